This is an optimization exercise on Yosys and OpenROAD, whose aim is small area, a short achievable clock period and few clock cycles, not a production implementation.
At most, simulation tests tie the RTL to the original design; equivalence was not proved.
Order is by start time. A run may have started before the one above it ended, and the first run may already hold edits.
Some runs may be left out. An edit can pass the tests and still lose a function that they never use.
Only the layout flow was run in runs 1 and 3 to 6; the RTL was not checked for function there.

### flow/run.sh
#!/bin/bash
# synth_recipe.tcl (not shown) runs the flow's synth.tcl, then flattens the netlist and writes it again
# the make line also repeats each setting of config.mk as NAME=value (left out here)
make -C /OpenROAD-flow-scripts/flow DESIGN_CONFIG=/design/flow/config.mk WORK_HOME=/design/flow/orfs CLKGATE_MAP_FILE= SYNTH_SCRIPT=/design/flow/synth_recipe.tcl finish
### flow/config.mk
export PLATFORM = sky130hd
export DESIGN_NAME = exec_core
export DESIGN_NICKNAME = exec_core
export VERILOG_FILES = /design/flow/design.v
export SDC_FILE = /design/flow/constraint.sdc
export NUM_CORES = 4
export LEC_CHECK = 0
export CAP_MARGIN = 20
export CORE_MARGIN = 2
export CORE_UTILIZATION = 40
export PLACE_DENSITY = 0.6
export SLEW_MARGIN = 20
### flow/constraint.sdc
create_clock -name core_clock -period 6.0 [get_ports {clk}]
set_input_delay 1.2000 -clock core_clock [delete_from_list [all_inputs] [get_ports {clk}]]
set_output_delay 1.2000 -clock core_clock [all_outputs]
set_load 0.01 [all_outputs]
### flow/design.v
package isa_pkg;
	localparam int WORD_W = 32;
	typedef logic [WORD_W-1:0] word_t;
	typedef logic [4:0] reg_idx_t;
	typedef logic [4:0] shamt_t;
	typedef logic [15:0] imm16_t;
	typedef enum logic [4:0] {
		ADD,
		ADDU,
		SUB,
		SUBU,
		AND,
		OR,
		XOR,
		NOR,
		SLT,
		SLTU,
		SLL,
		SRL,
		SRA,
		LUI,
		DIV,
		DIVU,
		MTHI,
		MTLO,
		MFHI,
		MFLO
	} alu_op_t;
	typedef enum logic [1:0] {
		SRC_REG,
		SRC_SIGN_IMM,
		SRC_ZERO_IMM
	} src2_sel_t;
	typedef enum logic {
		SA_FIELD,
		SA_REG
	} sa_sel_t;
	localparam int DIV_CYCLES = 33;
	localparam int DIV_CNT_W = $clog2(DIV_CYCLES);
	typedef logic [DIV_CNT_W-1:0] div_cnt_t;
	typedef struct packed {
		alu_op_t   op;
		word_t     src1;
		word_t     src2;
		imm16_t    imm;
		src2_sel_t src2_sel;
		sa_sel_t   sa_sel;
		shamt_t    shamt;
		reg_idx_t  waddr;
	} ex_req_t;
	typedef struct packed {
		alu_op_t  op;
		word_t    alu_result;
		logic     overflow;
		reg_idx_t waddr;
		word_t    src1;
	} ex_to_wb_t;
	typedef struct packed {
		word_t quotient;
		word_t remainder;
	} div_res_t;
	typedef struct packed {
		logic     wen;
		reg_idx_t waddr;
		word_t    wdata;
	} wb_out_t;
endpackage
`timescale 1ns/1ps
import isa_pkg::*;
module alu (
	input  isa_pkg::alu_op_t op,
	input  isa_pkg::word_t   a,
	input  isa_pkg::word_t   b,
	input  isa_pkg::shamt_t  sa,
	output isa_pkg::word_t   result,
	output logic             overflow
);
	isa_pkg::word_t      sum;
	isa_pkg::word_t      diff;
	logic [32:0] diff_ext;
	logic       add_ovf;
	logic       sub_ovf;
	logic       less_signed;
	logic       less_unsigned;
	assign sum = a + b;
	assign diff_ext = {1'b0, a} - {1'b0, b};
	assign diff = diff_ext[31:0];
	assign add_ovf = (a[31] == b[31]) && (sum[31] != a[31]);
	assign sub_ovf = (a[31] != b[31]) && (diff[31] != a[31]);
	assign less_signed = diff[31] ^ sub_ovf;
	assign less_unsigned = diff_ext[32];
	always_comb
	begin
		case (op)
			ADD, ADDU: result = sum;
			SUB, SUBU: result = diff;
			AND:       result = a & b;
			OR:        result = a | b;
			XOR:       result = a ^ b;
			NOR:       result = ~(a | b);
			SLT:       result = {31'd0, less_signed};
			SLTU:      result = {31'd0, less_unsigned};
			SLL:       result = b << sa;
			SRL:       result = b >> sa;
			SRA:       result = $signed(b) >>> sa;
			LUI:       result = {b[15:0], 16'd0};
			default:   result = '0;
		endcase
	end
	always_comb
	begin
		case (op)
			ADD:     overflow = add_ovf;
			SUB:     overflow = sub_ovf;
			default: overflow = 1'b0;
		endcase
	end
endmodule
`timescale 1ns/1ps
import isa_pkg::*;
module div_unit (
	input  logic               clk,
	input  logic               resetn,
	input  logic               start,
	input  logic               is_signed,
	input  isa_pkg::word_t     a,
	input  isa_pkg::word_t     b,
	output logic               done,
	output isa_pkg::div_res_t res
);
	logic        busy;
	isa_pkg::div_cnt_t    count;
	isa_pkg::word_t       quot;
	isa_pkg::word_t       rem;
	isa_pkg::word_t       divisor;
	logic        q_neg;
	logic        r_neg;
	isa_pkg::word_t       a_mag;
	isa_pkg::word_t       b_mag;
	logic [32:0] trial;
	logic        load;
	assign load = start && !busy;
	assign a_mag = (is_signed && a[31]) ? -a : a;
	assign b_mag = (is_signed && b[31]) ? -b : b;
	assign trial = {rem, quot[31]} - {1'b0, divisor};
	assign done = busy && (count == isa_pkg::div_cnt_t'(DIV_CYCLES - 1));
	always_ff @(posedge clk)
	begin
		if (!resetn)
		begin
			busy <= 1'b0;
			count <= '0;
		end
		else if (load)
		begin
			busy <= 1'b1;
			count <= '0;
		end
		else if (done)
		begin
			busy <= 1'b0;
		end
		else if (busy)
		begin
			count <= count + 1'b1;
		end
	end
	always_ff @(posedge clk)
	begin
		if (load)
		begin
			quot <= a_mag;
			rem <= '0;
			divisor <= b_mag;
			q_neg <= is_signed && (a[31] ^ b[31]);
			r_neg <= is_signed && a[31];
		end
		else if (busy && !done)
		begin
			if (!trial[32])
			begin
				rem <= trial[31:0];
				quot <= {quot[30:0], 1'b1};
			end
			else
			begin
				rem <= {rem[30:0], quot[31]};
				quot <= {quot[30:0], 1'b0};
			end
		end
	end
	assign res.quotient = q_neg ? -quot : quot;
	assign res.remainder = r_neg ? -rem : rem;
endmodule
`timescale 1ns/1ps
import isa_pkg::*;
module ex_issue (
	input  logic                clk,
	input  logic                resetn,
	input  logic                in_valid,
	input  isa_pkg::ex_req_t   in_req,
	input  isa_pkg::word_t      alu_result,
	input  logic                alu_overflow,
	input  logic                div_done,
	input  logic                wb_allowin,
	output logic                in_allowin,
	output isa_pkg::alu_op_t    alu_op,
	output isa_pkg::word_t      alu_a,
	output isa_pkg::word_t      alu_b,
	output isa_pkg::shamt_t     alu_sa,
	output logic                div_start,
	output logic                div_signed,
	output isa_pkg::word_t      div_a,
	output isa_pkg::word_t      div_b,
	output logic                ex_valid,
	output isa_pkg::ex_to_wb_t ex_out
);
	logic              valid;
	isa_pkg::ex_req_t req;
	logic              is_div;
	logic              div_complete;
	logic              ready_go;
	assign is_div = (req.op == DIV) || (req.op == DIVU);
	assign ready_go = !is_div || div_done || div_complete;
	assign in_allowin = !valid || (ready_go && wb_allowin);
	assign ex_valid = valid && ready_go;
	always_ff @(posedge clk)
	begin
		if (!resetn)
		begin
			valid <= 1'b0;
		end
		else if (in_allowin)
		begin
			valid <= in_valid;
		end
	end
	always_ff @(posedge clk)
	begin
		if (in_valid && in_allowin)
		begin
			req <= in_req;
		end
	end
	always_ff @(posedge clk)
	begin
		if (!resetn)
		begin
			div_complete <= 1'b0;
		end
		else if (in_allowin)
		begin
			div_complete <= 1'b0;
		end
		else if (div_done)
		begin
			div_complete <= 1'b1;
		end
	end
	assign div_start = valid && is_div && !div_complete;
	assign div_signed = (req.op == DIV);
	assign div_a = req.src1;
	assign div_b = req.src2;
	assign alu_op = req.op;
	assign alu_a = req.src1;
	always_comb
	begin
		case (req.src2_sel)
			SRC_SIGN_IMM: alu_b = {{16{req.imm[15]}}, req.imm};
			SRC_ZERO_IMM: alu_b = {16'd0, req.imm};
			default:      alu_b = req.src2;
		endcase
	end
	assign alu_sa = (req.sa_sel == SA_REG) ? req.src1[4:0] : req.shamt;
	assign ex_out.op = req.op;
	assign ex_out.alu_result = alu_result;
	assign ex_out.overflow = alu_overflow;
	assign ex_out.waddr = req.waddr;
	assign ex_out.src1 = req.src1;
endmodule
`timescale 1ns/1ps
import isa_pkg::*;
module wb_commit (
	input  logic                clk,
	input  logic                resetn,
	input  logic                ex_valid,
	input  isa_pkg::ex_to_wb_t ex_in,
	input  isa_pkg::div_res_t  div_res,
	input  logic                out_allowin,
	output logic                wb_allowin,
	output logic                out_valid,
	output isa_pkg::wb_out_t   out_wb
);
	isa_pkg::word_t   hi;
	isa_pkg::word_t   lo;
	isa_pkg::wb_out_t next_wb;
	logic    accept;
	assign wb_allowin = !out_valid || out_allowin;
	assign accept = ex_valid && wb_allowin;
	always_comb
	begin
		next_wb.waddr = ex_in.waddr;
		next_wb.wdata = ex_in.alu_result;
		case (ex_in.op)
			DIV, DIVU, MTHI, MTLO:
			begin
				next_wb.wen = 1'b0;
			end
			MFHI:
			begin
				next_wb.wdata = hi;
				next_wb.wen = 1'b1;
			end
			MFLO:
			begin
				next_wb.wdata = lo;
				next_wb.wen = 1'b1;
			end
			default:
			begin
				next_wb.wen = !ex_in.overflow;
			end
		endcase
	end
	always_ff @(posedge clk)
	begin
		if (!resetn)
		begin
			out_valid <= 1'b0;
		end
		else if (wb_allowin)
		begin
			out_valid <= ex_valid;
		end
	end
	always_ff @(posedge clk)
	begin
		if (accept)
		begin
			out_wb <= next_wb;
		end
	end
	always_ff @(posedge clk)
	begin
		if (!resetn)
		begin
			hi <= '0;
			lo <= '0;
		end
		else if (accept)
		begin
			case (ex_in.op)
				DIV, DIVU:
				begin
					hi <= div_res.remainder;
					lo <= div_res.quotient;
				end
				MTHI: hi <= ex_in.src1;
				MTLO: lo <= ex_in.src1;
				default:
				begin
					hi <= hi;
					lo <= lo;
				end
			endcase
		end
	end
endmodule
`timescale 1ns/1ps
import isa_pkg::*;
module exec_core (
	input  logic        clk,
	input  logic        resetn,
	input  logic        in_valid,
	input  logic [4:0]  in_op,
	input  logic [31:0] in_src1,
	input  logic [31:0] in_src2,
	input  logic [15:0] in_imm,
	input  logic [1:0]  in_src2_sel,
	input  logic        in_sa_sel,
	input  logic [4:0]  in_shamt,
	input  logic [4:0]  in_waddr,
	input  logic        out_allowin,
	output logic        in_allowin,
	output logic        out_valid,
	output logic        out_wen,
	output logic [4:0]  out_waddr,
	output logic [31:0] out_wdata
);
	isa_pkg::ex_req_t   in_req;
	isa_pkg::wb_out_t   out_wb;
	assign in_req.op       = isa_pkg::alu_op_t'(in_op);
	assign in_req.src1     = in_src1;
	assign in_req.src2     = in_src2;
	assign in_req.imm      = in_imm;
	assign in_req.src2_sel = isa_pkg::src2_sel_t'(in_src2_sel);
	assign in_req.sa_sel   = isa_pkg::sa_sel_t'(in_sa_sel);
	assign in_req.shamt    = in_shamt;
	assign in_req.waddr    = in_waddr;
	assign out_wen   = out_wb.wen;
	assign out_waddr = out_wb.waddr;
	assign out_wdata = out_wb.wdata;
	isa_pkg::alu_op_t   alu_op;
	isa_pkg::word_t     alu_a;
	isa_pkg::word_t     alu_b;
	isa_pkg::shamt_t    alu_sa;
	isa_pkg::word_t     alu_result;
	logic      alu_overflow;
	logic      div_start;
	logic      div_signed;
	isa_pkg::word_t     div_a;
	isa_pkg::word_t     div_b;
	logic      div_done;
	isa_pkg::div_res_t  div_res;
	logic      ex_valid;
	isa_pkg::ex_to_wb_t ex_out;
	logic      wb_allowin;
	ex_issue u_ex_issue (
		.clk          (clk),
		.resetn       (resetn),
		.in_valid     (in_valid),
		.in_req       (in_req),
		.alu_result   (alu_result),
		.alu_overflow (alu_overflow),
		.div_done     (div_done),
		.wb_allowin   (wb_allowin),
		.in_allowin   (in_allowin),
		.alu_op       (alu_op),
		.alu_a        (alu_a),
		.alu_b        (alu_b),
		.alu_sa       (alu_sa),
		.div_start    (div_start),
		.div_signed   (div_signed),
		.div_a        (div_a),
		.div_b        (div_b),
		.ex_valid     (ex_valid),
		.ex_out       (ex_out)
	);
	alu u_alu (
		.op       (alu_op),
		.a        (alu_a),
		.b        (alu_b),
		.sa       (alu_sa),
		.result   (alu_result),
		.overflow (alu_overflow)
	);
	div_unit u_div_unit (
		.clk       (clk),
		.resetn    (resetn),
		.start     (div_start),
		.is_signed (div_signed),
		.a         (div_a),
		.b         (div_b),
		.done      (div_done),
		.res       (div_res)
	);
	wb_commit u_wb_commit (
		.clk         (clk),
		.resetn      (resetn),
		.ex_valid    (ex_valid),
		.ex_in       (ex_out),
		.div_res     (div_res),
		.out_allowin (out_allowin),
		.wb_allowin  (wb_allowin),
		.out_valid   (out_valid),
		.out_wb      (out_wb)
	);
endmodule
==> impl_results.md, run 1 <==
- # resized after CTS: 0
- Vias per inst: 6.42
- CP bufs+invs: 4
- Seq/Total Area, Yosys: 0.326
- First-pass GRT wire length: around 170000 um
- Outcome: no timing/DRC/antenna violations
- Via count: 25200
- R2r setup slk: 0.55 ns
- Row cnt: 91
- #FFs+latches synth: 308
- DRC Markers: 0
- Ys Warns: 4
- Antenna Violating Nets Remaining: 0
- Bufs on Longest Clock Path: 3
- Critical Path Start Type: flip-flop
- Nets: approximately 3300
- Vias in the first global route: ~24000
- Starting DRT DRC Count: between 3000 and 4000
- CTS root buffer: clkbuf_16
- CP max FO: 27
- Clk slew on worst S/H paths: 0.06 ns
- Setup TNS: 0 ns
- Critical path class: reg2reg
- Worst EP arrival: 5.80 ns
- CP Data Required Time: 6.34 ns
- Placeable Area: 61800 um2
- Mean post-synth cell area: 8.51 um2
- Hold Path Class: reg2reg
- GR Util All Layers: 0.359
- Fin. max-slew vios: 0
- CTS tree: built
- Cell family with most CP delay: compound AO/OA/AOI/OAI gates
- Die Span Y: 254 um
- Hpwl dp: 91300 um
- Filler cells: approximately 6000
- Number of synthesized flops with an enable pin: 202
- Clock Skews: 0.0297 ns
- Largest net degree at the start of global routing: 74
- Share of post-route cells with drive strength above 1: 0.0931
- Gr ovfl total: 0
- Wire per inst: 30.1 um
- Worst stage delay on the critical path: 0.55 ns
- Final Hold Fails: 0
- Asr flop ratio synth: 0
- Initial antenna violation count: 6
- GPL Wtd Cong: 1.05
- Synth-to-Final Area Change: 16.4%
- Port Buffers: ~140
- Achievable clock frequency: roughly 0.18 GHz
- Rel. slew slack: 0.259
- Die area: about 65000 um2
- Crit-path cells: inv_1 -> ha_1 -> buf_4 -> o21ai_0 -> inv_1 -> ha_1 -> a2111oi_4 -> a211oi_1 -> o31ai_1 -> buf_4 -> o2111ai_2 -> and3_1 -> o41ai_2 -> o31ai_1 -> fa_1 -> xor2_1 -> nand3_1 -> mux2i_1 -> nand2_1 -> nand2_1 -> a21oi_1
- Final Cycle Share: 0.909
- Post-CTS setup buffer count: 0
- Num Clock Sinks: about 310
- Top FF cell, synth: edfxtp_1
- Mapped Nets: 3193
- Count of maximum capacitance violations: 0
- Post-synthesis cell count: roughly 2900
- RSZ-0062 raised after global routing: no
- Initial core utilization: 0.406
- Setup crit end kind: flip-flop
- # hold bufs at CTS: 0
- Post-Route WL: 118000 um
- Slew @ Worst Pin: approximately 1.1 ns
- CTS Buf Count: 39
- Post-synth design cell area: 25100 um2
- Top Ports: roughly 140
- DIE WIDTH: 254 um
- H-tree depth: 2
- DRT Pass-1 Iters: 7
- Final setup violation count: 0
- Post-synth cell types: 80
- Slowest-stage cell, CP: fa_1
- Min Tclk post-route: 5.45 ns
- Clk Latency, worst-skew pair: 0.59 ns
layer usage:
layer  global-route usage  share of wire  vias up
li1                     -              -    11100
met1                0.478           0.40    12300
met2                0.521           0.41     1499
met3               0.0930           0.11      295
met4                0.217          0.069        6
met5                    0        0.00031        -
final timing paths:
kind | from | endpoint | depth (start not counted)
setup / recovery | u_ex_issue.req[11]$_DFFE_PP_ | u_wb_commit.out_wb[37]$_DFFE_PP_ | 21
setup reg to reg | u_ex_issue.req[11]$_DFFE_PP_ | u_wb_commit.out_wb[37]$_DFFE_PP_ | 21
hold reg to reg | u_ex_issue.req[1]$_DFFE_PP_ | u_wb_commit.out_wb[33]$_DFFE_PP_ | 0
hold / removal | u_ex_issue.req[1]$_DFFE_PP_ | u_wb_commit.out_wb[33]$_DFFE_PP_ | 0
final cells by class:
type / count / area, um2 / share of cell area
flip-flops and latches: 308 / 8190 / 0.280
inverters: 162 / 608 / 0.0208
well taps: 837 / 1050 / 0.0359
clock buffers: 50 / 1090 / 0.0373
repair buffers: 261 / 2310 / 0.0793
clock inverters: 22 / 272 / 0.00930
diodes: 1 / 2.50 / 0.0000857
multi-input cells: 2280 / 15700 / 0.537
per-stage QoR:
step	instance area, um2	setup WS (ns)	std cells	hold slack [ns]	utilization
floorplan	25100	0.772	2948	0.400	-
global placement	27800	0.416	3847	0.401	0.450
detailed placement	27800	0.441	3847	0.406	0.450
CTS	29200	0.456	3919	0.419	0.472
global route	29200	0.132	3920	0.439	0.472
finish	29200	0.547	3921	0.420	0.472
cell usage in the layout, fill, tap and decap left out, drive strengths merged, types with 15 or more instances in the layout:
| cell | n |
|---|---|
| a31oi | 36 |
| nor2 | 207 |
| a22oi | 28 |
| nand4 | 16 |
| buf | 121 |
| xor2 | 84 |
| o41ai | 18 |
| inv | 165 |
| nand2b | 25 |
| o31ai | 42 |
| edfxtp | 202 |
| and3 | 18 |
| a21boi | 52 |
| a222oi | 15 |
| clkbuf | 50 |
| a21o | 28 |
| o21ai | 200 |
| o211ai | 86 |
| ha | 139 |
| o22ai | 34 |
| o21a | 16 |
| o21bai | 21 |
| mux2 | 22 |
| a211oi | 39 |
| mux2i | 90 |
| nor3 | 65 |
| nor2b | 27 |
| or3 | 19 |
| dfxtp | 106 |
| a21oi | 204 |
| xnor2 | 99 |
| clkdlybuf4s50 | 140 |
| a221oi | 15 |
| nand2 | 359 |
| mux4 | 35 |
| nand3 | 54 |
cells by family (layout without fill, tap and decap cells):
family / Yosys count / count (layout) / share of synthesized area
AO/OA/AOI/OAI: 941 / 941 / 0.248
buffers and inverters: 360 / 495 / 0.0545
AND/OR/NAND/NOR: 866 / 866 / 0.157
other: 0 / 1 / 0
flip-flops: 308 / 308 / 0.326
multiplexers: 147 / 147 / 0.0772
XOR/XNOR: 183 / 183 / 0.0639
adder cells (fa/ha/maj): 143 / 143 / 0.0725
Yosys cell counts (all sizes together) (18+ instances only):
| library cell | number | area share |
|---|---|---|
| buf | 24 | 0.0042 |
| inv | 161 | 0.024 |
| a21oi | 204 | 0.041 |
| edfxtp | 202 | 0.24 |
| o41ai | 18 | 0.0063 |
| a211oi | 39 | 0.012 |
| nand2 | 359 | 0.054 |
| mux2i | 90 | 0.036 |
| xor2 | 84 | 0.029 |
| a22oi | 28 | 0.0084 |
| dfxtp | 106 | 0.085 |
| o21ai | 200 | 0.040 |
| nand2b | 25 | 0.0062 |
| a21boi | 52 | 0.016 |
| nor2 | 207 | 0.031 |
| nor2b | 27 | 0.0067 |
| mux4 | 35 | 0.031 |
| a21o | 28 | 0.0084 |
| xnor2 | 99 | 0.035 |
| o211ai | 86 | 0.026 |
| o21bai | 21 | 0.0063 |
| and3 | 18 | 0.0045 |
| mux2 | 22 | 0.0099 |
| or3 | 19 | 0.0049 |
| ha | 139 | 0.069 |
| o22ai | 34 | 0.0085 |
| clkbuf | 174 | 0.026 |
| nor3 | 65 | 0.013 |
| nand3 | 54 | 0.011 |
| o31ai | 42 | 0.013 |
| a31oi | 36 | 0.0090 |
sequential cells by signal, summed over array words and instances, names as in the netlist, 6 cells and up:
register	count
u_ex_issue.req	98
u_wb_commit.out_wb	38
u_div_unit.divisor	32
u_div_unit.quot	32
u_div_unit.rem	32
u_wb_commit.hi	32
u_wb_commit.lo	32
u_div_unit.count	6
worst register-to-register path, cell delays in order (launching register included):
cell	delay, ns
edfxtp_1	0.37
inv_1	0.06
ha_1	0.39
buf_4	0.25
o21ai_0	0.38
inv_1	0.18
ha_1	0.29
a2111oi_4	0.49
a211oi_1	0.19
o31ai_1	0.29
buf_4	0.20
o2111ai_2	0.20
and3_1	0.27
o41ai_2	0.34
o31ai_1	0.14
fa_1	0.55
xor2_1	0.16
nand3_1	0.09
mux2i_1	0.15
nand2_1	0.07
nand2_1	0.08
a21oi_1	0.05
Power of run 1 is not shown: the default activity estimate is doubtful for this run.
==> run 2, diff against run 1 <==
==> flow/design.v (replaced) <==
package isa_pkg;
	localparam logic [4:0] OP_ADD  = 5'd0;
	localparam logic [4:0] OP_ADDU = 5'd1;
	localparam logic [4:0] OP_SUB  = 5'd2;
	localparam logic [4:0] OP_SUBU = 5'd3;
	localparam logic [4:0] OP_AND  = 5'd4;
	localparam logic [4:0] OP_OR   = 5'd5;
	localparam logic [4:0] OP_XOR  = 5'd6;
	localparam logic [4:0] OP_NOR  = 5'd7;
	localparam logic [4:0] OP_SLT  = 5'd8;
	localparam logic [4:0] OP_SLTU = 5'd9;
	localparam logic [4:0] OP_SLL  = 5'd10;
	localparam logic [4:0] OP_SRL  = 5'd11;
	localparam logic [4:0] OP_SRA  = 5'd12;
	localparam logic [4:0] OP_LUI  = 5'd13;
	localparam logic [4:0] OP_DIV  = 5'd14;
	localparam logic [4:0] OP_DIVU = 5'd15;
	localparam logic [4:0] OP_MTHI = 5'd16;
	localparam logic [4:0] OP_MTLO = 5'd17;
	localparam logic [4:0] OP_MFHI = 5'd18;
	localparam logic [4:0] OP_MFLO = 5'd19;
endpackage
`timescale 1ns/1ps
module alu (
	input  logic [4:0]  op,
	input  logic [31:0] a,
	input  logic [31:0] b,
	input  logic [4:0]  sa,
	output logic [31:0] result,
	output logic        overflow
);
	logic        sub;
	logic [31:0] bx;
	logic [32:0] sum;
	logic        ovf;
	logic        less;
	logic [31:0] b_rev;
	logic [31:0] sh_in;
	logic        sh_fill;
	logic [31:0] sh_out;
	logic [31:0] sh_rev;
	assign sub = (op == isa_pkg::OP_SUB) || (op == isa_pkg::OP_SUBU) ||
	             (op == isa_pkg::OP_SLT) || (op == isa_pkg::OP_SLTU);
	assign bx  = b ^ {32{sub}};
	assign sum = {1'b0, a} + {1'b0, bx} + {32'd0, sub};
	assign ovf = (a[31] == bx[31]) && (sum[31] != a[31]);
	assign less = (op == isa_pkg::OP_SLT) ? (sum[31] ^ ovf) : !sum[32];
	always_comb
	begin
		for (int i = 0; i < 32; i++)
			b_rev[i] = b[31 - i];
	end
	assign sh_in   = (op == isa_pkg::OP_SLL) ? b_rev : b;
	assign sh_fill = (op == isa_pkg::OP_SRA) && b[31];
	logic [63:0] sh_wide;
	assign sh_wide = {{32{sh_fill}}, sh_in} >> sa;
	assign sh_out  = sh_wide[31:0];
	always_comb
	begin
		for (int i = 0; i < 32; i++)
			sh_rev[i] = sh_out[31 - i];
	end
	always_comb
	begin
		case (op)
			isa_pkg::OP_ADD, isa_pkg::OP_ADDU,
			isa_pkg::OP_SUB, isa_pkg::OP_SUBU: result = sum[31:0];
			isa_pkg::OP_AND:  result = a & b;
			isa_pkg::OP_OR:   result = a | b;
			isa_pkg::OP_XOR:  result = a ^ b;
			isa_pkg::OP_NOR:  result = ~(a | b);
			isa_pkg::OP_SLT, isa_pkg::OP_SLTU: result = {31'd0, less};
			isa_pkg::OP_SLL:  result = sh_rev;
			isa_pkg::OP_SRL, isa_pkg::OP_SRA: result = sh_out;
			isa_pkg::OP_LUI:  result = {b[15:0], 16'd0};
			default:          result = '0;
		endcase
	end
	assign overflow = ((op == isa_pkg::OP_ADD) || (op == isa_pkg::OP_SUB)) && ovf;
endmodule
`timescale 1ns/1ps
module div_unit (
	input  logic        clk,
	input  logic        resetn,
	input  logic        load_div,    
	input  logic        is_signed,
	input  logic        load_hi,     
	input  logic        load_lo,     
	input  logic [31:0] a,
	input  logic [31:0] b,
	output logic        busy,
	output logic [31:0] hi,
	output logic [31:0] lo
);
	typedef enum logic [2:0] {
		S_IDLE,
		S_NEGA,
		S_NEGD,
		S_ALIGN,
		S_ITER,
		S_FIXQ,
		S_FIXR
	} state_t;
	state_t      st;
	logic [31:0] dv;
	logic [4:0]  cnt;
	logic        a_neg;
	logic        b_neg;
	logic        q_neg;
	logic [31:0] sub_x;
	logic [31:0] sub_y;
	logic [32:0] diff;
	logic [5:0]  lz_a;
	logic [5:0]  lz_d;
	logic [5:0]  align_sh;
	logic        no_iter;
	state_t      st_fix;
	assign busy = (st != S_IDLE);
	assign sub_x = (st == S_ITER) ? hi : 32'd0;
	always_comb
	begin
		case (st)
			S_NEGA, S_FIXQ: sub_y = lo;
			S_FIXR:         sub_y = hi;
			default:        sub_y = dv;
		endcase
	end
	assign diff = {1'b0, sub_x} - {1'b0, sub_y};
	function automatic logic [5:0] lzc(input logic [31:0] v);
		logic [5:0] n;
		n = 6'd32;
		for (int i = 0; i < 32; i++)
			if (v[i]) n = 31 - i;
		lzc = n;
	endfunction
	assign lz_a = lzc(lo);
	assign lz_d = lzc(dv);
	assign align_sh = lz_d - lz_a;
	assign no_iter = lz_d[5] || (lz_d < lz_a);
	assign st_fix = q_neg ? S_FIXQ : (a_neg ? S_FIXR : S_IDLE);
	always_ff @(posedge clk)
	begin
		if (!resetn)
		begin
			st <= S_IDLE;
			hi <= '0;
			lo <= '0;
		end
		else
		begin
			case (st)
				S_IDLE:
				begin
					if (load_div)
					begin
						lo <= a;
						dv <= b;
						a_neg <= is_signed && a[31];
						b_neg <= is_signed && b[31];
						q_neg <= is_signed && (a[31] ^ b[31]);
						st <= (is_signed && a[31]) ? S_NEGA :
						      (is_signed && b[31]) ? S_NEGD : S_ALIGN;
					end
					if (load_hi)
						hi <= a;
					if (load_lo)
						lo <= a;
				end
				S_NEGA:
				begin
					lo <= diff[31:0];
					st <= b_neg ? S_NEGD : S_ALIGN;
				end
				S_NEGD:
				begin
					dv <= diff[31:0];
					st <= S_ALIGN;
				end
				S_ALIGN:
				begin
					hi <= lo;
					lo <= {32{lz_d[5]}};
					dv <= dv << align_sh[4:0];
					cnt <= align_sh[4:0];
					st <= no_iter ? st_fix : S_ITER;
				end
				S_ITER:
				begin
					if (!diff[32])
						hi <= diff[31:0];
					lo <= {lo[30:0], !diff[32]};
					dv <= {1'b0, dv[31:1]};
					cnt <= cnt - 5'd1;
					if (cnt == 5'd0)
						st <= st_fix;
				end
				S_FIXQ:
				begin
					lo <= diff[31:0];
					st <= a_neg ? S_FIXR : S_IDLE;
				end
				S_FIXR:
				begin
					hi <= diff[31:0];
					st <= S_IDLE;
				end
				default:
				begin
					st <= S_IDLE;
				end
			endcase
		end
	end
endmodule
`timescale 1ns/1ps
module ex_issue (
	input  logic        in_valid,
	input  logic [4:0]  in_op,
	input  logic [31:0] in_src2,
	input  logic [15:0] in_imm,
	input  logic [1:0]  in_src2_sel,
	input  logic        in_sa_sel,
	input  logic [4:0]  in_shamt,
	input  logic [31:0] in_src1,
	input  logic        div_busy,
	input  logic        wb_allowin,
	output logic        in_allowin,
	output logic        accept,
	output logic [31:0] alu_b,
	output logic [4:0]  alu_sa,
	output logic        load_div,
	output logic        div_signed,
	output logic        load_hi,
	output logic        load_lo
);
	logic is_div;
	logic is_hilo;
	assign is_div  = (in_op == isa_pkg::OP_DIV) || (in_op == isa_pkg::OP_DIVU);
	assign is_hilo = is_div || (in_op == isa_pkg::OP_MTHI) || (in_op == isa_pkg::OP_MTLO) ||
	                 (in_op == isa_pkg::OP_MFHI) || (in_op == isa_pkg::OP_MFLO);
	assign in_allowin = wb_allowin && !(div_busy && is_hilo);
	assign accept = in_valid && in_allowin;
	assign load_div   = accept && is_div;
	assign div_signed = (in_op == isa_pkg::OP_DIV);
	assign load_hi    = accept && (in_op == isa_pkg::OP_MTHI);
	assign load_lo    = accept && (in_op == isa_pkg::OP_MTLO);
	always_comb
	begin
		case (in_src2_sel)
			2'd1:    alu_b = {{16{in_imm[15]}}, in_imm};
			2'd2:    alu_b = {16'd0, in_imm};
			default: alu_b = in_src2;
		endcase
	end
	assign alu_sa = in_sa_sel ? in_src1[4:0] : in_shamt;
endmodule
`timescale 1ns/1ps
module wb_commit (
	input  logic        clk,
	input  logic        resetn,
	input  logic        in_valid,
	input  logic        in_allowin,
	input  logic [4:0]  op,
	input  logic [4:0]  waddr,
	input  logic [31:0] alu_result,
	input  logic        alu_overflow,
	input  logic [31:0] hi,
	input  logic [31:0] lo,
	input  logic        out_allowin,
	output logic        wb_allowin,
	output logic        out_valid,
	output logic        out_wen,
	output logic [4:0]  out_waddr,
	output logic [31:0] out_wdata
);
	logic        next_wen;
	logic [31:0] next_wdata;
	assign wb_allowin = !out_valid || out_allowin;
	always_comb
	begin
		next_wdata = alu_result;
		case (op)
			isa_pkg::OP_DIV, isa_pkg::OP_DIVU,
			isa_pkg::OP_MTHI, isa_pkg::OP_MTLO:
			begin
				next_wen = 1'b0;
			end
			isa_pkg::OP_MFHI:
			begin
				next_wdata = hi;
				next_wen = 1'b1;
			end
			isa_pkg::OP_MFLO:
			begin
				next_wdata = lo;
				next_wen = 1'b1;
			end
			default:
			begin
				next_wen = !alu_overflow;
			end
		endcase
	end
	always_ff @(posedge clk)
	begin
		if (!resetn)
			out_valid <= 1'b0;
		else if (wb_allowin)
			out_valid <= in_valid && in_allowin;
	end
	always_ff @(posedge clk)
	begin
		if (wb_allowin)
		begin
			out_wen   <= next_wen;
			out_waddr <= waddr;
			out_wdata <= next_wdata;
		end
	end
endmodule
`timescale 1ns/1ps
module exec_core (
	input  logic        clk,
	input  logic        resetn,
	input  logic        in_valid,
	input  logic [4:0]  in_op,
	input  logic [31:0] in_src1,
	input  logic [31:0] in_src2,
	input  logic [15:0] in_imm,
	input  logic [1:0]  in_src2_sel,
	input  logic        in_sa_sel,
	input  logic [4:0]  in_shamt,
	input  logic [4:0]  in_waddr,
	input  logic        out_allowin,
	output logic        in_allowin,
	output logic        out_valid,
	output logic        out_wen,
	output logic [4:0]  out_waddr,
	output logic [31:0] out_wdata
);
	logic        wb_allowin;
	logic        accept;
	logic [31:0] alu_b;
	logic [4:0]  alu_sa;
	logic [31:0] alu_result;
	logic        alu_overflow;
	logic        load_div;
	logic        div_signed;
	logic        load_hi;
	logic        load_lo;
	logic        div_busy;
	logic [31:0] hi;
	logic [31:0] lo;
	ex_issue u_ex_issue (
		.in_valid    (in_valid),
		.in_op       (in_op),
		.in_src2     (in_src2),
		.in_imm      (in_imm),
		.in_src2_sel (in_src2_sel),
		.in_sa_sel   (in_sa_sel),
		.in_shamt    (in_shamt),
		.in_src1     (in_src1),
		.div_busy    (div_busy),
		.wb_allowin  (wb_allowin),
		.in_allowin  (in_allowin),
		.accept      (accept),
		.alu_b       (alu_b),
		.alu_sa      (alu_sa),
		.load_div    (load_div),
		.div_signed  (div_signed),
		.load_hi     (load_hi),
		.load_lo     (load_lo)
	);
	alu u_alu (
		.op       (in_op),
		.a        (in_src1),
		.b        (alu_b),
		.sa       (alu_sa),
		.result   (alu_result),
		.overflow (alu_overflow)
	);
	div_unit u_div_unit (
		.clk       (clk),
		.resetn    (resetn),
		.load_div  (load_div),
		.is_signed (div_signed),
		.load_hi   (load_hi),
		.load_lo   (load_lo),
		.a         (in_src1),
		.b         (in_src2),
		.busy      (div_busy),
		.hi        (hi),
		.lo        (lo)
	);
	wb_commit u_wb_commit (
		.clk          (clk),
		.resetn       (resetn),
		.in_valid     (in_valid),
		.in_allowin   (in_allowin),
		.op           (in_op),
		.waddr        (in_waddr),
		.alu_result   (alu_result),
		.alu_overflow (alu_overflow),
		.hi           (hi),
		.lo           (lo),
		.out_allowin  (out_allowin),
		.wb_allowin   (wb_allowin),
		.out_valid    (out_valid),
		.out_wen      (out_wen),
		.out_waddr    (out_waddr),
		.out_wdata    (out_wdata)
	);
endmodule
==> impl_results.md, run 2 <==
- # resized after CTS: 0 (unchanged)
- Fin. max-slew vios: 0 (unchanged)
- GPL Wtd Cong: 1.03 (-2.0%)
- Final Hold Fails: 0 (unchanged)
- Post-synth design cell area: 20600 um2 (-18%)
- Ys Warns: 4 (unchanged)
- CP Data Required Time: 6.24 ns (-0.10 ns)
- Top Ports: 142 (unchanged)
- Worst EP arrival: 5.77 ns (-0.03 ns)
- Share of post-route cells with drive strength above 1: 0.109 (+0.0160)
- DRT Pass-1 Iters: 8 (+1)
- Post-CTS setup buffer count: 0 (unchanged)
- CP max FO: 21 (-22%)
- RSZ-0062 raised after global routing: no
- #FFs+latches synth: 146 (-53%)
- Starting DRT DRC Count: 3931 (+25%)
- Most common library cell in the layout ignoring fill and taps: nand2_1
- Placeable Area: 51100 um2 (-17%)
- Hpwl dp: 91300 um (about the same)
- # hold bufs at CTS: 0 (unchanged)
- Footprint of the multi-input gates: 15700 um2 (-0.14%)
- Vias per inst: 6.96 (+8.4%)
- Row cnt: 83 (-8.8%)
- Asr flop ratio synth: 0 (unchanged)
- Synth top area share: 0.114 (-0.128)
- Clk Latency, worst-skew pair: 0.50 ns (-0.09 ns)
- Mapped Nets: 3074 (-3.7%)
- Gr ovfl total: 0 (unchanged)
- Post-Route WL: 116000 um (-1.4%)
- Mean post-synth cell area: 7.28 um2 (-15%)
- Bufs on Longest Clock Path: 2 (-1)
- Rel. slew slack: 0.195 (-0.0647)
- Die Span Y: 231 um (-9.2%)
- Seq/Total Area, Yosys: 0.180 (-0.147)
- CTS tree: built
- First-pass GRT wire length: 165000 um (-1.5%)
- Initial antenna violation count: 10 (+4)
- Ranking of synthesized cells by area: edfxtp_1 11%, ha_1 8.3%, dfxtp_1 6.6%, a21oi_1 6.3%, nand2_1 5.9%
- Nets: 3172 (-3.8%)
- Port Buffers: 141 (unchanged)
- Number of synthesized flops with an enable pin: 78 (-61%)
- Most common cell in the netlist: nand2_1
- Top FF cell, synth: edfxtp_1
- Hold Path Class: reg2reg
- Filler cells: 5261 (-13%)
- GR Util All Layers: 0.426 (+0.0664)
- Final Cycle Share: 0.923 (+0.0139)
- Count of maximum capacitance violations: 0 (unchanged)
- CTS root buffer: clkbuf_16
- Setup crit end kind: flip-flop
- Min Tclk post-route: 5.54 ns (+0.0833 ns)
- Largest area contributor in the netlist: edfxtp_1
- Antenna Violating Nets Remaining: 0 (unchanged)
- Post-synthesis cell count: 2832 (-3.9%)
- Slew @ Worst Pin: 1.20 ns (+0.0960 ns)
- Post-synth cell types: 93 (+16%)
- Largest net degree at the start of global routing: 66 (-11%)
- Achievable clock frequency: 0.181 GHz (-1.5%)
- Wire per inst: 32.0 um (+6.6%)
- Clk slew on worst S/H paths: 0.08 ns (+0.02 ns)
- CTS Buf Count: 17 (-56%)
- DIE WIDTH: 231 um (-9.2%)
- Outcome: no timing/DRC/antenna violations
- Die area: 53300 um2 (-18%)
- Initial core utilization: 0.403 (-0.00254)
- H-tree depth: 4 (+2)
- Critical Path Start Type: input pin
- Most frequent cells in the layout: 322 x nand2_1, 257 x a21oi_1, 238 x nor2_1
- Flip-flop and latch area: 3700 um2 (-55%)
- Top post-synthesis cells by count: 324 x nand2_1, 259 x a21oi_1, 245 x nor2_1
- Critical path class: in2reg
- Clock Skews: 0.0166 ns (-0.0132 ns)
- Vias in the first global route: 23000 (-2.5%)
- Setup TNS: 0 ns (unchanged)
- Via count: 25200 (+0.32%)
- Synth-to-Final Area Change: 16.7%
- Final setup violation count: 0 (unchanged)
- Num Clock Sinks: 146 (-53%)
- DRC Markers: 0 (unchanged)
run 2: changes by cell type in the layout (fill, tap and decap cells not counted), sizes merged, moves of 42 or more:
cell,before,now
edfxtp,202,78
xor2,84,19
buf,121,182
a21oi,204,263
inv,165,110
o21ai,200,255
a21boi,52,10
run 2: final timing paths:
check                                               startpoint                                  end  slack, ns  cells past startpoint
worst min-delay path            u_div_unit.hi[10]$_SDFFE_PN0P_       u_div_unit.hi[10]$_SDFFE_PN0P_       0.51                      2
worst min register to register  u_div_unit.hi[10]$_SDFFE_PN0P_       u_div_unit.hi[10]$_SDFFE_PN0P_       0.51                      2
worst max register to register   u_div_unit.st[0]$_SDFFE_PN0P_          u_div_unit.dv[24]$_DFFE_PP_       0.52                     17
worst max-delay path                            in_src2_sel[0]  u_wb_commit.out_wdata[24]$_DFFE_PP_       0.46                     15
run 2: kinds of logic (layout without fill, tap and decap cells):
logic type	after synthesis	count (layout)	synth area share
AOI/OAI and AO/OA	1049	1049	0.335
DFF	146	146	0.180
and+or+nand+nor	873	873	0.192
buffers and inverters	345	456	0.0668
adders and majority gates	140	140	0.0861
xor gates and xnor gates	117	117	0.0497
other	0	5	0
muxes	162	162	0.0914
run 2: critical path: stages:
cell	delay, ns
clkdlybuf4s50_1	0.49
inv_1	0.05
ha_2	0.53
buf_4	0.24
nand3b_1	0.16
buf_4	0.31
buf_4	0.28
a21oi_1	0.16
a211oi_1	0.51
a31oi_1	0.26
a21oi_1	0.35
mux2i_1	0.30
o21ai_0	0.46
nand2_1	0.09
or3_1	0.35
run 2: final cells by class:
cell class	instances	share of cell area
timing repair buffer	321	0.117
antenna	5	0.000520
clock buffer	20	0.0199
inverter	103	0.0161
sequential	146	0.154
tap	680	0.0354
multi-input combinational	2341	0.651
clock inverter	12	0.00583
run 2: through the flow:
step | std cells | hold WS [ns] | util | cell area, um2 | setup WS, ns
after CTS | 3623 | 0.506 | 0.470 | 24000 | 0.680
after floorplan | 2832 | 0.452 | - | 20600 | 1.05
after detailed placement | 3591 | 0.496 | 0.458 | 23400 | 0.189
after global routing | 3623 | 0.539 | 0.470 | 24000 | 0.219
after global placement | 3591 | 0.486 | 0.458 | 23400 | 0.113
final | 3628 | 0.509 | 0.471 | 24000 | 0.464
run 2: metal layers:
metal | routed length [um] | track usage | part of all wire | vias up
li1 | - | - | - | 10800
met1 | 49300 | 0.608 | 0.42 | 12300
met2 | 45900 | 0.584 | 0.39 | 1861
met3 | 15800 | 0.132 | 0.14 | 281
met4 | 5250 | 0.176 | 0.045 | 4
met5 | 24 | 0 | 0.00021 | -
Testbench counts for the RTL of run 2, summed over its fixed seeds: cycles 18,900.
Power of run 2 is not shown: the default activity estimate is doubtful for this run.
==> run 3, diff against run 2 <==
--- a/flow/design.v
+++ b/flow/design.v
@@ -27,4 +27,8 @@
 	input  logic [31:0] b,
 	input  logic [4:0]  sa,
+	input  logic        align,       
+	input  logic [31:0] align_val,
+	input  logic [4:0]  align_sh,
+	output logic [31:0] align_res,
 	output logic [31:0] result,
 	output logic        overflow
@@ -40,8 +44,11 @@
 	logic [31:0] sh_out;
 	logic [31:0] sh_rev;
+	logic [31:0] v_rev;
+	logic [4:0]  sh_amt;
+	logic [63:0] sh_wide;
 	assign sub = (op == isa_pkg::OP_SUB) || (op == isa_pkg::OP_SUBU) ||
 	             (op == isa_pkg::OP_SLT) || (op == isa_pkg::OP_SLTU);
 	assign bx  = b ^ {32{sub}};
-	assign sum = {1'b0, a} + {1'b0, bx} + {32'd0, sub};
+	add32 u_add (.a(a), .b(bx), .ci(sub), .s(sum));
 	assign ovf = (a[31] == bx[31]) && (sum[31] != a[31]);
 	assign less = (op == isa_pkg::OP_SLT) ? (sum[31] ^ ovf) : !sum[32];
@@ -51,8 +58,13 @@
 			b_rev[i] = b[31 - i];
 	end
-	assign sh_in   = (op == isa_pkg::OP_SLL) ? b_rev : b;
-	assign sh_fill = (op == isa_pkg::OP_SRA) && b[31];
-	logic [63:0] sh_wide;
-	assign sh_wide = {{32{sh_fill}}, sh_in} >> sa;
+	always_comb
+	begin
+		for (int i = 0; i < 32; i++)
+			v_rev[i] = align_val[31 - i];
+	end
+	assign sh_in   = align ? v_rev : (op == isa_pkg::OP_SLL) ? b_rev : b;
+	assign sh_fill = !align && (op == isa_pkg::OP_SRA) && b[31];
+	assign sh_amt  = align ? align_sh : sa;
+	assign sh_wide = {{32{sh_fill}}, sh_in} >> sh_amt;
 	assign sh_out  = sh_wide[31:0];
 	always_comb
@@ -61,4 +73,5 @@
 			sh_rev[i] = sh_out[31 - i];
 	end
+	assign align_res = sh_rev;
 	always_comb
 	begin
@@ -79,4 +92,44 @@
 	assign overflow = ((op == isa_pkg::OP_ADD) || (op == isa_pkg::OP_SUB)) && ovf;
 endmodule
+module add32 (
+	input  logic [31:0] a,
+	input  logic [31:0] b,
+	input  logic        ci,
+	output logic [32:0] s
+);
+	logic [31:0] p;
+	logic [31:0] g;
+	logic [31:0] gg;
+	logic [31:0] pp;
+	logic [31:0] gn;
+	logic [31:0] pn;
+	always_comb
+	begin
+		p = a ^ b;
+		g = a & b;
+		gg = g;
+		pp = p;
+		gg[0] = g[0] | (p[0] & ci);
+		for (int l = 0; l < 5; l++)
+		begin
+			gn = gg;
+			pn = pp;
+			for (int i = 0; i < 32; i++)
+			begin
+				if (((i >> l) & 1) == 1)
+				begin
+					gn[i] = gg[i] | (pp[i] & gg[((i >> l) << l) - 1]);
+					pn[i] = pp[i] & pp[((i >> l) << l) - 1];
+				end
+			end
+			gg = gn;
+			pp = pn;
+		end
+		s[0] = p[0] ^ ci;
+		for (int i = 1; i < 32; i++)
+			s[i] = p[i] ^ gg[i - 1];
+		s[32] = gg[31];
+	end
+endmodule
 `timescale 1ns/1ps
 module div_unit (
@@ -90,4 +143,8 @@
 	input  logic [31:0] b,
 	output logic        busy,
+	output logic        align,       
+	output logic [31:0] align_val,
+	output logic [4:0]  align_sh,
+	input  logic [31:0] align_res,   
 	output logic [31:0] hi,
 	output logic [31:0] lo
@@ -113,8 +170,11 @@
 	logic [5:0]  lz_a;
 	logic [5:0]  lz_d;
-	logic [5:0]  align_sh;
+	logic [5:0]  align_sh_w;
 	logic        no_iter;
 	state_t      st_fix;
 	assign busy = (st != S_IDLE);
+	assign align = (st == S_ALIGN);
+	assign align_val = dv;
+	assign align_sh = align_sh_w[4:0];
 	assign sub_x = (st == S_ITER) ? hi : 32'd0;
 	always_comb
@@ -126,5 +186,7 @@
 		endcase
 	end
-	assign diff = {1'b0, sub_x} - {1'b0, sub_y};
+	logic [32:0] sum_xy;
+	add32 u_sub (.a(sub_x), .b(~sub_y), .ci(1'b1), .s(sum_xy));
+	assign diff = {!sum_xy[32], sum_xy[31:0]};
 	function automatic logic [5:0] lzc(input logic [31:0] v);
 		logic [5:0] n;
@@ -136,9 +198,25 @@
 	assign lz_a = lzc(lo);
 	assign lz_d = lzc(dv);
-	assign align_sh = lz_d - lz_a;
+	assign align_sh_w = lz_d - lz_a;
 	assign no_iter = lz_d[5] || (lz_d < lz_a);
 	assign st_fix = q_neg ? S_FIXQ : (a_neg ? S_FIXR : S_IDLE);
 	always_ff @(posedge clk)
 	begin
+		case (st)
+			S_IDLE:
+			begin
+				dv <= b;
+				a_neg <= is_signed && a[31];
+				b_neg <= is_signed && b[31];
+				q_neg <= is_signed && (a[31] ^ b[31]);
+			end
+			S_NEGD:  dv <= diff[31:0];
+			S_ALIGN: dv <= align_res;
+			S_ITER:  dv <= {1'b0, dv[31:1]};
+			default: ;
+		endcase
+	end
+	always_ff @(posedge clk)
+	begin
 		if (!resetn)
 		begin
@@ -155,8 +233,4 @@
 					begin
 						lo <= a;
-						dv <= b;
-						a_neg <= is_signed && a[31];
-						b_neg <= is_signed && b[31];
-						q_neg <= is_signed && (a[31] ^ b[31]);
 						st <= (is_signed && a[31]) ? S_NEGA :
 						      (is_signed && b[31]) ? S_NEGD : S_ALIGN;
@@ -174,5 +248,4 @@
 				S_NEGD:
 				begin
-					dv <= diff[31:0];
 					st <= S_ALIGN;
 				end
@@ -181,6 +254,5 @@
 					hi <= lo;
 					lo <= {32{lz_d[5]}};
-					dv <= dv << align_sh[4:0];
-					cnt <= align_sh[4:0];
+					cnt <= align_sh_w[4:0];
 					st <= no_iter ? st_fix : S_ITER;
 				end
@@ -190,5 +262,4 @@
 						hi <= diff[31:0];
 					lo <= {lo[30:0], !diff[32]};
-					dv <= {1'b0, dv[31:1]};
 					cnt <= cnt - 5'd1;
 					if (cnt == 5'd0)
@@ -224,4 +295,5 @@
 	input  logic [31:0] in_src1,
 	input  logic        div_busy,
+	input  logic        div_align,
 	input  logic        wb_allowin,
 	output logic        in_allowin,
@@ -236,8 +308,11 @@
 	logic is_div;
 	logic is_hilo;
+	logic is_shift;
 	assign is_div  = (in_op == isa_pkg::OP_DIV) || (in_op == isa_pkg::OP_DIVU);
 	assign is_hilo = is_div || (in_op == isa_pkg::OP_MTHI) || (in_op == isa_pkg::OP_MTLO) ||
 	                 (in_op == isa_pkg::OP_MFHI) || (in_op == isa_pkg::OP_MFLO);
-	assign in_allowin = wb_allowin && !(div_busy && is_hilo);
+	assign is_shift = (in_op == isa_pkg::OP_SLL) || (in_op == isa_pkg::OP_SRL) ||
+	                  (in_op == isa_pkg::OP_SRA);
+	assign in_allowin = wb_allowin && !(div_busy && is_hilo) && !(div_align && is_shift);
 	assign accept = in_valid && in_allowin;
 	assign load_div   = accept && is_div;
@@ -350,4 +425,8 @@
 	logic        load_lo;
 	logic        div_busy;
+	logic        div_align;
+	logic [31:0] align_val;
+	logic [4:0]  align_sh;
+	logic [31:0] align_res;
 	logic [31:0] hi;
 	logic [31:0] lo;
@@ -362,4 +441,5 @@
 		.in_src1     (in_src1),
 		.div_busy    (div_busy),
+		.div_align   (div_align),
 		.wb_allowin  (wb_allowin),
 		.in_allowin  (in_allowin),
@@ -377,4 +457,8 @@
 		.b        (alu_b),
 		.sa       (alu_sa),
+		.align     (div_align),
+		.align_val (align_val),
+		.align_sh  (align_sh),
+		.align_res (align_res),
 		.result   (alu_result),
 		.overflow (alu_overflow)
@@ -390,4 +474,8 @@
 		.b         (in_src2),
 		.busy      (div_busy),
+		.align     (div_align),
+		.align_val (align_val),
+		.align_sh  (align_sh),
+		.align_res (align_res),
 		.hi        (hi),
 		.lo        (lo)
--- a/flow/config.mk
+++ b/flow/config.mk
@@ -10,3 +10,4 @@
 export CORE_UTILIZATION = 40
 export PLACE_DENSITY = 0.6
+export SETUP_SLACK_MARGIN = 2.0
 export SLEW_MARGIN = 20
==> impl_results.md, run 3 <==
- Outcome: no timing/DRC/antenna violations
- #FFs+latches synth: 146 (unchanged)
- Ys Warns: 5 (+1)
- Post-synth design cell area: 18200 um2 (-12%)
- Port Buffers: 141 (unchanged)
- Ranking of synthesized cells by area: edfxtp_1 13%, ha_1 9.3%, dfxtp_1 7.5%, a21oi_1 6.0%, nand2_1 5.4%
- Hpwl dp: 82100 um (-10%)
- CP Data Required Time: 6.23 ns (about the same)
- Initial antenna violation count: 3 (-7)
- Filler cells: 4171 (-21%)
- Final Hold Fails: 0 (unchanged)
- Post-synthesis cell count: 2396 (-15%)
- First-pass GRT wire length: 154000 um (-6.4%)
- Wire per inst: 32.5 um (+1.4%)
- Number of synthesized flops with an enable pin: 78 (unchanged)
- RSZ-0062 raised after global routing: yes
- Achievable clock frequency: 0.185 GHz (+2.5%)
- Via count: 23400 (-7.2%)
- Die area: 47200 um2 (-11%)
- Critical Path Start Type: flip-flop
- Row cnt: 78 (-6.0%)
- Top post-synthesis cells by count: 261 x nand2_1, 217 x a21oi_1, 209 x nor2_1
- Top Ports: 142 (unchanged)
- Inst Count DP: 3202 (-11%)
- Clk Latency, worst-skew pair: 0.51 ns (about the same)
- Synth top area share: 0.129 (+0.0151)
- Mapped Nets: 2644 (-14%)
- DRC Markers: 0 (unchanged)
- Fin. max-slew vios: 0 (unchanged)
- Count of maximum capacitance violations: 0 (unchanged)
- CP max FO: 7 (-67%)
- Final Cycle Share: 0.900 (-0.0224)
- GR Util All Layers: 0.454 (+0.0286)
- Vias in the first global route: 21600 (-6.2%)
- Die Span Y: 217 um (-5.9%)
- H-tree depth: 4 (unchanged)
- Seq/Total Area, Yosys: 0.204 (+0.0238)
- Critical path class: reg2reg
- Clk slew on worst S/H paths: 0.07 ns (about the same)
- DRT Pass-1 Iters: 8 (unchanged)
- Rel. slew slack: 0.339 (+0.145)
- Share of post-route cells with drive strength above 1: 0.299 (+0.190)
- Most frequent cells in the layout: 321 x buf_4, 238 x nand2_1, 177 x a21oi_1
- CTS tree: built
- Largest area contributor in the netlist: edfxtp_1
- Slew @ Worst Pin: 0.990 ns (-0.214 ns)
- Worst r2r path cells: 26 (+9)
- Num Clock Sinks: 146 (unchanged)
- Antenna Violating Nets Remaining: 0 (unchanged)
- Mean post-synth cell area: 7.59 um2 (+4.4%)
- Initial core utilization: 0.404 (about the same)
- Most common cell in the netlist: nand2_1
- Synth-to-Final Area Change: 44.6%
- Worst hold stages: 2 (unchanged)
- DIE WIDTH: 217 um (-5.9%)
- Most common library cell in the layout ignoring fill and taps: buf_4
- Nets: 3037 (-4.3%)
- GPL Wtd Cong: 1.06 (+3.0%)
- Final setup violation count: 0 (unchanged)
- Non-filler instance count after layout: 3405 (-6.1%)
- Placeable Area: 45100 um2 (-12%)
- Post-synth cell types: 95 (+2.2%)
- Min Tclk post-route: 5.40 ns (-0.134 ns)
- CTS Buf Count: 17 (unchanged)
- Gr ovfl total: 0 (unchanged)
- Clock Skews: 0.0228 ns (+0.00617 ns)
- Top FF cell, synth: edfxtp_1
- Asr flop ratio synth: 0 (unchanged)
- Worst EP arrival: 5.63 ns (-0.14 ns)
- Hold Path Class: reg2reg
- Bufs on Longest Clock Path: 2 (unchanged)
- Vias per inst: 6.88 (-1.1%)
- Starting DRT DRC Count: 3396 (-14%)
- CTS root buffer: clkbuf_16
- Setup crit end kind: flip-flop
- Post-Route WL: 111000 um (-4.8%)
- # hold bufs at CTS: 0 (unchanged)
- Largest net degree at the start of global routing: 59 (-11%)
run 3: changes by cell type in the layout (fill, tap and decap cells not counted), moves of 69 or more:
cell / change
buf_4: +145
nand2_1: -84
nor2_1: -70
buf_6: +73
o21ai_0: -129
mux2i_1: -69
a21oi_1: -80
run 3: worst paths after layout:
| kind | from | to | slack, ns |
|---|---|---|---|
| max | u_div_unit.dv[1]$_DFFE_PP_ | u_wb_commit.out_wdata[1]$_DFFE_PP_ | 0.60 |
| min | u_div_unit.hi[31]$_SDFFE_PN0P_ | u_div_unit.hi[31]$_SDFFE_PN0P_ | 0.54 |
| max reg2reg | u_div_unit.dv[1]$_DFFE_PP_ | u_wb_commit.out_wdata[1]$_DFFE_PP_ | 0.60 |
| min reg2reg | u_div_unit.hi[31]$_SDFFE_PN0P_ | u_div_unit.hi[31]$_SDFFE_PN0P_ | 0.54 |
run 3: logic make-up after synthesis:
group,share of synthesized area
AOI/OAI and AO/OA,0.345
and+or+nand+nor,0.172
buffers and inverters,0.0731
adders and majority gates,0.105
DFF,0.204
xor gates and xnor gates,0.0549
muxes,0.0467
run 3: metal layers:
metal | track usage | vias up | share of wire
met5 | 0 | - | 0
met4 | 0.307 | 0 | 0.086
met3 | 0.127 | 491 | 0.13
met2 | 0.667 | 1862 | 0.41
met1 | 0.577 | 11300 | 0.38
li1 | - | 9802 | -
run 3: critical path, cell delays in order, from the launching register on:
cell and delay, ns:
edfxtp_1 0.40, nand2b_1 0.12, a21oi_1 0.07, o21bai_1 0.20, a21oi_1 0.09, o21bai_1 0.27
a21oi_2 0.13, o31ai_2 0.26, a21oi_1 0.10, o21a_1 0.18, o41ai_2 0.33, ha_2 0.29
inv_2 0.04, fa_2 0.35, xor2_1 0.20, buf_4 0.20, nor2_4 0.05, a21o_4 0.24
buf_4 0.15, mux2i_2 0.19, buf_4 0.14, nor2_1 0.04, nor3_2 0.27, a21o_1 0.17
a221oi_4 0.08, buf_6 0.15, a221o_1 0.39
run 3: final cells by class:
type | instances | area (um2) | share of cell area
Antenna cell | 3 | 7.51 | 0.000285
Sequential cell | 146 | 3710 | 0.141
Multi-Input combinational cell | 1937 | 15400 | 0.585
Clock buffer | 20 | 437 | 0.0166
Inverter | 114 | 437 | 0.0166
Timing Repair Buffer | 573 | 5440 | 0.207
Tap cell | 600 | 751 | 0.0285
Clock inverter | 12 | 133 | 0.00504
run 3: stage by stage:
| step | TNS (ns) | util | instance area (um2) | hold slack (ns) | setup WS, ns |
|---|---|---|---|---|---|
| detailed placement | -0.0281 | 0.486 | 21900 | 0.523 | -0.0281 |
| global route | 0 | 0.583 | 26300 | 0.558 | 0.493 |
| finish | 0 | 0.584 | 26300 | 0.543 | 0.599 |
| floorplan | 0 | - | 18700 | 0.470 | 0.658 |
| global placement | 0 | 0.486 | 21900 | 0.505 | 0.0561 |
| CTS | 0 | 0.550 | 24800 | 0.548 | 0.837 |
run 3: what timing repair did:
action                                  CTS  global route
endpoints found under the setup margin  127           134
setup buffers                            95            63
cloned                                    8             2
pin swaps                               113            99
gates resized for setup                 314           214
Power of run 3 is not shown: the default activity estimate is doubtful for this run.
==> run 4, diff against run 3 <==
--- a/flow/design.v
+++ b/flow/design.v
@@ -154,4 +154,5 @@
 		S_NEGA,
 		S_NEGD,
+		S_LZ,
 		S_ALIGN,
 		S_ITER,
@@ -176,5 +177,5 @@
 	assign align = (st == S_ALIGN);
 	assign align_val = dv;
-	assign align_sh = align_sh_w[4:0];
+	assign align_sh = cnt;
 	assign sub_x = (st == S_ITER) ? hi : 32'd0;
 	always_comb
@@ -234,5 +235,5 @@
 						lo <= a;
 						st <= (is_signed && a[31]) ? S_NEGA :
-						      (is_signed && b[31]) ? S_NEGD : S_ALIGN;
+						      (is_signed && b[31]) ? S_NEGD : S_LZ;
 					end
 					if (load_hi)
@@ -244,16 +245,29 @@
 				begin
 					lo <= diff[31:0];
-					st <= b_neg ? S_NEGD : S_ALIGN;
+					st <= b_neg ? S_NEGD : S_LZ;
 				end
 				S_NEGD:
 				begin
-					st <= S_ALIGN;
+					st <= S_LZ;
+				end
+				S_LZ:
+				begin
+					cnt <= align_sh_w[4:0];
+					if (no_iter)
+					begin
+						hi <= lo;
+						lo <= {32{lz_d[5]}};
+						st <= st_fix;
+					end
+					else
+					begin
+						st <= S_ALIGN;
+					end
 				end
 				S_ALIGN:
 				begin
 					hi <= lo;
-					lo <= {32{lz_d[5]}};
-					cnt <= align_sh_w[4:0];
-					st <= no_iter ? st_fix : S_ITER;
+					lo <= '0;
+					st <= S_ITER;
 				end
 				S_ITER:
--- a/flow/config.mk
+++ b/flow/config.mk
@@ -6,8 +6,8 @@
 export NUM_CORES = 4
 export LEC_CHECK = 0
+export ABC_AREA = 1
 export CAP_MARGIN = 20
 export CORE_MARGIN = 2
 export CORE_UTILIZATION = 40
 export PLACE_DENSITY = 0.6
-export SETUP_SLACK_MARGIN = 2.0
 export SLEW_MARGIN = 20
==> impl_results.md, run 4 <==
- Antenna Violating Nets Remaining: 0 (unchanged)
- Die area: 45800 um2 (-3.0%)
- Nets: 3070 (+1.1%)
- Min Tclk post-route: 5.56 ns (+0.159 ns)
- CTS root buffer: clkbuf_16
- Worst Slack Setup Final: 0.439 ns (-0.159 ns)
- Die Span Y: 214 um (-1.5%)
- Post-synth cell types: 69 (-27%)
- Synth-to-Final Area Change: 17.2%
- CP Data Required Time: 6.20 ns (-0.03 ns)
- Placeable Area: 43300 um2 (-4.0%)
- CTS tree: built
- Count of maximum capacitance violations: 0 (unchanged)
- Number of synthesized flops with an enable pin: 78 (unchanged)
- Critical path class: in2reg
- GPL Wtd Cong: 1.03 (-2.6%)
- Slew @ Worst Pin: 0.995 ns (+0.00511 ns)
- Inst Count DP: 3381 (+5.6%)
- Fin. max-slew vios: 0 (unchanged)
- Clock Skews: 0.0157 ns (-0.00702 ns)
- Mapped Nets: 2930 (+11%)
- Largest net degree at the start of global routing: 82 (+39%)
- Ranking of synthesized cells by area: nand2_1 13%, edfxtp_1 13%, ha_1 9.9%, dfxtp_1 7.7%, inv_1 6.3%
- Final instance area: 20700 um2 (-21%)
- Ys Warns: 5 (unchanged)
- Final Hold Fails: 0 (unchanged)
- DRC Markers: 0 (unchanged)
- Critical Path Start Type: input pin
- Clk slew on worst S/H paths: 0.07 ns (about the same)
- CP max FO: 5 (-2)
- Most frequent cells in the layout: 630 x nand2_1, 294 x inv_1, 204 x nor2_1
- H-tree depth: 4 (unchanged)
- Dpl ws: -0.205 ns (-0.177 ns)
- Final Cycle Share: 0.927 (+0.0265)
- # hold bufs at CTS: 0 (unchanged)
- Mean post-synth cell area: 6.59 um2 (-13%)
- Vias in the first global route: 19700 (-8.5%)
- Post-synthesis cell count: 2678 (+12%)
- Setup crit end kind: flip-flop
- Seq/Total Area, Yosys: 0.210 (+0.00635)
- Antenna diodes: 0 (-3)
- Synth top area share: 0.135 (+0.00593)
- #FFs+latches synth: 146 (unchanged)
- Num Clock Sinks: 146 (unchanged)
- R2r setup slk: 0.66 ns (+0.06 ns)
- DRT Pass-1 Iters: 8 (unchanged)
- Wire per inst: 26.7 um (-18%)
- Via count: 20800 (-11%)
- Worst EP arrival: 5.76 ns (+0.13 ns)
- Asr flop ratio synth: 0 (unchanged)
- Top FF cell, synth: edfxtp_1
- Hold Path Class: reg2reg
- CTS Buf Count: 17 (unchanged)
- Most common library cell in the layout ignoring fill and taps: nand2_1
- Largest area contributor in the netlist: nand2_1
- Non-filler instance count after layout: 3416 (+0.32%)
- GR Util All Layers: 0.391 (-0.0634)
- Hpwl dp: 71500 um (-13%)
- Port Buffers: 141 (unchanged)
- Area of placed instances: 20000 um2 (-8.5%)
- Starting DRT DRC Count: 2529 (-26%)
- Initial antenna violation count: 0 (-3)
- Gr ovfl total: 0 (unchanged)
- First-pass GRT wire length: 133000 um (-14%)
- Row cnt: 76 (-2.6%)
- Post-synth design cell area: 17600 um2 (-3.0%)
- Vias per inst: 6.09 (-11%)
- Initial core utilization: 0.408 (+0.00427)
- Bufs on Longest Clock Path: 2 (unchanged)
- Post-Route WL: 91100 um (-18%)
- Share of post-route cells with drive strength above 1: 0.113 (-0.186)
- Top Ports: 142 (unchanged)
- Outcome: no timing/DRC/antenna violations
- Clk Latency, worst-skew pair: 0.48 ns (-0.03 ns)
- Core Util, Final: 0.478 (-0.106)
- Top post-synthesis cells by count: 633 x nand2_1, 295 x inv_1, 209 x nor2_1
- Final setup violation count: 0 (unchanged)
- Rel. slew slack: 0.336 (-0.00341)
- Most common cell in the netlist: nand2_1
- Achievable clock frequency: 0.180 GHz (-2.9%)
- DIE WIDTH: 214 um (-1.5%)
## run 4: changes by cell type in the layout (fill, tap and decap cells not counted), moves of 70 or more
| cell | before | now |
|---|---|---|
| inv_1 | 106 | 294 |
| nand3_1 | 30 | 116 |
| buf_6 | 73 | 0 |
| o21ai_1 | 42 | 112 |
| nand2_1 | 238 | 630 |
| buf_4 | 321 | 118 |
## run 4: final timing paths
| kind | from | to | cells after the start |
|---|---|---|---|
| worst max-delay path | in_src2_sel[0] | u_wb_commit.out_wdata[16]$_DFFE_PP_ | 28 |
| worst min-delay path | u_div_unit.hi[20]$_SDFFE_PN0P_ | u_div_unit.hi[20]$_SDFFE_PN0P_ | 2 |
| worst max register to register | u_div_unit.dv[2]$_DFFE_PP_ | u_div_unit.lo[11]$_SDFFE_PN0P_ | 51 |
| worst min register to register | u_div_unit.hi[20]$_SDFFE_PN0P_ | u_div_unit.hi[20]$_SDFFE_PN0P_ | 2 |
## run 4: worst max-delay path, cell delays in order
cell and delay [ns]:
clkdlybuf4s50_1 0.48, inv_1 0.05, ha_2 0.33, inv_6 0.08, buf_4 0.13, nand2_1 0.06, o21ai_2 0.14, inv_1 0.08
xor2_1 0.18, ha_1 0.31, a31oi_2 0.11, o21ai_2 0.25, nand2_2 0.09, a21boi_2 0.15, nor2_1 0.08, o21ai_2 0.16
nand2_2 0.09, nand2_1 0.09, a21o_1 0.21, nand2_1 0.09, nand2_2 0.08, fa_1 0.42, a221oi_1 0.28, o211ai_1 0.12
a21oi_1 0.15, o21ai_1 0.08, a21oi_1 0.14, o221ai_1 0.12
## run 4: final cells by class
| class | count | area [um2] |
|---|---|---|
| inverter | 336 | 1270 |
| timing repair buffer | 264 | 2410 |
| multi-input combinational | 2053 | 12000 |
| tap | 585 | 732 |
| clock inverter | 11 | 76.3 |
| fill | 4519 | 22600 |
| clock buffer | 21 | 483 |
| sequential | 146 | 3700 |
## run 4: per-layer routing
| layer | track usage | up-vias | part of all wire | wire (um) |
|---|---|---|---|---|
| met5 | 0 | - | 0 | 0 |
| met4 | 0.310 | 0 | 0.091 | 8340 |
| met3 | 0.0660 | 265 | 0.090 | 8210 |
| met2 | 0.581 | 1265 | 0.42 | 38000 |
| met1 | 0.500 | 9753 | 0.40 | 36500 |
| li1 | - | 9518 | - | - |
## run 4: cells by family after synthesis
family                   count (synthesis)  share of synthesized area
AO/OA/AOI/OAI                          792                      0.288
XOR/XNOR                                45                     0.0223
flip-flops                             146                      0.210
adder cells (fa/ha/maj)                150                      0.111
AND/OR/NAND/NOR                       1057                      0.250
multiplexers                             9                    0.00582
buffers and inverters                  479                      0.113
## run 4: timing repair
item                                    CTS  global route
endpoints found under the setup margin    0            17
endpoints found under the hold margin     0             0
setup buffers                             0             1
gates resized for setup                   0             6
## run 4: metrics by stage
step / TNS [ns] / hold slack [ns]
6_report: 0 / 0.471
4_1_cts: 0 / 0.472
3_3_place_gp: -0.196 / 0.463
2_1_floorplan: 0 / 0.444
3_5_place_dp: -0.305 / 0.463
5_1_grt: -0.0199 / 0.500
Power of run 4 is not shown: the default activity estimate is doubtful for this run.
==> run 5, diff against run 4 <==
--- a/flow/config.mk
+++ b/flow/config.mk
@@ -6,5 +6,4 @@
 export NUM_CORES = 4
 export LEC_CHECK = 0
-export ABC_AREA = 1
 export CAP_MARGIN = 20
 export CORE_MARGIN = 2
==> impl_results.md, run 5 <==
- Placeable Area: 45500 um2 (+5.1%)
- Via count: 22300 (+7.2%)
- Top FF cell, synth: edfxtp_1
- Most common library cell in the layout ignoring fill and taps: a21oi_1
- #FFs+latches synth: 146 (unchanged)
- Num Clock Sinks: 146 (unchanged)
- Mean post-synth cell area: 7.73 um2 (+17%)
- Setup TNS: 0 ns (unchanged)
- Gr ovfl total: 0 (unchanged)
- Row cnt: 78 (+2.6%)
- Clock Skews: 0.0243 ns (+0.00859 ns)
- Final instance area: 21800 um2 (+5.5%)
- Critical Path Start Type: input pin
- Outcome: no timing/DRC/antenna violations
- Largest net degree at the start of global routing: 81 (-1.2%)
- Hpwl dp: 84700 um (+18%)
- Core Util, Final: 0.480 (+0.00192)
- Vias per inst: 7.10 (+17%)
- Clk Latency, worst-skew pair: 0.52 ns (+0.04 ns)
- Post-synth design cell area: 18500 um2 (+4.6%)
- Nets: 2776 (-9.6%)
- CTS tree: built
- Post-synth cell types: 95 (+38%)
- Post-synthesis cell count: 2386 (-11%)
- Ranking of synthesized cells by area: edfxtp_1 13%, ha_1 9.4%, dfxtp_1 7.4%, a21oi_1 5.4%, a22oi_1 4.1%
- CTS root buffer: clkbuf_16
- Achievable clock frequency: 0.178 GHz (-0.84%)
- Rel. slew slack: 0.314 (-0.0214)
- Wire per inst: 34.9 um (+31%)
- Most frequent cells in the layout: 197 x a21oi_1, 180 x nand2_1, 179 x buf_4
- Final Cycle Share: 0.935 (+0.00787)
- Min Tclk post-route: 5.61 ns (+0.0472 ns)
- Post-Route WL: 110000 um (+20%)
- Asr flop ratio synth: 0 (unchanged)
- Post-CTS setup buffer count: 0 (unchanged)
- Starting DRT DRC Count: 3526 (+39%)
- Bufs on Longest Clock Path: 2 (unchanged)
- Initial antenna violation count: 4 (+4)
- Fin. max-slew vios: 0 (unchanged)
- Mapped Nets: 2638 (-10%)
- Dpl ws: 0.0805 ns (+0.286 ns)
- First-pass GRT wire length: 153000 um (+15%)
- GPL Wtd Cong: 1.05 (+1.2%)
- Largest area contributor in the netlist: edfxtp_1
- Initial core utilization: 0.406 (-0.00198)
- Synth top area share: 0.127 (-0.00776)
- CP Data Required Time: 6.26 ns (+0.06 ns)
- Hold Path Class: reg2reg
- Critical path class: in2reg
- Ys Warns: 5 (unchanged)
- Number of synthesized flops with an enable pin: 78 (unchanged)
- Top Ports: 142 (unchanged)
- H-tree depth: 4 (unchanged)
- CP max FO: 12 (+7)
- GR Util All Layers: 0.451 (+0.0603)
- Antenna Violating Nets Remaining: 0 (unchanged)
- Count of maximum capacitance violations: 0 (unchanged)
- CTS Buf Count: 17 (unchanged)
- Share of post-route cells with drive strength above 1: 0.114 (+0.000880)
- Setup crit end kind: flip-flop
- Most common cell in the netlist: a21oi_1
- Slew @ Worst Pin: 1.03 ns (+0.0300 ns)
- Port Buffers: 141 (unchanged)
- Seq/Total Area, Yosys: 0.201 (-0.00924)
- Area of placed instances: 21200 um2 (+5.7%)
- Die Span Y: 219 um (+2.2%)
- Final Hold Fails: 0 (unchanged)
- DIE WIDTH: 219 um (+2.2%)
- Worst EP arrival: 5.87 ns (+0.11 ns)
- RSZ-0062 raised after global routing: no
- DRC Markers: 0 (unchanged)
- Final setup violation count: 0 (unchanged)
- Synth-to-Final Area Change: 18.3%
- Clk slew on worst S/H paths: 0.07 ns (about the same)
- Vias in the first global route: 20600 (+4.1%)
- Worst Slack Setup Final: 0.392 ns (-0.0472 ns)
- Top post-synthesis cells by count: 198 x a21oi_1, 185 x nor2_1, 181 x nand2_1
- DRT Pass-1 Iters: 10 (+2)
- Die area: 47900 um2 (+4.5%)
-- run 5: cell type report --
class,count,area (um2)
Antenna cell,6,15.0
Clock buffer,18,450
Clock inverter,14,165
Fill cell,4553,23700
Inverter,118,443
Multi-Input combinational cell,1918,13500
Sequential cell,146,3700
Tap cell,600,751
Timing Repair Buffer,323,2810
-- run 5: cells by family (layout without fill, tap and decap cells) --
family | Yosys count | in the layout | share of synthesized area
buf+inv | 322 | 473 | 0.0738
simple gates | 672 | 672 | 0.178
xor+xnor | 76 | 76 | 0.0361
fa+ha+maj | 150 | 150 | 0.106
mux | 59 | 59 | 0.0356
compound gates | 961 | 961 | 0.370
other cells | 0 | 6 | 0
flops | 146 | 146 | 0.201
-- run 5: layer usage --
layer / global-route usage / share of wire
met1: 0.575 / 0.38
met2: 0.657 / 0.41
met3: 0.131 / 0.12
met4: 0.302 / 0.081
met5: 0 / 0.00012
-- run 5: worst max-delay path: stages --
cell and delay [ns]:
clkdlybuf4s50_1 0.43, inv_1 0.07, ha_1 0.45, buf_4 0.23, o21ai_0 0.14, o21ai_1 0.55, xnor2_1 0.18, ha_1 0.33
nand4_1 0.07, a21oi_1 0.18, a22oi_1 0.11, o311a_1 0.41, inv_1 0.13, a21oi_1 0.18, o31ai_1 0.51, nand2_1 0.17
a211oi_1 0.25, a21bo_2 0.25
-- run 5: stage by stage --
step	hold slack, ns	std cells
after floorplan	0.455	2386
after global placement	0.493	3105
after detailed placement	0.501	3105
after CTS	0.511	3137
after global routing	0.534	3137
final	0.511	3143
-- run 5: final timing paths --
| kind | startpoint | end | slack [ns] | cells after the start |
|---|---|---|---|---|
| min reg2reg | u_div_unit.hi[19]$_SDFFE_PN0P_ | u_div_unit.hi[19]$_SDFFE_PN0P_ | 0.51 | 2 |
| max reg2reg | u_div_unit.lo[0]$_SDFFE_PN0P_ | u_div_unit.hi[26]$_SDFFE_PN0P_ | 0.42 | 22 |
| min | u_div_unit.hi[19]$_SDFFE_PN0P_ | u_div_unit.hi[19]$_SDFFE_PN0P_ | 0.51 | 2 |
| max | in_src2_sel[1] | u_wb_commit.out_wdata[0]$_DFFE_PP_ | 0.39 | 18 |
-- run 5: repair_timing --
item	in CTS	in global routing
setup endpoints to repair	0	9
gates resized for setup	0	2
hold buffers	0	0
Power of run 5 is not shown: the default activity estimate is doubtful for this run.
==> run 6, diff against run 5 <==
--- a/flow/design.v
+++ b/flow/design.v
@@ -132,4 +132,14 @@
 	end
 endmodule
+module add33 (
+	input  logic [32:0] a,
+	input  logic [32:0] b,
+	input  logic        ci,
+	output logic [32:0] s
+);
+	logic [32:0] low;
+	add32 u_low (.a(a[31:0]), .b(b[31:0]), .ci(ci), .s(low));
+	assign s = {a[32] ^ b[32] ^ low[32], low[31:0]};
+endmodule
 `timescale 1ns/1ps
 module div_unit (
@@ -150,15 +160,13 @@
 	output logic [31:0] lo
 );
-	typedef enum logic [2:0] {
-		S_IDLE,
-		S_NEGA,
-		S_NEGD,
-		S_LZ,
-		S_ALIGN,
-		S_ITER,
-		S_FIXQ,
-		S_FIXR
-	} state_t;
-	state_t      st;
+	logic        s_nega;     
+	logic        s_negd;     
+	logic        s_lz;       
+	logic        s_align;    
+	logic        s_iter;     
+	logic        s_fixc;     
+	logic        s_fixq;     
+	logic        s_fixr;     
+	logic        hs;         
 	logic [31:0] dv;
 	logic [4:0]  cnt;
@@ -166,28 +174,36 @@
 	logic        b_neg;
 	logic        q_neg;
-	logic [31:0] sub_x;
-	logic [31:0] sub_y;
-	logic [32:0] diff;
+	logic        x_en;
+	logic [31:0] y;
+	logic        inv;
+	logic [32:0] sum;
 	logic [5:0]  lz_a;
 	logic [5:0]  lz_d;
-	logic [5:0]  align_sh_w;
+	logic [5:0]  lz_diff;
 	logic        no_iter;
-	state_t      st_fix;
-	assign busy = (st != S_IDLE);
-	assign align = (st == S_ALIGN);
+	logic        last;
+	logic        to_fixq;
+	logic        to_fixr;
+	assign busy = s_nega || s_negd || s_lz || s_align || s_iter || s_fixc || s_fixq || s_fixr;
+	assign align = s_align;
 	assign align_val = dv;
 	assign align_sh = cnt;
-	assign sub_x = (st == S_ITER) ? hi : 32'd0;
+	assign x_en = s_iter || s_fixc;
 	always_comb
 	begin
-		case (st)
-			S_NEGA, S_FIXQ: sub_y = lo;
-			S_FIXR:         sub_y = hi;
-			default:        sub_y = dv;
-		endcase
-	end
-	logic [32:0] sum_xy;
-	add32 u_sub (.a(sub_x), .b(~sub_y), .ci(1'b1), .s(sum_xy));
-	assign diff = {!sum_xy[32], sum_xy[31:0]};
+		if (s_nega || s_fixq)
+			y = lo;
+		else if (s_fixr)
+			y = hi;
+		else
+			y = dv;
+	end
+	assign inv = s_iter ? !hs : !s_fixc;
+	add33 u_add (
+		.a  ({x_en && hs, hi & {32{x_en}}}),
+		.b  ({inv, y ^ {32{inv}}}),
+		.ci (inv),
+		.s  (sum)
+	);
 	function automatic logic [5:0] lzc(input logic [31:0] v);
 		logic [5:0] n;
@@ -199,22 +215,66 @@
 	assign lz_a = lzc(lo);
 	assign lz_d = lzc(dv);
-	assign align_sh_w = lz_d - lz_a;
+	assign lz_diff = lz_d - lz_a;
 	assign no_iter = lz_d[5] || (lz_d < lz_a);
-	assign st_fix = q_neg ? S_FIXQ : (a_neg ? S_FIXR : S_IDLE);
+	assign last = (cnt == 5'd0);
+	assign to_fixq = q_neg;
+	assign to_fixr = !q_neg && a_neg;
 	always_ff @(posedge clk)
 	begin
-		case (st)
-			S_IDLE:
-			begin
-				dv <= b;
-				a_neg <= is_signed && a[31];
-				b_neg <= is_signed && b[31];
-				q_neg <= is_signed && (a[31] ^ b[31]);
-			end
-			S_NEGD:  dv <= diff[31:0];
-			S_ALIGN: dv <= align_res;
-			S_ITER:  dv <= {1'b0, dv[31:1]};
-			default: ;
-		endcase
+		if (!busy)
+		begin
+			dv <= b;
+			a_neg <= is_signed && a[31];
+			b_neg <= is_signed && b[31];
+			q_neg <= is_signed && (a[31] ^ b[31]);
+		end
+		else if (s_negd)
+			dv <= sum[31:0];
+		else if (s_align)
+			dv <= align_res;
+		else if (s_iter && !last)
+			dv <= {1'b0, dv[31:1]};
+	end
+	always_ff @(posedge clk)
+	begin
+		if (s_lz)
+			cnt <= lz_diff[4:0];
+		else if (s_iter)
+			cnt <= cnt - 5'd1;
+	end
+	always_ff @(posedge clk)
+	begin
+		if (s_align)
+			hs <= 1'b0;
+		else if (s_iter)
+			hs <= sum[32];
+	end
+	always_ff @(posedge clk)
+	begin
+		if (!resetn)
+		begin
+			s_nega <= 1'b0;
+			s_negd <= 1'b0;
+			s_lz <= 1'b0;
+			s_align <= 1'b0;
+			s_iter <= 1'b0;
+			s_fixc <= 1'b0;
+			s_fixq <= 1'b0;
+			s_fixr <= 1'b0;
+		end
+		else
+		begin
+			s_nega <= !busy && load_div && is_signed && a[31];
+			s_negd <= (!busy && load_div && is_signed && !a[31] && b[31]) ||
+			          (s_nega && b_neg);
+			s_lz <= (!busy && load_div && !(is_signed && (a[31] || b[31]))) ||
+			        (s_nega && !b_neg) || s_negd;
+			s_align <= s_lz && !no_iter;
+			s_iter <= s_align || (s_iter && !last);
+			s_fixc <= s_iter && last && sum[32];
+			s_fixq <= ((s_lz && no_iter) || (s_iter && last && !sum[32]) || s_fixc) && to_fixq;
+			s_fixr <= ((s_lz && no_iter) || (s_iter && last && !sum[32]) || s_fixc) && to_fixr ||
+			          (s_fixq && a_neg);
+		end
 	end
 	always_ff @(posedge clk)
@@ -222,5 +282,4 @@
 		if (!resetn)
 		begin
-			st <= S_IDLE;
 			hi <= '0;
 			lo <= '0;
@@ -228,71 +287,18 @@
 		else
 		begin
-			case (st)
-				S_IDLE:
-				begin
-					if (load_div)
-					begin
-						lo <= a;
-						st <= (is_signed && a[31]) ? S_NEGA :
-						      (is_signed && b[31]) ? S_NEGD : S_LZ;
-					end
-					if (load_hi)
-						hi <= a;
-					if (load_lo)
-						lo <= a;
-				end
-				S_NEGA:
-				begin
-					lo <= diff[31:0];
-					st <= b_neg ? S_NEGD : S_LZ;
-				end
-				S_NEGD:
-				begin
-					st <= S_LZ;
-				end
-				S_LZ:
-				begin
-					cnt <= align_sh_w[4:0];
-					if (no_iter)
-					begin
-						hi <= lo;
-						lo <= {32{lz_d[5]}};
-						st <= st_fix;
-					end
-					else
-					begin
-						st <= S_ALIGN;
-					end
-				end
-				S_ALIGN:
-				begin
-					hi <= lo;
-					lo <= '0;
-					st <= S_ITER;
-				end
-				S_ITER:
-				begin
-					if (!diff[32])
-						hi <= diff[31:0];
-					lo <= {lo[30:0], !diff[32]};
-					cnt <= cnt - 5'd1;
-					if (cnt == 5'd0)
-						st <= st_fix;
-				end
-				S_FIXQ:
-				begin
-					lo <= diff[31:0];
-					st <= a_neg ? S_FIXR : S_IDLE;
-				end
-				S_FIXR:
-				begin
-					hi <= diff[31:0];
-					st <= S_IDLE;
-				end
-				default:
-				begin
-					st <= S_IDLE;
-				end
-			endcase
+			if (load_hi)
+				hi <= a;
+			else if (s_lz)
+				hi <= lo;
+			else if (s_iter || s_fixr || (s_fixc))
+				hi <= sum[31:0];
+			if (load_lo || (load_div && !busy))
+				lo <= a;
+			else if (s_nega || s_fixq)
+				lo <= sum[31:0];
+			else if (s_lz)
+				lo <= {32{lz_d[5]}};
+			else if (s_iter)
+				lo <= {lo[30:0], !sum[32]};
 		end
 	end
--- a/flow/config.mk
+++ b/flow/config.mk
@@ -10,3 +10,4 @@
 export CORE_UTILIZATION = 40
 export PLACE_DENSITY = 0.6
+export SETUP_SLACK_MARGIN = 2.5
 export SLEW_MARGIN = 20
==> impl_results.md, run 6 <==
- Outcome: no timing/DRC/antenna violations
- Top Ports: 142 (unchanged)
- Setup crit end kind: flip-flop
- RSZ-0062 raised after global routing: yes
- Ys Warns: 5 (unchanged)
- Final setup violation count: 0 (unchanged)
- Most common cell in the netlist: nand2_1
- Hold path start: u_div_unit.q_neg$_DFFE_PP_
- Die Span Y: 222 um (+1.6%)
- Via count: 25300 (+13%)
- CTS root buffer: clkbuf_16
- DRC Markers: 0 (unchanged)
- CP max FO: 7 (-5)
- H-tree depth: 4 (unchanged)
- #FFs+latches synth: 152 (+4.1%)
- Placeable Area: 46800 um2 (+2.8%)
- R2r setup slk: 1.79 ns (+1.37 ns)
- Worst hold slack: 0.476 ns (-0.0352 ns)
- Most frequent cells in the layout: 328 x buf_4, 209 x nand2_1, 192 x nor2_1
- Count of maximum capacitance violations: 0 (unchanged)
- Vias in the first global route: 23200 (+13%)
- GR Util All Layers: 0.495 (+0.0436)
- Gr ovfl total: 0 (unchanged)
- Bufs on Longest Clock Path: 2 (unchanged)
- Largest area contributor in the netlist: edfxtp_1
- Number of synthesized flops with an enable pin: 78 (unchanged)
- Synth top area share: 0.123 (-0.00397)
- CP Data Required Time: 6.26 ns (about the same)
- R2r startpoint: u_div_unit.s_fixr$_SDFF_PN0_
- Achievable clock frequency: 0.217 GHz (+22%)
- Initial core utilization: 0.407 (+0.00167)
- Most common library cell in the layout ignoring fill and taps: buf_4
- Ranking of synthesized cells by area: edfxtp_1 12%, ha_1 8.9%, dfxtp_1 7.8%, a21oi_1 5.6%, nand2_1 4.5%
- Antenna Violating Nets Remaining: 0 (unchanged)
- Port Buffers: 141 (unchanged)
- Asr flop ratio synth: 0 (unchanged)
- Mapped Nets: 2724 (+3.3%)
- Critical path class: in2reg
- Initial antenna violation count: 15 (+11)
- Largest net degree at the start of global routing: 54 (-33%)
- CTS tree: built
- Hold Path Class: reg2reg
- Die area: 49400 um2 (+3.2%)
- Vias per inst: 7.21 (+1.6%)
- CTS Buf Count: 17 (unchanged)
- Flip-flop and latch area: 3870 um2 (+4.5%)
- GPL Wtd Cong: 1.06 (+0.87%)
- Row cnt: 79 (+1.3%)
- Critical Path Start Type: input pin
- Starting DRT DRC Count: 4331 (+23%)
- Num Clock Sinks: 152 (+4.1%)
- Slew @ Worst Pin: 1.19 ns (+0.161 ns)
- Clk Latency, worst-skew pair: 0.51 ns (about the same)
- Setup TNS: 0 ns (unchanged)
- Final Hold Fails: 0 (unchanged)
- Final Cycle Share: 0.768 (-0.167)
- Post-synthesis cell count: 2476 (+3.8%)
- Min Tclk post-route: 4.61 ns (-1.00 ns)
- Fin. max-slew vios: 0 (unchanged)
- Synth-to-Final Area Change: 49.0%
- Filler cells: 4029 (-12%)
- DIE WIDTH: 222 um (+1.6%)
- Footprint of the multi-input gates: 17100 um2 (+27%)
- Wire per inst: 36.8 um (+5.5%)
- Worst EP arrival: 4.87 ns (-1.00 ns)
- Clk slew on worst S/H paths: 0.08 ns (about the same)
- Top FF cell, synth: edfxtp_1
- Share of post-route cells with drive strength above 1: 0.344 (+0.230)
- Post-synth design cell area: 19100 um2 (+3.2%)
- CP startpoint: in_op[2]
- Mean post-synth cell area: 7.69 um2 (-0.53%)
- Post-synth cell types: 108 (+14%)
- Hpwl dp: 91200 um (+7.7%)
- Rel. slew slack: 0.209 (-0.106)
- DRT Pass-1 Iters: 13 (+3)
- Seq/Total Area, Yosys: 0.201 (about the same)
- Post-Route WL: 129000 um (+18%)
- First-pass GRT wire length: 174000 um (+14%)
- Nets: 3126 (+13%)
- Top post-synthesis cells by count: 228 x nand2_1, 222 x nor2_1, 212 x a21oi_1
- Clock Skews: 0.0167 ns (-0.00761 ns)
run 6: cell count changes after synthesis, sizes merged, moves of 26 or more:
cell / change
and3: -34
a211oi: +30
nor2: +36
xnor2: +47
a22oi: -42
a21boi: -28
mux2i: +26
nand2: +47
run 6: kinds of logic (layout without fill, tap and decap cells):
kind of cell | count (synthesis) | after routing | synth area share
adders and majority gates | 146 | 146 | 0.100
xor gates and xnor gates | 116 | 116 | 0.0533
buffers and inverters | 316 | 729 | 0.0696
DFF | 152 | 152 | 0.201
muxes | 90 | 90 | 0.0508
and+or+nand+nor | 736 | 738 | 0.180
other | 0 | 8 | 0
AOI/OAI and AO/OA | 920 | 920 | 0.345
run 6: final cells by class:
cell class,count,share of cell area
Timing Repair Buffer,585,0.197
Antenna cell,8,0.000705
Clock buffer,17,0.0150
Inverter,112,0.0158
Tap cell,607,0.0268
Clock inverter,15,0.00683
Sequential cell,152,0.136
Multi-Input combinational cell,2010,0.602
run 6: through the flow:
| stage | area [um2] | worst slack (ns) | utilization | instances |
|---|---|---|---|---|
| after floorplan | 19500 | 0.958 | - | 2476 |
| after global placement | 21800 | 0.181 | 0.467 | 3175 |
| after detailed placement | 21800 | 0.136 | 0.467 | 3175 |
| after CTS | 26400 | 1.41 | 0.564 | 3404 |
| after global routing | 28400 | 1.26 | 0.607 | 3499 |
| final | 28400 | 1.39 | 0.607 | 3506 |
run 6: path summary, 6_finish.rpt:
path | end | cells past startpoint
worst max-delay path | u_wb_commit.out_wdata[17]$_DFFE_PP_ | 16
worst min-delay path | u_div_unit.s_fixr$_SDFF_PN0_ | 1
worst max register to register | u_div_unit.dv[17]$_DFFE_PP_ | 18
worst min register to register | u_div_unit.s_fixr$_SDFF_PN0_ | 1
run 6: timing repair:
action                     in CTS  in global routing
setup buffers                 188                 89
resized for setup             481                236
pin swaps                     203                196
gates cloned                    9                  4
hold buffers                    0                  0
setup endpoints to repair     139                131
run 6: metal layers:
metal	track usage	up-vias	wire [um]
met4	0.353	18	11900
met2	0.690	2223	50600
met1	0.603	12200	46000
li1	-	10200	-
met3	0.218	655	20300
met5	0	-	106
run 6: critical path, stage by stage:
cell and delay (ns):
dlygate4sd2_1 0.24, or3_4 0.43, buf_12 0.19, xnor2_4 0.14, fa_2 0.40, a211oi_4 0.29, o21ai_4 0.13, a31oi_4 0.21
buf_6 0.14, o31ai_4 0.07, a21o_1 0.21, fa_2 0.37, xor2_1 0.15, a222oi_1 0.27, nand3_1 0.12, a311o_1 0.29
Power of run 6 is not shown: the default activity estimate is doubtful for this run.
==> run 7, diff against run 6 <==
--- a/flow/design.v
+++ b/flow/design.v
@@ -26,4 +26,5 @@
 	input  logic [31:0] a,
 	input  logic [31:0] b,
+	input  logic        cin,
 	input  logic [4:0]  sa,
 	input  logic        align,       
@@ -34,32 +35,39 @@
 	output logic        overflow
 );
-	logic        sub;
-	logic [31:0] bx;
 	logic [32:0] sum;
+	logic [31:0] p;
+	logic [31:0] g;
 	logic        ovf;
 	logic        less;
+	logic        t0;
+	logic        t1;
+	logic        t2;
+	logic [31:0] logic_res;
 	logic [31:0] b_rev;
+	logic [31:0] v_rev;
 	logic [31:0] sh_in;
 	logic        sh_fill;
-	logic [31:0] sh_out;
-	logic [31:0] sh_rev;
-	logic [31:0] v_rev;
 	logic [4:0]  sh_amt;
 	logic [63:0] sh_wide;
-	assign sub = (op == isa_pkg::OP_SUB) || (op == isa_pkg::OP_SUBU) ||
-	             (op == isa_pkg::OP_SLT) || (op == isa_pkg::OP_SLTU);
-	assign bx  = b ^ {32{sub}};
-	add32 u_add (.a(a), .b(bx), .ci(sub), .s(sum));
-	assign ovf = (a[31] == bx[31]) && (sum[31] != a[31]);
+	logic [31:0] sh_out;
+	logic [31:0] sh_rev;
+	add32 u_add (.a(a), .b(b), .ci(cin), .s(sum), .p(p), .g(g));
+	assign ovf = (a[31] == b[31]) && (sum[31] != a[31]);
 	assign less = (op == isa_pkg::OP_SLT) ? (sum[31] ^ ovf) : !sum[32];
+	assign t0 = (op == isa_pkg::OP_NOR);
+	assign t1 = (op == isa_pkg::OP_OR) || (op == isa_pkg::OP_XOR);
+	assign t2 = (op == isa_pkg::OP_OR) || (op == isa_pkg::OP_AND);
 	always_comb
 	begin
 		for (int i = 0; i < 32; i++)
-			b_rev[i] = b[31 - i];
+			logic_res[i] = p[i] ? t1 : (g[i] ? t2 : t0);
 	end
 	always_comb
 	begin
 		for (int i = 0; i < 32; i++)
+		begin
+			b_rev[i] = b[31 - i];
 			v_rev[i] = align_val[31 - i];
+		end
 	end
 	assign sh_in   = align ? v_rev : (op == isa_pkg::OP_SLL) ? b_rev : b;
@@ -79,8 +87,6 @@
 			isa_pkg::OP_ADD, isa_pkg::OP_ADDU,
 			isa_pkg::OP_SUB, isa_pkg::OP_SUBU: result = sum[31:0];
-			isa_pkg::OP_AND:  result = a & b;
-			isa_pkg::OP_OR:   result = a | b;
-			isa_pkg::OP_XOR:  result = a ^ b;
-			isa_pkg::OP_NOR:  result = ~(a | b);
+			isa_pkg::OP_AND, isa_pkg::OP_OR,
+			isa_pkg::OP_XOR, isa_pkg::OP_NOR:  result = logic_res;
 			isa_pkg::OP_SLT, isa_pkg::OP_SLTU: result = {31'd0, less};
 			isa_pkg::OP_SLL:  result = sh_rev;
@@ -96,16 +102,16 @@
 	input  logic [31:0] b,
 	input  logic        ci,
-	output logic [32:0] s
+	output logic [32:0] s,
+	output logic [31:0] p,
+	output logic [31:0] g
 );
-	logic [31:0] p;
-	logic [31:0] g;
 	logic [31:0] gg;
 	logic [31:0] pp;
 	logic [31:0] gn;
 	logic [31:0] pn;
+	assign p = a ^ b;
+	assign g = a & b;
 	always_comb
 	begin
-		p = a ^ b;
-		g = a & b;
 		gg = g;
 		pp = p;
@@ -139,5 +145,7 @@
 );
 	logic [32:0] low;
-	add32 u_low (.a(a[31:0]), .b(b[31:0]), .ci(ci), .s(low));
+	logic [31:0] p_unused;
+	logic [31:0] g_unused;
+	add32 u_low (.a(a[31:0]), .b(b[31:0]), .ci(ci), .s(low), .p(p_unused), .g(g_unused));
 	assign s = {a[32] ^ b[32] ^ low[32], low[31:0]};
 endmodule
@@ -306,6 +314,9 @@
 `timescale 1ns/1ps
 module ex_issue (
+	input  logic        clk,
+	input  logic        resetn,
 	input  logic        in_valid,
 	input  logic [4:0]  in_op,
+	input  logic [31:0] in_src1,
 	input  logic [31:0] in_src2,
 	input  logic [15:0] in_imm,
@@ -313,40 +324,63 @@
 	input  logic        in_sa_sel,
 	input  logic [4:0]  in_shamt,
-	input  logic [31:0] in_src1,
+	input  logic [4:0]  in_waddr,
 	input  logic        div_busy,
 	input  logic        div_align,
 	input  logic        wb_allowin,
 	output logic        in_allowin,
-	output logic        accept,
-	output logic [31:0] alu_b,
-	output logic [4:0]  alu_sa,
-	output logic        load_div,
-	output logic        div_signed,
-	output logic        load_hi,
-	output logic        load_lo
+	output logic        ex_valid,    
+	output logic        ex_go,       
+	output logic [4:0]  ex_op,
+	output logic [31:0] ex_a,
+	output logic [31:0] ex_b,
+	output logic        ex_cin,
+	output logic [4:0]  ex_sa,
+	output logic [4:0]  ex_waddr
 );
-	logic is_div;
-	logic is_hilo;
-	logic is_shift;
-	assign is_div  = (in_op == isa_pkg::OP_DIV) || (in_op == isa_pkg::OP_DIVU);
-	assign is_hilo = is_div || (in_op == isa_pkg::OP_MTHI) || (in_op == isa_pkg::OP_MTLO) ||
-	                 (in_op == isa_pkg::OP_MFHI) || (in_op == isa_pkg::OP_MFLO);
-	assign is_shift = (in_op == isa_pkg::OP_SLL) || (in_op == isa_pkg::OP_SRL) ||
-	                  (in_op == isa_pkg::OP_SRA);
-	assign in_allowin = wb_allowin && !(div_busy && is_hilo) && !(div_align && is_shift);
-	assign accept = in_valid && in_allowin;
-	assign load_div   = accept && is_div;
-	assign div_signed = (in_op == isa_pkg::OP_DIV);
-	assign load_hi    = accept && (in_op == isa_pkg::OP_MTHI);
-	assign load_lo    = accept && (in_op == isa_pkg::OP_MTLO);
+	logic        valid;
+	logic        is_sub;
+	logic        is_div;
+	logic [31:0] b_sel;
+	logic        hold_hilo;
+	logic        hold_shift;
+	assign is_sub = (in_op == isa_pkg::OP_SUB) || (in_op == isa_pkg::OP_SUBU) ||
+	                (in_op == isa_pkg::OP_SLT) || (in_op == isa_pkg::OP_SLTU);
+	assign is_div = (in_op == isa_pkg::OP_DIV) || (in_op == isa_pkg::OP_DIVU);
 	always_comb
 	begin
-		case (in_src2_sel)
-			2'd1:    alu_b = {{16{in_imm[15]}}, in_imm};
-			2'd2:    alu_b = {16'd0, in_imm};
-			default: alu_b = in_src2;
-		endcase
+		if (in_src2_sel == 2'd1 && !is_div)
+			b_sel = {{16{in_imm[15]}}, in_imm};
+		else if (in_src2_sel == 2'd2 && !is_div)
+			b_sel = {16'd0, in_imm};
+		else
+			b_sel = in_src2;
+	end
+	assign hold_hilo = (ex_op == isa_pkg::OP_DIV) || (ex_op == isa_pkg::OP_DIVU) ||
+	                   (ex_op == isa_pkg::OP_MTHI) || (ex_op == isa_pkg::OP_MTLO) ||
+	                   (ex_op == isa_pkg::OP_MFHI) || (ex_op == isa_pkg::OP_MFLO);
+	assign hold_shift = (ex_op == isa_pkg::OP_SLL) || (ex_op == isa_pkg::OP_SRL) ||
+	                    (ex_op == isa_pkg::OP_SRA);
+	assign ex_valid = valid && !(div_busy && hold_hilo) && !(div_align && hold_shift);
+	assign ex_go = ex_valid && wb_allowin;
+	assign in_allowin = !valid || ex_go;
+	always_ff @(posedge clk)
+	begin
+		if (!resetn)
+			valid <= 1'b0;
+		else if (in_allowin)
+			valid <= in_valid;
+	end
+	always_ff @(posedge clk)
+	begin
+		if (in_allowin)
+		begin
+			ex_op    <= in_op;
+			ex_a     <= in_src1;
+			ex_b     <= b_sel ^ {32{is_sub}};
+			ex_cin   <= is_sub;
+			ex_sa    <= in_sa_sel ? in_src1[4:0] : in_shamt;
+			ex_waddr <= in_waddr;
+		end
 	end
-	assign alu_sa = in_sa_sel ? in_src1[4:0] : in_shamt;
 endmodule
 `timescale 1ns/1ps
@@ -354,6 +388,5 @@
 	input  logic        clk,
 	input  logic        resetn,
-	input  logic        in_valid,
-	input  logic        in_allowin,
+	input  logic        ex_valid,
 	input  logic [4:0]  op,
 	input  logic [4:0]  waddr,
@@ -402,5 +435,5 @@
 			out_valid <= 1'b0;
 		else if (wb_allowin)
-			out_valid <= in_valid && in_allowin;
+			out_valid <= ex_valid;
 	end
 	always_ff @(posedge clk)
@@ -435,13 +468,14 @@
 );
 	logic        wb_allowin;
-	logic        accept;
-	logic [31:0] alu_b;
-	logic [4:0]  alu_sa;
+	logic        ex_valid;
+	logic        ex_go;
+	logic [4:0]  ex_op;
+	logic [31:0] ex_a;
+	logic [31:0] ex_b;
+	logic        ex_cin;
+	logic [4:0]  ex_sa;
+	logic [4:0]  ex_waddr;
 	logic [31:0] alu_result;
 	logic        alu_overflow;
-	logic        load_div;
-	logic        div_signed;
-	logic        load_hi;
-	logic        load_lo;
 	logic        div_busy;
 	logic        div_align;
@@ -452,6 +486,9 @@
 	logic [31:0] lo;
 	ex_issue u_ex_issue (
+		.clk         (clk),
+		.resetn      (resetn),
 		.in_valid    (in_valid),
 		.in_op       (in_op),
+		.in_src1     (in_src1),
 		.in_src2     (in_src2),
 		.in_imm      (in_imm),
@@ -459,38 +496,40 @@
 		.in_sa_sel   (in_sa_sel),
 		.in_shamt    (in_shamt),
-		.in_src1     (in_src1),
+		.in_waddr    (in_waddr),
 		.div_busy    (div_busy),
 		.div_align   (div_align),
 		.wb_allowin  (wb_allowin),
 		.in_allowin  (in_allowin),
-		.accept      (accept),
-		.alu_b       (alu_b),
-		.alu_sa      (alu_sa),
-		.load_div    (load_div),
-		.div_signed  (div_signed),
-		.load_hi     (load_hi),
-		.load_lo     (load_lo)
+		.ex_valid    (ex_valid),
+		.ex_go       (ex_go),
+		.ex_op       (ex_op),
+		.ex_a        (ex_a),
+		.ex_b        (ex_b),
+		.ex_cin      (ex_cin),
+		.ex_sa       (ex_sa),
+		.ex_waddr    (ex_waddr)
 	);
 	alu u_alu (
-		.op       (in_op),
-		.a        (in_src1),
-		.b        (alu_b),
-		.sa       (alu_sa),
+		.op        (ex_op),
+		.a         (ex_a),
+		.b         (ex_b),
+		.cin       (ex_cin),
+		.sa        (ex_sa),
 		.align     (div_align),
 		.align_val (align_val),
 		.align_sh  (align_sh),
 		.align_res (align_res),
-		.result   (alu_result),
-		.overflow (alu_overflow)
+		.result    (alu_result),
+		.overflow  (alu_overflow)
 	);
 	div_unit u_div_unit (
 		.clk       (clk),
 		.resetn    (resetn),
-		.load_div  (load_div),
-		.is_signed (div_signed),
-		.load_hi   (load_hi),
-		.load_lo   (load_lo),
-		.a         (in_src1),
-		.b         (in_src2),
+		.load_div  (ex_go && ((ex_op == isa_pkg::OP_DIV) || (ex_op == isa_pkg::OP_DIVU))),
+		.is_signed (ex_op == isa_pkg::OP_DIV),
+		.load_hi   (ex_go && (ex_op == isa_pkg::OP_MTHI)),
+		.load_lo   (ex_go && (ex_op == isa_pkg::OP_MTLO)),
+		.a         (ex_a),
+		.b         (ex_b),
 		.busy      (div_busy),
 		.align     (div_align),
@@ -504,8 +543,7 @@
 		.clk          (clk),
 		.resetn       (resetn),
-		.in_valid     (in_valid),
-		.in_allowin   (in_allowin),
-		.op           (in_op),
-		.waddr        (in_waddr),
+		.ex_valid     (ex_valid),
+		.op           (ex_op),
+		.waddr        (ex_waddr),
 		.alu_result   (alu_result),
 		.alu_overflow (alu_overflow),
==> impl_results.md, run 7 <==
- Via count: 23400 (-7.7%)
- Post-synth design cell area: 21000 um2 (+10%)
- Placeable Area: 51600 um2 (+10%)
- Mean post-synth cell area: 8.40 um2 (+9.1%)
- Ranking of synthesized cells by area: edfxtp_1 23%, dfxtp_1 7.2%, mux2i_1 6.6%, a21oi_1 5.3%, nor2_1 4.9%
- Most common library cell in the layout ignoring fill and taps: nor2_1
- Initial core utilization: 0.407 (-0.000742)
- Worst EP arrival: 4.40 ns (-0.47 ns)
- Rel. slew slack: 0.0978 (-0.111)
- Final Hold Fails: 0 (unchanged)
- Min Tclk post-route: 3.87 ns (-0.736 ns)
- Non-filler instance count after layout: 3425 (-2.3%)
- Synth top area share: 0.226 (+0.103)
- Hold Path Class: reg2reg
- Critical Path Start Type: flip-flop
- Post-synth cell types: 100 (-7.4%)
- DRT Pass-1 Iters: 14 (+1)
- Starting DRT DRC Count: 3404 (-21%)
- Area of placed instances: 22800 um2 (+4.6%)
- Final instance area: 27300 um2 (-4.0%)
- Flip-flop and latch area: 6280 um2 (+62%)
- CP startpoint: u_div_unit.dv[0]$_DFFE_PP_
- Bufs on Longest Clock Path: 3 (+1)
- Filler cells: 4753 (+18%)
- Worst stage delay on the critical path: 0.40 ns (-0.03 ns)
- # hold bufs at CTS: 0 (unchanged)
- Clock Skews: 0.0240 ns (+0.00728 ns)
- Hpwl dp: 77300 um (-15%)
- Die Span Y: 233 um (+4.9%)
- First-pass GRT wire length: 154000 um (-11%)
- Wire per inst: 32.8 um (-11%)
- Top post-synthesis cells by count: 272 x nor2_1, 222 x a21oi_1, 183 x nand2_1
- Gr ovfl total: 0 (unchanged)
- DRC Markers: 0 (unchanged)
- Vias per inst: 6.82 (-5.5%)
- Hold path start: u_ex_issue.ex_waddr[2]$_DFFE_PP_
- Top Ports: 142 (unchanged)
- R2r startpoint: u_div_unit.dv[0]$_DFFE_PP_
- Largest net degree at the start of global routing: 81 (+50%)
- H-tree depth: 1 (-3)
- CTS tree: built
- Initial antenna violation count: 5 (-10)
- Setup crit end kind: flip-flop
- Most common cell in the netlist: nor2_1
- Nets: 2903 (-7.1%)
- Port Buffers: 141 (unchanged)
- DIE WIDTH: 233 um (+4.9%)
- Count of maximum capacitance violations: 0 (unchanged)
- Slew @ Worst Pin: 1.35 ns (+0.163 ns)
- CTS Buf Count: 29 (+12)
- Dpl ws: 1.43 ns (+1.29 ns)
- Achievable clock frequency: 0.258 GHz (+19%)
- Outcome: no timing/DRC/antenna violations
- Worst Slack Setup Final: 2.13 ns (+0.736 ns)
- Vias in the first global route: 21200 (-8.3%)
- Antenna Violating Nets Remaining: 0 (unchanged)
- Largest area contributor in the netlist: edfxtp_1
- Post-synthesis cell count: 2500 (+0.97%)
- Final setup violation count: 0 (unchanged)
- GPL Wtd Cong: 1.09 (+3.3%)
- RSZ-0062 raised after global routing: yes
- Post-Route WL: 112000 um (-13%)
- Cell mode on critical path: a21oi_2
- Seq/Total Area, Yosys: 0.298 (+0.0968)
- Top FF cell, synth: edfxtp_1
- Most frequent cells in the layout: 246 x nor2_1, 208 x buf_4, 188 x a21oi_1
- CP Data Required Time: 6.53 ns (+0.27 ns)
- Slowest-stage cell, CP: edfxtp_1
- Ys Warns: 5 (unchanged)
- Clk slew on worst S/H paths: 0.07 ns (about the same)
- Setup TNS: 0 ns (unchanged)
- GR Util All Layers: 0.393 (-0.101)
- Fin. max-slew vios: 0 (unchanged)
- Num Clock Sinks: 233 (+53%)
- Final Cycle Share: 0.645 (-0.123)
- Number of synthesized flops with an enable pin: 158 (+100%)
- Critical path class: reg2reg
- Footprint of the multi-input gates: 15200 um2 (-11%)
- Clk Latency, worst-skew pair: 0.61 ns (+0.10 ns)
- CTS root buffer: clkbuf_16
- Crit-path cells: buf_4 -> buf_6 -> a21oi_2 -> o21bai_1 -> a21oi_1 -> o21bai_1 -> a21oi_2 -> nor4_2 -> o211ai_1 -> a221o_1 -> ha_2 -> fa_2 -> nor2b_1 -> o21ai_2 -> nand2b_1 -> a21o_1 -> a21oi_2 -> nor2_2 -> nor2_2 -> nor3_1 -> a21oi_1
- Mapped Nets: 2685 (-1.4%)
- CP max FO: 2 (-5)
- Row cnt: 83 (+5.1%)
- Die area: 54300 um2 (+10%)
- #FFs+latches synth: 233 (+53%)
- Inst Count DP: 3155 (-0.63%)
- Asr flop ratio synth: 0 (unchanged)
- Synth-to-Final Area Change: 29.8%
- Share of post-route cells with drive strength above 1: 0.232 (-0.112)
-- run 7: metal layers --
layer,part of all wire,GRT usage
met5,0.00012,0
met4,0.083,0.250
met3,0.13,0.121
met2,0.41,0.569
met1,0.38,0.508
-- run 7: final timing paths --
path,endpoint,slack [ns],cells past startpoint
worst max-delay path,u_div_unit.s_fixr$_SDFF_PN0_,2.13,21
worst min register to register,u_wb_commit.out_waddr[2]$_DFFE_PN_,0.42,0
worst max register to register,u_div_unit.s_fixr$_SDFF_PN0_,2.13,21
worst min-delay path,u_wb_commit.out_waddr[2]$_DFFE_PN_,0.42,0
-- run 7: layout make-up --
class	instances	share of cell area
clock buffers	30	0.0268
multi-input cells	2003	0.559
flip-flops and latches	233	0.231
repair buffers	391	0.136
clock inverters	24	0.00753
inverters	60	0.00872
well taps	680	0.0312
diodes	4	0.000367
-- run 7: critical path: cells and delay by family (launching register included) --
kind            cells  cell delay [ns]
compound gates     11             2.13
simple gates        6             0.59
flops               1             0.40
fa+ha+maj           2             0.40
buf+inv             2             0.28
-- run 7: timing repair --
item,CTS,global route
setup endpoints to repair,248,123
pin swaps,86,115
gates resized for setup,193,160
setup buffers,128,67
gates cloned,12,5
-- run 7: cell families after synthesis --
logic type	synth area share
compound gates	0.266
simple gates	0.180
buf+inv	0.0538
flops	0.298
mux	0.103
xor+xnor	0.0467
fa+ha+maj	0.0538
-- run 7: stage by stage --
step | hold WS (ns) | utilization
2_1_floorplan | 0.400 | -
3_3_place_gp | 0.401 | 0.443
3_5_place_dp | 0.410 | 0.443
4_1_cts | 0.419 | 0.500
5_1_grt | 0.423 | 0.528
6_report | 0.417 | 0.528
Testbench counts for the RTL of run 7, summed over its fixed seeds: cycles 19,270.
Power of run 7 is not shown: the default activity estimate is doubtful for this run.
==> run 8, diff against run 7 <==
--- a/flow/design.v
+++ b/flow/design.v
@@ -176,13 +176,26 @@
 	logic        s_fixq;     
 	logic        s_fixr;     
+	logic        n_nega;
+	logic        n_negd;
+	logic        n_lz;
+	logic        n_align;
+	logic        n_iter;
+	logic        n_fixc;
+	logic        n_fixq;
+	logic        n_fixr;
+	logic        start;
+	logic        done;
+	logic        x_en;       
+	logic        y_lo;       
+	logic        y_hi;       
+	logic        inv;        
 	logic        hs;         
 	logic [31:0] dv;
 	logic [4:0]  cnt;
+	logic        skip;       
 	logic        a_neg;
 	logic        b_neg;
 	logic        q_neg;
-	logic        x_en;
 	logic [31:0] y;
-	logic        inv;
 	logic [32:0] sum;
 	logic [5:0]  lz_a;
@@ -191,21 +204,16 @@
 	logic        no_iter;
 	logic        last;
-	logic        to_fixq;
-	logic        to_fixr;
-	assign busy = s_nega || s_negd || s_lz || s_align || s_iter || s_fixc || s_fixq || s_fixr;
 	assign align = s_align;
 	assign align_val = dv;
 	assign align_sh = cnt;
-	assign x_en = s_iter || s_fixc;
 	always_comb
 	begin
-		if (s_nega || s_fixq)
+		if (y_lo)
 			y = lo;
-		else if (s_fixr)
+		else if (y_hi)
 			y = hi;
 		else
 			y = dv;
 	end
-	assign inv = s_iter ? !hs : !s_fixc;
 	add33 u_add (
 		.a  ({x_en && hs, hi & {32{x_en}}}),
@@ -226,6 +234,48 @@
 	assign no_iter = lz_d[5] || (lz_d < lz_a);
 	assign last = (cnt == 5'd0);
-	assign to_fixq = q_neg;
-	assign to_fixr = !q_neg && a_neg;
+	assign start  = !busy && load_div;
+	assign done   = (s_align && skip) || (s_iter && last && !sum[32]) || s_fixc;
+	assign n_nega = start && is_signed && a[31];
+	assign n_negd = (start && is_signed && !a[31] && b[31]) || (s_nega && b_neg);
+	assign n_lz   = (start && !(is_signed && (a[31] || b[31]))) || (s_nega && !b_neg) || s_negd;
+	assign n_align = s_lz;
+	assign n_iter = (s_align && !skip) || (s_iter && !last);
+	assign n_fixc = s_iter && last && sum[32];
+	assign n_fixq = done && q_neg;
+	assign n_fixr = (done && !q_neg && a_neg) || (s_fixq && a_neg);
+	always_ff @(posedge clk)
+	begin
+		if (!resetn)
+		begin
+			s_nega <= 1'b0;
+			s_negd <= 1'b0;
+			s_lz <= 1'b0;
+			s_align <= 1'b0;
+			s_iter <= 1'b0;
+			s_fixc <= 1'b0;
+			s_fixq <= 1'b0;
+			s_fixr <= 1'b0;
+			busy <= 1'b0;
+		end
+		else
+		begin
+			s_nega <= n_nega;
+			s_negd <= n_negd;
+			s_lz <= n_lz;
+			s_align <= n_align;
+			s_iter <= n_iter;
+			s_fixc <= n_fixc;
+			s_fixq <= n_fixq;
+			s_fixr <= n_fixr;
+			busy <= n_nega || n_negd || n_lz || n_align || n_iter || n_fixc || n_fixq || n_fixr;
+		end
+	end
+	always_ff @(posedge clk)
+	begin
+		x_en <= n_iter || n_fixc;
+		y_lo <= n_nega || n_fixq;
+		y_hi <= n_fixr;
+		inv  <= !(n_fixc || (s_iter && !last && sum[32]));
+	end
 	always_ff @(posedge clk)
 	begin
@@ -239,5 +289,5 @@
 		else if (s_negd)
 			dv <= sum[31:0];
-		else if (s_align)
+		else if (s_align && !skip)
 			dv <= align_res;
 		else if (s_iter && !last)
@@ -247,5 +297,8 @@
 	begin
 		if (s_lz)
+		begin
 			cnt <= lz_diff[4:0];
+			skip <= no_iter;
+		end
 		else if (s_iter)
 			cnt <= cnt - 5'd1;
@@ -262,32 +315,4 @@
 		if (!resetn)
 		begin
-			s_nega <= 1'b0;
-			s_negd <= 1'b0;
-			s_lz <= 1'b0;
-			s_align <= 1'b0;
-			s_iter <= 1'b0;
-			s_fixc <= 1'b0;
-			s_fixq <= 1'b0;
-			s_fixr <= 1'b0;
-		end
-		else
-		begin
-			s_nega <= !busy && load_div && is_signed && a[31];
-			s_negd <= (!busy && load_div && is_signed && !a[31] && b[31]) ||
-			          (s_nega && b_neg);
-			s_lz <= (!busy && load_div && !(is_signed && (a[31] || b[31]))) ||
-			        (s_nega && !b_neg) || s_negd;
-			s_align <= s_lz && !no_iter;
-			s_iter <= s_align || (s_iter && !last);
-			s_fixc <= s_iter && last && sum[32];
-			s_fixq <= ((s_lz && no_iter) || (s_iter && last && !sum[32]) || s_fixc) && to_fixq;
-			s_fixr <= ((s_lz && no_iter) || (s_iter && last && !sum[32]) || s_fixc) && to_fixr ||
-			          (s_fixq && a_neg);
-		end
-	end
-	always_ff @(posedge clk)
-	begin
-		if (!resetn)
-		begin
 			hi <= '0;
 			lo <= '0;
@@ -299,7 +324,7 @@
 			else if (s_lz)
 				hi <= lo;
-			else if (s_iter || s_fixr || (s_fixc))
+			else if (s_iter || s_fixr || s_fixc)
 				hi <= sum[31:0];
-			if (load_lo || (load_div && !busy))
+			if (load_lo || start)
 				lo <= a;
 			else if (s_nega || s_fixq)
@@ -342,6 +367,6 @@
 	logic        is_div;
 	logic [31:0] b_sel;
-	logic        hold_hilo;
-	logic        hold_shift;
+	logic        hold_hilo;     
+	logic        hold_shift;    
 	assign is_sub = (in_op == isa_pkg::OP_SUB) || (in_op == isa_pkg::OP_SUBU) ||
 	                (in_op == isa_pkg::OP_SLT) || (in_op == isa_pkg::OP_SLTU);
@@ -356,9 +381,4 @@
 			b_sel = in_src2;
 	end
-	assign hold_hilo = (ex_op == isa_pkg::OP_DIV) || (ex_op == isa_pkg::OP_DIVU) ||
-	                   (ex_op == isa_pkg::OP_MTHI) || (ex_op == isa_pkg::OP_MTLO) ||
-	                   (ex_op == isa_pkg::OP_MFHI) || (ex_op == isa_pkg::OP_MFLO);
-	assign hold_shift = (ex_op == isa_pkg::OP_SLL) || (ex_op == isa_pkg::OP_SRL) ||
-	                    (ex_op == isa_pkg::OP_SRA);
 	assign ex_valid = valid && !(div_busy && hold_hilo) && !(div_align && hold_shift);
 	assign ex_go = ex_valid && wb_allowin;
@@ -381,4 +401,8 @@
 			ex_sa    <= in_sa_sel ? in_src1[4:0] : in_shamt;
 			ex_waddr <= in_waddr;
+			hold_hilo <= is_div || (in_op == isa_pkg::OP_MTHI) || (in_op == isa_pkg::OP_MTLO) ||
+			             (in_op == isa_pkg::OP_MFHI) || (in_op == isa_pkg::OP_MFLO);
+			hold_shift <= (in_op == isa_pkg::OP_SLL) || (in_op == isa_pkg::OP_SRL) ||
+			              (in_op == isa_pkg::OP_SRA);
 		end
 	end
--- a/flow/config.mk
+++ b/flow/config.mk
@@ -8,6 +8,6 @@
 export CAP_MARGIN = 20
 export CORE_MARGIN = 2
-export CORE_UTILIZATION = 40
-export PLACE_DENSITY = 0.6
-export SETUP_SLACK_MARGIN = 2.5
+export CORE_UTILIZATION = 60
+export PLACE_DENSITY = 0.75
+export SETUP_SLACK_MARGIN = 2.0
 export SLEW_MARGIN = 20
==> impl_results.md, run 8 <==
- GPL Wtd Cong: 1.18 (+8.6%)
- Mapped Nets: 2609 (-2.8%)
- Clk slew on worst S/H paths: 0.06 ns (about the same)
- Worst hold slack: 0.433 ns (+0.0156 ns)
- Nets: 2680 (-7.7%)
- Bufs on Longest Clock Path: 3 (unchanged)
- Final Cycle Share: 0.682 (+0.0375)
- R2r setup slk: 1.91 ns (-0.23 ns)
- Fin. max-slew vios: 0 (unchanged)
- CP startpoint: u_ex_issue.ex_b[0]$_DFFE_PP_
- Synth-to-Final Area Change: 17.0%
- Gr ovfl total: 0 (unchanged)
- #FFs+latches synth: 241 (+3.4%)
- Mean post-synth cell area: 8.35 um2 (-0.50%)
- Number of synthesized flops with an enable pin: 161 (+1.9%)
- Clock Skews: 0.0446 ns (+0.0206 ns)
- Post-Route WL: 95300 um (-15%)
- Critical Path Start Type: flip-flop
- Seq/Total Area, Yosys: 0.318 (+0.0203)
- Min Tclk post-route: 4.09 ns (+0.225 ns)
- DRT Pass-1 Iters: 12 (-2)
- Setup TNS: 0 ns (unchanged)
- Wire per inst: 32.1 um (-1.8%)
- Count of maximum capacitance violations: 0 (unchanged)
- Worst stage delay on the critical path: 0.51 ns (+0.11 ns)
- CTS Buf Count: 28 (-3.4%)
- Top post-synthesis cells by count: 241 x nor2_1, 227 x nand2_1, 183 x a21oi_1
- CP max FO: 4 (+2)
- Die area: 35200 um2 (-35%)
- Post-synthesis cell count: 2424 (-3.0%)
- Reg-to-reg endpoint: u_wb_commit.out_wdata[0]$_DFFE_PN_
- Crit-path cells: fa_2 -> inv_2 -> fa_2 -> nor2b_2 -> o311a_1 -> o41ai_4 -> buf_4 -> a2111oi_4 -> o21ai_2 -> buf_4 -> o311ai_4 -> o21ai_4 -> a311oi_4 -> and2_1 -> o221ai_1
- Inst Count DP: 2866 (-9.2%)
- DRC Markers: 0 (unchanged)
- GR Util All Layers: 0.521 (+0.128)
- Achievable clock frequency: 0.244 GHz (-5.5%)
- Top FF cell, synth: edfxtp_1
- Worst r2r path cells: 15 (-29%)
- Most frequent cells in the layout: 234 x nor2_1, 224 x nand2_1, 174 x o21ai_0
- CP endpoint: u_wb_commit.out_wdata[0]$_DFFE_PN_
- Antenna Violating Nets Remaining: 0 (unchanged)
- Port Buffers: 141 (unchanged)
- Initial core utilization: 0.607 (+0.200)
- Post-synth design cell area: 20300 um2 (-3.5%)
- Setup crit end kind: flip-flop
- Outcome: no timing/DRC/antenna violations
- Final setup violation count: 0 (unchanged)
- Top Ports: 142 (unchanged)
- Num Clock Sinks: 241 (+3.4%)
- Non-filler instance count after layout: 2965 (-13%)
- Ys Warns: 5 (unchanged)
- CP Data Required Time: 6.25 ns (-0.28 ns)
- Row cnt: 67 (-19%)
- Most common cell in the netlist: nor2_1
- H-tree depth: 1 (unchanged)
- Share of post-route cells with drive strength above 1: 0.118 (-0.113)
- Post-synth cell types: 86 (-14%)
- Ranking of synthesized cells by area: edfxtp_1 24%, dfxtp_1 7.9%, mux2i_1 6.7%, a21oi_1 4.5%, nor2_1 4.5%
- Clk Latency, worst-skew pair: 0.61 ns (about the same)
- CTS tree: built
- Slowest-stage cell, CP: edfxtp_1
- Asr flop ratio synth: 0 (unchanged)
- Largest area contributor in the netlist: edfxtp_1
- Hold Path Class: reg2reg
- R2r startpoint: u_ex_issue.ex_b[0]$_DFFE_PP_
- Worst EP arrival: 4.34 ns (-0.06 ns)
- Critical path class: reg2reg
- Initial antenna violation count: 8 (+3)
- First-pass GRT wire length: 136000 um (-12%)
- Vias per inst: 7.61 (+12%)
- Die Span Y: 188 um (-19%)
- Placeable Area: 33400 um2 (-35%)
- CTS root buffer: clkbuf_16
- Largest net degree at the start of global routing: 64 (-21%)
- Vias in the first global route: 20900 (-1.4%)
- Starting DRT DRC Count: 4589 (+35%)
- Hpwl dp: 67400 um (-13%)
- Synth top area share: 0.239 (+0.0127)
- Slew @ Worst Pin: 1.27 ns (-0.0779 ns)
- RSZ-0062 raised after global routing: yes
- Final Hold Fails: 0 (unchanged)
- Via count: 22600 (-3.4%)
- DIE WIDTH: 188 um (-19%)
- Most common library cell in the layout ignoring fill and taps: nor2_1
- Rel. slew slack: 0.153 (+0.0553)
==> run 8: cell type report <==
type                       count  area, um2
fill                        2578       9680
inverter                      65        244
tap                          448        561
sequential                   241       6460
clock buffer                  33        739
multi-input combinational   1915      13300
clock inverter                17        213
timing repair buffer         244       2210
antenna                        2       5.00
==> run 8: metal layers <==
metal,up-vias,global-route usage,share of wire
met2,2256,0.746,0.40
met3,808,0.222,0.17
met1,10200,0.616,0.32
li1,9231,-,-
met4,8,0.400,0.11
met5,-,0.0124,0.00099
==> run 8: timing repair <==
item	CTS	global route
resized for setup	29	62
setup buffers	13	32
pin swaps	10	17
hold buffers	0	0
setup endpoints to repair	91	98
gates cloned	2	0
==> run 8: critical path, delay by kind of cell (launching register included) <==
family	cells	cell delay (ns)
flip-flops	1	0.51
buffers and inverters	3	0.39
AND/OR/NAND/NOR	2	0.32
AO/OA/AOI/OAI	8	1.89
adder cells (fa/ha/maj)	2	0.67
==> run 8: stage by stage <==
| step | setup WS [ns] | util | area (um2) |
|---|---|---|---|
| after floorplan | 2.02 | - | 20300 |
| after global placement | 1.37 | 0.658 | 21900 |
| after detailed placement | 1.37 | 0.658 | 21900 |
| after CTS | 1.91 | 0.694 | 23100 |
| after global routing | 1.83 | 0.710 | 23700 |
| final | 1.91 | 0.710 | 23700 |
==> run 8: worst min-delay path by stage <==
stage,startpoint,depth (start not counted),to,slack [ns]
floorplan,u_ex_issue.ex_waddr[0]$_DFFE_PP_,0,u_wb_commit.out_waddr[0]$_DFFE_PN_,0.40
global placement,u_ex_issue.ex_waddr[2]$_DFFE_PP_,0,u_wb_commit.out_waddr[2]$_DFFE_PN_,0.40
detailed placement,u_ex_issue.ex_waddr[0]$_DFFE_PP_,0,u_wb_commit.out_waddr[0]$_DFFE_PN_,0.41
CTS,u_ex_issue.ex_waddr[4]$_DFFE_PP_,0,u_wb_commit.out_waddr[4]$_DFFE_PN_,0.43
global route,u_ex_issue.ex_waddr[4]$_DFFE_PP_,0,u_wb_commit.out_waddr[4]$_DFFE_PN_,0.44
finish,u_ex_issue.ex_waddr[1]$_DFFE_PP_,0,u_wb_commit.out_waddr[1]$_DFFE_PN_,0.43
==> run 8: cells by family after synthesis <==
kind of cell               count (synthesis)  share of synthesized area
DFF                                      241                      0.318
adders and majority gates                 83                     0.0557
buffers and inverters                    270                     0.0516
AOI/OAI and AO/OA                        790                      0.261
muxes                                    179                     0.0934
xor gates and xnor gates                 121                     0.0523
and+or+nand+nor                          740                      0.168
Testbench counts for the RTL of run 8, summed over its fixed seeds: cycles 19,400.
Power of run 8 is not shown: the default activity estimate is doubtful for this run.
==> run 9, diff against run 8 <==
==> flow/flow/run.sh (new file) <==
#!/bin/bash
set -euo pipefail
export BUFFER_PORTS_ARGS="-buffer_cell sky130_fd_sc_hd__buf_2"
bash standard.sh > standard_flow.log 2>&1
==> flow/standard.sh (new file) <==
#!/bin/bash
# synth_recipe.tcl (not shown) runs the flow's synth.tcl, then flattens the netlist and writes it again
# the make line also repeats each setting of config.mk as NAME=value (left out here)
make -C /OpenROAD-flow-scripts/flow DESIGN_CONFIG=/design/flow/config.mk WORK_HOME=/design/flow/orfs CLKGATE_MAP_FILE= SYNTH_SCRIPT=/design/flow/synth_recipe.tcl "${@:-finish}"
removed: flow/run.sh
==> impl_results.md, run 9 <==
- Fin. max-slew vios: 0 (unchanged)
- Filler cells: 2714 (+5.3%)
- Flip-flop and latch area: 6460 um2 (about the same)
- Mean post-synth cell area: 8.35 um2 (unchanged)
- Hpwl dp: 66800 um (-0.86%)
- Final Hold Fails: 0 (unchanged)
- Most frequent cells in the layout: 231 x nor2_1, 226 x nand2_1, 175 x a21oi_1
- RSZ-0062 raised after global routing: yes
- DRT Pass-1 Iters: 14 (+2)
- Post-synthesis cell count: 2424 (unchanged)
- Min Tclk post-route: 4.13 ns (+0.0311 ns)
- Clock Skews: 0.0282 ns (-0.0164 ns)
- Wire per inst: 32.0 um (-0.58%)
- Seq/Total Area, Yosys: 0.318 (unchanged)
- Initial core utilization: 0.607 (unchanged)
- H-tree depth: 1 (unchanged)
- CTS Buf Count: 26 (-7.1%)
- #FFs+latches synth: 241 (unchanged)
- Ys Warns: 5 (unchanged)
- CTS tree: built
- Synth top area share: 0.239 (unchanged)
- Setup crit end kind: flip-flop
- Nets: 2691 (+0.41%)
- Bufs on Longest Clock Path: 3 (unchanged)
- Initial antenna violation count: 4 (-4)
- DIE WIDTH: 188 um (unchanged)
- Count of maximum capacitance violations: 0 (unchanged)
- Port Buffers: 141 (unchanged)
- Critical path class: reg2reg
- Inst Count DP: 2861 (-0.17%)
- Num Clock Sinks: 241 (unchanged)
- Vias in the first global route: 20600 (-1.5%)
- GPL Wtd Cong: 1.13 (-4.3%)
- DRC Markers: 0 (unchanged)
- Starting DRT DRC Count: 4642 (+1.2%)
- Outcome: no timing/DRC/antenna violations
- CP max FO: 2 (-2)
- Top Ports: 142 (unchanged)
- Share of post-route cells with drive strength above 1: 0.184 (+0.0652)
- Placeable Area: 33400 um2 (unchanged)
- Largest net degree at the start of global routing: 49 (-23%)
- CTS root buffer: clkbuf_16
- Most common library cell in the layout ignoring fill and taps: nor2_1
- Mapped Nets: 2609 (unchanged)
- Footprint of the multi-input gates: 13300 um2 (+0.70%)
- Final Cycle Share: 0.688 (+0.00519)
- Worst EP arrival: 4.43 ns (+0.09 ns)
- Vias per inst: 7.61 (+0.11%)
- Die Span Y: 188 um (unchanged)
- Row cnt: 67 (unchanged)
- Clk Latency, worst-skew pair: 0.58 ns (-0.03 ns)
- Top FF cell, synth: edfxtp_1
- Antenna Violating Nets Remaining: 0 (unchanged)
- Ranking of synthesized cells by area: edfxtp_1 24%, dfxtp_1 7.9%, mux2i_1 6.7%, a21oi_1 4.5%, nor2_1 4.5%
- Final setup violation count: 0 (unchanged)
- Hold Path Class: reg2reg
- Critical Path Start Type: flip-flop
- Top post-synthesis cells by count: 241 x nor2_1, 227 x nand2_1, 183 x a21oi_1
- CP Data Required Time: 6.30 ns (+0.05 ns)
- Non-filler instance count after layout: 2977 (+0.40%)
- Achievable clock frequency: 0.242 GHz (-0.75%)
- Setup TNS: 0 ns (unchanged)
- Via count: 22700 (+0.52%)
- Gr ovfl total: 0 (unchanged)
- Synth-to-Final Area Change: 14.1%
- Asr flop ratio synth: 0 (unchanged)
- Post-Route WL: 95200 um (-0.17%)
- Clk slew on worst S/H paths: 0.07 ns (about the same)
- Rel. slew slack: 0.227 (+0.0741)
- Largest area contributor in the netlist: edfxtp_1
- Die area: 35200 um2 (unchanged)
- Number of synthesized flops with an enable pin: 161 (unchanged)
- Most common cell in the netlist: nor2_1
- First-pass GRT wire length: 136000 um (about the same)
- Post-synth cell types: 86 (unchanged)
- Slew @ Worst Pin: 1.16 ns (-0.111 ns)
- GR Util All Layers: 0.521 (about the same)
- Post-synth design cell area: 20300 um2 (unchanged)
[run 9: cell counts after synthesis]
Identical to the previous run, type by type.
[run 9: kinds of logic after synthesis]
logic type / count (synthesis) / share of synthesized area
AND/OR/NAND/NOR: 740 / 0.168
flip-flops: 241 / 0.318
XOR/XNOR: 121 / 0.0523
multiplexers: 179 / 0.0934
adder cells (fa/ha/maj): 83 / 0.0557
buffers and inverters: 270 / 0.0516
AO/OA/AOI/OAI: 790 / 0.261
[run 9: metal layers]
layer / vias up / part of all wire / global-route usage
met2: 2245 / 0.39 / 0.730
met1: 10500 / 0.34 / 0.653
met3: 705 / 0.17 / 0.199
met5: - / 0.00014 / 0
li1: 9256 / - / -
met4: 2 / 0.10 / 0.383
[run 9: area by class of cell]
type / count / share of cell area
clock buffers: 35 / 0.0305
diodes: 3 / 0.000325
multi-input cells: 1916 / 0.577
flip-flops and latches: 241 / 0.279
inverters: 65 / 0.0106
clock inverters: 13 / 0.00763
repair buffers: 256 / 0.0699
well taps: 448 / 0.0243
[run 9: final timing paths]
path / from / end / slack (ns) / cells after the start
setup / recovery: u_ex_issue.ex_a[0]$_DFFE_PP_ / u_wb_commit.out_wdata[9]$_DFFE_PN_ / 1.87 / 15
hold / removal: u_ex_issue.ex_waddr[2]$_DFFE_PP_ / u_wb_commit.out_waddr[2]$_DFFE_PN_ / 0.42 / 0
setup reg to reg: u_ex_issue.ex_a[0]$_DFFE_PP_ / u_wb_commit.out_wdata[9]$_DFFE_PN_ / 1.87 / 15
hold reg to reg: u_ex_issue.ex_waddr[2]$_DFFE_PP_ / u_wb_commit.out_waddr[2]$_DFFE_PN_ / 0.42 / 0
[run 9: repair_timing]
item | CTS | global route
gates resized for setup | 35 | 74
setup buffers | 23 | 39
setup endpoints to repair | 109 | 98
hold buffers | 0 | 0
cloned | 2 | 1
pin swaps | 15 | 27
endpoints found under the hold margin | 0 | 0
[run 9: metrics by stage]
stage	util	hold WS [ns]	worst slack, ns	instance area, um2
2_1_floorplan	-	0.400	2.02	20300
3_3_place_gp	0.635	0.401	1.38	21200
3_5_place_dp	0.635	0.407	1.22	21200
4_1_cts	0.673	0.421	1.95	22500
5_1_grt	0.692	0.434	1.94	23100
6_report	0.693	0.420	1.87	23100
[run 9: critical path, cell delays in order (launching register included)]
cell	delay, ns
edfxtp_1	0.49
fa_2	0.42
inv_2	0.06
fa_2	0.20
nor2b_2	0.05
o311a_1	0.35
buf_4	0.17
nor4_1	0.28
a21oi_1	0.16
a21oi_1	0.24
fa_1	0.23
xor2_1	0.15
nor2_1	0.06
a221oi_1	0.41
o21ai_2	0.20
a221o_1	0.36
Power of run 9 is not shown: the default activity estimate is doubtful for this run.
==> run 10, diff against run 9 <==
--- a/flow/design.v
+++ b/flow/design.v
@@ -222,15 +222,10 @@
 		.s  (sum)
 	);
-	function automatic logic [5:0] lzc(input logic [31:0] v);
-		logic [5:0] n;
-		n = 6'd32;
-		for (int i = 0; i < 32; i++)
-			if (v[i]) n = 31 - i;
-		lzc = n;
-	endfunction
-	assign lz_a = lzc(lo);
-	assign lz_d = lzc(dv);
-	assign lz_diff = lz_d - lz_a;
-	assign no_iter = lz_d[5] || (lz_d < lz_a);
+	logic [6:0]  lz_sub;
+	lzc32 u_lz_a (.v(hi), .n(lz_a));
+	lzc32 u_lz_d (.v(dv), .n(lz_d));
+	assign lz_sub = {1'b0, lz_d} - {1'b0, lz_a};
+	assign lz_diff = lz_sub[5:0];
+	assign no_iter = lz_d[5] || lz_sub[6];
 	assign last = (cnt == 5'd0);
 	assign start  = !busy && load_div;
@@ -274,6 +269,6 @@
 	begin
 		x_en <= n_iter || n_fixc;
-		y_lo <= n_nega || n_fixq;
-		y_hi <= n_fixr;
+		y_lo <= n_fixq;
+		y_hi <= n_nega || n_fixr;
 		inv  <= !(n_fixc || (s_iter && !last && sum[32]));
 	end
@@ -320,13 +315,11 @@
 		else
 		begin
-			if (load_hi)
+			if (load_hi || start)
 				hi <= a;
-			else if (s_lz)
-				hi <= lo;
-			else if (s_iter || s_fixr || s_fixc)
+			else if (s_nega || s_iter || s_fixr || s_fixc)
 				hi <= sum[31:0];
-			if (load_lo || start)
+			if (load_lo)
 				lo <= a;
-			else if (s_nega || s_fixq)
+			else if (s_fixq)
 				lo <= sum[31:0];
 			else if (s_lz)
@@ -337,4 +330,48 @@
 	end
 endmodule
+module lzc32 (
+	input  logic [31:0] v,
+	output logic [5:0]  n
+);
+	logic [15:0] z1;    
+	logic [15:0] c1;    
+	logic [7:0]  z2;
+	logic [15:0] c2;    
+	logic [3:0]  z3;
+	logic [11:0] c3;    
+	logic [1:0]  z4;
+	logic [7:0]  c4;    
+	always_comb
+	begin
+		for (int i = 0; i < 16; i++)
+		begin
+			z1[i] = !(v[2*i+1] || v[2*i]);
+			c1[i] = !v[2*i+1];
+		end
+		for (int i = 0; i < 8; i++)
+		begin
+			z2[i] = z1[2*i+1] && z1[2*i];
+			c2[2*i+1] = z1[2*i+1];
+			c2[2*i]   = z1[2*i+1] ? c1[2*i] : c1[2*i+1];
+		end
+		for (int i = 0; i < 4; i++)
+		begin
+			z3[i] = z2[2*i+1] && z2[2*i];
+			c3[3*i+2] = z2[2*i+1];
+			c3[3*i+1 -: 2] = z2[2*i+1] ? c2[4*i+1 -: 2] : c2[4*i+3 -: 2];
+		end
+		for (int i = 0; i < 2; i++)
+		begin
+			z4[i] = z3[2*i+1] && z3[2*i];
+			c4[4*i+3] = z3[2*i+1];
+			c4[4*i+2 -: 3] = z3[2*i+1] ? c3[6*i+2 -: 3] : c3[6*i+5 -: 3];
+		end
+		n[5] = z4[1] && z4[0];
+		n[4] = z4[1] && !z4[0];
+		n[3:0] = z4[1] ? c4[3:0] : c4[7:4];
+		if (n[5])
+			n[4:0] = 5'd0;
+	end
+endmodule
 `timescale 1ns/1ps
 module ex_issue (
@@ -360,5 +397,4 @@
 	output logic [31:0] ex_b,
 	output logic        ex_cin,
-	output logic [4:0]  ex_sa,
 	output logic [4:0]  ex_waddr
 );
@@ -367,4 +403,5 @@
 	logic        is_div;
 	logic [31:0] b_sel;
+	logic        is_shift;
 	logic        hold_hilo;     
 	logic        hold_shift;    
@@ -372,4 +409,6 @@
 	                (in_op == isa_pkg::OP_SLT) || (in_op == isa_pkg::OP_SLTU);
 	assign is_div = (in_op == isa_pkg::OP_DIV) || (in_op == isa_pkg::OP_DIVU);
+	assign is_shift = (in_op == isa_pkg::OP_SLL) || (in_op == isa_pkg::OP_SRL) ||
+	                  (in_op == isa_pkg::OP_SRA);
 	always_comb
 	begin
@@ -396,13 +435,12 @@
 		begin
 			ex_op    <= in_op;
-			ex_a     <= in_src1;
+			ex_a[31:5] <= in_src1[31:5];
+			ex_a[4:0]  <= (is_shift && !in_sa_sel) ? in_shamt : in_src1[4:0];
 			ex_b     <= b_sel ^ {32{is_sub}};
 			ex_cin   <= is_sub;
-			ex_sa    <= in_sa_sel ? in_src1[4:0] : in_shamt;
 			ex_waddr <= in_waddr;
 			hold_hilo <= is_div || (in_op == isa_pkg::OP_MTHI) || (in_op == isa_pkg::OP_MTLO) ||
 			             (in_op == isa_pkg::OP_MFHI) || (in_op == isa_pkg::OP_MFLO);
-			hold_shift <= (in_op == isa_pkg::OP_SLL) || (in_op == isa_pkg::OP_SRL) ||
-			              (in_op == isa_pkg::OP_SRA);
+			hold_shift <= is_shift;
 		end
 	end
@@ -498,5 +536,4 @@
 	logic [31:0] ex_b;
 	logic        ex_cin;
-	logic [4:0]  ex_sa;
 	logic [4:0]  ex_waddr;
 	logic [31:0] alu_result;
@@ -531,5 +568,4 @@
 		.ex_b        (ex_b),
 		.ex_cin      (ex_cin),
-		.ex_sa       (ex_sa),
 		.ex_waddr    (ex_waddr)
 	);
@@ -539,5 +575,5 @@
 		.b         (ex_b),
 		.cin       (ex_cin),
-		.sa        (ex_sa),
+		.sa        (ex_a[4:0]),
 		.align     (div_align),
 		.align_val (align_val),
==> impl_results.md, run 10 <==
- CTS root buffer: clkbuf_16
- # hold bufs at CTS: 0 (unchanged)
- Final setup violation count: 0 (unchanged)
- Slew @ Worst Pin: 1.19 ns (+0.0329 ns)
- Worst stage delay on the critical path: 0.45 ns (-0.04 ns)
- Most frequent cells in the layout: 234 x nand2_1, 214 x nor2_1, 200 x a21oi_1
- Vias in the first global route: 20500 (-0.81%)
- First-pass GRT wire length: 135000 um (-0.71%)
- Crit-path cells: mux2i_1 -> nor2_1 -> a21oi_2 -> mux2_4 -> fa_2 -> a211oi_2 -> o211ai_1 -> a31o_2 -> o21a_4 -> o41a_1 -> a21oi_2 -> xnor2_2 -> a222oi_1 -> o21ai_1
- DRC Markers: 0 (unchanged)
- Asr flop ratio synth: 0 (unchanged)
- Top FF cell, synth: edfxtp_1
- Worst EP arrival: 4.50 ns (+0.07 ns)
- Mapped Nets: 2583 (-1.0%)
- H-tree depth: 1 (unchanged)
- Most common library cell in the layout ignoring fill and taps: nand2_1
- Ys Warns: 6 (+1)
- R2r setup slk: 1.80 ns (-0.08 ns)
- Slowest-stage cell, CP: o41a_1
- Post-Route WL: 95200 um (about the same)
- Port Buffers: 141 (unchanged)
- Synth top area share: 0.235 (-0.00370)
- GPL Wtd Cong: 1.17 (+3.2%)
- Final Cycle Share: 0.700 (+0.0127)
- Clock Skews: 0.0392 ns (+0.0110 ns)
- Final Hold Fails: 0 (unchanged)
- Top post-synthesis cells by count: 237 x nand2_1, 222 x nor2_1, 206 x a21oi_1
- CTS tree: built
- Min Tclk post-route: 4.20 ns (+0.0762 ns)
- Die Span Y: 186 um (-0.78%)
- Hold path start: u_ex_issue.ex_waddr[3]$_DFFE_PP_
- Bufs on Longest Clock Path: 3 (unchanged)
- Initial core utilization: 0.611 (+0.00406)
- Initial antenna violation count: 14 (+10)
- Seq/Total Area, Yosys: 0.315 (-0.00243)
- Most common cell in the netlist: nand2_1
- Post-synth cell types: 90 (+4.7%)
- Via count: 22400 (-0.97%)
- Hold Path Class: reg2reg
- RSZ-0062 raised after global routing: yes
- Fin. max-slew vios: 0 (unchanged)
- R2r startpoint: u_div_unit.y_hi$_DFF_P_
- Largest area contributor in the netlist: edfxtp_1
- Die area: 34700 um2 (-1.5%)
- Setup TNS: 0 ns (unchanged)
- Share of post-route cells with drive strength above 1: 0.152 (-0.0313)
- Row cnt: 66 (-1.5%)
- Starting DRT DRC Count: 4530 (-2.4%)
- Mean post-synth cell area: 8.31 um2 (-0.51%)
- Outcome: no timing/DRC/antenna violations
- Post-synthesis cell count: 2398 (-1.1%)
- Count of maximum capacitance violations: 0 (unchanged)
- #FFs+latches synth: 236 (-2.1%)
- Critical path class: reg2reg
- Clk Latency, worst-skew pair: 0.61 ns (+0.03 ns)
- Placeable Area: 32600 um2 (-2.2%)
- Critical Path Start Type: flip-flop
- Achievable clock frequency: 0.238 GHz (-1.8%)
- GR Util All Layers: 0.538 (+0.0168)
- Hpwl dp: 68200 um (+2.0%)
- Wire per inst: 32.3 um (+1.1%)
- Antenna Violating Nets Remaining: 0 (unchanged)
- Nets: 2664 (-1.0%)
- DIE WIDTH: 186 um (-0.78%)
- DRT Pass-1 Iters: 13 (-1)
- Gr ovfl total: 0 (unchanged)
- Num Clock Sinks: 236 (-2.1%)
- CP max FO: 3 (+1)
- Clk slew on worst S/H paths: 0.07 ns (about the same)
- Ranking of synthesized cells by area: edfxtp_1 24%, dfxtp_1 8.0%, mux2i_1 6.9%, a21oi_1 5.2%, o21ai_0 4.7%
- CP startpoint: u_div_unit.y_hi$_DFF_P_
- Post-synth design cell area: 19900 um2 (-1.6%)
- Largest net degree at the start of global routing: 66 (+35%)
- Number of synthesized flops with an enable pin: 156 (-3.1%)
- Synth-to-Final Area Change: 13.6%
- Vias per inst: 7.62 (+0.10%)
- CTS Buf Count: 27 (+3.8%)
- Rel. slew slack: 0.202 (-0.0249)
- CP Data Required Time: 6.30 ns (about the same)
- Setup crit end kind: flip-flop
- Cell mode on critical path: a21oi_2
- Top Ports: 142 (unchanged)
[run 10: cell types whose count changed after synthesis, moves of 16 or more]
cell	before	now
nor2b_1	10	37
nand3_1	63	41
nand2b_1	17	33
a221oi_1	49	29
clkbuf_1	156	137
o21ai_1	3	35
nor2_1	241	222
mux2_2	39	19
nor3b_1	29	4
a31oi_1	42	21
a21oi_1	183	206
[run 10: cells by family after synthesis]
family | synth area share
AO/OA/AOI/OAI | 0.269
XOR/XNOR | 0.0510
adder cells (fa/ha/maj) | 0.0566
buffers and inverters | 0.0452
flip-flops | 0.315
multiplexers | 0.0899
AND/OR/NAND/NOR | 0.173
[run 10: final timing paths]
path | to | cells past startpoint
setup / recovery | u_div_unit.dv[27]$_DFFE_PP_ | 14
hold / removal | u_wb_commit.out_waddr[3]$_DFFE_PN_ | 0
hold reg to reg | u_wb_commit.out_waddr[3]$_DFFE_PN_ | 0
setup reg to reg | u_div_unit.dv[27]$_DFFE_PP_ | 14
[run 10: worst max-delay path, delay by kind of cell, from the launching register on]
kind | cells | cell delay, ns
compound gates | 9 | 2.29
mux | 2 | 0.57
fa+ha+maj | 1 | 0.43
flops | 1 | 0.39
xor+xnor | 1 | 0.16
simple gates | 1 | 0.07
[run 10: per-stage QoR]
step	std cells	hold WS (ns)	worst slack [ns]	cell area [um2]	util
after floorplan	2398	0.400	2.06	20000	-
after CTS	2914	0.420	1.89	22200	0.680
after global routing	2943	0.435	1.78	22600	0.694
after global placement	2849	0.402	1.35	20900	0.641
final	2945	0.421	1.80	22600	0.694
after detailed placement	2849	0.408	1.32	20900	0.641
[run 10: repair_timing]
action,4_1_cts,5_1_grt
resized for setup,28,54
pin swaps,9,27
endpoints found under the setup margin,90,82
gates cloned,3,1
setup buffers,12,24
[run 10: cell type report]
| type | count | area, um2 |
|---|---|---|
| multi-input cells | 1932 | 13100 |
| fillers | 2580 | 9980 |
| flip-flops and latches | 236 | 6300 |
| repair buffers | 221 | 1390 |
| clock buffers | 32 | 757 |
| well taps | 442 | 553 |
| clock inverters | 18 | 254 |
| inverters | 61 | 233 |
| diodes | 3 | 7.51 |
[run 10: layer usage]
metal	wire [um]	part of all wire	track usage	vias up
li1	-	-	-	9174
met1	32000	0.34	0.649	10300
met2	36800	0.39	0.748	2234
met3	16000	0.17	0.237	733
met4	10200	0.11	0.416	20
met5	295	0.0031	0.00857	-
Testbench counts for the RTL of run 10, summed over its fixed seeds: cycles 19,400.
Power of run 10 is not shown: the default activity estimate is doubtful for this run.
==> run 11, diff against run 10 <==
--- a/flow/design.v
+++ b/flow/design.v
@@ -186,8 +186,8 @@
 	logic        start;
 	logic        done;
-	logic        x_en;       
-	logic        y_lo;       
-	logic        y_hi;       
-	logic        inv;        
+	logic        x_en;
+	logic        xinv;
+	logic        y_en;
+	logic        inv;
 	logic        hs;         
 	logic [31:0] dv;
@@ -197,9 +197,10 @@
 	logic        b_neg;
 	logic        q_neg;
-	logic [31:0] y;
 	logic [32:0] sum;
+	logic [31:0] lo_inc;
 	logic [5:0]  lz_a;
 	logic [5:0]  lz_d;
 	logic [5:0]  lz_diff;
+	logic [6:0]  lz_sub;
 	logic        no_iter;
 	logic        last;
@@ -207,20 +208,27 @@
 	assign align_val = dv;
 	assign align_sh = cnt;
-	always_comb
-	begin
-		if (y_lo)
-			y = lo;
-		else if (y_hi)
-			y = hi;
-		else
-			y = dv;
-	end
 	add33 u_add (
-		.a  ({x_en && hs, hi & {32{x_en}}}),
-		.b  ({inv, y ^ {32{inv}}}),
-		.ci (inv),
+		.a  (({hs, hi} ^ {33{xinv}}) & {33{x_en}}),
+		.b  ({1'b0, dv & {32{y_en}}} ^ {33{inv}}),
+		.ci (inv || xinv),
 		.s  (sum)
 	);
-	logic [6:0]  lz_sub;
+	always_comb
+	begin
+		logic [31:0] all1;
+		logic [31:0] nxt;
+		all1 = lo;
+		for (int l = 0; l < 5; l++)
+		begin
+			nxt = all1;
+			for (int i = 0; i < 32; i++)
+				if (((i >> l) & 1) == 1)
+					nxt[i] = all1[i] && all1[((i >> l) << l) - 1];
+			all1 = nxt;
+		end
+		lo_inc[0] = !lo[0];
+		for (int i = 1; i < 32; i++)
+			lo_inc[i] = lo[i] ^ all1[i - 1];
+	end
 	lzc32 u_lz_a (.v(hi), .n(lz_a));
 	lzc32 u_lz_d (.v(dv), .n(lz_d));
@@ -238,5 +246,5 @@
 	assign n_fixc = s_iter && last && sum[32];
 	assign n_fixq = done && q_neg;
-	assign n_fixr = (done && !q_neg && a_neg) || (s_fixq && a_neg);
+	assign n_fixr = done && a_neg;
 	always_ff @(posedge clk)
 	begin
@@ -268,8 +276,8 @@
 	always_ff @(posedge clk)
 	begin
-		x_en <= n_iter || n_fixc;
-		y_lo <= n_fixq;
-		y_hi <= n_nega || n_fixr;
-		inv  <= !(n_fixc || (s_iter && !last && sum[32]));
+		x_en <= n_iter || n_fixc || n_nega || n_fixr;
+		xinv <= n_nega || n_fixr;
+		y_en <= n_iter || n_fixc || n_negd;
+		inv  <= n_negd || (n_iter && !(s_iter && sum[32]));
 	end
 	always_ff @(posedge clk)
@@ -321,10 +329,10 @@
 			if (load_lo)
 				lo <= a;
-			else if (s_fixq)
-				lo <= sum[31:0];
 			else if (s_lz)
-				lo <= {32{lz_d[5]}};
+				lo <= {32{lz_d[5] ^ q_neg}};
 			else if (s_iter)
-				lo <= {lo[30:0], !sum[32]};
+				lo <= {lo[30:0], !sum[32] ^ q_neg};
+			else if (s_fixq)
+				lo <= lo_inc;
 		end
 	end
==> impl_results.md, run 11 <==
- Most common library cell in the layout ignoring fill and taps: nand2_1
- RSZ-0062 raised after global routing: yes
- Num Clock Sinks: 236 (unchanged)
- Filler cells: 2782 (+7.8%)
- Slew @ Worst Pin: 1.12 ns (-0.0680 ns)
- Starting DRT DRC Count: 3652 (-19%)
- Final Cycle Share: 0.682 (-0.0185)
- Top FF cell, synth: edfxtp_1
- Most frequent cells in the layout: 259 x nand2_1, 206 x nor2_1, 199 x a21oi_1
- Min Tclk post-route: 4.09 ns (-0.111 ns)
- DRC Markers: 0 (unchanged)
- DIE WIDTH: 188 um (+0.69%)
- Number of synthesized flops with an enable pin: 156 (unchanged)
- Achievable clock frequency: 0.244 GHz (+2.7%)
- R2r setup slk: 1.91 ns (+0.11 ns)
- H-tree depth: 1 (unchanged)
- Post-synth cell types: 92 (+2.2%)
- Most common cell in the netlist: nand2_1
- Worst EP arrival: 4.44 ns (-0.06 ns)
- Nets: 2656 (-0.30%)
- Critical Path Start Type: flip-flop
- Asr flop ratio synth: 0 (unchanged)
- #FFs+latches synth: 236 (unchanged)
- Initial antenna violation count: 10 (-4)
- Slowest-stage cell, CP: edfxtp_1
- CTS Buf Count: 26 (-3.7%)
- Clock Skews: 0.0261 ns (-0.0131 ns)
- Flip-flop and latch area: 6290 um2 (-0.12%)
- Setup TNS: 0 ns (unchanged)
- CP Data Required Time: 6.35 ns (+0.05 ns)
- Antenna Violating Nets Remaining: 0 (unchanged)
- # hold bufs at CTS: 0 (unchanged)
- Synth top area share: 0.232 (-0.00329)
- Initial core utilization: 0.606 (-0.00518)
- Row cnt: 67 (+1.5%)
- Mapped Nets: 2601 (+0.70%)
- DRT Pass-1 Iters: 8 (-5)
- Worst stage delay on the critical path: 0.75 ns (+0.30 ns)
- Seq/Total Area, Yosys: 0.311 (-0.00441)
- Top post-synthesis cells by count: 260 x nand2_1, 206 x nor2_1, 202 x a21oi_1
- CTS tree: built
- Clk slew on worst S/H paths: 0.06 ns (about the same)
- Post-synthesis cell count: 2410 (+0.50%)
- Final setup violation count: 0 (unchanged)
- Outcome: no timing/DRC/antenna violations
- Largest net degree at the start of global routing: 73 (+11%)
- Hpwl dp: 63400 um (-7.1%)
- Die Span Y: 188 um (+0.69%)
- Via count: 21400 (-4.5%)
- CP max FO: 67 (+64)
- Final Hold Fails: 0 (unchanged)
- GPL Wtd Cong: 1.10 (-6.2%)
- Crit-path cells: buf_8 -> or4bb_1 -> mux2i_1 -> o21ai_0 -> o21ai_0 -> o21ai_0 -> mux2_2 -> a21oi_1 -> a22oi_1 -> o211ai_1
- Mean post-synth cell area: 8.39 um2 (+0.91%)
- Vias in the first global route: 19400 (-5.2%)
- Hold Path Class: reg2reg
- Bufs on Longest Clock Path: 3 (unchanged)
- Rel. slew slack: 0.249 (+0.0462)
- Share of post-route cells with drive strength above 1: 0.144 (-0.00834)
- Core Util, Final: 0.673 (-0.0210)
- Wire per inst: 29.8 um (-7.9%)
- Footprint of the multi-input gates: 13200 um2 (about the same)
- Port Buffers: 141 (unchanged)
- CTS root buffer: clkbuf_16
- Top Ports: 142 (unchanged)
- Gr ovfl total: 0 (unchanged)
- Cell mode on critical path: o21ai_0
- Clk Latency, worst-skew pair: 0.57 ns (-0.04 ns)
- Post-synth design cell area: 20200 um2 (+1.4%)
- Setup crit end kind: flip-flop
- Ranking of synthesized cells by area: edfxtp_1 23%, dfxtp_1 7.9%, mux2i_1 5.2%, a21oi_1 5.0%, nand2_1 4.8%
- Placeable Area: 33400 um2 (+2.3%)
- Largest area contributor in the netlist: edfxtp_1
- Vias per inst: 7.29 (-4.3%)
- Critical path class: reg2reg
- GR Util All Layers: 0.478 (-0.0603)
- Area of placed instances: 21100 um2 (+1.1%)
- Synth-to-Final Area Change: 11.1%
- Ys Warns: 6 (unchanged)
- First-pass GRT wire length: 125000 um (-7.1%)
- Count of maximum capacitance violations: 0 (unchanged)
- Die area: 35200 um2 (+1.4%)
- Post-Route WL: 87500 um (-8.1%)
- Final instance area: 22500 um2 (-0.81%)
- Fin. max-slew vios: 0 (unchanged)
run 11: cell families after synthesis:
family          Yosys count  synth area share
compound gates          759             0.249
simple gates            757             0.176
buf+inv                 241            0.0472
flops                   236             0.311
xor+xnor                172            0.0749
mux                     156            0.0822
fa+ha+maj                89            0.0599
run 11: area by class of cell:
class | count | area share
Multi-Input combinational cell | 1935 | 0.586
Tap cell | 448 | 0.0250
Antenna cell | 7 | 0.000780
Sequential cell | 236 | 0.280
Inverter | 64 | 0.0109
Clock buffer | 33 | 0.0324
Timing Repair Buffer | 202 | 0.0547
Clock inverter | 15 | 0.0102
run 11: metal layers:
layer | part of all wire | wire length [um] | up-vias | track usage
met1 | 0.34 | 29700 | 9969 | 0.585
li1 | - | - | 9090 | -
met5 | 0.0015 | 135 | - | 0
met3 | 0.16 | 14100 | 519 | 0.185
met4 | 0.084 | 7350 | 12 | 0.322
met2 | 0.41 | 36200 | 1850 | 0.697
run 11: timing repair:
item	in CTS	in global routing
pin swaps	2	2
endpoints found under the setup margin	68	71
setup buffers	8	10
cloned	0	2
resized for setup	12	24
run 11: critical path: cells and delay by family, from the launching register on:
family / cells / cell delay (ns)
mux: 2 / 0.60
simple gates: 1 / 0.50
buf+inv: 1 / 0.45
flops: 1 / 0.75
compound gates: 6 / 1.56
run 11: worst paths after layout:
check | startpoint | to | depth (start not counted)
hold / removal | u_ex_issue.ex_waddr[0]$_DFFE_PP_ | u_wb_commit.out_waddr[0]$_DFFE_PN_ | 0
setup / recovery | u_ex_issue.ex_op[1]$_DFFE_PP_ | u_wb_commit.out_wdata[22]$_DFFE_PN_ | 10
hold reg to reg | u_ex_issue.ex_waddr[0]$_DFFE_PP_ | u_wb_commit.out_waddr[0]$_DFFE_PN_ | 0
setup reg to reg | u_ex_issue.ex_op[1]$_DFFE_PP_ | u_wb_commit.out_wdata[22]$_DFFE_PN_ | 10
run 11: metrics by stage:
stage	cells	hold slack (ns)	worst slack, ns
3_5_place_dp	2865	0.412	1.27
4_1_cts	2921	0.426	1.94
3_3_place_gp	2865	0.401	1.36
2_1_floorplan	2410	0.400	2.01
6_report	2940	0.424	1.91
5_1_grt	2933	0.433	1.94
Testbench counts for the RTL of run 11, summed over its fixed seeds: cycles 19,338.
Power of run 11 is not shown: the default activity estimate is doubtful for this run.
==> run 12, diff against run 11 <==
--- a/flow/design.v
+++ b/flow/design.v
@@ -20,8 +20,17 @@
 	localparam logic [4:0] OP_MFHI = 5'd18;
 	localparam logic [4:0] OP_MFLO = 5'd19;
+	localparam int RS_SUM   = 0;
+	localparam int RS_LOGIC = 1;
+	localparam int RS_SLT   = 2;
+	localparam int RS_SLL   = 3;
+	localparam int RS_SR    = 4;
+	localparam int RS_LUI   = 5;
+	localparam int RS_HI    = 6;
+	localparam int RS_LO    = 7;
 endpackage
 `timescale 1ns/1ps
 module alu (
 	input  logic [4:0]  op,
+	input  logic [7:0]  rsel,        
 	input  logic [31:0] a,
 	input  logic [31:0] b,
@@ -71,5 +80,5 @@
 		end
 	end
-	assign sh_in   = align ? v_rev : (op == isa_pkg::OP_SLL) ? b_rev : b;
+	assign sh_in   = align ? v_rev : rsel[isa_pkg::RS_SLL] ? b_rev : b;
 	assign sh_fill = !align && (op == isa_pkg::OP_SRA) && b[31];
 	assign sh_amt  = align ? align_sh : sa;
@@ -82,18 +91,10 @@
 	end
 	assign align_res = sh_rev;
-	always_comb
-	begin
-		case (op)
-			isa_pkg::OP_ADD, isa_pkg::OP_ADDU,
-			isa_pkg::OP_SUB, isa_pkg::OP_SUBU: result = sum[31:0];
-			isa_pkg::OP_AND, isa_pkg::OP_OR,
-			isa_pkg::OP_XOR, isa_pkg::OP_NOR:  result = logic_res;
-			isa_pkg::OP_SLT, isa_pkg::OP_SLTU: result = {31'd0, less};
-			isa_pkg::OP_SLL:  result = sh_rev;
-			isa_pkg::OP_SRL, isa_pkg::OP_SRA: result = sh_out;
-			isa_pkg::OP_LUI:  result = {b[15:0], 16'd0};
-			default:          result = '0;
-		endcase
-	end
+	assign result = ({32{rsel[isa_pkg::RS_SUM]}} & sum[31:0]) |
+	                ({32{rsel[isa_pkg::RS_LOGIC]}} & logic_res) |
+	                {31'd0, rsel[isa_pkg::RS_SLT] && less} |
+	                ({32{rsel[isa_pkg::RS_SLL]}} & sh_rev) |
+	                ({32{rsel[isa_pkg::RS_SR]}} & sh_out) |
+	                ({32{rsel[isa_pkg::RS_LUI]}} & {b[15:0], 16'd0});
 	assign overflow = ((op == isa_pkg::OP_ADD) || (op == isa_pkg::OP_SUB)) && ovf;
 endmodule
@@ -405,5 +406,6 @@
 	output logic [31:0] ex_b,
 	output logic        ex_cin,
-	output logic [4:0]  ex_waddr
+	output logic [4:0]  ex_waddr,
+	output logic [7:0]  ex_rsel      
 );
 	logic        valid;
@@ -451,4 +453,14 @@
 			             (in_op == isa_pkg::OP_MFHI) || (in_op == isa_pkg::OP_MFLO);
 			hold_shift <= is_shift;
+			ex_rsel[isa_pkg::RS_SUM]   <= (in_op == isa_pkg::OP_ADD) || (in_op == isa_pkg::OP_ADDU) ||
+			                              (in_op == isa_pkg::OP_SUB) || (in_op == isa_pkg::OP_SUBU);
+			ex_rsel[isa_pkg::RS_LOGIC] <= (in_op == isa_pkg::OP_AND) || (in_op == isa_pkg::OP_OR) ||
+			                              (in_op == isa_pkg::OP_XOR) || (in_op == isa_pkg::OP_NOR);
+			ex_rsel[isa_pkg::RS_SLT]   <= (in_op == isa_pkg::OP_SLT) || (in_op == isa_pkg::OP_SLTU);
+			ex_rsel[isa_pkg::RS_SLL]   <= (in_op == isa_pkg::OP_SLL);
+			ex_rsel[isa_pkg::RS_SR]    <= (in_op == isa_pkg::OP_SRL) || (in_op == isa_pkg::OP_SRA);
+			ex_rsel[isa_pkg::RS_LUI]   <= (in_op == isa_pkg::OP_LUI);
+			ex_rsel[isa_pkg::RS_HI]    <= (in_op == isa_pkg::OP_MFHI);
+			ex_rsel[isa_pkg::RS_LO]    <= (in_op == isa_pkg::OP_MFLO);
 		end
 	end
@@ -460,4 +472,5 @@
 	input  logic        ex_valid,
 	input  logic [4:0]  op,
+	input  logic [7:0]  rsel,        
 	input  logic [4:0]  waddr,
 	input  logic [31:0] alu_result,
@@ -475,27 +488,16 @@
 	logic [31:0] next_wdata;
 	assign wb_allowin = !out_valid || out_allowin;
+	assign next_wdata = alu_result | ({32{rsel[isa_pkg::RS_HI]}} & hi) |
+	                    ({32{rsel[isa_pkg::RS_LO]}} & lo);
 	always_comb
 	begin
-		next_wdata = alu_result;
 		case (op)
 			isa_pkg::OP_DIV, isa_pkg::OP_DIVU,
 			isa_pkg::OP_MTHI, isa_pkg::OP_MTLO:
-			begin
 				next_wen = 1'b0;
-			end
-			isa_pkg::OP_MFHI:
-			begin
-				next_wdata = hi;
-				next_wen = 1'b1;
-			end
-			isa_pkg::OP_MFLO:
-			begin
-				next_wdata = lo;
+			isa_pkg::OP_MFHI, isa_pkg::OP_MFLO:
 				next_wen = 1'b1;
-			end
 			default:
-			begin
 				next_wen = !alu_overflow;
-			end
 		endcase
 	end
@@ -545,4 +547,5 @@
 	logic        ex_cin;
 	logic [4:0]  ex_waddr;
+	logic [7:0]  ex_rsel;
 	logic [31:0] alu_result;
 	logic        alu_overflow;
@@ -576,8 +579,10 @@
 		.ex_b        (ex_b),
 		.ex_cin      (ex_cin),
-		.ex_waddr    (ex_waddr)
+		.ex_waddr    (ex_waddr),
+		.ex_rsel     (ex_rsel)
 	);
 	alu u_alu (
 		.op        (ex_op),
+		.rsel      (ex_rsel),
 		.a         (ex_a),
 		.b         (ex_b),
@@ -613,4 +618,5 @@
 		.ex_valid     (ex_valid),
 		.op           (ex_op),
+		.rsel         (ex_rsel),
 		.waddr        (ex_waddr),
 		.alu_result   (alu_result),
--- a/flow/config.mk
+++ b/flow/config.mk
@@ -10,4 +10,4 @@
 export CORE_UTILIZATION = 60
 export PLACE_DENSITY = 0.75
-export SETUP_SLACK_MARGIN = 2.0
+export SETUP_SLACK_MARGIN = 2.3
 export SLEW_MARGIN = 20
==> impl_results.md, run 12 <==
- Outcome: no timing/DRC/antenna violations
- Simple-gate share of the synthesized area: 0.159 (-0.0170)
- Min Tclk post-route: 3.92 ns (-0.172 ns)
- R2r startpoint: u_div_unit.xinv$_DFF_P_
- Top post-synthesis cells by count: 233 x nand2_1, 218 x nor2_1, 189 x a21oi_1
- Post-synthesis compound-gate area fraction: 0.217 (-0.0321)
- Mean post-synth cell area: 8.71 um2 (+3.9%)
- Worst EP arrival: 4.37 ns (-0.07 ns)
- Die area: 35100 um2 (-0.19%)
- Seq/Total Area, Yosys: 0.323 (+0.0125)
- Count of maximum capacitance violations: 0 (unchanged)
- Initial antenna violation count: 11 (+1)
- Ys Warns: 6 (unchanged)
- Reg-to-reg endpoint: u_div_unit.hi[23]$_SDFFE_PN0P_
- Clk slew on worst S/H paths: 0.06 ns (about the same)
- Most frequent cells in the layout: 217 x nand2_1, 208 x nor2_1, 179 x a21oi_1
- First-pass GRT wire length: 123000 um (-1.6%)
- Fin. max-slew vios: 0 (unchanged)
- Worst stage delay on the critical path: 0.41 ns (-0.34 ns)
- CP startpoint: u_div_unit.xinv$_DFF_P_
- Critical path class: reg2reg
- Top Ports: 142 (unchanged)
- Cell mode on critical path: buf_4
- Top FF cell, synth: edfxtp_1
- Vias in the first global route: 18900 (-2.6%)
- Achievable clock frequency: 0.255 GHz (+4.4%)
- Rel. slew slack: 0.141 (-0.108)
- DIE WIDTH: 187 um (about the same)
- CTS Buf Count: 28 (+7.7%)
- Via count: 20700 (-3.3%)
- Post-Route WL: 86700 um (-0.94%)
- Post-synthesis cell count: 2316 (-3.9%)
- Nets: 2614 (-1.6%)
- Filler cells: 2627 (-5.6%)
- Vias per inst: 7.15 (-1.9%)
- Asr flop ratio synth: 0 (unchanged)
- Most common library cell in the layout ignoring fill and taps: nand2_1
- Mapped Nets: 2507 (-3.6%)
- Post-synth cell types: 87 (-5.4%)
- Worst hold slack: 0.418 ns (-0.00582 ns)
- RSZ-0062 raised after global routing: yes
- Die Span Y: 187 um (about the same)
- CTS tree: built
- CP max FO: 5 (-93%)
- DRC Markers: 0 (unchanged)
- Placeable Area: 33300 um2 (-0.25%)
- Setup crit end kind: flip-flop
- #FFs+latches synth: 244 (+3.4%)
- Synth-to-Final Area Change: 17.2%
- Footprint of the multi-input gates: 13800 um2 (+4.9%)
- Starting DRT DRC Count: 3659 (+0.19%)
- Post-synthesis adder-cell area fraction: 0.0600 (+0.000119)
- Clock Skews: 0.0171 ns (-0.00899 ns)
- Row cnt: 67 (unchanged)
- Flip-flop and latch area: 6540 um2 (+3.9%)
- Worst r2r path cells: 23 (+13)
- Slew @ Worst Pin: 1.29 ns (+0.165 ns)
- Final Cycle Share: 0.653 (-0.0286)
- Ranking of synthesized cells by area: edfxtp_1 24%, mux2i_1 8.3%, dfxtp_1 7.9%, ha_1 4.7%, a21oi_1 4.7%
- Largest area contributor in the netlist: edfxtp_1
- Multiplexer area fraction after synthesis: 0.124 (+0.0418)
- Synth top area share: 0.244 (+0.0124)
- Wire per inst: 29.9 um (+0.50%)
- Critical Path Start Type: flip-flop
- Hold Path Class: reg2reg
- Hpwl dp: 60400 um (-4.6%)
- CP endpoint: u_div_unit.hi[23]$_SDFFE_PN0P_
- DRT Pass-1 Iters: 8 (unchanged)
- Gr ovfl total: 0 (unchanged)
- Clk Latency, worst-skew pair: 0.58 ns (about the same)
- Final setup violation count: 0 (unchanged)
- XOR/XNOR Fraction of Synth Area: 0.0695 (-0.00543)
- Bufs on Longest Clock Path: 3 (unchanged)
- Post-synth design cell area: 20200 um2 (-0.20%)
- Most common cell in the netlist: nand2_1
- CP Data Required Time: 6.45 ns (+0.10 ns)
- Largest net degree at the start of global routing: 59 (-19%)
- R2r setup slk: 2.08 ns (+0.17 ns)
- GR Util All Layers: 0.474 (-0.00349)
- Largest family of logic cells by synthesized area: compound AO/OA/AOI/OAI gates
- H-tree depth: 1 (unchanged)
- Share of post-route cells with drive strength above 1: 0.211 (+0.0672)
- Number of synthesized flops with an enable pin: 164 (+5.1%)
- Initial core utilization: 0.606 (about the same)
- Antenna Violating Nets Remaining: 0 (unchanged)
- CTS root buffer: clkbuf_16
- Setup TNS: 0 ns (unchanged)
- GPL Wtd Cong: 1.14 (+4.2%)
- Num Clock Sinks: 244 (+3.4%)
- Crit-path cells: buf_6 -> buf_4 -> buf_6 -> buf_16 -> xor2_1 -> and2_4 -> ha_4 -> o211ai_1 -> o211ai_1 -> buf_4 -> buf_6 -> nand4_1 -> buf_4 -> buf_4 -> buf_4 -> buf_4 -> buf_4 -> buf_4 -> buf_4 -> nand2_2 -> a211o_1 -> nand2b_4 -> a31oi_1
- Final Hold Fails: 0 (unchanged)
- Port Buffers: 141 (unchanged)
- Slowest-stage cell, CP: o211ai_1
run 12: cells by family (layout without fill, tap and decap cells):
logic type      count (synthesis)  after routing
compound gates                664            664
mux                           232            232
buf+inv                       232            355
xor+xnor                      160            160
simple gates                  695            699
flops                         244            244
other cells                     0              7
fa+ha+maj                      89             89
run 12: repair_timing:
item | in CTS | in global routing
cloned | 5 | 2
pin swaps | 51 | 64
setup buffers | 35 | 31
hold buffers | 0 | 0
setup endpoints to repair | 93 | 84
resized for setup | 106 | 128
run 12: layer usage:
layer,vias to the layer above,wire length [um],global-route usage
li1,8814,-,-
met4,6,7610,0.321
met3,461,12200,0.144
met1,9724,30200,0.592
met5,-,48,0
met2,1729,36600,0.708
run 12: layout make-up:
| cell class | count | area share |
|---|---|---|
| clock inverter | 16 | 0.00561 |
| timing repair buffer | 238 | 0.0679 |
| inverter | 67 | 0.0106 |
| tap | 448 | 0.0237 |
| clock buffer | 34 | 0.0318 |
| antenna | 7 | 0.000741 |
| multi-input combinational | 1844 | 0.583 |
| sequential | 244 | 0.277 |
run 12: metrics by stage:
stage	instances	area, um2	utilization	setup slack, ns
after global routing	2891	23600	0.710	2.00
after floorplan	2316	20200	-	2.31
after detailed placement	2768	21000	0.632	1.59
after CTS	2858	22700	0.683	2.09
final	2898	23700	0.711	2.08
after global placement	2768	21000	0.632	1.70
run 12: how the worst min path moves through the flow:
stage                                      from                                 end  slack [ns]  cells after the start
6_report       u_ex_issue.ex_waddr[3]$_DFFE_PP_  u_wb_commit.out_waddr[3]$_DFFE_PN_        0.42                      0
5_1_grt        u_ex_issue.ex_waddr[4]$_DFFE_PP_  u_wb_commit.out_waddr[4]$_DFFE_PN_        0.42                      0
4_1_cts        u_ex_issue.ex_waddr[3]$_DFFE_PP_  u_wb_commit.out_waddr[3]$_DFFE_PN_        0.42                      0
3_5_place_dp   u_ex_issue.ex_waddr[2]$_DFFE_PP_  u_wb_commit.out_waddr[2]$_DFFE_PN_        0.41                      0
3_3_place_gp   u_ex_issue.ex_waddr[4]$_DFFE_PP_  u_wb_commit.out_waddr[4]$_DFFE_PN_        0.40                      0
2_1_floorplan  u_ex_issue.ex_waddr[0]$_DFFE_PP_  u_wb_commit.out_waddr[0]$_DFFE_PN_        0.40                      0
run 12: worst max-delay path, delay by kind of cell (launching register included):
family	cells	cell delay (ns)
AOI/OAI and AO/OA	4	0.79
xor gates and xnor gates	1	0.14
adders and majority gates	1	0.25
buffers and inverters	13	1.72
DFF	1	0.37
and+or+nand+nor	4	0.51
Testbench counts for the RTL of run 12, summed over its fixed seeds: cycles 19,338.
Power of run 12 is not shown: the default activity estimate is doubtful for this run.
==> run 13, diff against run 12 <==
==> flow/design.v: back to that of run 11 <==
==> impl_results.md, run 13 <==
- Asr flop ratio synth: 0 (unchanged)
- GR Util All Layers: 0.476 (+0.00164)
- Antenna Violating Nets Remaining: 0 (unchanged)
- R2r setup slk: 2.20 ns (+0.12 ns)
- Worst EP arrival: 4.09 ns (-0.28 ns)
- Most common library cell in the layout ignoring fill and taps: nand2_1
- Most frequent cells in the layout: 258 x nand2_1, 204 x nor2_1, 192 x a21oi_1
- Top FF cell, synth: edfxtp_1
- Largest net degree at the start of global routing: 63 (+6.8%)
- Port Buffers: 141 (unchanged)
- Outcome: no timing/DRC/antenna violations
- Worst r2r path cells: 13 (-43%)
- H-tree depth: 1 (unchanged)
- Clock Skews: 0.0185 ns (+0.00142 ns)
- Count of maximum capacitance violations: 0 (unchanged)
- Vias in the first global route: 19400 (+2.9%)
- First-pass GRT wire length: 125000 um (+1.4%)
- CTS root buffer: clkbuf_16
- Worst Slack Setup Final: 2.20 ns (+0.119 ns)
- Slew @ Worst Pin: 1.14 ns (-0.150 ns)
- Ranking of synthesized cells by area: edfxtp_1 23%, dfxtp_1 7.9%, mux2i_1 5.2%, a21oi_1 5.0%, nand2_1 4.8%
- Hold path start: u_ex_issue.ex_waddr[3]$_DFFE_PP_
- Nets: 2667 (+2.0%)
- Synth top area share: 0.232 (-0.0124)
- Top Ports: 142 (unchanged)
- Rel. slew slack: 0.241 (+0.100)
- Bufs on Longest Clock Path: 3 (unchanged)
- # hold bufs at CTS: 0 (unchanged)
- Inst Count DP: 2867 (+3.6%)
- Initial antenna violation count: 9 (-2)
- GPL Wtd Cong: 1.08 (-5.8%)
- CP max FO: 3 (-2)
- Setup crit end kind: flip-flop
- Min Tclk post-route: 3.80 ns (-0.119 ns)
- Slowest-stage cell, CP: edfxtp_1
- Seq/Total Area, Yosys: 0.311 (-0.0125)
- Non-filler instance count after layout: 2946 (+1.7%)
- Worst hold stages: 0 (unchanged)
- DRT Pass-1 Iters: 12 (+4)
- DRC Markers: 0 (unchanged)
- Critical Path Start Type: flip-flop
- Achievable clock frequency: 0.263 GHz (+3.1%)
- Starting DRT DRC Count: 3713 (+1.5%)
- Top post-synthesis cells by count: 260 x nand2_1, 206 x nor2_1, 202 x a21oi_1
- Share of post-route cells with drive strength above 1: 0.158 (-0.0528)
- Hold Path Class: reg2reg
- Hold-critical path endpoint: u_wb_commit.out_waddr[3]$_DFFE_PN_
- Largest area contributor in the netlist: edfxtp_1
- Setup TNS: 0 ns (unchanged)
- Row cnt: 67 (unchanged)
- Clk Latency, worst-skew pair: 0.55 ns (-0.03 ns)
- Dpl ws: 1.42 ns (-0.164 ns)
- Num Clock Sinks: 236 (-3.3%)
- DIE WIDTH: 188 um (about the same)
- Crit-path cells: fa_2 -> inv_1 -> fa_1 -> nor2b_1 -> o311a_1 -> o21ai_2 -> a21oi_1 -> fa_1 -> xnor2_1 -> o22ai_1 -> a311oi_1 -> o21ai_2 -> a221o_1
- Ys Warns: 6 (unchanged)
- Placeable Area: 33400 um2 (+0.25%)
- Post-synth cell types: 92 (+5.7%)
- Die area: 35200 um2 (+0.19%)
- Mean post-synth cell area: 8.39 um2 (-3.7%)
- Most common cell in the netlist: nand2_1
- Hpwl dp: 62900 um (+4.1%)
- Mapped Nets: 2601 (+3.7%)
- Fin. max-slew vios: 0 (unchanged)
- CTS Buf Count: 25 (-11%)
- RSZ-0062 raised after global routing: yes
- Post-synth design cell area: 20200 um2 (+0.20%)
- CTS tree: built
- Post-synthesis cell count: 2410 (+4.1%)
- Die Span Y: 188 um (about the same)
- Worst stage delay on the critical path: 0.54 ns (+0.13 ns)
- R2r startpoint: u_ex_issue.ex_b[0]$_DFFE_PP_
- CP Data Required Time: 6.29 ns (-0.16 ns)
- Number of synthesized flops with an enable pin: 156 (-4.9%)
- Final Hold Fails: 0 (unchanged)
- Vias per inst: 7.23 (+1.1%)
- Critical path class: reg2reg
- Gr ovfl total: 0 (unchanged)
- Clk slew on worst S/H paths: 0.06 ns (about the same)
- Final setup violation count: 0 (unchanged)
- Synth-to-Final Area Change: 11.9%
- Reg-to-reg endpoint: u_wb_commit.out_wdata[17]$_DFFE_PN_
- Via count: 21300 (+2.8%)
- Post-Route WL: 87200 um (+0.64%)
- Wire per inst: 29.6 um (-1.0%)
- #FFs+latches synth: 236 (-3.3%)
- Initial core utilization: 0.606 (about the same)
- Final Cycle Share: 0.633 (-0.0199)
-- run 13: changes by cell type in the layout (fill, tap and decap cells not counted), moves of 18 or more --
cell | before | now
mux2i_1 | 160 | 99
nand2_1 | 217 | 258
nand3_1 | 29 | 64
a222oi_1 | 24 | 1
o21ai_0 | 127 | 148
xnor2_1 | 85 | 103
-- run 13: what timing repair did --
action | 4_1_cts | 5_1_grt
setup buffers | 17 | 8
pin swaps | 9 | 16
gates resized for setup | 32 | 43
gates cloned | 4 | 1
endpoints found under the setup margin | 98 | 63
-- run 13: layer usage --
metal / global-route usage / share of wire
met5: 0.00137 / 0.00046
met2: 0.681 / 0.41
met1: 0.588 / 0.35
met4: 0.336 / 0.090
met3: 0.183 / 0.15
-- run 13: final cells by class --
| cell class | instances | area [um2] |
|---|---|---|
| multi-input combinational | 1937 | 13300 |
| fill | 2813 | 10800 |
| sequential | 236 | 6300 |
| timing repair buffer | 212 | 1340 |
| clock buffer | 35 | 693 |
| tap | 448 | 561 |
| inverter | 64 | 240 |
| clock inverter | 10 | 133 |
| antenna | 4 | 10.0 |
-- run 13: cells by family after synthesis --
family,Yosys count,share of synthesized area
adder cells (fa/ha/maj),89,0.0599
XOR/XNOR,172,0.0749
flip-flops,236,0.311
AND/OR/NAND/NOR,757,0.176
AO/OA/AOI/OAI,759,0.249
multiplexers,156,0.0822
buffers and inverters,241,0.0472
-- run 13: critical path: cells and delay by family (launching register included) --
family / cells / cell delay (ns)
AOI/OAI and AO/OA: 7 / 1.64
and+or+nand+nor: 1 / 0.08
xor gates and xnor gates: 1 / 0.16
buffers and inverters: 1 / 0.08
adders and majority gates: 3 / 1.04
DFF: 1 / 0.54
-- run 13: worst max path at each step --
stage | from | endpoint | cells after the start
floorplan | u_div_unit.xinv$_DFF_P_ | u_div_unit.busy$_SDFF_PN0_ | 15
global placement | u_div_unit.xinv$_DFF_P_ | u_div_unit.dv[29]$_DFFE_PP_ | 13
detailed placement | u_div_unit.xinv$_DFF_P_ | u_div_unit.busy$_SDFF_PN0_ | 13
CTS | u_div_unit.hi[19]$_SDFFE_PN0P_ | u_div_unit.dv[30]$_DFFE_PP_ | 11
global route | u_ex_issue.ex_b[0]$_DFFE_PP_ | u_wb_commit.out_wdata[17]$_DFFE_PN_ | 13
finish | u_ex_issue.ex_b[0]$_DFFE_PP_ | u_wb_commit.out_wdata[17]$_DFFE_PN_ | 13
-- run 13: stage by stage --
stage | hold WS [ns] | area [um2] | util
final | 0.423 | 22600 | 0.678
after global routing | 0.428 | 22600 | 0.678
after CTS | 0.424 | 22400 | 0.670
after detailed placement | 0.410 | 21200 | 0.635
after global placement | 0.404 | 21200 | 0.635
after floorplan | 0.400 | 20300 | -
Testbench counts for the RTL of run 13, summed over its fixed seeds: cycles 19,338.
Power of run 13 is not shown: the default activity estimate is doubtful for this run.
==> run 14, diff against run 13 <==
==> flow/design.v: back to that of run 12 <==
--- a/flow/config.mk
+++ b/flow/config.mk
@@ -10,4 +10,4 @@
 export CORE_UTILIZATION = 60
 export PLACE_DENSITY = 0.75
-export SETUP_SLACK_MARGIN = 2.3
+export SETUP_SLACK_MARGIN = 2.0
 export SLEW_MARGIN = 20
==> impl_results.md, run 14 <==
- Outcome: no timing/DRC/antenna violations
- Via count: 20700 (-3.0%)
- Initial core utilization: 0.606 (about the same)
- Worst stage delay on the critical path: 0.51 ns (-0.03 ns)
- Post-Route WL: 85300 um (-2.3%)
- Share of post-route cells with drive strength above 1: 0.150 (-0.00844)
- CTS tree: built
- CTS Buf Count: 27 (+8.0%)
- Synth-to-Final Area Change: 10.9%
- First-pass GRT wire length: 122000 um (-2.1%)
- CP max FO: 4 (+1)
- CTS root buffer: clkbuf_16
- Cell family with most CP delay: compound AO/OA/AOI/OAI gates
- Vias in the first global route: 19000 (-2.3%)
- Min Tclk post-route: 4.09 ns (+0.289 ns)
- Ranking of synthesized cells by area: edfxtp_1 24%, mux2i_1 8.3%, dfxtp_1 7.9%, ha_1 4.7%, a21oi_1 4.7%
- # hold bufs at CTS: 0 (unchanged)
- Die area: 35100 um2 (-0.19%)
- Largest area contributor in the netlist: edfxtp_1
- Number of synthesized flops with an enable pin: 164 (+5.1%)
- Clock Skews: 0.0273 ns (+0.00875 ns)
- Worst r2r path cells: 15 (+2)
- Top post-synthesis cells by count: 233 x nand2_1, 218 x nor2_1, 189 x a21oi_1
- CP bufs+invs: 1 (unchanged)
- Setup crit end kind: flip-flop
- Largest net degree at the start of global routing: 59 (-6.3%)
- Bufs on Longest Clock Path: 3 (unchanged)
- Wire per inst: 29.9 um (+0.93%)
- Synth top area share: 0.244 (+0.0124)
- R2r setup slk: 1.91 ns (-0.29 ns)
- Row cnt: 67 (unchanged)
- Die Span Y: 187 um (about the same)
- GR Util All Layers: 0.468 (-0.00824)
- Port Buffers: 141 (unchanged)
- Final setup violation count: 0 (unchanged)
- Final Hold Fails: 0 (unchanged)
- Most common cell in the netlist: nand2_1
- Post-synth design cell area: 20200 um2 (-0.20%)
- Mapped Nets: 2507 (-3.6%)
- H-tree depth: 1 (unchanged)
- Post-synth cell types: 87 (-5.4%)
- RSZ-0062 raised after global routing: yes
- Ys Warns: 6 (unchanged)
- Top FF cell, synth: edfxtp_1
- Fin. max-slew vios: 0 (unchanged)
- DRC Markers: 0 (unchanged)
- Post-synthesis cell count: 2316 (-3.9%)
- Top Ports: 142 (unchanged)
- CP endpoint: u_wb_commit.out_wdata[9]$_DFFE_PN_
- Most frequent cells in the layout: 228 x nand2_1, 216 x nor2_1, 187 x a21oi_1
- Placeable Area: 33300 um2 (-0.25%)
- Mean post-synth cell area: 8.71 um2 (+3.9%)
- Vias per inst: 7.25 (+0.17%)
- Setup TNS: 0 ns (unchanged)
- R2r startpoint: u_ex_issue.ex_a[0]$_DFFE_PP_
- Count of maximum capacitance violations: 0 (unchanged)
- Clk Latency, worst-skew pair: 0.57 ns (+0.02 ns)
- Seq/Total Area, Yosys: 0.323 (+0.0125)
- Critical Path Start Type: flip-flop
- DIE WIDTH: 187 um (about the same)
- GPL Wtd Cong: 1.14 (+5.3%)
- Asr flop ratio synth: 0 (unchanged)
- Nets: 2573 (-3.5%)
- Num Clock Sinks: 244 (+3.4%)
- Worst EP arrival: 4.35 ns (+0.26 ns)
- CP startpoint: u_ex_issue.ex_a[0]$_DFFE_PP_
- Number of stages on the worst setup path: 15 (+2)
- Achievable clock frequency: 0.245 GHz (-7.1%)
- Hpwl dp: 61500 um (-2.3%)
- Reg-to-reg endpoint: u_wb_commit.out_wdata[9]$_DFFE_PN_
- DRT Pass-1 Iters: 12 (unchanged)
- Hold Path Class: reg2reg
- Slowest-stage cell, CP: edfxtp_1
- Slew @ Worst Pin: 1.04 ns (-0.0951 ns)
- Critical path class: reg2reg
- #FFs+latches synth: 244 (+3.4%)
- Rel. slew slack: 0.304 (+0.0634)
- Final Cycle Share: 0.681 (+0.0481)
- Gr ovfl total: 0 (unchanged)
- CP Data Required Time: 6.26 ns (-0.03 ns)
- Starting DRT DRC Count: 3553 (-4.3%)
- Antenna Violating Nets Remaining: 0 (unchanged)
- Clk slew on worst S/H paths: 0.06 ns (about the same)
- Crit-path cells: fa_2 -> inv_1 -> fa_2 -> nand2b_1 -> a21oi_1 -> o21a_1 -> or2_2 -> a21o_1 -> a21o_1 -> fa_1 -> a221oi_1 -> a31oi_1 -> a221o_1 -> a21oi_2 -> o21ai_0
- Most common library cell in the layout ignoring fill and taps: nand2_1
- Initial antenna violation count: 6 (-3)
[run 14: logic make-up (layout without fill, tap and decap cells)]
family                     after synthesis  after routing  synth area share
AOI/OAI and AO/OA                      664            664             0.217
xor gates and xnor gates               160            160            0.0695
adders and majority gates               89             89            0.0600
buffers and inverters                  232            317            0.0473
DFF                                    244            244             0.323
muxes                                  232            232             0.124
other                                    0              4                 0
and+or+nand+nor                        695            695             0.159
[run 14: area by class of cell]
type | count | area [um2]
antenna | 4 | 10.0
clock buffer | 33 | 698
clock inverter | 15 | 208
fill | 2780 | 10900
inverter | 67 | 251
multi-input combinational | 1840 | 12900
sequential | 244 | 6540
tap | 448 | 561
timing repair buffer | 202 | 1230
[run 14: metrics by stage]
stage	hold WS (ns)	instances	util	cell area (um2)	worst slack (ns)
6_report	0.420	2853	0.673	22400	1.91
5_1_grt	0.428	2849	0.672	22400	1.84
4_1_cts	0.421	2830	0.663	22100	1.96
3_5_place_dp	0.408	2774	0.632	21000	1.71
3_3_place_gp	0.403	2774	0.632	21000	1.79
2_1_floorplan	0.400	2316	-	20200	1.95
[run 14: what timing repair did]
item                                    CTS  global route
endpoints found under the setup margin   60            47
setup buffers                             8            17
pin swaps                                 3            14
gates resized for setup                  16            35
cloned                                    0             2
[run 14: how the worst min path moves through the flow]
stage	startpoint	endpoint	slack, ns	cells past startpoint
3_5_place_dp	u_ex_issue.ex_waddr[1]$_DFFE_PP_	u_wb_commit.out_waddr[1]$_DFFE_PN_	0.41	0
4_1_cts	u_ex_issue.ex_waddr[1]$_DFFE_PP_	u_wb_commit.out_waddr[1]$_DFFE_PN_	0.42	0
2_1_floorplan	u_ex_issue.ex_waddr[0]$_DFFE_PP_	u_wb_commit.out_waddr[0]$_DFFE_PN_	0.40	0
6_report	u_ex_issue.ex_waddr[3]$_DFFE_PP_	u_wb_commit.out_waddr[3]$_DFFE_PN_	0.42	0
3_3_place_gp	u_ex_issue.ex_waddr[3]$_DFFE_PP_	u_wb_commit.out_waddr[3]$_DFFE_PN_	0.40	0
5_1_grt	u_ex_issue.ex_waddr[1]$_DFFE_PP_	u_wb_commit.out_waddr[1]$_DFFE_PN_	0.43	0
[run 14: layer usage]
metal	GRT usage	wire, um	up-vias
li1	-	-	8735
met1	0.580	29800	9684
met2	0.695	35700	1779
met3	0.139	11900	474
met4	0.338	7820	0
met5	0	0	-
Testbench counts for the RTL of run 14, summed over its fixed seeds: cycles 19,338.
Power of run 14 is not shown: the default activity estimate is doubtful for this run.

-- separate check: timing with driven ports --
How much do the figures lean on ideal ports? The routed layouts below were timed once more, with nothing changed but the port constraints.
Step 1 (the two cells are an assumption about what drives the block):
set clk [get_ports {clk}]
set_driving_cell -lib_cell sky130_fd_sc_hd__clkbuf_16 $clk
set_driving_cell -lib_cell sky130_fd_sc_hd__buf_2 [delete_from_list [all_inputs] $clk]
Step 2 adds t to the input delays and takes it off the output delays; t is the mean of the earliest and latest rising clock arrival at the registers after step 1. Input paths then give back, and output paths get back, about the clock's delay inside the block.
Slacks: ideal ports / drivers / drivers and shift; pairs: ideal ports / drivers.
run | t, ns | setup slack, ns | worst hold slack (ns) | clock arrival spread, ns
run 1 | 0.647 | 0.547 / 0.547 / 0.547 | 0.420 / 0.420 / 0.420 | 0.031 / 0.031
run 2 | 0.554 | 0.464 / 0.489 / -0.065 | 0.509 / 0.509 / 0.509 | 0.016 / 0.017
run 3 | 0.561 | 0.599 / 0.599 / 0.446 | 0.543 / 0.543 / 0.543 | 0.023 / 0.023
run 4 | 0.526 | 0.439 / 0.468 / -0.058 | 0.471 / 0.471 / 0.471 | 0.015 / 0.016
run 5 | 0.565 | 0.392 / 0.417 / -0.148 | 0.511 / 0.511 / 0.511 | 0.024 / 0.024
run 6 | 0.568 | 1.395 / 1.388 / 0.821 | 0.476 / 0.476 / 0.476 | 0.017 / 0.017
run 7 | 0.658 | 2.131 / 2.131 / 2.117 | 0.417 / 0.417 / 0.417 | 0.024 / 0.024
run 8 | 0.641 | 1.906 / 1.906 / 1.470 | 0.433 / 0.433 / 0.433 | 0.044 / 0.044
run 9 | 0.627 | 1.875 / 1.875 / 1.875 | 0.420 / 0.420 / 0.420 | 0.030 / 0.030
run 10 | 0.651 | 1.798 / 1.798 / 1.641 | 0.421 / 0.421 / 0.421 | 0.039 / 0.039
run 11 | 0.612 | 1.909 / 1.909 / 1.909 | 0.424 / 0.424 / 0.424 | 0.027 / 0.026
run 12 | 0.629 | 2.081 / 2.081 / 2.075 | 0.418 / 0.418 / 0.418 | 0.017 / 0.017
run 13 | 0.601 | 2.200 / 2.200 / 1.871 | 0.423 / 0.423 / 0.423 | 0.020 / 0.019
run 14 | 0.613 | 1.912 / 1.912 / 1.912 | 0.420 / 0.420 / 0.420 | 0.027 / 0.027
With both steps, setup timing fails in run 2, run 4 and run 5, where it was met with ideal ports. For run 6, which loses most, drivers alone change the setup slack by -0.007 ns; drivers and shift together by -0.574 ns.
